Context: an optimization exercise on an open-source flow, tuned for small area and a short achievable clock period. The choices shown serve that exercise and are no tape-out recipe. Where RTL was checked, it was by simulation tests only, not by an equivalence proof against the original. Runs are listed by start time; runs that overlapped did not see each other's results, and the first one shown may already differ from the original design. Some runs may be left out. An edit can pass the tests and still lose a function that they never use. For runs 4, 7, 12 and 15, only the layout was checked, not whether the RTL still works. No activity file was given, so power comes from the tool's default toggle rates. No driver is modelled on the clock port, so clocking that relies on it looks cheaper here than on a real chip.

==> design.v <==
package mpi_pkg;
  localparam int flit_w = 32;
  typedef logic [flit_w-1:0] flit_t;
  typedef logic [31:0]       bus_addr_t;
  typedef enum logic [1:0] {
    sel_fifo,
    sel_ctrl,
    sel_other
  } reg_sel_t;
  localparam logic [2:0] ctrl_class     = 3'b111;
  localparam int         ctrl_class_lsb = 24;
  localparam int         ctrl_src_lsb   = 27;
  localparam int         ctrl_dst_lsb   = 19;
  localparam int         ctrl_reply_bit  = 0;
  localparam int         ctrl_enable_bit = 1;
  function automatic integer size_w_f(input integer depth);
    size_w_f = $clog2(depth + 1);
    if (size_w_f < 1) begin
      size_w_f = 1;
    end
  endfunction
endpackage
`timescale 1ns/10ps
module mpi_packet_buffer #(
  parameter int buf_depth = 16
) (
  input  logic                                    clk,
  input  logic                                    rst,
  input  mpi_pkg::flit_t                          fill_flit,
  input  logic                                    fill_last,
  input  logic                                    fill_valid,
  output logic                                    fill_ready,
  output mpi_pkg::flit_t                          drain_flit,
  output logic                                    drain_last,
  output logic                                    drain_valid,
  input  logic                                    drain_ready,
  output logic [mpi_pkg::size_w_f(buf_depth)-1:0] packet_size
);
  localparam int               size_w    = mpi_pkg::size_w_f(buf_depth);
  localparam int               ptr_w     = mpi_pkg::size_w_f(buf_depth - 1);
  localparam logic [ptr_w-1:0] last_slot = ptr_w'(buf_depth - 1);
  mpi_pkg::flit_t                 mem [buf_depth];
  logic [buf_depth-1:0]  last_mem;
  logic [ptr_w-1:0]  wr_ptr;
  logic [ptr_w-1:0]  rd_ptr;
  logic [size_w-1:0] fill_count;
  logic [size_w-1:0] pkt_count;
  logic push;
  logic pop;
  assign push = fill_valid && fill_ready;
  assign pop  = drain_valid && drain_ready;
  assign fill_ready  = (fill_count != size_w'(buf_depth));
  assign drain_valid = (pkt_count != '0);
  assign drain_flit  = mem[rd_ptr];
  assign drain_last  = last_mem[rd_ptr];
  always_ff @(posedge clk) begin
    if (push) begin
      mem[wr_ptr]      <= fill_flit;
      last_mem[wr_ptr] <= fill_last;
    end
  end
  always_ff @(posedge clk) begin
    if (rst) begin
      wr_ptr     <= '0;
      rd_ptr     <= '0;
      fill_count <= '0;
      pkt_count  <= '0;
    end else begin
      if (push) begin
        wr_ptr <= (wr_ptr == last_slot) ? '0 : wr_ptr + 1'b1;
      end
      if (pop) begin
        rd_ptr <= (rd_ptr == last_slot) ? '0 : rd_ptr + 1'b1;
      end
      case ({push, pop})
        2'b10:   fill_count <= fill_count + 1'b1;
        2'b01:   fill_count <= fill_count - 1'b1;
        default: fill_count <= fill_count;
      endcase
      case ({push && fill_last, pop && drain_last})
        2'b10:   pkt_count <= pkt_count + 1'b1;
        2'b01:   pkt_count <= pkt_count - 1'b1;
        default: pkt_count <= pkt_count;
      endcase
    end
  end
  always_comb begin
    int   idx;
    logic found;
    packet_size = '0;
    found       = 1'b0;
    for (int i = 0; i < buf_depth; i++) begin
      idx = int'(rd_ptr) + i;
      if (idx >= buf_depth) begin
        idx = idx - buf_depth;
      end
      if (!found && (i < int'(fill_count))) begin
        packet_size = size_w'(i + 1);
        found       = last_mem[idx];
      end
    end
    if (pkt_count == '0) begin
      packet_size = '0;
    end
  end
endmodule
`timescale 1ns/10ps
module mpi_bus_regs (
  input  logic               clk,
  input  logic               rst,
  input  mpi_pkg::bus_addr_t bus_addr,
  input  logic               bus_we,
  input  logic               bus_en,
  output mpi_pkg::flit_t     bus_data_out,
  output logic               bus_ack,
  output logic               bus_err,
  output logic               fifo_rd_en,
  output logic               fifo_wr_en,
  input  logic               rd_ack,
  input  mpi_pkg::flit_t     rd_data,
  input  logic               wr_ack,
  input  logic               tx_busy,
  input  logic               rx_avail,
  output logic               enabled
);
  mpi_pkg::reg_sel_t sel;
  always_comb begin
    case (bus_addr[5:2])
      4'h0:    sel = mpi_pkg::sel_fifo;
      4'h1:    sel = mpi_pkg::sel_ctrl;
      default: sel = mpi_pkg::sel_other;
    endcase
  end
  always_comb begin
    bus_ack      = 1'b0;
    bus_err      = 1'b0;
    bus_data_out = '0;
    fifo_rd_en   = 1'b0;
    fifo_wr_en   = 1'b0;
    if (bus_en) begin
      case (sel)
        mpi_pkg::sel_fifo: begin
          fifo_rd_en   = !bus_we;
          fifo_wr_en   = bus_we;
          bus_ack      = bus_we ? wr_ack : rd_ack;
          bus_data_out = bus_we ? '0 : rd_data;
        end
        mpi_pkg::sel_ctrl: begin
          bus_ack = 1'b1;
          if (!bus_we) begin
            bus_data_out = {{(mpi_pkg::flit_w - 2){1'b0}}, tx_busy, rx_avail};
          end
        end
        default: bus_err = 1'b1;
      endcase
    end
  end
  always_ff @(posedge clk) begin
    if (rst) begin
      enabled <= 1'b0;
    end else if (bus_en && bus_we && (sel == mpi_pkg::sel_ctrl)) begin
      enabled <= 1'b1;
    end
  end
endmodule
`timescale 1ns/10ps
module mpi_tx_framer #(
  parameter int buf_depth = 16
) (
  input  logic           clk,
  input  logic           rst,
  input  logic           wr_en,
  input  mpi_pkg::flit_t wr_data,
  output logic           wr_ack,
  output mpi_pkg::flit_t fill_flit,
  output logic           fill_last,
  output logic           fill_valid,
  input  logic           fill_ready
);
  localparam int size_w = mpi_pkg::size_w_f(buf_depth);
  typedef enum logic [1:0] {
    tx_idle,
    tx_first,
    tx_payload
  } tx_state_t;
  tx_state_t         state;
  tx_state_t         state_nxt;
  logic [size_w-1:0] remain;
  logic [size_w-1:0] remain_nxt;
  assign fill_flit = wr_data;
  assign fill_last = (remain == size_w'(1));
  always_comb begin
    state_nxt  = state;
    remain_nxt = remain;
    wr_ack     = 1'b0;
    fill_valid = 1'b0;
    case (state)
      tx_idle: begin
        if (wr_en) begin
          wr_ack     = 1'b1;
          remain_nxt = wr_data[size_w-1:0];
          if (wr_data[size_w-1:0] != '0) begin
            state_nxt = tx_first;
          end
        end
      end
      tx_first, tx_payload: begin
        fill_valid = wr_en;
        wr_ack     = wr_en && fill_ready;
        if (wr_en && fill_ready) begin
          remain_nxt = remain - 1'b1;
          state_nxt  = (remain == size_w'(1)) ? tx_idle : tx_payload;
        end
      end
      default: state_nxt = tx_idle;
    endcase
  end
  always_ff @(posedge clk) begin
    if (rst) begin
      state  <= tx_idle;
      remain <= '0;
    end else begin
      state  <= state_nxt;
      remain <= remain_nxt;
    end
  end
endmodule
`timescale 1ns/10ps
module mpi_rx_reader #(
  parameter int buf_depth = 16
) (
  input  logic                                    clk,
  input  logic                                    rst,
  input  logic                                    rd_en,
  input  logic [mpi_pkg::size_w_f(buf_depth)-1:0] packet_size,
  output logic                                    rd_ack,
  output mpi_pkg::flit_t                          rd_data,
  input  mpi_pkg::flit_t                          drain_flit,
  input  logic                                    drain_last,
  input  logic                                    drain_valid,
  output logic                                    drain_ready
);
  typedef enum logic {
    rx_idle,
    rx_flit
  } rx_state_t;
  rx_state_t state;
  rx_state_t state_nxt;
  always_comb begin
    state_nxt   = state;
    rd_ack      = 1'b0;
    rd_data     = '0;
    drain_ready = 1'b0;
    case (state)
      rx_idle: begin
        if (rd_en) begin
          rd_ack = 1'b1;
          if (drain_valid) begin
            rd_data = mpi_pkg::flit_t'(packet_size);
            if (packet_size != '0) begin
              state_nxt = rx_flit;
            end
          end
        end
      end
      rx_flit: begin
        if (rd_en) begin
          rd_ack      = 1'b1;
          rd_data     = drain_flit;
          drain_ready = 1'b1;
          if (packet_size == 1) begin
            state_nxt = rx_idle;
          end
        end
      end
      default: state_nxt = rx_idle;
    endcase
  end
  always_ff @(posedge clk) begin
    if (rst) begin
      state <= rx_idle;
    end else begin
      state <= state_nxt;
    end
  end
endmodule
`timescale 1ns/10ps
module mpi_ctrl_responder (
  input  logic           clk,
  input  logic           rst,
  input  logic           enabled,
  input  mpi_pkg::flit_t noc_in_flit,
  input  logic           noc_in_last,
  input  logic           noc_in_valid,
  output logic           noc_in_ready,
  output mpi_pkg::flit_t noc_out_flit,
  output logic           noc_out_last,
  output logic           noc_out_valid,
  input  logic           noc_out_ready,
  output mpi_pkg::flit_t rx_fill_flit,
  output logic           rx_fill_last,
  output logic           rx_fill_valid,
  input  logic           rx_fill_ready,
  input  mpi_pkg::flit_t tx_drain_flit,
  input  logic           tx_drain_last,
  input  logic           tx_drain_valid,
  output logic           tx_drain_ready
);
  logic  pending;
  mpi_pkg::flit_t reply_flit;
  logic  rx_in_packet;
  logic  tx_in_packet;
  logic  is_req;
  logic  send_reply;
  mpi_pkg::flit_t reply_nxt;
  assign is_req = !rx_in_packet && noc_in_last
               && (noc_in_flit[mpi_pkg::ctrl_class_lsb +: 3] == mpi_pkg::ctrl_class)
               && !noc_in_flit[mpi_pkg::ctrl_reply_bit];
  assign noc_in_ready  = !pending && rx_fill_ready;
  assign rx_fill_flit  = noc_in_flit;
  assign rx_fill_last  = noc_in_last;
  assign rx_fill_valid = noc_in_valid && !pending && !is_req;
  always_comb begin
    reply_nxt                      = noc_in_flit;
    reply_nxt[mpi_pkg::ctrl_src_lsb +: 5]   = noc_in_flit[mpi_pkg::ctrl_dst_lsb +: 5];
    reply_nxt[mpi_pkg::ctrl_dst_lsb +: 5]   = noc_in_flit[mpi_pkg::ctrl_src_lsb +: 5];
    reply_nxt[mpi_pkg::ctrl_enable_bit]     = enabled;
    reply_nxt[mpi_pkg::ctrl_reply_bit]      = 1'b1;
  end
  assign send_reply     = pending && !tx_in_packet;
  assign noc_out_valid  = send_reply ? 1'b1 : tx_drain_valid;
  assign noc_out_flit   = send_reply ? reply_flit : tx_drain_flit;
  assign noc_out_last   = send_reply ? 1'b1 : tx_drain_last;
  assign tx_drain_ready = !send_reply && noc_out_ready;
  always_ff @(posedge clk) begin
    if (noc_in_valid && noc_in_ready && is_req) begin
      reply_flit <= reply_nxt;
    end
  end
  always_ff @(posedge clk) begin
    if (rst) begin
      pending      <= 1'b0;
      rx_in_packet <= 1'b0;
      tx_in_packet <= 1'b0;
    end else begin
      if (noc_in_valid && noc_in_ready && is_req) begin
        pending <= 1'b1;
      end else if (send_reply && noc_out_ready) begin
        pending <= 1'b0;
      end
      if (rx_fill_valid && rx_fill_ready) begin
        rx_in_packet <= !noc_in_last;
      end
      if (tx_drain_valid && tx_drain_ready) begin
        tx_in_packet <= !tx_drain_last;
      end
    end
  end
endmodule
`timescale 1ns/10ps
module mpi_endpoint #(
  parameter int buf_depth = 16
) (
  input  logic               clk,
  input  logic               rst,
  output mpi_pkg::flit_t     noc_out_flit,
  output logic               noc_out_last,
  output logic               noc_out_valid,
  input  logic               noc_out_ready,
  input  mpi_pkg::flit_t     noc_in_flit,
  input  logic               noc_in_last,
  input  logic               noc_in_valid,
  output logic               noc_in_ready,
  input  mpi_pkg::bus_addr_t bus_addr,
  input  logic               bus_we,
  input  logic               bus_en,
  input  mpi_pkg::flit_t     bus_data_in,
  output mpi_pkg::flit_t     bus_data_out,
  output logic               bus_ack,
  output logic               bus_err,
  output logic               irq
);
  localparam int size_w = mpi_pkg::size_w_f(buf_depth);
  mpi_pkg::flit_t tx_fill_flit;
  logic  tx_fill_last;
  logic  tx_fill_valid;
  logic  tx_fill_ready;
  mpi_pkg::flit_t tx_drain_flit;
  logic  tx_drain_last;
  logic  tx_drain_valid;
  logic  tx_drain_ready;
  mpi_pkg::flit_t rx_fill_flit;
  logic  rx_fill_last;
  logic  rx_fill_valid;
  logic  rx_fill_ready;
  mpi_pkg::flit_t rx_drain_flit;
  logic  rx_drain_last;
  logic  rx_drain_valid;
  logic  rx_drain_ready;
  logic              fifo_rd_en;
  logic              fifo_wr_en;
  logic              rd_ack;
  logic              wr_ack;
  mpi_pkg::flit_t             rd_data;
  logic              enabled;
  logic [size_w-1:0] rx_size;
  assign irq = rx_drain_valid;
  mpi_bus_regs u_bus_regs (
    .clk          (clk),
    .rst          (rst),
    .bus_addr     (bus_addr),
    .bus_we       (bus_we),
    .bus_en       (bus_en),
    .bus_data_out (bus_data_out),
    .bus_ack      (bus_ack),
    .bus_err      (bus_err),
    .fifo_rd_en   (fifo_rd_en),
    .fifo_wr_en   (fifo_wr_en),
    .rd_ack       (rd_ack),
    .rd_data      (rd_data),
    .wr_ack       (wr_ack),
    .tx_busy      (noc_out_valid),
    .rx_avail     (irq),
    .enabled      (enabled)
  );
  mpi_tx_framer #(.buf_depth(buf_depth)) u_tx_framer (
    .clk     (clk),
    .rst     (rst),
    .wr_en   (fifo_wr_en),
    .wr_data (bus_data_in),
    .wr_ack  (wr_ack),
    .fill_flit  (tx_fill_flit),
    .fill_last  (tx_fill_last),
    .fill_valid (tx_fill_valid),
    .fill_ready (tx_fill_ready)
  );
  mpi_packet_buffer #(.buf_depth(buf_depth)) u_tx_buffer (
    .clk         (clk),
    .rst         (rst),
    .fill_flit   (tx_fill_flit),
    .fill_last   (tx_fill_last),
    .fill_valid  (tx_fill_valid),
    .fill_ready  (tx_fill_ready),
    .drain_flit  (tx_drain_flit),
    .drain_last  (tx_drain_last),
    .drain_valid (tx_drain_valid),
    .drain_ready (tx_drain_ready),
    .packet_size ()
  );
  mpi_ctrl_responder u_ctrl_responder (
    .clk           (clk),
    .rst           (rst),
    .enabled       (enabled),
    .noc_in_flit   (noc_in_flit),
    .noc_in_last   (noc_in_last),
    .noc_in_valid  (noc_in_valid),
    .noc_in_ready  (noc_in_ready),
    .noc_out_flit  (noc_out_flit),
    .noc_out_last  (noc_out_last),
    .noc_out_valid (noc_out_valid),
    .noc_out_ready (noc_out_ready),
    .rx_fill_flit  (rx_fill_flit),
    .rx_fill_last  (rx_fill_last),
    .rx_fill_valid (rx_fill_valid),
    .rx_fill_ready (rx_fill_ready),
    .tx_drain_flit (tx_drain_flit),
    .tx_drain_last (tx_drain_last),
    .tx_drain_valid(tx_drain_valid),
    .tx_drain_ready(tx_drain_ready)
  );
  mpi_packet_buffer #(.buf_depth(buf_depth)) u_rx_buffer (
    .clk         (clk),
    .rst         (rst),
    .fill_flit   (rx_fill_flit),
    .fill_last   (rx_fill_last),
    .fill_valid  (rx_fill_valid),
    .fill_ready  (rx_fill_ready),
    .drain_flit  (rx_drain_flit),
    .drain_last  (rx_drain_last),
    .drain_valid (rx_drain_valid),
    .drain_ready (rx_drain_ready),
    .packet_size (rx_size)
  );
  mpi_rx_reader #(.buf_depth(buf_depth)) u_rx_reader (
    .clk         (clk),
    .rst         (rst),
    .rd_en       (fifo_rd_en),
    .packet_size (rx_size),
    .rd_ack      (rd_ack),
    .rd_data     (rd_data),
    .drain_flit  (rx_drain_flit),
    .drain_last  (rx_drain_last),
    .drain_valid (rx_drain_valid),
    .drain_ready (rx_drain_ready)
  );
endmodule
==> run.sh <==
#!/bin/bash
# synth_recipe.tcl (not shown) runs the flow's synth.tcl, then flattens the netlist and writes it again
# the make line also repeats each setting of config.mk as NAME=value (left out here)
make -C /OpenROAD-flow-scripts/flow DESIGN_CONFIG=/design/flow/config.mk WORK_HOME=/design/flow/orfs CLKGATE_MAP_FILE= SYNTH_SCRIPT=/design/flow/synth_recipe.tcl finish
==> config.mk <==
export PLATFORM = sky130hd
export DESIGN_NAME = mpi_endpoint
export DESIGN_NICKNAME = mpi_endpoint
export VERILOG_FILES = /design/flow/design.v
export SDC_FILE = /design/flow/constraint.sdc
export NUM_CORES = 4
export LEC_CHECK = 0
export CAP_MARGIN = 20
export CORE_MARGIN = 2
export CORE_UTILIZATION = 40
export SLEW_MARGIN = 20
==> constraint.sdc <==
create_clock -name core_clock -period 6.0 [get_ports {clk}]
set_input_delay 1.2000 -clock core_clock [delete_from_list [all_inputs] [get_ports {clk}]]
set_output_delay 1.2000 -clock core_clock [all_outputs]
set_load 0.01 [all_outputs]
==> results.sh, run 1 <==
export IMPL_place_congestion=0.838
export IMPL_synthesis_area_sq_mm=0.0466
export IMPL_hp_class="reg -> reg"
export IMPL_wl_per_cell_microns=27.0
export IMPL_area_growth_synth_to_final_pct=16.2
export IMPL_htree_num_levels=3
export IMPL_yosysTopAreaCell="edfxtp_1"
export IMPL_syn_inst=2301
export IMPL_syn_nets=2453
export IMPL_cts_tree="done"
export IMPL_clock_latency_ns=0.70
export IMPL_clockBufferDepth=3
export IMPL_grt_pass1_wl_microns=163000
export IMPL_synth_seq_area_share=0.724
export IMPL_hold_depth=2
export IMPL_cp_max_fo=8
export IMPL_drc=0
export IMPL_grt_usage=0.186
export IMPL_clock_skew_ns=0.0285
export IMPL_start_util=0.402
export IMPL_antenna_found_initial=19
export IMPL_clockRootBuffer="clkbuf_16"
export IMPL_cap_violations=0
export IMPL_dr_total_vias=23200
export IMPL_crit_required_ns=4.80
export IMPL_fin_nets=2662
export IMPL_die_w_microns=345
export IMPL_ant_nets=0
export IMPL_routed_wirelength_microns=112000
export IMPL_crit_type="reg -> out"
export IMPL_die_height_microns=345
export IMPL_power_density_mw_per_mm2=298
export IMPL_die_area_sq_mm=0.119
export IMPL_arrival_ns=4.57
export IMPL_layout_worst_path_cycle_share=0.962
export IMPL_vias_per_cell=5.62
export IMPL_place_hpwl_microns=66600
export IMPL_clkTransAtPathRegs_ns=0.06
export IMPL_cts_sink_count=1143
export IMPL_status="no timing/DRC/antenna violations"
export IMPL_finalHoldViolCount=0
export IMPL_grt_max_degree=57
export IMPL_fin_util=0.468
export IMPL_drt_iter0_markers=2221
export IMPL_overflow=0
export IMPL_slew_violations=0
export IMPL_cp_start_kind="register"
export IMPL_setup_viol=0
export IMPL_yosys_warnings=5
export IMPL_synthTopCellsByArea="edfxtp_1 70%, mux4_2 17%, dfxtp_1 2.4%, ha_1 1.2%, mux2_2 1.2%"
export IMPL_r2r_cells=9
export IMPL_ys_types=65
export IMPL_cts_buffers=112
export IMPL_end_kind="output pin"
export IMPL_max_freq_mhz=173
export IMPL_row_count=125
export IMPL_synth_edff_count=1087
export IMPL_boundaryPins=173
export IMPL_fp_coreArea_sq_mm=0.116
export IMPL_peakVddDrop_mv=0.273
export IMPL_async_flop_share=0
export IMPL_p_total_mw=16.2
export IMPL_drive_gt1_frac=0.257
export IMPL_synth_seq_cells=1143
export IMPL_yosysTopAreaCellShare=0.700
export IMPL_synth_flop_cell="edfxtp_1"
export IMPL_max_slew_worst_pin_slew_ns=0.997
export IMPL_syn_avg_cell_area_sq_um=20.3
export IMPL_power_leakage_nw=16.6
export IMPL_port_buffer_count=144
export IMPL_slew_headroom=0.335
export IMPL_period_minus_slack_ns=5.77
export IMPL_first_global_vias=24000
export IMPL_drt_pass1_iterations=5
-- final cells by class --
class,instances,area [sq um]
antenna,6,15.0
timing repair buffer,213,2200
fill,9521,61700
clock inverter,72,647
clock buffer,136,2940
tap,1524,1910
inverter,48,180
multi-input combinational,992,12500
sequential,1143,33800
-- flip-flops by register name, indices dropped and copies added, names as in the netlist, 4 cells and up, named ones only --
signal                       flops
u_tx_buffer.rd_ptr               4
u_tx_buffer.last_mem            16
u_tx_buffer.wr_ptr               4
u_ctrl_responder.reply_flit     31
u_tx_buffer.fill_count           5
u_rx_buffer.mem                512
u_rx_buffer.last_mem            16
u_tx_buffer.pkt_count            5
u_rx_buffer.rd_ptr               4
u_tx_buffer.mem                512
u_rx_buffer.wr_ptr               4
u_tx_framer.remain               5
u_rx_buffer.pkt_count            5
u_rx_buffer.fill_count           5
-- cells in the final DEF (no fill, tap or decap), types with 47 or more instances in the layout --
cell type / count
edfxtp_1: 1087
mux4_2: 342
clkdlybuf4s50_1: 143
clkbuf_16: 114
nor2_1: 77
nand2_1: 74
a21oi_1: 50
buf_4: 49
mux2_2: 48
dfxtp_1: 48
inv_1: 47
-- cell usage after synthesis (3+ instances only) --
cell / number
or2_2: 5
a31oi_1: 5
mux4_2: 342
nor3_1: 20
o22ai_1: 9
xor2_1: 15
a21o_1: 7
inv_1: 47
a22o_1: 10
o21ai_0: 42
nor2b_1: 9
a211oi_1: 7
nor2_1: 102
nand2b_1: 15
a21boi_0: 4
nand2_1: 74
a21oi_1: 50
mux2_2: 48
xnor2_1: 15
buf_1: 26
nor4_1: 4
mux4_1: 6
nor3b_1: 6
ha_1: 46
fa_1: 3
buf_2: 5
dfxtp_1: 56
nand3_1: 15
nand4_1: 4
o31ai_1: 5
mux2i_1: 35
and2_1: 6
and3_1: 32
clkbuf_1: 86
edfxtp_1: 1087
or3_1: 10
a221oi_1: 3
-- worst max-delay path, cell delays in order, from the launching register on --
cell and delay [ns]:
dfxtp_1 0.33, inv_1 0.12, ha_1 0.55, mux4_2 0.55, mux2i_1 0.31, mux2i_1 0.13, a221o_1 0.42, nor3b_4 0.21
buf_4 0.17, nand3_4 0.09, a211o_1 0.28, a21oi_1 0.16, clkdlybuf4s50_1 0.55
-- per-layer routing --
metal | GRT usage | vias up | share of wire
met1 | 0.247 | 12500 | 0.41
li1 | - | 9949 | -
met2 | 0.321 | 631 | 0.51
met4 | 0.0451 | 16 | 0.022
met3 | 0.0288 | 162 | 0.050
met5 | 0 | - | 0.00083
-- stage by stage --
stage,cells,hold WS [ns],cell area (sq um),setup WS [ns],TNS (ns)
global route,4130,0.514,54200,-0.00672,-0.00672
floorplan,2301,0.409,46700,0.506,0
detailed placement,3918,0.483,50500,0.506,0
global placement,3918,0.472,50500,0.615,0
finish,4134,0.489,54200,0.231,0
CTS,4126,0.491,54100,0.0254,0
-- power breakdown --
| group | total, mW | switching, mW | internal, mW |
|---|---|---|---|
| sequential | 8.84 | 0.0450 | 8.79 |
| combinational | 0.455 | 0.280 | 0.175 |
| clock | 6.87 | 2.96 | 3.91 |
-- path summary, 6_finish.rpt --
check | slack, ns | start | end
max | 0.23 | u_rx_buffer.rd_ptr[2] | bus_data_out[2]
min | 0.49 | u_tx_buffer.fill_count[4] | u_tx_buffer.fill_count[4]
max reg2reg | 2.30 | u_rx_buffer.fill_count[1] | u_rx_buffer.mem[13][6]
min reg2reg | 0.49 | u_tx_buffer.fill_count[4] | u_tx_buffer.fill_count[4]
-- repair_timing --
action | CTS | global route
cloned | 0 | 0
setup buffers | 0 | 2
gates resized for setup | 1 | 7
hold endpoints to repair | 0 | 0
pin swaps | 1 | 1
hold buffers | 0 | 0
endpoints found under the setup margin | 4 | 5
-- logic make-up after synthesis --
family / Yosys count / share of synthesized area
flip-flops: 1143 / 0.724
multiplexers: 431 / 0.188
AND/OR/NAND/NOR: 313 / 0.0329
AO/OA/AOI/OAI: 168 / 0.0225
buffers and inverters: 166 / 0.0137
adder cells (fa/ha/maj): 49 / 0.0136
XOR/XNOR: 31 / 0.00598
==> run 2: changes to the inputs <==
==> design.v (replaced) <==
package mpi_pkg;
  localparam int flit_w = 32;
  typedef logic [flit_w-1:0] flit_t;
  typedef logic [31:0]       bus_addr_t;
  typedef enum logic [1:0] {
    sel_fifo,
    sel_ctrl,
    sel_other
  } reg_sel_t;
  localparam logic [2:0] ctrl_class     = 3'b111;
  localparam int         ctrl_class_lsb = 24;
  localparam int         ctrl_src_lsb   = 27;
  localparam int         ctrl_dst_lsb   = 19;
  localparam int         ctrl_reply_bit  = 0;
  localparam int         ctrl_enable_bit = 1;
  function automatic integer size_w_f(input integer depth);
    size_w_f = $clog2(depth + 1);
    if (size_w_f < 1) begin
      size_w_f = 1;
    end
  endfunction
endpackage
`timescale 1ns/10ps
module mpi_packet_buffer (
  input  logic        clk,
  input  logic        rst,
  input  logic        push,
  input  logic [31:0] push_flit,
  input  logic        push_last,
  input  logic        pop,
  output logic [31:0] head_flit,
  output logic        head_last,
  output logic        full,
  output logic [14:0] ring_last,
  output logic [3:0]  ring_rd
);
  localparam int ring_n = 15;
  logic [31:0]       mem [ring_n];
  logic [ring_n-1:0] last_mem;
  logic [3:0]        wr_ptr;
  logic [3:0]        rd_ptr;
  logic [4:0]        count;
  logic              ring_busy;
  logic              head_used;
  logic              head_from_ring;
  logic              head_from_push;
  logic              ring_push;
  logic [31:0]       ring_flit;
  logic              ring_flit_last;
  assign full      = count[4];
  assign head_used = (count != 5'd0);
  assign ring_busy = (count[4:1] != 4'd0);
  assign head_from_ring = pop && ring_busy;
  assign head_from_push = push && (!head_used || (pop && !ring_busy));
  assign ring_push      = push && !head_from_push;
  assign ring_last = last_mem;
  assign ring_rd   = rd_ptr;
  always_comb begin
    ring_flit      = 32'd0;
    ring_flit_last = 1'b0;
    for (int i = 0; i < ring_n; i++) begin
      ring_flit      = ring_flit | ({32{rd_ptr == 4'(i)}} & mem[i]);
      ring_flit_last = ring_flit_last | ((rd_ptr == 4'(i)) & last_mem[i]);
    end
  end
  always_ff @(posedge clk) begin
    if (head_from_ring || head_from_push) begin
      head_flit <= ring_busy ? ring_flit : push_flit;
      head_last <= ring_busy ? ring_flit_last : push_last;
    end
  end
  always_ff @(posedge clk) begin
    if (ring_push) begin
      mem[wr_ptr]      <= push_flit;
      last_mem[wr_ptr] <= push_last;
    end
  end
  always_ff @(posedge clk) begin
    if (rst) begin
      wr_ptr <= 4'd0;
      rd_ptr <= 4'd0;
      count  <= 5'd0;
    end else begin
      if (ring_push) begin
        wr_ptr <= (wr_ptr == 4'(ring_n - 1)) ? 4'd0 : wr_ptr + 4'd1;
      end
      if (head_from_ring) begin
        rd_ptr <= (rd_ptr == 4'(ring_n - 1)) ? 4'd0 : rd_ptr + 4'd1;
      end
      case ({push, pop})
        2'b10:   count <= count + 5'd1;
        2'b01:   count <= count - 5'd1;
        default: count <= count;
      endcase
    end
  end
endmodule
`timescale 1ns/10ps
module mpi_endpoint #(
  parameter int buf_depth = 16
) (
  input  logic               clk,
  input  logic               rst,
  output mpi_pkg::flit_t     noc_out_flit,
  output logic               noc_out_last,
  output logic               noc_out_valid,
  input  logic               noc_out_ready,
  input  mpi_pkg::flit_t     noc_in_flit,
  input  logic               noc_in_last,
  input  logic               noc_in_valid,
  output logic               noc_in_ready,
  input  mpi_pkg::bus_addr_t bus_addr,
  input  logic               bus_we,
  input  logic               bus_en,
  input  mpi_pkg::flit_t     bus_data_in,
  output mpi_pkg::flit_t     bus_data_out,
  output logic               bus_ack,
  output logic               bus_err,
  output logic               irq
);
  logic slot_fifo;
  logic slot_ctrl;
  assign slot_fifo = (bus_addr[5:2] == 4'h0);
  assign slot_ctrl = (bus_addr[5:2] == 4'h1);
  logic fifo_wr;
  logic fifo_rd;
  assign fifo_wr = bus_en && bus_we && slot_fifo;
  assign fifo_rd = bus_en && !bus_we && slot_fifo;
  logic enabled;
  logic        tx_push;
  logic        tx_pop;
  logic [31:0] tx_head;
  logic        tx_head_last;
  logic        tx_full;
  logic [4:0]  tx_pkts;
  logic        tx_have;
  logic        tx_in_pkt;
  logic        fr_busy;
  logic [4:0]  fr_rem;
  logic        fr_last;
  assign tx_have = (tx_pkts != 5'd0);
  assign fr_last = (fr_rem == 5'd1);
  assign tx_push = fifo_wr && fr_busy && !tx_full;
  always_ff @(posedge clk) begin
    if (rst) begin
      fr_busy <= 1'b0;
      fr_rem  <= 5'd0;
    end else if (fifo_wr) begin
      if (!fr_busy) begin
        fr_rem  <= bus_data_in[4:0];
        fr_busy <= (bus_data_in[4:0] != 5'd0);
      end else if (!tx_full) begin
        fr_rem  <= fr_rem - 5'd1;
        fr_busy <= !fr_last;
      end
    end
  end
  mpi_packet_buffer u_tx_buffer (
    .clk       (clk),
    .rst       (rst),
    .push      (tx_push),
    .push_flit (bus_data_in),
    .push_last (fr_last),
    .pop       (tx_pop),
    .head_flit (tx_head),
    .head_last (tx_head_last),
    .full      (tx_full),
    .ring_last (),
    .ring_rd   ()
  );
  logic        rx_push;
  logic        rx_pop;
  logic [31:0] rx_head;
  logic        rx_head_last;
  logic        rx_full;
  logic [14:0] rx_ring_last;
  logic [3:0]  rx_ring_rd;
  logic [4:0]  rx_pkts;
  logic [3:0]  rx_in_len;
  logic        rx_in_pkt;
  logic        rd_flit;
  logic        pending;
  logic        is_req;
  logic        take_req;
  logic        send_reply;
  logic [4:0]  reply_src;
  logic [22:0] reply_mid;
  assign rx_in_pkt = (rx_in_len != 4'd0);
  assign is_req = !rx_in_pkt && noc_in_last
               && (noc_in_flit[26:24] == 3'b111) && !noc_in_flit[0];
  assign noc_in_ready = !pending && !rx_full;
  assign rx_push      = noc_in_valid && noc_in_ready && !is_req;
  assign take_req     = noc_in_valid && noc_in_ready && is_req;
  always_ff @(posedge clk) begin
    if (take_req) begin
      reply_src <= noc_in_flit[23:19];
      reply_mid <= {noc_in_flit[31:27], noc_in_flit[18:2], enabled};
    end
  end
  mpi_packet_buffer u_rx_buffer (
    .clk       (clk),
    .rst       (rst),
    .push      (rx_push),
    .push_flit (noc_in_flit),
    .push_last (noc_in_last),
    .pop       (rx_pop),
    .head_flit (rx_head),
    .head_last (rx_head_last),
    .full      (rx_full),
    .ring_last (rx_ring_last),
    .ring_rd   (rx_ring_rd)
  );
  assign send_reply    = pending && !tx_in_pkt;
  assign noc_out_valid = send_reply || tx_have;
  assign tx_pop        = tx_have && !send_reply && noc_out_ready;
  assign noc_out_last  = send_reply || tx_head_last;
  assign noc_out_flit  = send_reply
                       ? {reply_src, 3'b111, reply_mid[22:18], reply_mid[17:1], reply_mid[0], 1'b1}
                       : tx_head;
  assign irq    = (rx_pkts != 5'd0);
  assign rx_pop = fifo_rd && rd_flit;
  logic [14:0] hi_last;
  logic [3:0]  hi_pos;
  logic [3:0]  lo_pos;
  logic [3:0]  next_size;
  always_comb begin
    for (int i = 0; i < 15; i++) begin
      hi_last[i] = rx_ring_last[i] && (4'(i) >= rx_ring_rd);
    end
    hi_pos = 4'd0;
    lo_pos = 4'd0;
    for (int i = 14; i >= 0; i--) begin
      if (hi_last[i])      hi_pos = 4'(i);
      if (rx_ring_last[i]) lo_pos = 4'(i);
    end
    if (hi_last != 15'd0) begin
      next_size = hi_pos - rx_ring_rd + 4'd1;
    end else begin
      next_size = lo_pos - rx_ring_rd;
    end
  end
  logic [4:0]  size_q;
  logic        rx_done;
  logic        rx_end;
  assign rx_done = rx_push && noc_in_last;
  assign rx_end  = rx_pop && rx_head_last;
  always_ff @(posedge clk) begin
    if (rst) begin
      size_q <= 5'd0;
    end else if (rx_end) begin
      if (rx_pkts[4:1] != 4'd0) begin
        size_q <= {1'b0, next_size};
      end else if (rx_done) begin
        size_q <= {1'b0, rx_in_len} + 5'd1;
      end else begin
        size_q <= 5'd0;
      end
    end else if (rx_done && !irq) begin
      size_q <= {1'b0, rx_in_len} + 5'd1;
    end
  end
  assign bus_err      = bus_en && !slot_fifo && !slot_ctrl;
  assign bus_ack      = bus_en && (slot_ctrl || (slot_fifo && !(bus_we && fr_busy && tx_full)));
  assign bus_data_out = bus_addr[2] ? {30'd0, noc_out_valid, irq}
                      : rd_flit     ? rx_head
                      :               {27'd0, size_q};
  always_ff @(posedge clk) begin
    if (rst) begin
      enabled   <= 1'b0;
      pending   <= 1'b0;
      rx_in_len <= 4'd0;
      tx_in_pkt <= 1'b0;
      rd_flit   <= 1'b0;
      tx_pkts   <= 5'd0;
      rx_pkts   <= 5'd0;
    end else begin
      if (bus_en && bus_we && slot_ctrl) begin
        enabled <= 1'b1;
      end
      if (take_req) begin
        pending <= 1'b1;
      end else if (send_reply && noc_out_ready) begin
        pending <= 1'b0;
      end
      if (rx_push) begin
        rx_in_len <= noc_in_last ? 4'd0 : rx_in_len + 4'd1;
      end
      if (tx_pop) begin
        tx_in_pkt <= !tx_head_last;
      end
      if (fifo_rd) begin
        if (!rd_flit) begin
          rd_flit <= irq;
        end else if (rx_head_last) begin
          rd_flit <= 1'b0;
        end
      end
      case ({tx_push && fr_last, tx_pop && tx_head_last})
        2'b10:   tx_pkts <= tx_pkts + 5'd1;
        2'b01:   tx_pkts <= tx_pkts - 5'd1;
        default: tx_pkts <= tx_pkts;
      endcase
      case ({rx_done, rx_end})
        2'b10:   rx_pkts <= rx_pkts + 5'd1;
        2'b01:   rx_pkts <= rx_pkts - 5'd1;
        default: rx_pkts <= rx_pkts;
      endcase
    end
  end
endmodule
==> results.sh, run 2 <==
export IMPL_arrival_ns=4.79
export IMPL_routed_wirelength_microns=137000
export IMPL_slew_headroom=0.204
export IMPL_place_congestion=0.851
export IMPL_max_freq_mhz=223
export IMPL_place_ws_ns=0.833
export IMPL_timing_final_ws_setup_ns=1.52
export IMPL_cts_sink_count=1139
export IMPL_htree_num_levels=3
export IMPL_stdcell_area_sq_mm=0.0523
export IMPL_tns_ns=0
export IMPL_top_regs="u_rx_buffer.mem (480), u_tx_buffer.mem (480)"
export IMPL_die_area_sq_mm=0.115
export IMPL_layout_commonest_cell="edfxtp_1"
export IMPL_crit_type="in -> reg"
export IMPL_fp_coreArea_sq_mm=0.111
export IMPL_p_total_mw=16.2
export IMPL_place_area_sq_mm=0.0487
export IMPL_rsz0062_at_grt="no"
export IMPL_synth_seq_area_share=0.749
export IMPL_cap_violations=0
export IMPL_multi_input_area_sq_mm=0.0107
export IMPL_layout_worst_path_cycle_share=0.746
export IMPL_cts_tree="done"
export IMPL_period_minus_slack_ns=4.48
export IMPL_clock_skew_ns=0.0273
export IMPL_wl_per_cell_microns=29.4
export IMPL_finalHoldViolCount=0
export IMPL_fin_util=0.471
export IMPL_async_flop_share=0
export IMPL_ys_types=76
export IMPL_hold_slack_ns=0.459
export IMPL_fillers=9476
export IMPL_clockRootBuffer="clkbuf_16"
export IMPL_synth_seq_cells=1139
export IMPL_boundaryPins=173
export IMPL_end_kind="register"
export IMPL_vias_per_cell=6.07
export IMPL_grt_max_degree=61
export IMPL_area_growth_synth_to_final_pct=16.5
export IMPL_netlist_top_cells_count="1084 x edfxtp_1, 228 x a22oi_1, 210 x nor2_1"
export IMPL_power_density_mw_per_mm2=309
export IMPL_port_buffer_count=144
export IMPL_start_util=0.405
export IMPL_ant_nets=0
export IMPL_hold_depth=2
export IMPL_place_hpwl_microns=78400
export IMPL_overflow=0
export IMPL_syn_avg_cell_area_sq_um=15.6
export IMPL_first_global_vias=27800
export IMPL_setup_viol=0
export IMPL_post_cts_setup_buffer_count=0
export IMPL_drive_gt1_frac=0.125
export IMPL_power_leakage_nw=16.5
export IMPL_holdBufCountCts=0
export IMPL_synth_edff_count=1084
export IMPL_synth_most_common_cell="edfxtp_1"
export IMPL_final_cell_mix="1084 x edfxtp_1, 227 x a22oi_1, 188 x nor2_1"
export IMPL_drc=0
export IMPL_synth_flop_cell="edfxtp_1"
export IMPL_grt_usage=0.231
export IMPL_synthesis_area_sq_mm=0.0449
export IMPL_finalNonFillerCells=4645
export IMPL_die_height_microns=339
export IMPL_dr_total_vias=28200
export IMPL_status="no timing/DRC/antenna violations"
export IMPL_clock_latency_ns=0.70
export IMPL_cp_max_fo=32
export IMPL_synthTopCellsByArea="edfxtp_1 72%, a22oi_1 3.8%, dfxtp_1 2.5%, nor2_1 1.8%, a221oi_1 1.3%"
export IMPL_peakVddDrop_mv=0.287
export IMPL_drt_iter0_markers=3838
export IMPL_fin_nets=3206
export IMPL_clkTransAtPathRegs_ns=0.06
export IMPL_grt_pass1_wl_microns=195000
export IMPL_syn_inst=2872
export IMPL_r2r_cells=15
export IMPL_die_w_microns=339
export IMPL_cts_resized=0
export IMPL_cp_start_kind="primary input"
export IMPL_yosysTopAreaCellShare=0.725
export IMPL_syn_nets=3020
export IMPL_yosys_warnings=2
export IMPL_cts_buffers=111
export IMPL_antenna_found_initial=14
export IMPL_max_slew_worst_pin_slew_ns=1.19
export IMPL_slew_violations=0
export IMPL_regArea_sq_mm=0.0337
export IMPL_crit_required_ns=6.31
export IMPL_drt_pass1_iterations=8
export IMPL_hp_class="reg -> reg"
export IMPL_yosysTopAreaCell="edfxtp_1"
export IMPL_post_place_cells=4433
export IMPL_row_count=122
export IMPL_clockBufferDepth=3
run 2: changes by cell type in the layout (fill, tap and decap cells not counted), moves of 51 or more:
cell      before  now
a22oi_1        2  227
a222oi_1       0   51
nor2_1        77  188
mux4_2       342    0
a22o_1        10   66
a221oi_1       3   69
run 2: worst paths after layout:
kind,slack [ns],startpoint,endpoint
max,1.52,bus_addr[2],u_tx_buffer.mem[6][6]
max reg2reg,1.89,u_rx_buffer.rd_ptr[2],size_q[3]
min reg2reg,0.46,size_q[4],size_q[4]
min,0.46,size_q[4],size_q[4]
run 2: cells by family after synthesis:
kind of cell,share of synthesized area
mux,0.0202
flops,0.749
fa+ha+maj,0.0135
buf+inv,0.0200
xor+xnor,0.00468
simple gates,0.0701
compound gates,0.122
run 2: worst max-delay path, stage by stage:
cell             delay [ns]
clkdlybuf4s50_1        0.63
nor4_4                 0.47
nand3_2                0.16
or3b_1                 0.61
nor2_8                 0.44
nand2_1                0.34
nor3b_2                0.25
buf_4                  0.65
run 2: power breakdown:
part,switching (mW),internal [mW],total [mW]
sequential,0.0396,8.78,8.82
clock,3.02,3.86,6.88
combinational,0.311,0.142,0.453
total,3.37,12.8,16.2
run 2: cell type report:
| cell class | instances | area share |
|---|---|---|
| Antenna cell | 1 | 0.0000478 |
| Sequential cell | 1139 | 0.644 |
| Timing Repair Buffer | 246 | 0.0445 |
| Clock inverter | 74 | 0.0127 |
| Clock buffer | 137 | 0.0558 |
| Inverter | 49 | 0.00352 |
| Multi-Input combinational cell | 1511 | 0.204 |
| Tap cell | 1488 | 0.0356 |
run 2: layer usage:
metal	part of all wire	routed length, microns	vias to the layer above	global-route usage
li1	-	-	12000	-
met1	0.39	53700	14300	0.307
met2	0.48	66100	1602	0.386
met3	0.090	12300	275	0.0391
met4	0.033	4460	14	0.0753
met5	0.00064	88	-	0
==> run 3: changes to the inputs <==
--- a/config.mk
+++ b/config.mk
@@ -8,4 +8,5 @@
 export CAP_MARGIN = 20
 export CORE_MARGIN = 2
-export CORE_UTILIZATION = 40
+export CORE_UTILIZATION = 60
+export SETUP_SLACK_MARGIN = 2.5
 export SLEW_MARGIN = 20
==> results.sh, run 3 <==
export IMPL_status="no timing/DRC/antenna violations"
export IMPL_syn_inst=2872
export IMPL_layout_worst_path_cycle_share=0.612
export IMPL_clockBufferDepth=3
export IMPL_synth_edff_count=1084
export IMPL_ys_types=76
export IMPL_port_buffer_count=144
export IMPL_htree_num_levels=3
export IMPL_place_congestion=0.880
export IMPL_area_growth_synth_to_final_pct=16.6
export IMPL_max_freq_mhz=272
export IMPL_rsz0062_at_grt="yes"
export IMPL_tns_ns=0
export IMPL_layout_commonest_cell="edfxtp_1"
export IMPL_ant_nets=0
export IMPL_synthTopCellsByArea="edfxtp_1 72%, a22oi_1 3.8%, dfxtp_1 2.5%, nor2_1 1.8%, a221oi_1 1.3%"
export IMPL_die_height_microns=278
export IMPL_peakVddDrop_mv=0.362
export IMPL_holdBufCountCts=0
export IMPL_end_kind="output pin"
export IMPL_multi_input_area_sq_mm=0.0111
export IMPL_finalHoldViolCount=0
export IMPL_die_area_sq_mm=0.0770
export IMPL_arrival_ns=2.47
export IMPL_clkTransAtPathRegs_ns=0.06
export IMPL_fillers=4838
export IMPL_clock_latency_ns=0.68
export IMPL_drive_gt1_frac=0.143
export IMPL_post_place_cells=3899
export IMPL_grt_usage=0.334
export IMPL_period_minus_slack_ns=3.67
export IMPL_grt_max_degree=61
export IMPL_power_leakage_nw=16.8
export IMPL_slew_headroom=0.238
export IMPL_syn_avg_cell_area_sq_um=15.6
export IMPL_cp_max_fo=27
export IMPL_final_cell_mix="1084 x edfxtp_1, 227 x a22oi_1, 187 x nor2_1"
export IMPL_finalNonFillerCells=4131
export IMPL_p_total_mw=16.4
export IMPL_synth_seq_area_share=0.749
export IMPL_wl_per_cell_microns=31.3
export IMPL_drc=0
export IMPL_cp_slowest_cell="clkdlybuf4s50_1"
export IMPL_yosysTopAreaCellShare=0.725
export IMPL_fin_nets=3220
export IMPL_yosysTopAreaCell="edfxtp_1"
export IMPL_synth_most_common_cell="edfxtp_1"
export IMPL_top_regs="u_rx_buffer.mem (480), u_tx_buffer.mem (480)"
export IMPL_dr_total_vias=28300
export IMPL_fp_coreArea_sq_mm=0.0743
export IMPL_clockRootBuffer="clkbuf_16"
export IMPL_cts_buffers=111
export IMPL_cap_violations=0
export IMPL_cts_sink_count=1139
export IMPL_crit_required_ns=4.80
export IMPL_setup_viol=0
export IMPL_die_w_microns=278
export IMPL_row_count=100
export IMPL_cpPeakStageDelay_ns=0.54
export IMPL_async_flop_share=0
export IMPL_hp_class="reg -> reg"
export IMPL_synth_seq_cells=1139
export IMPL_crit_type="in -> out"
export IMPL_power_density_mw_per_mm2=314
export IMPL_netlist_top_cells_count="1084 x edfxtp_1, 228 x a22oi_1, 210 x nor2_1"
export IMPL_first_global_vias=27600
export IMPL_place_area_sq_mm=0.0481
export IMPL_cp_start_kind="primary input"
export IMPL_cts_tree="done"
export IMPL_clock_skew_ns=0.0281
export IMPL_synth_flop_cell="edfxtp_1"
export IMPL_place_ws_ns=1.01
export IMPL_boundaryPins=173
export IMPL_overflow=0
export IMPL_syn_nets=3020
export IMPL_stdcell_area_sq_mm=0.0524
export IMPL_max_slew_worst_pin_slew_ns=1.14
export IMPL_start_util=0.604
export IMPL_regArea_sq_mm=0.0337
export IMPL_drt_pass1_iterations=8
export IMPL_synthesis_area_sq_mm=0.0449
export IMPL_crit_chain="buf_2 > nor2b_4 > buf_12 > and2_1 > clkdlybuf4s50_1"
export IMPL_routed_wirelength_microns=129000
export IMPL_grt_pass1_wl_microns=187000
export IMPL_timing_final_ws_setup_ns=2.33
export IMPL_vias_per_cell=6.84
export IMPL_yosys_warnings=2
export IMPL_slew_violations=0
export IMPL_place_hpwl_microns=71700
export IMPL_antenna_found_initial=11
export IMPL_drt_iter0_markers=4063
[run 3: worst max-delay path: cells and delay by family]
family,cells,cell delay [ns]
buffers and inverters,3,0.91
AND/OR/NAND/NOR,2,0.32
[run 3: final timing paths]
| path | start | end | depth (start not counted) | slack, ns |
|---|---|---|---|---|
| min | enabled | reply_mid[0] | 0 | 0.47 |
| min reg2reg | enabled | reply_mid[0] | 0 | 0.47 |
| max reg2reg | u_rx_buffer.rd_ptr[2] | size_q[3] | 15 | 2.34 |
| max | bus_addr[2] | bus_data_out[9] | 5 | 2.33 |
[run 3: layout make-up]
| cell class | instances | share of cell area |
|---|---|---|
| inverters | 49 | 0.00366 |
| clock inverters | 65 | 0.0160 |
| clock buffers | 137 | 0.0559 |
| diodes | 1 | 0.0000478 |
| flip-flops and latches | 1139 | 0.643 |
| well taps | 969 | 0.0232 |
| multi-input cells | 1515 | 0.211 |
| repair buffers | 256 | 0.0470 |
[run 3: timing repair]
item / 4_1_cts / 5_1_grt
setup buffers: 16 / 9
endpoints found under the setup margin: 1080 / 428
gates resized for setup: 104 / 27
gates cloned: 3 / 1
endpoints found under the hold margin: 0 / 0
pin swaps: 9 / 11
[run 3: per-stage QoR]
| step | utilization | hold WS, ns |
|---|---|---|
| 5_1_grt | 0.705 | 0.478 |
| 6_report | 0.705 | 0.467 |
| 3_5_place_dp | 0.647 | 0.437 |
| 4_1_cts | 0.703 | 0.464 |
| 3_3_place_gp | 0.647 | 0.439 |
| 2_1_floorplan | - | 0.409 |
[run 3: where the power goes]
part	switching [mW]	internal, mW
Combinational	0.310	0.142
Clock	2.93	4.23
Sequential	0.0406	8.78
[run 3: cells by family after synthesis]
kind of cell,share of synthesized area
AO/OA/AOI/OAI,0.122
adder cells (fa/ha/maj),0.0135
multiplexers,0.0202
AND/OR/NAND/NOR,0.0701
buffers and inverters,0.0200
flip-flops,0.749
XOR/XNOR,0.00468
[run 3: metal layers]
layer  vias to the layer above  track usage  wire [microns]
met5                         -            0              63
met4                        10        0.118            4630
met3                       299       0.0490           11000
met2                      1601        0.572           65500
met1                     14400        0.441           48000
li1                      12000            -               -
==> run 4: changes to the inputs <==
--- a/design.v
+++ b/design.v
@@ -38,6 +38,7 @@
   logic [31:0]       mem [ring_n];
   logic [ring_n-1:0] last_mem;
-  logic [3:0]        wr_ptr;
+  logic [ring_n-1:0] wr_hot;
   logic [3:0]        rd_ptr;
+  logic [ring_n-1:0] rd_hot;
   logic [4:0]        count;
   logic              ring_busy;
@@ -57,13 +58,19 @@
   assign ring_rd   = rd_ptr;
   always_comb begin
+    rd_ptr = 4'd0;
+    for (int i = 0; i < ring_n; i++) begin
+      rd_ptr = rd_ptr | ({4{rd_hot[i]}} & 4'(i));
+    end
+  end
+  always_comb begin
     ring_flit      = 32'd0;
     ring_flit_last = 1'b0;
     for (int i = 0; i < ring_n; i++) begin
-      ring_flit      = ring_flit | ({32{rd_ptr == 4'(i)}} & mem[i]);
-      ring_flit_last = ring_flit_last | ((rd_ptr == 4'(i)) & last_mem[i]);
+      ring_flit      = ring_flit | ({32{rd_hot[i]}} & mem[i]);
+      ring_flit_last = ring_flit_last | (rd_hot[i] & last_mem[i]);
     end
   end
   always_ff @(posedge clk) begin
-    if (head_from_ring || head_from_push) begin
+    if (!head_used || pop) begin
       head_flit <= ring_busy ? ring_flit : push_flit;
       head_last <= ring_busy ? ring_flit_last : push_last;
@@ -71,20 +78,22 @@
   end
   always_ff @(posedge clk) begin
-    if (ring_push) begin
-      mem[wr_ptr]      <= push_flit;
-      last_mem[wr_ptr] <= push_last;
+    for (int i = 0; i < ring_n; i++) begin
+      if (wr_hot[i] && !full) begin
+        mem[i]      <= push_flit;
+        last_mem[i] <= push_last;
+      end
     end
   end
   always_ff @(posedge clk) begin
     if (rst) begin
-      wr_ptr <= 4'd0;
-      rd_ptr <= 4'd0;
+      wr_hot <= ring_n'(1);
+      rd_hot <= ring_n'(1);
       count  <= 5'd0;
     end else begin
       if (ring_push) begin
-        wr_ptr <= (wr_ptr == 4'(ring_n - 1)) ? 4'd0 : wr_ptr + 4'd1;
+        wr_hot <= {wr_hot[ring_n-2:0], wr_hot[ring_n-1]};
       end
       if (head_from_ring) begin
-        rd_ptr <= (rd_ptr == 4'(ring_n - 1)) ? 4'd0 : rd_ptr + 4'd1;
+        rd_hot <= {rd_hot[ring_n-2:0], rd_hot[ring_n-1]};
       end
       case ({push, pop})
@@ -193,5 +202,5 @@
   assign take_req     = noc_in_valid && noc_in_ready && is_req;
   always_ff @(posedge clk) begin
-    if (take_req) begin
+    if (!pending) begin
       reply_src <= noc_in_flit[23:19];
       reply_mid <= {noc_in_flit[31:27], noc_in_flit[18:2], enabled};
==> results.sh, run 4 <==
export IMPL_status="no timing/DRC/antenna violations"
export IMPL_syn_avg_cell_area_sq_um=16.4
export IMPL_vias_per_cell=6.75
export IMPL_clock_power_share=0.432
export IMPL_p_int_mw=13.6
export IMPL_grt_pass1_wl_microns=177000
export IMPL_cts_buffers=114
export IMPL_yosysTopAreaCell="edfxtp_1"
export IMPL_use_met3=0.0538
export IMPL_holdBufCountCts=0
export IMPL_clockRootBuffer="clkbuf_16"
export IMPL_cp_max_fo=6
export IMPL_cap_violations=0
export IMPL_timing_final_ws_setup_ns=2.23
export IMPL_cpPeakStageDelay_ns=0.54
export IMPL_arrival_ns=4.37
export IMPL_row_count=99
export IMPL_period_minus_slack_ns=3.77
export IMPL_synth_most_common_cell="edfxtp_1"
export IMPL_worstSetupStartpoint="u_rx_buffer.rd_hot[3]"
export IMPL_drt_pass1_iterations=6
export IMPL_netlist_top_cells_count="1084 x edfxtp_1, 167 x nand2_1, 147 x nor2_1"
export IMPL_layout_commonest_cell="edfxtp_1"
export IMPL_p_comb_frac=0.028
export IMPL_layout_worst_path_cycle_share=0.629
export IMPL_critPathCapture="size_q[3]"
export IMPL_max_slew_worst_pin_slew_ns=1.15
export IMPL_place_ws_ns=1.17
export IMPL_async_flop_share=0
export IMPL_regArea_sq_mm=0.0346
export IMPL_yosysTopAreaCellShare=0.730
export IMPL_cts_tree="done"
export IMPL_synth_seq_area_share=0.775
export IMPL_r2r_cells=16
export IMPL_htree_num_levels=3
export IMPL_wl_per_cell_microns=31.2
export IMPL_worstSetupPathDepth=16
export IMPL_synthTopCellsByArea="edfxtp_1 73%, dfxtp_1 4.4%, a22o_1 2.6%, a221oi_1 2.6%, a22oi_1 2.3%"
export IMPL_finalHoldViolCount=0
export IMPL_crit_chain="or4_4 > o22ai_4 > a21oi_2 > o32a_1 > o21ai_1 > nand2_1 > a32o_2 > ha_4 > inv_2 > ha_4 > inv_2 > fa_2 > xnor2_2 > xnor2_2 > or3_4 > a31oi_4"
export IMPL_max_freq_mhz=265
export IMPL_ant_nets=0
export IMPL_critPathBufInv=2
export IMPL_synthesis_area_sq_mm=0.0446
export IMPL_fp_coreArea_sq_mm=0.0732
export IMPL_start_util=0.609
export IMPL_tns_ns=0
export IMPL_syn_nets=2859
export IMPL_overflow=0
export IMPL_r2r_start="u_rx_buffer.rd_hot[3]"
export IMPL_slew_violations=0
export IMPL_peakVddDrop_mv=0.290
export IMPL_die_height_microns=277
export IMPL_clockBufferDepth=3
export IMPL_rr_endpoint="size_q[3]"
export IMPL_clock_skew_ns=0.0302
export IMPL_clkTransAtPathRegs_ns=0.06
export IMPL_port_buffer_count=144
export IMPL_busiest_layer="met2"
export IMPL_fin_nets=3042
export IMPL_crit_required_ns=6.60
export IMPL_slew_headroom=0.231
export IMPL_die_area_sq_mm=0.0765
export IMPL_dr_total_vias=26800
export IMPL_synth_seq_cells=1183
export IMPL_top_regs="u_rx_buffer.mem (480), u_tx_buffer.mem (480)"
export IMPL_grt_use_met2=0.536
export IMPL_yosys_warnings=3
export IMPL_cp_slowest_cell="or4_4"
export IMPL_switching_share=0.200
export IMPL_power_leakage_nw=17.5
export IMPL_crit_type="reg -> reg"
export IMPL_grt_max_degree=96
export IMPL_boundaryPins=173
export IMPL_cts_sink_count=1183
export IMPL_ys_types=73
export IMPL_routed_wirelength_microns=124000
export IMPL_final_cell_mix="1084 x edfxtp_1, 155 x nand2_1, 145 x nor2_1"
export IMPL_hp_class="reg -> reg"
export IMPL_drive_gt1_frac=0.140
export IMPL_p_seq_frac=0.540
export IMPL_drc=0
export IMPL_antenna_found_initial=9
export IMPL_power_switching_mw=3.41
export IMPL_grt_usage=0.318
export IMPL_end_kind="register"
export IMPL_drt_iter0_markers=3524
export IMPL_synth_flop_cell="edfxtp_1"
export IMPL_power_density_mw_per_mm2=328
export IMPL_die_w_microns=277
export IMPL_cp_start_kind="register"
export IMPL_area_growth_synth_to_final_pct=16.6
export IMPL_grt_use_met1=0.421
export IMPL_place_congestion=0.851
export IMPL_place_hpwl_microns=58800
export IMPL_fin_util=0.710
export IMPL_rsz0062_at_grt="yes"
export IMPL_clock_latency_ns=0.70
export IMPL_first_global_vias=26200
export IMPL_cp_top_family="compound AO/OA/AOI/OAI gates"
export IMPL_ff2ff_setup_slack_ns=2.23
export IMPL_setup_viol=0
export IMPL_fillers=4692
export IMPL_synth_edff_count=1084
export IMPL_multi_input_area_sq_mm=0.00978
export IMPL_syn_inst=2723
run 4: area by class of cell:
type,instances,share of cell area
Tap cell,959,0.0231
Sequential cell,1183,0.665
Antenna cell,5,0.000241
Multi-Input combinational cell,1324,0.188
Timing Repair Buffer,244,0.0460
Inverter,39,0.00296
Clock buffer,142,0.0581
Clock inverter,71,0.0164
run 4: worst min path at each step:
stage	to	cells after the start	from	slack, ns
after floorplan	reply_mid[0]	0	enabled	0.41
after global placement	reply_mid[0]	0	enabled	0.43
after detailed placement	reply_mid[0]	0	enabled	0.44
after CTS	reply_mid[0]	0	enabled	0.43
after global routing	reply_mid[0]	0	enabled	0.43
final	reply_mid[0]	0	enabled	0.43
run 4: metrics by stage:
| stage | hold slack [ns] | power (mW) | cells | instance area, sq um |
|---|---|---|---|---|
| 2_1_floorplan | 0.409 | 9.55 | 2723 | 44700 |
| 5_1_grt | 0.427 | 17.5 | 3966 | 52000 |
| 3_3_place_gp | 0.428 | 9.83 | 3719 | 47400 |
| 3_5_place_dp | 0.437 | 9.84 | 3720 | 47400 |
| 4_1_cts | 0.426 | 17.1 | 3945 | 51600 |
| 6_report | 0.430 | 17.0 | 3967 | 52000 |
run 4: power by group through the flow:
| stage | sequential, mW | combinational [mW] | clock [mW] |
|---|---|---|---|
| 2_1_floorplan | 9.34 | 0.207 | 0 |
| 3_3_place_gp | 9.37 | 0.458 | 0 |
| 3_5_place_dp | 9.37 | 0.473 | 0 |
| 4_1_cts | 9.20 | 0.472 | 7.42 |
| 5_1_grt | 9.20 | 0.517 | 7.73 |
| 6_report | 9.20 | 0.476 | 7.35 |
run 4: routing by layer:
metal	vias up	routed length, microns
li1	11400	-
met1	13600	46600
met2	1473	61400
met3	287	11000
met4	6	4660
met5	-	46
run 4: cells by family (layout without fill, tap and decap cells):
family                     after synthesis  after routing  synth area share
DFF                                   1183           1183             0.775
AOI/OAI and AO/OA                      698            698             0.125
and+or+nand+nor                        533            533            0.0581
buffers and inverters                  216            496            0.0192
muxes                                   37             37           0.00833
adders and majority gates               33             33            0.0103
xor gates and xnor gates                23             23           0.00452
other                                    0              5                 0
run 4: what timing repair did:
item	in CTS	in global routing
cloned	3	1
setup buffers	9	15
setup endpoints to repair	116	53
gates resized for setup	105	82
pin swaps	16	11
==> run 5: changes to the inputs <==
--- a/design.v
+++ b/design.v
@@ -22,5 +22,7 @@
 endpackage
 `timescale 1ns/10ps
-module mpi_packet_buffer (
+module mpi_packet_buffer #(
+  parameter bit rel_marks = 1'b0
+) (
   input  logic        clk,
   input  logic        rst,
@@ -32,6 +34,5 @@
   output logic        head_last,
   output logic        full,
-  output logic [14:0] ring_last,
-  output logic [3:0]  ring_rd
+  output logic [14:0] ring_last
 );
   localparam int ring_n = 15;
@@ -39,5 +40,4 @@
   logic [ring_n-1:0] last_mem;
   logic [ring_n-1:0] wr_hot;
-  logic [3:0]        rd_ptr;
   logic [ring_n-1:0] rd_hot;
   logic [4:0]        count;
@@ -55,20 +55,47 @@
   assign head_from_push = push && (!head_used || (pop && !ring_busy));
   assign ring_push      = push && !head_from_push;
-  assign ring_last = last_mem;
-  assign ring_rd   = rd_ptr;
   always_comb begin
-    rd_ptr = 4'd0;
+    ring_flit = 32'd0;
     for (int i = 0; i < ring_n; i++) begin
-      rd_ptr = rd_ptr | ({4{rd_hot[i]}} & 4'(i));
+      ring_flit = ring_flit | ({32{rd_hot[i]}} & mem[i]);
     end
   end
-  always_comb begin
-    ring_flit      = 32'd0;
-    ring_flit_last = 1'b0;
-    for (int i = 0; i < ring_n; i++) begin
-      ring_flit      = ring_flit | ({32{rd_hot[i]}} & mem[i]);
-      ring_flit_last = ring_flit_last | (rd_hot[i] & last_mem[i]);
+  generate
+    if (rel_marks) begin : g_rel
+      logic [ring_n-1:0] rel_last;
+      logic [ring_n:0]   fill_in;
+      logic [ring_n:0]   upd;
+      always_comb begin
+        for (int j = 0; j < ring_n; j++) begin
+          fill_in[j] = (count <= 5'(j + 1));
+          upd[j]     = fill_in[j] ? push_last : rel_last[j];
+        end
+        fill_in[ring_n] = 1'b1;
+        upd[ring_n]     = push_last;
+      end
+      always_ff @(posedge clk) begin
+        for (int j = 0; j < ring_n; j++) begin
+          rel_last[j] <= head_from_ring ? upd[j + 1] : upd[j];
+        end
+      end
+      assign ring_flit_last = rel_last[0];
+      assign ring_last      = rel_last;
+    end else begin : g_abs
+      always_ff @(posedge clk) begin
+        for (int i = 0; i < ring_n; i++) begin
+          if (wr_hot[i] && !full) begin
+            last_mem[i] <= push_last;
+          end
+        end
+      end
+      always_comb begin
+        ring_flit_last = 1'b0;
+        for (int i = 0; i < ring_n; i++) begin
+          ring_flit_last = ring_flit_last | (rd_hot[i] & last_mem[i]);
+        end
+      end
+      assign ring_last = '0;
     end
-  end
+  endgenerate
   always_ff @(posedge clk) begin
     if (!head_used || pop) begin
@@ -80,6 +107,5 @@
     for (int i = 0; i < ring_n; i++) begin
       if (wr_hot[i] && !full) begin
-        mem[i]      <= push_flit;
-        last_mem[i] <= push_last;
+        mem[i] <= push_flit;
       end
     end
@@ -148,5 +174,4 @@
   logic [4:0]  fr_rem;
   logic        fr_last;
-  assign tx_have = (tx_pkts != 5'd0);
   assign fr_last = (fr_rem == 5'd1);
   assign tx_push = fifo_wr && fr_busy && !tx_full;
@@ -175,6 +200,5 @@
     .head_last (tx_head_last),
     .full      (tx_full),
-    .ring_last (),
-    .ring_rd   ()
+    .ring_last ()
   );
   logic        rx_push;
@@ -184,5 +208,4 @@
   logic        rx_full;
   logic [14:0] rx_ring_last;
-  logic [3:0]  rx_ring_rd;
   logic [4:0]  rx_pkts;
   logic [3:0]  rx_in_len;
@@ -207,5 +230,5 @@
     end
   end
-  mpi_packet_buffer u_rx_buffer (
+  mpi_packet_buffer #(.rel_marks(1'b1)) u_rx_buffer (
     .clk       (clk),
     .rst       (rst),
@@ -217,9 +240,6 @@
     .head_last (rx_head_last),
     .full      (rx_full),
-    .ring_last (rx_ring_last),
-    .ring_rd   (rx_ring_rd)
+    .ring_last (rx_ring_last)
   );
-  assign send_reply    = pending && !tx_in_pkt;
-  assign noc_out_valid = send_reply || tx_have;
   assign tx_pop        = tx_have && !send_reply && noc_out_ready;
   assign noc_out_last  = send_reply || tx_head_last;
@@ -227,24 +247,10 @@
                        ? {reply_src, 3'b111, reply_mid[22:18], reply_mid[17:1], reply_mid[0], 1'b1}
                        : tx_head;
-  assign irq    = (rx_pkts != 5'd0);
   assign rx_pop = fifo_rd && rd_flit;
-  logic [14:0] hi_last;
-  logic [3:0]  hi_pos;
-  logic [3:0]  lo_pos;
   logic [3:0]  next_size;
   always_comb begin
-    for (int i = 0; i < 15; i++) begin
-      hi_last[i] = rx_ring_last[i] && (4'(i) >= rx_ring_rd);
-    end
-    hi_pos = 4'd0;
-    lo_pos = 4'd0;
+    next_size = 4'd0;
     for (int i = 14; i >= 0; i--) begin
-      if (hi_last[i])      hi_pos = 4'(i);
-      if (rx_ring_last[i]) lo_pos = 4'(i);
-    end
-    if (hi_last != 15'd0) begin
-      next_size = hi_pos - rx_ring_rd + 4'd1;
-    end else begin
-      next_size = lo_pos - rx_ring_rd;
+      if (rx_ring_last[i]) next_size = 4'(i + 1);
     end
   end
@@ -274,28 +280,47 @@
                       : rd_flit     ? rx_head
                       :               {27'd0, size_q};
+  logic       pending_nxt;
+  logic       tx_in_pkt_nxt;
+  logic [4:0] tx_pkts_nxt;
+  logic [4:0] rx_pkts_nxt;
+  always_comb begin
+    pending_nxt = pending;
+    if (take_req) begin
+      pending_nxt = 1'b1;
+    end else if (send_reply && noc_out_ready) begin
+      pending_nxt = 1'b0;
+    end
+    tx_in_pkt_nxt = tx_pop ? !tx_head_last : tx_in_pkt;
+    case ({tx_push && fr_last, tx_pop && tx_head_last})
+      2'b10:   tx_pkts_nxt = tx_pkts + 5'd1;
+      2'b01:   tx_pkts_nxt = tx_pkts - 5'd1;
+      default: tx_pkts_nxt = tx_pkts;
+    endcase
+    case ({rx_done, rx_end})
+      2'b10:   rx_pkts_nxt = rx_pkts + 5'd1;
+      2'b01:   rx_pkts_nxt = rx_pkts - 5'd1;
+      default: rx_pkts_nxt = rx_pkts;
+    endcase
+  end
   always_ff @(posedge clk) begin
     if (rst) begin
-      enabled   <= 1'b0;
-      pending   <= 1'b0;
-      rx_in_len <= 4'd0;
-      tx_in_pkt <= 1'b0;
-      rd_flit   <= 1'b0;
-      tx_pkts   <= 5'd0;
-      rx_pkts   <= 5'd0;
+      enabled       <= 1'b0;
+      pending       <= 1'b0;
+      rx_in_len     <= 4'd0;
+      tx_in_pkt     <= 1'b0;
+      rd_flit       <= 1'b0;
+      tx_pkts       <= 5'd0;
+      rx_pkts       <= 5'd0;
+      send_reply    <= 1'b0;
+      tx_have       <= 1'b0;
+      noc_out_valid <= 1'b0;
+      irq           <= 1'b0;
     end else begin
       if (bus_en && bus_we && slot_ctrl) begin
         enabled <= 1'b1;
       end
-      if (take_req) begin
-        pending <= 1'b1;
-      end else if (send_reply && noc_out_ready) begin
-        pending <= 1'b0;
-      end
       if (rx_push) begin
         rx_in_len <= noc_in_last ? 4'd0 : rx_in_len + 4'd1;
       end
-      if (tx_pop) begin
-        tx_in_pkt <= !tx_head_last;
-      end
       if (fifo_rd) begin
         if (!rd_flit) begin
@@ -305,14 +330,12 @@
         end
       end
-      case ({tx_push && fr_last, tx_pop && tx_head_last})
-        2'b10:   tx_pkts <= tx_pkts + 5'd1;
-        2'b01:   tx_pkts <= tx_pkts - 5'd1;
-        default: tx_pkts <= tx_pkts;
-      endcase
-      case ({rx_done, rx_end})
-        2'b10:   rx_pkts <= rx_pkts + 5'd1;
-        2'b01:   rx_pkts <= rx_pkts - 5'd1;
-        default: rx_pkts <= rx_pkts;
-      endcase
+      pending       <= pending_nxt;
+      tx_in_pkt     <= tx_in_pkt_nxt;
+      tx_pkts       <= tx_pkts_nxt;
+      rx_pkts       <= rx_pkts_nxt;
+      send_reply    <= pending_nxt && !tx_in_pkt_nxt;
+      tx_have       <= (tx_pkts_nxt != 5'd0);
+      noc_out_valid <= (pending_nxt && !tx_in_pkt_nxt) || (tx_pkts_nxt != 5'd0);
+      irq           <= (rx_pkts_nxt != 5'd0);
     end
   end
==> flow/run.sh (new file) <==
#!/bin/bash
# Standard ORFS layout with three changes:
#  - port buffers are buf_2 cells instead of the default delay cells,
#  - resizing may change a cell's footprint,
#  - clock tree without dummy loads, smaller clock buffers, larger clusters.
# Each tool's full output goes to a log in this folder (and ORFS's own logs).
set -euo pipefail
export BUFFER_PORTS_ARGS="-buffer_cell sky130_fd_sc_hd__buf_2"
export CTS_ARGS="-sink_clustering_enable -repair_clock_nets -dont_use_dummy_load -buf_list {sky130_fd_sc_hd__clkbuf_4 sky130_fd_sc_hd__clkbuf_8} -sink_clustering_size 20"
bash standard.sh MATCH_CELL_FOOTPRINT=0 finish > flow_make.log 2>&1
==> standard.sh (new file) <==
#!/bin/bash
# synth_recipe.tcl (not shown) runs the flow's synth.tcl, then flattens the netlist and writes it again
# the make line also repeats each setting of config.mk as NAME=value (left out here)
make -C /OpenROAD-flow-scripts/flow DESIGN_CONFIG=/design/flow/config.mk WORK_HOME=/design/flow/orfs CLKGATE_MAP_FILE= SYNTH_SCRIPT=/design/flow/synth_recipe.tcl "${@:-finish}"
--- a/config.mk
+++ b/config.mk
@@ -8,5 +8,5 @@
 export CAP_MARGIN = 20
 export CORE_MARGIN = 2
-export CORE_UTILIZATION = 60
-export SETUP_SLACK_MARGIN = 2.5
+export CORE_UTILIZATION = 65
+export SETUP_SLACK_MARGIN = 2.9
 export SLEW_MARGIN = 20
removed: run.sh
==> results.sh, run 5 <==
export IMPL_crit_type="in -> out"
export IMPL_ant_nets=0
export IMPL_boundaryPins=173
export IMPL_layout_worst_path_cycle_share=0.541
export IMPL_htree_num_levels=4
export IMPL_synth_flop_cell="edfxtp_1"
export IMPL_syn_avg_cell_area_sq_um=16.8
export IMPL_stdcell_area_sq_mm=0.0498
export IMPL_cp_max_fo=7
export IMPL_start_util=0.659
export IMPL_drc=0
export IMPL_synth_edff_count=1070
export IMPL_rsz0062_at_grt="yes"
export IMPL_clkTransAtPathRegs_ns=0.05
export IMPL_synth_seq_cells=1187
export IMPL_yosysTopAreaCellShare=0.725
export IMPL_post_place_cells=3543
export IMPL_p_total_mw=15.0
export IMPL_syn_nets=2767
export IMPL_max_slew_worst_pin_slew_ns=1.05
export IMPL_place_hpwl_microns=57800
export IMPL_hp_class="reg -> reg"
export IMPL_regArea_sq_mm=0.0345
export IMPL_synthTopCellsByArea="edfxtp_1 73%, dfxtp_1 5.3%, a22o_1 2.6%, a221oi_1 2.6%, a22oi_1 2.3%"
export IMPL_clock_latency_ns=0.83
export IMPL_routed_wirelength_microns=118000
export IMPL_syn_inst=2642
export IMPL_holdBufCountCts=0
export IMPL_die_height_microns=265
export IMPL_clockBufferDepth=3
export IMPL_overflow=0
export IMPL_fin_util=0.740
export IMPL_cts_buffers=178
export IMPL_cap_violations=0
export IMPL_hold_slack_ns=0.445
export IMPL_yosysTopAreaCell="edfxtp_1"
export IMPL_vias_per_cell=6.98
export IMPL_async_flop_share=0
export IMPL_peakVddDrop_mv=0.267
export IMPL_end_kind="output pin"
export IMPL_period_minus_slack_ns=3.24
export IMPL_power_density_mw_per_mm2=301
export IMPL_power_leakage_nw=16.2
export IMPL_ys_types=67
export IMPL_timing_final_ws_setup_ns=2.76
export IMPL_antenna_found_initial=11
export IMPL_die_area_sq_mm=0.0703
export IMPL_wl_per_cell_microns=31.2
export IMPL_grt_pass1_wl_microns=169000
export IMPL_cts_tree="done"
export IMPL_place_ws_ns=1.85
export IMPL_layout_commonest_cell="edfxtp_1"
export IMPL_area_growth_synth_to_final_pct=12.4
export IMPL_drt_pass1_iterations=8
export IMPL_status="no timing/DRC/antenna violations"
export IMPL_fin_nets=3017
export IMPL_cts_sink_count=1187
export IMPL_port_buffer_count=144
export IMPL_netlist_top_cells_count="1070 x edfxtp_1, 173 x clkbuf_1, 147 x nor2_1"
export IMPL_finalNonFillerCells=3768
export IMPL_grt_max_degree=96
export IMPL_multi_input_area_sq_mm=0.00961
export IMPL_die_w_microns=265
export IMPL_clock_skew_ns=0.0849
export IMPL_drive_gt1_frac=0.202
export IMPL_cp_start_kind="primary input"
export IMPL_crit_required_ns=4.80
export IMPL_tns_ns=0
export IMPL_arrival_ns=2.04
export IMPL_grt_usage=0.336
export IMPL_slew_violations=0
export IMPL_finalHoldViolCount=0
export IMPL_place_congestion=0.871
export IMPL_synthesis_area_sq_mm=0.0443
export IMPL_slew_headroom=0.298
export IMPL_place_area_sq_mm=0.0463
export IMPL_final_cell_mix="1070 x edfxtp_1, 178 x clkbuf_8, 147 x nor2_1"
export IMPL_top_regs="u_rx_buffer.mem (480), u_tx_buffer.mem (480)"
export IMPL_clockRootBuffer="clkbuf_8"
export IMPL_synth_most_common_cell="edfxtp_1"
export IMPL_setup_viol=0
export IMPL_dr_total_vias=26300
export IMPL_fp_coreArea_sq_mm=0.0673
export IMPL_synth_seq_area_share=0.778
export IMPL_row_count=95
export IMPL_fillers=4069
export IMPL_drt_iter0_markers=3212
export IMPL_max_freq_mhz=308
export IMPL_first_global_vias=26000
export IMPL_yosys_warnings=5
==> run 5: final timing paths <==
path / from / end / slack (ns) / cells past startpoint
hold / removal: enabled / reply_mid[0] / 0.45 / 0
setup / recovery: bus_addr[2] / bus_data_out[6] / 2.76 / 6
setup reg to reg: send_reply / noc_out_valid / 2.96 / 12
hold reg to reg: enabled / reply_mid[0] / 0.45 / 0
==> run 5: worst max-delay path, stage by stage <==
cell and delay [ns]:
buf_12 0.11, nor2b_4 0.12, buf_12 0.15, clkbuf_16 0.19, and2_4 0.15, buf_6 0.09
==> run 5: final cells by class <==
cell class,count,share of cell area
well taps,873,0.0219
multi-input cells,1245,0.193
flip-flops and latches,1187,0.693
clock buffers,178,0.0492
repair buffers,257,0.0408
inverters,23,0.00191
diodes,5,0.000251
==> run 5: what timing repair did <==
action / in CTS / in global routing
setup buffers: 17 / 21
gates resized for setup: 104 / 42
pin swaps: 19 / 19
cloned: 3 / 1
endpoints found under the setup margin: 82 / 55
==> run 5: logic make-up after synthesis <==
group | share of synthesized area
flops | 0.778
compound gates | 0.121
simple gates | 0.0511
buf+inv | 0.0183
mux | 0.0214
fa+ha+maj | 0.00638
xor+xnor | 0.00356
==> run 5: per-layer routing <==
metal,vias to the layer above,track usage,part of all wire
li1,11200,-,-
met1,13300,0.448,0.38
met2,1575,0.553,0.49
met3,257,0.0658,0.10
met4,8,0.135,0.030
met5,-,0,0.00041
==> run 5: power by group <==
| group | leakage, nW | internal, mW | switching (mW) |
|---|---|---|---|
| sequential | 10.8 | 9.17 | 0.0734 |
| clock | 1.28 | 2.60 | 2.64 |
| combinational | 4.15 | 0.175 | 0.331 |
| total | 16.2 | 11.9 | 3.05 |
==> run 6: changes to the inputs <==
--- a/design.v
+++ b/design.v
@@ -174,4 +174,5 @@
   logic [4:0]  fr_rem;
   logic        fr_last;
+  assign tx_have = (tx_pkts != 5'd0);
   assign fr_last = (fr_rem == 5'd1);
   assign tx_push = fifo_wr && fr_busy && !tx_full;
@@ -242,4 +243,6 @@
     .ring_last (rx_ring_last)
   );
+  assign send_reply    = pending && !tx_in_pkt;
+  assign noc_out_valid = send_reply || tx_have;
   assign tx_pop        = tx_have && !send_reply && noc_out_ready;
   assign noc_out_last  = send_reply || tx_head_last;
@@ -247,4 +250,5 @@
                        ? {reply_src, 3'b111, reply_mid[22:18], reply_mid[17:1], reply_mid[0], 1'b1}
                        : tx_head;
+  assign irq    = (rx_pkts != 5'd0);
   assign rx_pop = fifo_rd && rd_flit;
   logic [3:0]  next_size;
@@ -280,47 +284,28 @@
                       : rd_flit     ? rx_head
                       :               {27'd0, size_q};
-  logic       pending_nxt;
-  logic       tx_in_pkt_nxt;
-  logic [4:0] tx_pkts_nxt;
-  logic [4:0] rx_pkts_nxt;
-  always_comb begin
-    pending_nxt = pending;
-    if (take_req) begin
-      pending_nxt = 1'b1;
-    end else if (send_reply && noc_out_ready) begin
-      pending_nxt = 1'b0;
-    end
-    tx_in_pkt_nxt = tx_pop ? !tx_head_last : tx_in_pkt;
-    case ({tx_push && fr_last, tx_pop && tx_head_last})
-      2'b10:   tx_pkts_nxt = tx_pkts + 5'd1;
-      2'b01:   tx_pkts_nxt = tx_pkts - 5'd1;
-      default: tx_pkts_nxt = tx_pkts;
-    endcase
-    case ({rx_done, rx_end})
-      2'b10:   rx_pkts_nxt = rx_pkts + 5'd1;
-      2'b01:   rx_pkts_nxt = rx_pkts - 5'd1;
-      default: rx_pkts_nxt = rx_pkts;
-    endcase
-  end
   always_ff @(posedge clk) begin
     if (rst) begin
-      enabled       <= 1'b0;
-      pending       <= 1'b0;
-      rx_in_len     <= 4'd0;
-      tx_in_pkt     <= 1'b0;
-      rd_flit       <= 1'b0;
-      tx_pkts       <= 5'd0;
-      rx_pkts       <= 5'd0;
-      send_reply    <= 1'b0;
-      tx_have       <= 1'b0;
-      noc_out_valid <= 1'b0;
-      irq           <= 1'b0;
+      enabled   <= 1'b0;
+      pending   <= 1'b0;
+      rx_in_len <= 4'd0;
+      tx_in_pkt <= 1'b0;
+      rd_flit   <= 1'b0;
+      tx_pkts   <= 5'd0;
+      rx_pkts   <= 5'd0;
     end else begin
       if (bus_en && bus_we && slot_ctrl) begin
         enabled <= 1'b1;
       end
+      if (take_req) begin
+        pending <= 1'b1;
+      end else if (send_reply && noc_out_ready) begin
+        pending <= 1'b0;
+      end
       if (rx_push) begin
         rx_in_len <= noc_in_last ? 4'd0 : rx_in_len + 4'd1;
       end
+      if (tx_pop) begin
+        tx_in_pkt <= !tx_head_last;
+      end
       if (fifo_rd) begin
         if (!rd_flit) begin
@@ -330,12 +315,14 @@
         end
       end
-      pending       <= pending_nxt;
-      tx_in_pkt     <= tx_in_pkt_nxt;
-      tx_pkts       <= tx_pkts_nxt;
-      rx_pkts       <= rx_pkts_nxt;
-      send_reply    <= pending_nxt && !tx_in_pkt_nxt;
-      tx_have       <= (tx_pkts_nxt != 5'd0);
-      noc_out_valid <= (pending_nxt && !tx_in_pkt_nxt) || (tx_pkts_nxt != 5'd0);
-      irq           <= (rx_pkts_nxt != 5'd0);
+      case ({tx_push && fr_last, tx_pop && tx_head_last})
+        2'b10:   tx_pkts <= tx_pkts + 5'd1;
+        2'b01:   tx_pkts <= tx_pkts - 5'd1;
+        default: tx_pkts <= tx_pkts;
+      endcase
+      case ({rx_done, rx_end})
+        2'b10:   rx_pkts <= rx_pkts + 5'd1;
+        2'b01:   rx_pkts <= rx_pkts - 5'd1;
+        default: rx_pkts <= rx_pkts;
+      endcase
     end
   end
--- a/config.mk
+++ b/config.mk
@@ -8,5 +8,5 @@
 export CAP_MARGIN = 20
 export CORE_MARGIN = 2
-export CORE_UTILIZATION = 65
-export SETUP_SLACK_MARGIN = 2.9
+export CORE_UTILIZATION = 60
+export SETUP_SLACK_MARGIN = 2.5
 export SLEW_MARGIN = 20
==> results.sh, run 6 <==
export IMPL_die_height_microns=275
export IMPL_max_slew_worst_pin_slew_ns=1.25
export IMPL_drt_pass1_iterations=5
export IMPL_cp_start_kind="register"
export IMPL_slew_violations=0
export IMPL_clockRootBuffer="clkbuf_8"
export IMPL_layout_commonest_cell="edfxtp_1"
export IMPL_dr_total_vias=26200
export IMPL_ff2ff_setup_slack_ns=2.69
export IMPL_hp_start="size_q[4]"
export IMPL_ys_types=65
export IMPL_place_congestion=0.806
export IMPL_stdcell_area_sq_mm=0.0490
export IMPL_first_global_vias=25700
export IMPL_grt_max_degree=83
export IMPL_arrival_ns=2.31
export IMPL_cts_sink_count=1183
export IMPL_cts_buffers=183
export IMPL_cts_tree="done"
export IMPL_synth_seq_area_share=0.779
export IMPL_synth_seq_cells=1183
export IMPL_htree_num_levels=4
export IMPL_end_kind="output pin"
export IMPL_hold_depth=2
export IMPL_die_area_sq_mm=0.0758
export IMPL_setup_viol=0
export IMPL_synth_comb_area_leader="compound AO/OA/AOI/OAI gates"
export IMPL_rsz0062_at_grt="yes"
export IMPL_power_switching_mw=3.06
export IMPL_fin_nets=3034
export IMPL_place_hpwl_microns=59000
export IMPL_r2r_cells=13
export IMPL_drive_gt1_frac=0.171
export IMPL_regArea_sq_mm=0.0344
export IMPL_synthesis_area_sq_mm=0.0442
export IMPL_fillers=5038
export IMPL_synth_compound_gate_area_share=0.121
export IMPL_drc=0
export IMPL_synth_most_common_cell="edfxtp_1"
export IMPL_finalHoldViolCount=0
export IMPL_status="no timing/DRC/antenna violations"
export IMPL_synth_flop_cell="edfxtp_1"
export IMPL_cap_violations=0
export IMPL_synth_edff_count=1070
export IMPL_clock_skew_ns=0.0778
export IMPL_layout_worst_path_cycle_share=0.584
export IMPL_synth_area_mux_share=0.0141
export IMPL_clock_power_share=0.355
export IMPL_clkTransAtPathRegs_ns=0.05
export IMPL_area_growth_synth_to_final_pct=10.9
export IMPL_async_flop_share=0
export IMPL_final_cell_mix="1070 x edfxtp_1, 183 x clkbuf_8, 172 x nand2_1"
export IMPL_yosysTopAreaCell="edfxtp_1"
export IMPL_power_leakage_nw=16.0
export IMPL_syn_nets=2812
export IMPL_start_util=0.605
export IMPL_grt_pass1_wl_microns=170000
export IMPL_drt_iter0_markers=3226
export IMPL_cp_max_fo=2
export IMPL_boundaryPins=173
export IMPL_clockBufferDepth=3
export IMPL_synthTopCellsByArea="edfxtp_1 73%, dfxtp_1 5.1%, a221oi_1 2.6%, a22o_1 2.6%, a22oi_1 2.3%"
export IMPL_grt_usage=0.315
export IMPL_switching_share=0.204
export IMPL_vias_per_cell=6.77
export IMPL_r2r_start="tx_in_pkt"
export IMPL_yosys_warnings=5
export IMPL_slew_headroom=0.168
export IMPL_crit_required_ns=4.80
export IMPL_p_total_mw=15.0
export IMPL_power_density_mw_per_mm2=307
export IMPL_wl_per_cell_microns=31.0
export IMPL_synthXorXnorAreaFrac=0.00218
export IMPL_holdPathEnd="size_q[4]"
export IMPL_die_w_microns=275
export IMPL_routed_wirelength_microns=120000
export IMPL_place_area_sq_mm=0.0462
export IMPL_multi_input_area_sq_mm=0.00928
export IMPL_port_buffer_count=144
export IMPL_p_int_mw=12.0
export IMPL_yosys_area_share_adder=0.00788
export IMPL_rr_endpoint="tx_pkts[4]"
export IMPL_peakVddDrop_mv=0.204
export IMPL_overflow=0
export IMPL_max_freq_mhz=285
export IMPL_netlist_top_cells_count="1070 x edfxtp_1, 179 x nand2_1, 172 x clkbuf_1"
export IMPL_clock_latency_ns=0.82
export IMPL_fp_coreArea_sq_mm=0.0730
export IMPL_crit_type="reg -> out"
export IMPL_syn_inst=2683
export IMPL_p_seq_frac=0.613
export IMPL_yosysTopAreaCellShare=0.728
export IMPL_period_minus_slack_ns=3.51
export IMPL_antenna_found_initial=8
export IMPL_synth_simple_area_share=0.0571
export IMPL_ant_nets=0
export IMPL_p_comb_frac=0.032
export IMPL_hp_class="reg -> reg"
export IMPL_holdBufCountCts=0
export IMPL_row_count=99
export IMPL_tns_ns=0
export IMPL_top_regs="u_rx_buffer.mem (480), u_tx_buffer.mem (480)"
export IMPL_syn_avg_cell_area_sq_um=16.5
[run 6: changes by cell type in the layout (fill, tap and decap cells not counted), moves of 7 or more]
cell	change
inv_1	+13
buf_2	+42
nor2_1	-18
and2_1	+19
nand2_2	+7
and2_4	-21
mux2_2	-9
dfxtp_1	-8
mux2_4	-18
buf_4	-25
nand2_1	+82
buf_6	-42
[run 6: final cells by class]
cell class,instances,share of cell area
antenna,3,0.000153
clock buffer,183,0.0514
inverter,32,0.00253
multi-input combinational,1281,0.189
sequential,1183,0.703
tap,959,0.0245
timing repair buffer,224,0.0291
[run 6: critical path, stage by stage (launching register included)]
cell and delay, ns:
dfxtp_4 0.34, or4_4 0.51, or3_4 0.37, a21o_1 0.16, buf_2 0.13
[run 6: cells by family after synthesis]
family	Yosys count
muxes	62
and+or+nand+nor	521
DFF	1183
buffers and inverters	219
xor gates and xnor gates	11
adders and majority gates	26
AOI/OAI and AO/OA	661
[run 6: worst max path at each step]
stage                                from         endpoint  slack, ns  cells after the start
after CTS                      tx_pkts[2]  bus_data_out[1]       2.44                      4
after detailed placement  noc_in_flit[26]       rx_pkts[4]       1.85                     11
final                          tx_pkts[2]  bus_data_out[1]       2.49                      4
after global routing           tx_pkts[2]  bus_data_out[1]       2.43                      4
after global placement    noc_in_flit[26]       rx_pkts[4]       1.94                     11
after floorplan               bus_addr[4]       tx_pkts[4]       2.40                     11
[run 6: per-stage QoR]
step | util | hold WS (ns) | std cells | setup slack, ns
floorplan | - | 0.409 | 2683 | 2.40
global placement | 0.634 | 0.442 | 3671 | 1.94
detailed placement | 0.634 | 0.448 | 3671 | 1.85
CTS | 0.669 | 0.470 | 3855 | 2.44
global route | 0.671 | 0.491 | 3865 | 2.43
finish | 0.671 | 0.471 | 3865 | 2.49
[run 6: power by group through the flow]
stage / registers (mW) / clock network (mW) / logic (mW)
4_1_cts: 9.21 / 5.43 / 0.475
2_1_floorplan: 9.35 / 0 / 0.237
5_1_grt: 9.21 / 5.76 / 0.520
3_3_place_gp: 9.37 / 0 / 0.452
3_5_place_dp: 9.37 / 0 / 0.471
6_report: 9.21 / 5.34 / 0.477
[run 6: routing by layer]
metal  track usage  vias up  share of wire
li1              -    11200              -
met1         0.425    13400           0.39
met2         0.526     1339           0.50
met3        0.0563      222          0.086
met4         0.102        8          0.025
met5             0        -        0.00047
[run 6: what timing repair did]
action / in CTS / in global routing
setup endpoints to repair: 50 / 12
endpoints found under the hold margin: 0 / 0
pin swaps: 3 / 2
cloned: 0 / 3
resized for setup: 22 / 11
setup buffers: 1 / 4
==> run 7: changes to the inputs <==
--- a/design.v
+++ b/design.v
@@ -39,5 +39,5 @@
   logic [31:0]       mem [ring_n];
   logic [ring_n-1:0] last_mem;
-  logic [ring_n-1:0] wr_hot;
+  logic [3:0]        wr_ptr;
   logic [ring_n-1:0] rd_hot;
   logic [4:0]        count;
@@ -84,5 +84,5 @@
       always_ff @(posedge clk) begin
         for (int i = 0; i < ring_n; i++) begin
-          if (wr_hot[i] && !full) begin
+          if ((wr_ptr == 4'(i)) && !full) begin
             last_mem[i] <= push_last;
           end
@@ -106,5 +106,5 @@
   always_ff @(posedge clk) begin
     for (int i = 0; i < ring_n; i++) begin
-      if (wr_hot[i] && !full) begin
+      if ((wr_ptr == 4'(i)) && !full) begin
         mem[i] <= push_flit;
       end
@@ -113,10 +113,10 @@
   always_ff @(posedge clk) begin
     if (rst) begin
-      wr_hot <= ring_n'(1);
+      wr_ptr <= 4'd0;
       rd_hot <= ring_n'(1);
       count  <= 5'd0;
     end else begin
       if (ring_push) begin
-        wr_hot <= {wr_hot[ring_n-2:0], wr_hot[ring_n-1]};
+        wr_ptr <= (wr_ptr == 4'(ring_n - 1)) ? 4'd0 : wr_ptr + 4'd1;
       end
       if (head_from_ring) begin
@@ -174,5 +174,4 @@
   logic [4:0]  fr_rem;
   logic        fr_last;
-  assign tx_have = (tx_pkts != 5'd0);
   assign fr_last = (fr_rem == 5'd1);
   assign tx_push = fifo_wr && fr_busy && !tx_full;
@@ -243,6 +242,4 @@
     .ring_last (rx_ring_last)
   );
-  assign send_reply    = pending && !tx_in_pkt;
-  assign noc_out_valid = send_reply || tx_have;
   assign tx_pop        = tx_have && !send_reply && noc_out_ready;
   assign noc_out_last  = send_reply || tx_head_last;
@@ -250,5 +247,4 @@
                        ? {reply_src, 3'b111, reply_mid[22:18], reply_mid[17:1], reply_mid[0], 1'b1}
                        : tx_head;
-  assign irq    = (rx_pkts != 5'd0);
   assign rx_pop = fifo_rd && rd_flit;
   logic [3:0]  next_size;
@@ -284,28 +280,47 @@
                       : rd_flit     ? rx_head
                       :               {27'd0, size_q};
+  logic       pending_nxt;
+  logic       tx_in_pkt_nxt;
+  logic [4:0] tx_pkts_nxt;
+  logic [4:0] rx_pkts_nxt;
+  always_comb begin
+    pending_nxt = pending;
+    if (take_req) begin
+      pending_nxt = 1'b1;
+    end else if (send_reply && noc_out_ready) begin
+      pending_nxt = 1'b0;
+    end
+    tx_in_pkt_nxt = tx_pop ? !tx_head_last : tx_in_pkt;
+    case ({tx_push && fr_last, tx_pop && tx_head_last})
+      2'b10:   tx_pkts_nxt = tx_pkts + 5'd1;
+      2'b01:   tx_pkts_nxt = tx_pkts - 5'd1;
+      default: tx_pkts_nxt = tx_pkts;
+    endcase
+    case ({rx_done, rx_end})
+      2'b10:   rx_pkts_nxt = rx_pkts + 5'd1;
+      2'b01:   rx_pkts_nxt = rx_pkts - 5'd1;
+      default: rx_pkts_nxt = rx_pkts;
+    endcase
+  end
   always_ff @(posedge clk) begin
     if (rst) begin
-      enabled   <= 1'b0;
-      pending   <= 1'b0;
-      rx_in_len <= 4'd0;
-      tx_in_pkt <= 1'b0;
-      rd_flit   <= 1'b0;
-      tx_pkts   <= 5'd0;
-      rx_pkts   <= 5'd0;
+      enabled       <= 1'b0;
+      pending       <= 1'b0;
+      rx_in_len     <= 4'd0;
+      tx_in_pkt     <= 1'b0;
+      rd_flit       <= 1'b0;
+      tx_pkts       <= 5'd0;
+      rx_pkts       <= 5'd0;
+      send_reply    <= 1'b0;
+      tx_have       <= 1'b0;
+      noc_out_valid <= 1'b0;
+      irq           <= 1'b0;
     end else begin
       if (bus_en && bus_we && slot_ctrl) begin
         enabled <= 1'b1;
       end
-      if (take_req) begin
-        pending <= 1'b1;
-      end else if (send_reply && noc_out_ready) begin
-        pending <= 1'b0;
-      end
       if (rx_push) begin
         rx_in_len <= noc_in_last ? 4'd0 : rx_in_len + 4'd1;
       end
-      if (tx_pop) begin
-        tx_in_pkt <= !tx_head_last;
-      end
       if (fifo_rd) begin
         if (!rd_flit) begin
@@ -315,14 +330,12 @@
         end
       end
-      case ({tx_push && fr_last, tx_pop && tx_head_last})
-        2'b10:   tx_pkts <= tx_pkts + 5'd1;
-        2'b01:   tx_pkts <= tx_pkts - 5'd1;
-        default: tx_pkts <= tx_pkts;
-      endcase
-      case ({rx_done, rx_end})
-        2'b10:   rx_pkts <= rx_pkts + 5'd1;
-        2'b01:   rx_pkts <= rx_pkts - 5'd1;
-        default: rx_pkts <= rx_pkts;
-      endcase
+      pending       <= pending_nxt;
+      tx_in_pkt     <= tx_in_pkt_nxt;
+      tx_pkts       <= tx_pkts_nxt;
+      rx_pkts       <= rx_pkts_nxt;
+      send_reply    <= pending_nxt && !tx_in_pkt_nxt;
+      tx_have       <= (tx_pkts_nxt != 5'd0);
+      noc_out_valid <= (pending_nxt && !tx_in_pkt_nxt) || (tx_pkts_nxt != 5'd0);
+      irq           <= (rx_pkts_nxt != 5'd0);
     end
   end
==> flow/run.sh (replaced) <==
#!/bin/bash
# Standard ORFS layout (standard.sh, standard synthesis) with three changes:
#  - port buffers are buf_2 cells instead of the default delay cells,
#  - resizing may change a cell's footprint,
#  - clock tree from clkbuf_16 cells in larger sink clusters, without dummy loads.
# make's full output goes to flow_make.log in this folder; ORFS keeps each
# step's log under orfs/logs/.
set -euo pipefail
export BUFFER_PORTS_ARGS="-buffer_cell sky130_fd_sc_hd__buf_2"
export CTS_ARGS="-sink_clustering_enable -repair_clock_nets -dont_use_dummy_load -buf_list {sky130_fd_sc_hd__clkbuf_16} -sink_clustering_size 30 -sink_clustering_max_diameter 150"
bash standard.sh MATCH_CELL_FOOTPRINT=0 finish > flow_make.log 2>&1
--- a/config.mk
+++ b/config.mk
@@ -8,5 +8,5 @@
 export CAP_MARGIN = 20
 export CORE_MARGIN = 2
-export CORE_UTILIZATION = 60
-export SETUP_SLACK_MARGIN = 2.5
+export CORE_UTILIZATION = 72
+export SETUP_SLACK_MARGIN = 2.9
 export SLEW_MARGIN = 20
==> results.sh, run 7 <==
export IMPL_status="no timing/DRC/antenna violations"
export IMPL_synth_flop_cell="edfxtp_1"
export IMPL_clkTransAtPathRegs_ns=0.11
export IMPL_cts_buffers=44
export IMPL_grt_max_degree=71
export IMPL_cts_tree="done"
export IMPL_cts_sink_count=1165
export IMPL_die_area_sq_mm=0.0626
export IMPL_yosys_warnings=5
export IMPL_cp_start_kind="primary input"
export IMPL_peakVddDrop_mv=0.314
export IMPL_p_total_mw=13.1
export IMPL_drc=0
export IMPL_ys_types=73
export IMPL_clockBufferDepth=3
export IMPL_clockRootBuffer="clkbuf_16"
export IMPL_grt_usage=0.357
export IMPL_fin_nets=2818
export IMPL_htree_num_levels=2
export IMPL_top_regs="u_rx_buffer.mem (480), u_tx_buffer.mem (480)"
export IMPL_crit_required_ns=4.80
export IMPL_layout_commonest_cell="edfxtp_1"
export IMPL_boundaryPins=173
export IMPL_place_hpwl_microns=57300
export IMPL_max_slew_worst_pin_slew_ns=1.08
export IMPL_slew_headroom=0.280
export IMPL_wl_per_cell_microns=32.1
export IMPL_synth_edff_count=1070
export IMPL_vias_per_cell=7.34
export IMPL_slew_violations=0
export IMPL_routed_wirelength_microns=111000
export IMPL_synthTopCellsByArea="edfxtp_1 74%, dfxtp_1 4.4%, a22o_1 2.6%, a221oi_1 2.6%, a22oi_1 2.3%"
export IMPL_drive_gt1_frac=0.146
export IMPL_fp_coreArea_sq_mm=0.0601
export IMPL_layout_worst_path_cycle_share=0.569
export IMPL_clock_latency_ns=0.63
export IMPL_rsz0062_at_grt="yes"
export IMPL_cap_violations=0
export IMPL_fillers=3299
export IMPL_drt_pass1_iterations=6
export IMPL_start_util=0.726
export IMPL_cp_max_fo=3
export IMPL_first_global_vias=24600
export IMPL_yosysTopAreaCell="edfxtp_1"
export IMPL_place_congestion=0.874
export IMPL_power_leakage_nw=14.8
export IMPL_netlist_top_cells_count="1070 x edfxtp_1, 166 x clkbuf_1, 140 x nor2_1"
export IMPL_syn_inst=2609
export IMPL_setup_viol=0
export IMPL_end_kind="output pin"
export IMPL_r2r_cells=11
export IMPL_tns_ns=0
export IMPL_overflow=0
export IMPL_synth_seq_area_share=0.779
export IMPL_max_freq_mhz=293
export IMPL_yosysTopAreaCellShare=0.736
export IMPL_power_density_mw_per_mm2=279
export IMPL_synth_most_common_cell="edfxtp_1"
export IMPL_synth_seq_cells=1165
export IMPL_area_growth_synth_to_final_pct=7.62
export IMPL_period_minus_slack_ns=3.41
export IMPL_fin_util=0.782
export IMPL_die_height_microns=250
export IMPL_grt_pass1_wl_microns=161000
export IMPL_die_w_microns=250
export IMPL_clock_skew_ns=0.0401
export IMPL_hp_class="reg -> reg"
export IMPL_final_cell_mix="1070 x edfxtp_1, 134 x a22oi_1, 131 x a22o_1"
export IMPL_hold_depth=0
export IMPL_port_buffer_count=144
export IMPL_dr_total_vias=25500
export IMPL_syn_avg_cell_area_sq_um=16.7
export IMPL_drt_iter0_markers=3747
export IMPL_crit_type="in -> out"
export IMPL_ant_nets=0
export IMPL_arrival_ns=2.21
export IMPL_synthesis_area_sq_mm=0.0437
export IMPL_syn_nets=2734
export IMPL_finalHoldViolCount=0
export IMPL_antenna_found_initial=10
export IMPL_async_flop_share=0
export IMPL_row_count=90
[run 7: cell types whose count changed after synthesis, sizes merged, moves of 8 or more]
cell and change:
nor2 +9, mux2i -27, or2 +10, dfxtp -18
mux2 +28, nand2 -77, nor4 +8, nor2b -33
inv -10, buf +9
[run 7: metrics by stage]
stage / hold WS (ns) / setup slack, ns / instance area, sq um / std cells
2_1_floorplan: 0.409 / 1.58 / 43900 / 2609
3_3_place_gp: 0.417 / 1.70 / 45500 / 3413
3_5_place_dp: 0.424 / 1.61 / 45500 / 3413
4_1_cts: 0.453 / 2.57 / 46900 / 3468
5_1_grt: 0.466 / 2.48 / 47000 / 3474
6_report: 0.459 / 2.59 / 47000 / 3477
[run 7: report_power, final]
group	switching, mW	total [mW]	internal [mW]
logic	0.324	0.476	0.152
registers	0.0815	9.09	9.01
clock network	2.20	3.53	1.33
[run 7: cell type report]
cell class	count	area, sq um	share of cell area
Multi-Input combinational cell	1233	9260	0.197
Clock buffer	44	1100	0.0234
Sequential cell	1165	34000	0.724
Timing Repair Buffer	227	1520	0.0324
Antenna cell	4	10.0	0.000213
Inverter	22	82.6	0.00176
Tap cell	782	978	0.0208
[run 7: what timing repair did]
action,CTS,global route
resized for setup,38,18
hold buffers,0,0
setup buffers,9,5
pin swaps,10,8
gates cloned,2,0
setup endpoints to repair,64,36
[run 7: critical path, cell delays in order]
cell     delay, ns
buf_8         0.10
or4b_4        0.58
a31oi_1       0.17
buf_2         0.15
[run 7: kinds of logic after synthesis]
| family | Yosys count | synth area share |
|---|---|---|
| muxes | 63 | 0.0153 |
| xor gates and xnor gates | 20 | 0.00401 |
| DFF | 1165 | 0.779 |
| and+or+nand+nor | 451 | 0.0516 |
| adders and majority gates | 22 | 0.00648 |
| AOI/OAI and AO/OA | 676 | 0.124 |
| buffers and inverters | 212 | 0.0193 |
[run 7: worst paths after layout]
path               start             to  slack, ns
max          bus_addr[3]        bus_ack       2.59
min reg2reg      enabled   reply_mid[0]       0.46
max reg2reg      fr_busy  noc_out_valid       2.84
min              enabled   reply_mid[0]       0.46
[run 7: per-layer routing]
layer / part of all wire / global-route usage
met1: 0.36 / 0.490
met4: 0.037 / 0.133
met3: 0.11 / 0.0579
met2: 0.49 / 0.588
met5: 0.00056 / 0
==> run 8: changes to the inputs <==
--- a/design.v
+++ b/design.v
@@ -39,5 +39,5 @@
   logic [31:0]       mem [ring_n];
   logic [ring_n-1:0] last_mem;
-  logic [3:0]        wr_ptr;
+  logic [ring_n-1:0] wr_hot;
   logic [ring_n-1:0] rd_hot;
   logic [4:0]        count;
@@ -84,5 +84,5 @@
       always_ff @(posedge clk) begin
         for (int i = 0; i < ring_n; i++) begin
-          if ((wr_ptr == 4'(i)) && !full) begin
+          if (wr_hot[i] && !full) begin
             last_mem[i] <= push_last;
           end
@@ -106,5 +106,5 @@
   always_ff @(posedge clk) begin
     for (int i = 0; i < ring_n; i++) begin
-      if ((wr_ptr == 4'(i)) && !full) begin
+      if (wr_hot[i] && !full) begin
         mem[i] <= push_flit;
       end
@@ -113,10 +113,10 @@
   always_ff @(posedge clk) begin
     if (rst) begin
-      wr_ptr <= 4'd0;
+      wr_hot <= ring_n'(1);
       rd_hot <= ring_n'(1);
       count  <= 5'd0;
     end else begin
       if (ring_push) begin
-        wr_ptr <= (wr_ptr == 4'(ring_n - 1)) ? 4'd0 : wr_ptr + 4'd1;
+        wr_hot <= {wr_hot[ring_n-2:0], wr_hot[ring_n-1]};
       end
       if (head_from_ring) begin
--- a/config.mk
+++ b/config.mk
@@ -8,5 +8,5 @@
 export CAP_MARGIN = 20
 export CORE_MARGIN = 2
-export CORE_UTILIZATION = 72
+export CORE_UTILIZATION = 65
 export SETUP_SLACK_MARGIN = 2.9
 export SLEW_MARGIN = 20
==> results.sh, run 8 <==
export IMPL_place_hpwl_microns=57800
export IMPL_clkTransAtPathRegs_ns=0.12
export IMPL_finalHoldViolCount=0
export IMPL_synth_area_mux_share=0.0214
export IMPL_layout_commonest_cell="edfxtp_1"
export IMPL_start_util=0.659
export IMPL_power_density_mw_per_mm2=277
export IMPL_drc=0
export IMPL_final_cell_mix="1070 x edfxtp_1, 147 x nor2_1, 135 x a22oi_1"
export IMPL_die_w_microns=265
export IMPL_syn_avg_cell_area_sq_um=16.8
export IMPL_boundaryPins=173
export IMPL_row_count=95
export IMPL_htree_num_levels=2
export IMPL_fp_coreArea_sq_mm=0.0673
export IMPL_layout_worst_path_cycle_share=0.543
export IMPL_clockBufferDepth=3
export IMPL_arrival_ns=2.06
export IMPL_synth_compound_gate_area_share=0.121
export IMPL_routed_wirelength_microns=115000
export IMPL_cts_sink_count=1187
export IMPL_syn_nets=2767
export IMPL_setup_viol=0
export IMPL_syn_inst=2642
export IMPL_place_congestion=0.871
export IMPL_grt_pass1_wl_microns=166000
export IMPL_slew_violations=0
export IMPL_max_slew_worst_pin_slew_ns=1.06
export IMPL_synth_seq_area_share=0.778
export IMPL_yosys_warnings=5
export IMPL_die_area_sq_mm=0.0703
export IMPL_port_buffer_count=144
export IMPL_holdBufCountCts=0
export IMPL_cp_start_kind="primary input"
export IMPL_fin_util=0.717
export IMPL_async_flop_share=0
export IMPL_clock_latency_ns=0.63
export IMPL_ff2ff_setup_slack_ns=2.97
export IMPL_yosysTopAreaCellShare=0.725
export IMPL_synthesis_area_sq_mm=0.0443
export IMPL_hp_class="reg -> reg"
export IMPL_cts_buffers=45
export IMPL_drt_pass1_iterations=6
export IMPL_post_place_cells=3543
export IMPL_power_leakage_nw=15.4
export IMPL_die_height_microns=265
export IMPL_grt_max_degree=96
export IMPL_place_area_sq_mm=0.0463
export IMPL_synthXorXnorAreaFrac=0.00356
export IMPL_ant_nets=0
export IMPL_cts_tree="done"
export IMPL_rsz0062_at_grt="yes"
export IMPL_overflow=0
export IMPL_top_regs="u_rx_buffer.mem (480), u_tx_buffer.mem (480)"
export IMPL_ys_types=67
export IMPL_vias_per_cell=7.08
export IMPL_max_freq_mhz=307
export IMPL_crit_chain="buf_12 > nor2b_4 > buf_12 > clkbuf_16 > and2_4 > buf_6"
export IMPL_yosys_area_share_adder=0.00638
export IMPL_wl_per_cell_microns=31.8
export IMPL_cpPeakStageDelay_ns=0.20
export IMPL_worstSetupStartpoint="bus_addr[2]"
export IMPL_fin_nets=2878
export IMPL_synth_most_common_cell="edfxtp_1"
export IMPL_drive_gt1_frac=0.162
export IMPL_synthTopCellsByArea="edfxtp_1 73%, dfxtp_1 5.3%, a22o_1 2.6%, a221oi_1 2.6%, a22oi_1 2.3%"
export IMPL_r2r_start="u_rx_buffer.count[4]"
export IMPL_cap_violations=0
export IMPL_crit_required_ns=4.80
export IMPL_netlist_top_cells_count="1070 x edfxtp_1, 173 x clkbuf_1, 147 x nor2_1"
export IMPL_crit_type="in -> out"
export IMPL_finalNonFillerCells=3629
export IMPL_synth_flop_cell="edfxtp_1"
export IMPL_cpMostUsedCell="buf_12"
export IMPL_tns_ns=0
export IMPL_slew_headroom=0.293
export IMPL_clockRootBuffer="clkbuf_16"
export IMPL_synth_edff_count=1070
export IMPL_cp_slowest_cell="clkbuf_16"
export IMPL_hp_start="enabled"
export IMPL_stdcell_area_sq_mm=0.0482
export IMPL_drt_iter0_markers=3547
export IMPL_grt_usage=0.326
export IMPL_peakVddDrop_mv=0.275
export IMPL_antenna_found_initial=10
export IMPL_critPathBufInv=4
export IMPL_status="no timing/DRC/antenna violations"
export IMPL_area_growth_synth_to_final_pct=8.85
export IMPL_synth_comb_area_leader="compound AO/OA/AOI/OAI gates"
export IMPL_yosysTopAreaCell="edfxtp_1"
export IMPL_first_global_vias=24900
export IMPL_cp_max_fo=7
export IMPL_synth_simple_area_share=0.0511
export IMPL_dr_total_vias=25700
export IMPL_cp_top_family="buffers and inverters"
export IMPL_end_kind="output pin"
export IMPL_period_minus_slack_ns=3.26
export IMPL_clock_skew_ns=0.0423
export IMPL_synth_seq_cells=1187
## run 8: changes by cell type after synthesis, moves of 5 or more
cell | previous run | this run
o21ai_0 | 27 | 22
nor3_1 | 22 | 11
mux2i_1 | 34 | 63
dfxtp_1 | 95 | 117
clkbuf_1 | 166 | 173
buf_2 | 10 | 2
nor2_1 | 140 | 147
nor2b_1 | 10 | 42
nand2_1 | 102 | 90
nor4_1 | 12 | 3
nor3b_1 | 1 | 6
## run 8: per-layer routing
metal | GRT usage | routed length, microns
met1 | 0.449 | 44000
met2 | 0.553 | 57300
met3 | 0.0441 | 10800
met4 | 0.0967 | 3280
met5 | 0 | 56
## run 8: power breakdown
part / internal (mW) / switching (mW) / total (mW)
clock: 1.36 / 2.28 / 3.63
sequential: 9.15 / 0.0729 / 9.22
combinational: 0.165 / 0.328 / 0.493
total: 10.7 / 2.68 / 13.3
## run 8: worst paths after layout
kind         cells past startpoint          endpoint
max                              6  bus_data_out[29]
min                              0      reply_mid[0]
max reg2reg                     11               irq
min reg2reg                      0      reply_mid[0]
## run 8: cell families (layout without fill, tap and decap cells)
group / after synthesis / after routing
xor+xnor: 18 / 18
fa+ha+maj: 22 / 22
buf+inv: 210 / 319
simple gates: 449 / 449
compound gates: 665 / 665
mux: 91 / 91
other cells: 0 / 5
flops: 1187 / 1187
## run 8: area by class of cell
cell class | instances | area, sq um
sequential | 1187 | 34500
multi-input combinational | 1245 | 9530
fill | 4220 | 19100
inverter | 23 | 92.6
clock buffer | 45 | 1130
timing repair buffer | 251 | 1870
tap | 873 | 1090
antenna | 5 | 12.5
## run 8: repair_timing
action,4_1_cts,5_1_grt
gates resized for setup,67,38
cloned,3,0
pin swaps,19,20
endpoints found under the setup margin,83,34
setup buffers,19,13
## run 8: per-stage QoR
step	worst slack (ns)	total power, mW	hold WS (ns)
2_1_floorplan	2.35	9.61	0.409
3_3_place_gp	1.93	9.85	0.433
3_5_place_dp	1.85	9.87	0.432
4_1_cts	2.77	13.4	0.448
5_1_grt	2.71	13.7	0.465
6_report	2.74	13.4	0.459
==> run 9: changes to the inputs <==
--- a/design.v
+++ b/design.v
@@ -34,4 +34,5 @@
   output logic        head_last,
   output logic        full,
+  output logic        full_nxt,
   output logic [14:0] ring_last
 );
@@ -39,5 +40,5 @@
   logic [31:0]       mem [ring_n];
   logic [ring_n-1:0] last_mem;
-  logic [ring_n-1:0] wr_hot;
+  logic [3:0]        wr_ptr;
   logic [ring_n-1:0] rd_hot;
   logic [4:0]        count;
@@ -50,4 +51,6 @@
   logic              ring_flit_last;
   assign full      = count[4];
+  assign full_nxt  = rst ? 1'b0
+                   : (count[4] && !pop) || ((count == 5'd15) && push && !pop);
   assign head_used = (count != 5'd0);
   assign ring_busy = (count[4:1] != 4'd0);
@@ -84,5 +87,5 @@
       always_ff @(posedge clk) begin
         for (int i = 0; i < ring_n; i++) begin
-          if (wr_hot[i] && !full) begin
+          if ((wr_ptr == 4'(i)) && !full) begin
             last_mem[i] <= push_last;
           end
@@ -106,5 +109,5 @@
   always_ff @(posedge clk) begin
     for (int i = 0; i < ring_n; i++) begin
-      if (wr_hot[i] && !full) begin
+      if ((wr_ptr == 4'(i)) && !full) begin
         mem[i] <= push_flit;
       end
@@ -113,10 +116,10 @@
   always_ff @(posedge clk) begin
     if (rst) begin
-      wr_hot <= ring_n'(1);
+      wr_ptr <= 4'd0;
       rd_hot <= ring_n'(1);
       count  <= 5'd0;
     end else begin
       if (ring_push) begin
-        wr_hot <= {wr_hot[ring_n-2:0], wr_hot[ring_n-1]};
+        wr_ptr <= (wr_ptr == 4'(ring_n - 1)) ? 4'd0 : wr_ptr + 4'd1;
       end
       if (head_from_ring) begin
@@ -176,18 +179,32 @@
   assign fr_last = (fr_rem == 5'd1);
   assign tx_push = fifo_wr && fr_busy && !tx_full;
-  always_ff @(posedge clk) begin
-    if (rst) begin
-      fr_busy <= 1'b0;
-      fr_rem  <= 5'd0;
-    end else if (fifo_wr) begin
+  logic        fr_busy_nxt;
+  logic [4:0]  fr_rem_nxt;
+  always_comb begin
+    fr_busy_nxt = fr_busy;
+    fr_rem_nxt  = fr_rem;
+    if (fifo_wr) begin
       if (!fr_busy) begin
-        fr_rem  <= bus_data_in[4:0];
-        fr_busy <= (bus_data_in[4:0] != 5'd0);
+        fr_rem_nxt  = bus_data_in[4:0];
+        fr_busy_nxt = (bus_data_in[4:0] != 5'd0);
       end else if (!tx_full) begin
-        fr_rem  <= fr_rem - 5'd1;
-        fr_busy <= !fr_last;
+        fr_rem_nxt  = fr_rem - 5'd1;
+        fr_busy_nxt = !fr_last;
       end
     end
   end
+  logic        tx_full_nxt;
+  logic        wr_block;
+  always_ff @(posedge clk) begin
+    if (rst) begin
+      fr_busy  <= 1'b0;
+      fr_rem   <= 5'd0;
+      wr_block <= 1'b0;
+    end else begin
+      fr_busy  <= fr_busy_nxt;
+      fr_rem   <= fr_rem_nxt;
+      wr_block <= fr_busy_nxt && tx_full_nxt;
+    end
+  end
   mpi_packet_buffer u_tx_buffer (
     .clk       (clk),
@@ -200,4 +217,5 @@
     .head_last (tx_head_last),
     .full      (tx_full),
+    .full_nxt  (tx_full_nxt),
     .ring_last ()
   );
@@ -240,4 +258,5 @@
     .head_last (rx_head_last),
     .full      (rx_full),
+    .full_nxt  (),
     .ring_last (rx_ring_last)
   );
@@ -276,5 +295,5 @@
   end
   assign bus_err      = bus_en && !slot_fifo && !slot_ctrl;
-  assign bus_ack      = bus_en && (slot_ctrl || (slot_fifo && !(bus_we && fr_busy && tx_full)));
+  assign bus_ack      = bus_en && (slot_ctrl || (slot_fifo && !(bus_we && wr_block)));
   assign bus_data_out = bus_addr[2] ? {30'd0, noc_out_valid, irq}
                       : rd_flit     ? rx_head
@@ -284,4 +303,6 @@
   logic [4:0] tx_pkts_nxt;
   logic [4:0] rx_pkts_nxt;
+  logic       tx_have_nxt;
+  logic       irq_nxt;
   always_comb begin
     pending_nxt = pending;
@@ -293,12 +314,30 @@
     tx_in_pkt_nxt = tx_pop ? !tx_head_last : tx_in_pkt;
     case ({tx_push && fr_last, tx_pop && tx_head_last})
-      2'b10:   tx_pkts_nxt = tx_pkts + 5'd1;
-      2'b01:   tx_pkts_nxt = tx_pkts - 5'd1;
-      default: tx_pkts_nxt = tx_pkts;
+      2'b10: begin
+        tx_pkts_nxt = tx_pkts + 5'd1;
+        tx_have_nxt = 1'b1;
+      end
+      2'b01: begin
+        tx_pkts_nxt = tx_pkts - 5'd1;
+        tx_have_nxt = (tx_pkts != 5'd1);
+      end
+      default: begin
+        tx_pkts_nxt = tx_pkts;
+        tx_have_nxt = tx_have;
+      end
     endcase
     case ({rx_done, rx_end})
-      2'b10:   rx_pkts_nxt = rx_pkts + 5'd1;
-      2'b01:   rx_pkts_nxt = rx_pkts - 5'd1;
-      default: rx_pkts_nxt = rx_pkts;
+      2'b10: begin
+        rx_pkts_nxt = rx_pkts + 5'd1;
+        irq_nxt     = 1'b1;
+      end
+      2'b01: begin
+        rx_pkts_nxt = rx_pkts - 5'd1;
+        irq_nxt     = (rx_pkts != 5'd1);
+      end
+      default: begin
+        rx_pkts_nxt = rx_pkts;
+        irq_nxt     = irq;
+      end
     endcase
   end
@@ -335,7 +374,7 @@
       rx_pkts       <= rx_pkts_nxt;
       send_reply    <= pending_nxt && !tx_in_pkt_nxt;
-      tx_have       <= (tx_pkts_nxt != 5'd0);
-      noc_out_valid <= (pending_nxt && !tx_in_pkt_nxt) || (tx_pkts_nxt != 5'd0);
-      irq           <= (rx_pkts_nxt != 5'd0);
+      tx_have       <= tx_have_nxt;
+      noc_out_valid <= (pending_nxt && !tx_in_pkt_nxt) || tx_have_nxt;
+      irq           <= irq_nxt;
     end
   end
==> flow/run.sh (replaced) <==
#!/bin/bash
# Standard ORFS layout (standard.sh and synthesis script) with these changes:
#  - port buffers are buf_2 cells instead of the default delay cells,
#  - resizing may change a cell's footprint,
#  - clock tree from clkbuf_16 cells in larger sink clusters, without dummy loads,
#  - the slow four-input OR/NOR cells are added to the platform's don't-use list.
# make's full output goes to flow_make.log in this folder; ORFS keeps each
# step's log under orfs/logs/.
set -euo pipefail
export BUFFER_PORTS_ARGS="-buffer_cell sky130_fd_sc_hd__buf_2"
export CTS_ARGS="-sink_clustering_enable -repair_clock_nets -dont_use_dummy_load -buf_list {sky130_fd_sc_hd__clkbuf_16} -sink_clustering_size 30 -sink_clustering_max_diameter 150"
platform_dont_use="sky130_fd_sc_hd__probe_p_8 sky130_fd_sc_hd__probec_p_8 sky130_fd_sc_hd__lpflow_bleeder_1 sky130_fd_sc_hd__lpflow_clkbufkapwr_1 sky130_fd_sc_hd__lpflow_clkbufkapwr_16 sky130_fd_sc_hd__lpflow_clkbufkapwr_2 sky130_fd_sc_hd__lpflow_clkbufkapwr_4 sky130_fd_sc_hd__lpflow_clkbufkapwr_8 sky130_fd_sc_hd__lpflow_clkinvkapwr_1 sky130_fd_sc_hd__lpflow_clkinvkapwr_16 sky130_fd_sc_hd__lpflow_clkinvkapwr_2 sky130_fd_sc_hd__lpflow_clkinvkapwr_4 sky130_fd_sc_hd__lpflow_clkinvkapwr_8 sky130_fd_sc_hd__lpflow_decapkapwr_12 sky130_fd_sc_hd__lpflow_decapkapwr_3 sky130_fd_sc_hd__lpflow_decapkapwr_4 sky130_fd_sc_hd__lpflow_decapkapwr_6 sky130_fd_sc_hd__lpflow_decapkapwr_8 sky130_fd_sc_hd__lpflow_inputiso0n_1 sky130_fd_sc_hd__lpflow_inputiso0p_1 sky130_fd_sc_hd__lpflow_inputiso1n_1 sky130_fd_sc_hd__lpflow_inputiso1p_1 sky130_fd_sc_hd__lpflow_inputisolatch_1 sky130_fd_sc_hd__lpflow_isobufsrc_1 sky130_fd_sc_hd__lpflow_isobufsrc_16 sky130_fd_sc_hd__lpflow_isobufsrc_2 sky130_fd_sc_hd__lpflow_isobufsrc_4 sky130_fd_sc_hd__lpflow_isobufsrc_8 sky130_fd_sc_hd__lpflow_isobufsrckapwr_16 sky130_fd_sc_hd__lpflow_lsbuf_lh_hl_isowell_tap_1 sky130_fd_sc_hd__lpflow_lsbuf_lh_hl_isowell_tap_2 sky130_fd_sc_hd__lpflow_lsbuf_lh_hl_isowell_tap_4 sky130_fd_sc_hd__lpflow_lsbuf_lh_isowell_4 sky130_fd_sc_hd__lpflow_lsbuf_lh_isowell_tap_1 sky130_fd_sc_hd__lpflow_lsbuf_lh_isowell_tap_2 sky130_fd_sc_hd__lpflow_lsbuf_lh_isowell_tap_4"
slow4=""
for c in or4 or4b or4bb nor4 nor4b nor4bb; do
  for d in 1 2 4; do slow4="$slow4 sky130_fd_sc_hd__${c}_${d}"; done
done
bash standard.sh MATCH_CELL_FOOTPRINT=0 "DONT_USE_CELLS=$platform_dont_use$slow4" finish > flow_make.log 2>&1
--- a/config.mk
+++ b/config.mk
@@ -6,7 +6,7 @@
 export NUM_CORES = 4
 export LEC_CHECK = 0
-export CAP_MARGIN = 20
+export CAP_MARGIN = 5
 export CORE_MARGIN = 2
-export CORE_UTILIZATION = 65
-export SETUP_SLACK_MARGIN = 2.9
-export SLEW_MARGIN = 20
+export CORE_UTILIZATION = 68
+export SETUP_SLACK_MARGIN = 2.8
+export SLEW_MARGIN = 5
==> results.sh, run 9 <==
export IMPL_status="no timing/DRC/antenna violations"
export IMPL_final_cell_mix="1070 x edfxtp_1, 141 x nor2_1, 133 x a22oi_1"
export IMPL_fp_coreArea_sq_mm=0.0632
export IMPL_cp_start_kind="primary input"
export IMPL_die_w_microns=257
export IMPL_yosys_warnings=5
export IMPL_async_flop_share=0
export IMPL_syn_nets=2697
export IMPL_wl_per_cell_microns=31.8
export IMPL_drive_gt1_frac=0.144
export IMPL_synth_flop_cell="edfxtp_1"
export IMPL_clockRootBuffer="clkbuf_16"
export IMPL_syn_avg_cell_area_sq_um=17.0
export IMPL_ys_types=65
export IMPL_ant_nets=0
export IMPL_synthTopCellsByArea="edfxtp_1 74%, dfxtp_1 4.4%, a221oi_1 2.7%, a22o_1 2.7%, a22oi_1 2.3%"
export IMPL_timing_final_ws_setup_ns=2.77
export IMPL_p_total_mw=13.1
export IMPL_synth_edff_count=1070
export IMPL_layout_commonest_cell="edfxtp_1"
export IMPL_synth_seq_area_share=0.781
export IMPL_grt_usage=0.332
export IMPL_grt_max_degree=55
export IMPL_antenna_found_initial=10
export IMPL_routed_wirelength_microns=111000
export IMPL_clkTransAtPathRegs_ns=0.11
export IMPL_cap_violations=0
export IMPL_die_height_microns=257
export IMPL_netlist_top_cells_count="1070 x edfxtp_1, 158 x nor2_1, 153 x clkbuf_1"
export IMPL_fin_nets=2783
export IMPL_grt_pass1_wl_microns=160000
export IMPL_power_leakage_nw=14.8
export IMPL_synth_most_common_cell="edfxtp_1"
export IMPL_peakVddDrop_mv=0.307
export IMPL_end_kind="output pin"
export IMPL_drt_iter0_markers=3569
export IMPL_power_density_mw_per_mm2=279
export IMPL_layout_worst_path_cycle_share=0.538
export IMPL_dr_total_vias=25200
export IMPL_syn_inst=2569
export IMPL_arrival_ns=2.03
export IMPL_yosysTopAreaCellShare=0.737
export IMPL_cts_tree="done"
export IMPL_row_count=92
export IMPL_finalNonFillerCells=3502
export IMPL_post_place_cells=3447
export IMPL_slew_violations=0
export IMPL_setup_viol=0
export IMPL_cts_sink_count=1166
export IMPL_drt_pass1_iterations=6
export IMPL_synth_seq_cells=1166
export IMPL_cts_buffers=44
export IMPL_port_buffer_count=144
export IMPL_place_hpwl_microns=57300
export IMPL_htree_num_levels=2
export IMPL_area_growth_synth_to_final_pct=7.54
export IMPL_crit_type="in -> out"
export IMPL_tns_ns=0
export IMPL_rsz0062_at_grt="yes"
export IMPL_vias_per_cell=7.19
export IMPL_drc=0
export IMPL_start_util=0.690
export IMPL_period_minus_slack_ns=3.23
export IMPL_cp_max_fo=7
export IMPL_crit_required_ns=4.80
export IMPL_fin_util=0.742
export IMPL_top_regs="u_rx_buffer.mem (480), u_tx_buffer.mem (480)"
export IMPL_finalHoldViolCount=0
export IMPL_overflow=0
export IMPL_clock_latency_ns=0.62
export IMPL_synthesis_area_sq_mm=0.0436
export IMPL_slew_headroom=0.190
export IMPL_max_freq_mhz=310
export IMPL_clock_skew_ns=0.0209
export IMPL_place_congestion=0.838
export IMPL_ff2ff_setup_slack_ns=3.12
export IMPL_max_slew_worst_pin_slew_ns=1.21
export IMPL_yosysTopAreaCell="edfxtp_1"
export IMPL_die_area_sq_mm=0.0662
export IMPL_place_ws_ns=2.05
export IMPL_clockBufferDepth=3
export IMPL_first_global_vias=24100
export IMPL_boundaryPins=173
export IMPL_hp_class="reg -> reg"
[run 9: changes by cell type after synthesis, sizes merged, moves of 6 or more]
| cell | previous run | this run |
|---|---|---|
| nor2b | 42 | 6 |
| nand2 | 90 | 54 |
| mux2i | 63 | 49 |
| a21oi | 72 | 62 |
| or2 | 6 | 16 |
| buf | 14 | 29 |
| dfxtp | 117 | 96 |
| nor2 | 148 | 158 |
| or3 | 2 | 8 |
| nand3b | 3 | 11 |
| clkbuf | 173 | 153 |
| nand2b | 4 | 10 |
| nor3 | 11 | 24 |
[run 9: area by class of cell]
type | instances | area, sq um
antenna | 3 | 7.51
clock buffer | 44 | 1100
fill | 3774 | 16300
inverter | 26 | 104
multi-input combinational | 1196 | 9100
sequential | 1166 | 34100
tap | 846 | 1060
timing repair buffer | 221 | 1480
[run 9: logic make-up (layout without fill, tap and decap cells)]
family,after synthesis,in the layout,synth area share
AOI/OAI and AO/OA,656,656,0.122
xor gates and xnor gates,17,17,0.00341
adders and majority gates,25,25,0.00734
buffers and inverters,208,291,0.0186
DFF,1166,1166,0.781
muxes,79,79,0.0190
other,0,3,0
and+or+nand+nor,418,419,0.0493
[run 9: power by group]
part           switching, mW  internal, mW
combinational          0.330         0.151
clock                   2.20          1.33
sequential            0.0717          9.01
[run 9: routing by layer]
layer | vias up | GRT usage | part of all wire
met5 | - | 0 | 0.00072
met4 | 12 | 0.107 | 0.031
met3 | 207 | 0.0418 | 0.10
met2 | 1548 | 0.556 | 0.50
met1 | 12800 | 0.461 | 0.37
li1 | 10600 | - | -
[run 9: through the flow]
step | hold WS (ns) | area, sq um
2_1_floorplan | 0.409 | 43700
3_5_place_dp | 0.436 | 45500
4_1_cts | 0.465 | 46900
6_report | 0.458 | 46900
5_1_grt | 0.481 | 46900
3_3_place_gp | 0.434 | 45500
[run 9: path summary, 6_finish.rpt]
check,from,cells after the start,to
worst min-delay path,enabled,0,reply_mid[0]
worst max register to register,u_rx_buffer.count[4],4,u_rx_buffer.g_rel.rel_last[0]
worst max-delay path,bus_addr[2],6,bus_data_out[16]
worst min register to register,enabled,0,reply_mid[0]
[run 9: repair_timing]
item	CTS	global route
gates resized for setup	36	7
setup buffers	5	1
hold buffers	0	0
endpoints found under the setup margin	60	18
pin swaps	7	9
cloned	2	0
[run 9: critical path, cell delays in order]
cell and delay (ns):
buf_16 0.13, nor2b_4 0.13, buf_12 0.14, buf_12 0.16
and2_4 0.16, buf_6 0.10
==> run 10: changes to the inputs <==
--- a/config.mk
+++ b/config.mk
@@ -6,7 +6,7 @@
 export NUM_CORES = 4
 export LEC_CHECK = 0
-export CAP_MARGIN = 5
+export CAP_MARGIN = 20
 export CORE_MARGIN = 2
-export CORE_UTILIZATION = 68
-export SETUP_SLACK_MARGIN = 2.8
-export SLEW_MARGIN = 5
+export CORE_UTILIZATION = 65
+export SETUP_SLACK_MARGIN = 2.9
+export SLEW_MARGIN = 20
==> results.sh, run 10 <==
export IMPL_status="no timing/DRC/antenna violations"
export IMPL_synth_seq_area_share=0.781
export IMPL_synth_edff_count=1070
export IMPL_ant_nets=0
export IMPL_drive_gt1_frac=0.147
export IMPL_yosysTopAreaCell="edfxtp_1"
export IMPL_area_growth_synth_to_final_pct=7.67
export IMPL_top_regs="u_rx_buffer.mem (480), u_tx_buffer.mem (480)"
export IMPL_layout_worst_path_cycle_share=0.531
export IMPL_synthTopCellsByArea="edfxtp_1 74%, dfxtp_1 4.4%, a221oi_1 2.7%, a22o_1 2.7%, a22oi_1 2.3%"
export IMPL_syn_avg_cell_area_sq_um=17.0
export IMPL_arrival_ns=1.99
export IMPL_peakVddDrop_mv=0.254
export IMPL_drc=0
export IMPL_row_count=94
export IMPL_place_ws_ns=2.43
export IMPL_die_area_sq_mm=0.0692
export IMPL_htree_num_levels=2
export IMPL_clockBufferDepth=3
export IMPL_final_cell_mix="1070 x edfxtp_1, 141 x nor2_1, 133 x a22oi_1"
export IMPL_hp_class="reg -> reg"
export IMPL_fin_util=0.711
export IMPL_grt_usage=0.319
export IMPL_cts_buffers=44
export IMPL_stdcell_area_sq_mm=0.0470
export IMPL_finalHoldViolCount=0
export IMPL_synth_flop_cell="edfxtp_1"
export IMPL_tns_ns=0
export IMPL_ys_types=65
export IMPL_overflow=0
export IMPL_place_congestion=0.807
export IMPL_routed_wirelength_microns=112000
export IMPL_place_hpwl_microns=57400
export IMPL_antenna_found_initial=9
export IMPL_max_freq_mhz=314
export IMPL_cp_max_fo=2
export IMPL_port_buffer_count=144
export IMPL_fp_coreArea_sq_mm=0.0661
export IMPL_slew_violations=0
export IMPL_power_leakage_nw=14.8
export IMPL_die_w_microns=263
export IMPL_clockRootBuffer="clkbuf_16"
export IMPL_p_comb_frac=0.037
export IMPL_cts_sink_count=1166
export IMPL_switching_share=0.200
export IMPL_ff2ff_setup_slack_ns=3.21
export IMPL_vias_per_cell=7.13
export IMPL_first_global_vias=23800
export IMPL_place_area_sq_mm=0.0455
export IMPL_power_density_mw_per_mm2=279
export IMPL_rsz0062_at_grt="yes"
export IMPL_clock_skew_ns=0.0490
export IMPL_netlist_top_cells_count="1070 x edfxtp_1, 158 x nor2_1, 153 x clkbuf_1"
export IMPL_syn_inst=2569
export IMPL_wl_per_cell_microns=31.8
export IMPL_yosysTopAreaCellShare=0.737
export IMPL_power_switching_mw=2.63
export IMPL_yosys_warnings=5
export IMPL_crit_type="in -> out"
export IMPL_holdBufCountCts=0
export IMPL_synth_seq_cells=1166
export IMPL_crit_required_ns=4.80
export IMPL_boundaryPins=173
export IMPL_clock_power_share=0.271
export IMPL_slew_headroom=0.326
export IMPL_clkTransAtPathRegs_ns=0.12
export IMPL_fillers=4168
export IMPL_drt_iter0_markers=3409
export IMPL_p_int_mw=10.5
export IMPL_start_util=0.660
export IMPL_drt_pass1_iterations=6
export IMPL_syn_nets=2697
export IMPL_dr_total_vias=25100
export IMPL_layout_commonest_cell="edfxtp_1"
export IMPL_grt_pass1_wl_microns=161000
export IMPL_period_minus_slack_ns=3.19
export IMPL_clock_latency_ns=0.64
export IMPL_synthesis_area_sq_mm=0.0436
export IMPL_end_kind="output pin"
export IMPL_async_flop_share=0
export IMPL_die_height_microns=263
export IMPL_grt_max_degree=49
export IMPL_hold_slack_ns=0.456
export IMPL_cap_violations=0
export IMPL_setup_viol=0
export IMPL_timing_final_ws_setup_ns=2.81
export IMPL_cts_tree="done"
export IMPL_fin_nets=2782
export IMPL_synth_most_common_cell="edfxtp_1"
export IMPL_p_seq_frac=0.692
export IMPL_max_slew_worst_pin_slew_ns=1.01
export IMPL_cp_start_kind="primary input"
run 10: cell counts after synthesis:
Identical to the previous run, type by type.
run 10: layout make-up:
cell class / count / area (sq um) / share of cell area
tap: 864 / 1080 / 0.0230
sequential: 1166 / 34100 / 0.725
multi-input combinational: 1196 / 9110 / 0.194
inverter: 26 / 104 / 0.00221
timing repair buffer: 220 / 1500 / 0.0318
antenna: 1 / 2.50 / 0.0000533
clock buffer: 44 / 1100 / 0.0234
run 10: worst max-delay path, cell delays in order:
cell,delay (ns)
buf_6,0.10
or3_1,0.37
a211oi_2,0.15
buf_2,0.17
run 10: power by group through the flow:
stage                     Combinational (mW)  Sequential (mW)  Clock, mW
final                                  0.484             9.08       3.56
after global placement                 0.445             9.26          0
after CTS                              0.475             9.08       3.59
after global routing                   0.524             9.10       3.84
after floorplan                        0.239             9.23          0
after detailed placement               0.465             9.27          0
run 10: path summary, 6_finish.rpt:
path                                            from                     to  depth (start not counted)
worst max-delay path                     bus_addr[4]                bus_ack                          4
worst min-delay path                         enabled           reply_mid[0]                          0
worst max register to register  u_rx_buffer.count[4]  u_rx_buffer.wr_ptr[1]                          6
worst min register to register               enabled           reply_mid[0]                          0
run 10: logic make-up (layout without fill, tap and decap cells):
family / after synthesis / count (layout) / share of synthesized area
AND/OR/NAND/NOR: 418 / 419 / 0.0493
flip-flops: 1166 / 1166 / 0.781
buffers and inverters: 208 / 290 / 0.0186
multiplexers: 79 / 79 / 0.0190
AO/OA/AOI/OAI: 656 / 656 / 0.122
XOR/XNOR: 17 / 17 / 0.00341
adder cells (fa/ha/maj): 25 / 25 / 0.00734
other: 0 / 1 / 0
run 10: through the flow:
stage / std cells / power, mW
after floorplan: 2569 / 9.47
after global placement: 3463 / 9.71
after detailed placement: 3463 / 9.73
after CTS: 3515 / 13.1
after global routing: 3516 / 13.5
final: 3517 / 13.1
run 10: layer usage:
| metal | up-vias | share of wire | GRT usage |
|---|---|---|---|
| met5 | - | 0.00086 | 0 |
| met4 | 16 | 0.027 | 0.0819 |
| met3 | 193 | 0.091 | 0.0449 |
| met2 | 1329 | 0.50 | 0.544 |
| met1 | 12900 | 0.38 | 0.439 |
| li1 | 10600 | - | - |
run 10: what timing repair did:
action / CTS / global route
pin swaps: 15 / 0
gates resized for setup: 34 / 7
cloned: 2 / 0
endpoints found under the setup margin: 62 / 34
setup buffers: 6 / 0
==> run 11: changes to the inputs <==
--- a/flow/run.sh
+++ b/flow/run.sh
@@ -4,5 +4,5 @@
 #  - resizing may change a cell's footprint,
 #  - clock tree from clkbuf_16 cells in larger sink clusters, without dummy loads,
-#  - the slow four-input OR/NOR cells are added to the platform's don't-use list.
+#  - the slow three- and four-input OR/NOR cells are added to the platform's don't-use list.
 # make's full output goes to flow_make.log in this folder; ORFS keeps each
 # step's log under orfs/logs/.
@@ -12,5 +12,5 @@
 platform_dont_use="sky130_fd_sc_hd__probe_p_8 sky130_fd_sc_hd__probec_p_8 sky130_fd_sc_hd__lpflow_bleeder_1 sky130_fd_sc_hd__lpflow_clkbufkapwr_1 sky130_fd_sc_hd__lpflow_clkbufkapwr_16 sky130_fd_sc_hd__lpflow_clkbufkapwr_2 sky130_fd_sc_hd__lpflow_clkbufkapwr_4 sky130_fd_sc_hd__lpflow_clkbufkapwr_8 sky130_fd_sc_hd__lpflow_clkinvkapwr_1 sky130_fd_sc_hd__lpflow_clkinvkapwr_16 sky130_fd_sc_hd__lpflow_clkinvkapwr_2 sky130_fd_sc_hd__lpflow_clkinvkapwr_4 sky130_fd_sc_hd__lpflow_clkinvkapwr_8 sky130_fd_sc_hd__lpflow_decapkapwr_12 sky130_fd_sc_hd__lpflow_decapkapwr_3 sky130_fd_sc_hd__lpflow_decapkapwr_4 sky130_fd_sc_hd__lpflow_decapkapwr_6 sky130_fd_sc_hd__lpflow_decapkapwr_8 sky130_fd_sc_hd__lpflow_inputiso0n_1 sky130_fd_sc_hd__lpflow_inputiso0p_1 sky130_fd_sc_hd__lpflow_inputiso1n_1 sky130_fd_sc_hd__lpflow_inputiso1p_1 sky130_fd_sc_hd__lpflow_inputisolatch_1 sky130_fd_sc_hd__lpflow_isobufsrc_1 sky130_fd_sc_hd__lpflow_isobufsrc_16 sky130_fd_sc_hd__lpflow_isobufsrc_2 sky130_fd_sc_hd__lpflow_isobufsrc_4 sky130_fd_sc_hd__lpflow_isobufsrc_8 sky130_fd_sc_hd__lpflow_isobufsrckapwr_16 sky130_fd_sc_hd__lpflow_lsbuf_lh_hl_isowell_tap_1 sky130_fd_sc_hd__lpflow_lsbuf_lh_hl_isowell_tap_2 sky130_fd_sc_hd__lpflow_lsbuf_lh_hl_isowell_tap_4 sky130_fd_sc_hd__lpflow_lsbuf_lh_isowell_4 sky130_fd_sc_hd__lpflow_lsbuf_lh_isowell_tap_1 sky130_fd_sc_hd__lpflow_lsbuf_lh_isowell_tap_2 sky130_fd_sc_hd__lpflow_lsbuf_lh_isowell_tap_4"
 slow4=""
-for c in or4 or4b or4bb nor4 nor4b nor4bb; do
+for c in or3 or3b nor3 nor3b or4 or4b or4bb nor4 nor4b nor4bb; do
   for d in 1 2 4; do slow4="$slow4 sky130_fd_sc_hd__${c}_${d}"; done
 done
--- a/config.mk
+++ b/config.mk
@@ -9,4 +9,4 @@
 export CORE_MARGIN = 2
 export CORE_UTILIZATION = 65
-export SETUP_SLACK_MARGIN = 2.9
+export SETUP_SLACK_MARGIN = 2.95
 export SLEW_MARGIN = 20
==> results.sh, run 11 <==
export IMPL_synthesis_area_sq_mm=0.0437
export IMPL_fillers=4328
export IMPL_fp_coreArea_sq_mm=0.0668
export IMPL_clkTransAtPathRegs_ns=0.11
export IMPL_synthTopCellsByArea="edfxtp_1 74%, dfxtp_1 4.4%, a22o_1 2.6%, a221oi_1 2.6%, a22oi_1 2.3%"
export IMPL_syn_inst=2588
export IMPL_regArea_sq_mm=0.0341
export IMPL_synth_edff_count=1070
export IMPL_die_height_microns=263
export IMPL_arrival_ns=2.03
export IMPL_power_leakage_nw=14.9
export IMPL_grt_usage=0.328
export IMPL_fin_util=0.706
export IMPL_rsz0062_at_grt="yes"
export IMPL_grt_use_met2=0.559
export IMPL_yosysTopAreaCell="edfxtp_1"
export IMPL_fin_nets=2811
export IMPL_grt_max_degree=70
export IMPL_synth_seq_area_share=0.780
export IMPL_tns_ns=0
export IMPL_row_count=95
export IMPL_peakVddDrop_mv=0.363
export IMPL_setup_viol=0
export IMPL_cp_top_family="buffers and inverters"
export IMPL_max_freq_mhz=310
export IMPL_ff2ff_setup_slack_ns=3.22
export IMPL_cpMostUsedCell="buf_12"
export IMPL_cts_sink_count=1166
export IMPL_drt_pass1_iterations=9
export IMPL_rr_endpoint="u_tx_buffer.count[4]"
export IMPL_cts_buffers=44
export IMPL_synth_seq_cells=1166
export IMPL_busiest_layer="met2"
export IMPL_die_w_microns=263
export IMPL_wl_per_cell_microns=32.2
export IMPL_slew_headroom=0.348
export IMPL_r2r_start="fr_busy"
export IMPL_die_area_sq_mm=0.0693
export IMPL_async_flop_share=0
export IMPL_drt_iter0_markers=3596
export IMPL_slew_violations=0
export IMPL_period_minus_slack_ns=3.23
export IMPL_multi_input_area_sq_mm=0.00919
export IMPL_cap_violations=0
export IMPL_hold_slack_ns=0.470
export IMPL_cpPeakStageDelay_ns=0.17
export IMPL_first_global_vias=24500
export IMPL_cp_slowest_cell="buf_12"
export IMPL_place_congestion=0.831
export IMPL_ys_types=59
export IMPL_crit_required_ns=4.80
export IMPL_clock_latency_ns=0.65
export IMPL_use_met3=0.0422
export IMPL_crit_type="in -> out"
export IMPL_grt_use_met1=0.445
export IMPL_cts_tree="done"
export IMPL_clockRootBuffer="clkbuf_16"
export IMPL_yosys_warnings=5
export IMPL_synth_flop_cell="edfxtp_1"
export IMPL_boundaryPins=173
export IMPL_finalHoldViolCount=0
export IMPL_layout_commonest_cell="edfxtp_1"
export IMPL_worstSetupPathDepth=6
export IMPL_r2r_cells=9
export IMPL_synth_most_common_cell="edfxtp_1"
export IMPL_end_kind="output pin"
export IMPL_port_buffer_count=144
export IMPL_clockBufferDepth=3
export IMPL_drc=0
export IMPL_cp_start_kind="primary input"
export IMPL_holdPathEnd="reply_mid[0]"
export IMPL_power_density_mw_per_mm2=278
export IMPL_yosysTopAreaCellShare=0.736
export IMPL_routed_wirelength_microns=115000
export IMPL_status="no timing/DRC/antenna violations"
export IMPL_layout_worst_path_cycle_share=0.538
export IMPL_start_util=0.654
export IMPL_antenna_found_initial=11
export IMPL_hp_start="enabled"
export IMPL_clock_skew_ns=0.0452
export IMPL_overflow=0
export IMPL_area_growth_synth_to_final_pct=8.00
export IMPL_hold_depth=0
export IMPL_crit_chain="buf_12 > nor2b_4 > buf_12 > buf_12 > and2_4 > buf_6"
export IMPL_syn_avg_cell_area_sq_um=16.9
export IMPL_ant_nets=0
export IMPL_holdBufCountCts=0
export IMPL_final_cell_mix="1070 x edfxtp_1, 149 x nor2_1, 131 x a22o_1, 131 x a22oi_1, 130 x a221oi_1"
export IMPL_cp_max_fo=7
export IMPL_critPathBufInv=4
export IMPL_top_regs="u_rx_buffer.mem (480), u_tx_buffer.mem (480)"
export IMPL_p_total_mw=13.1
export IMPL_max_slew_worst_pin_slew_ns=0.977
export IMPL_vias_per_cell=7.10
export IMPL_syn_nets=2716
export IMPL_htree_num_levels=2
export IMPL_grt_pass1_wl_microns=165000
export IMPL_dr_total_vias=25300
export IMPL_place_hpwl_microns=57700
export IMPL_drive_gt1_frac=0.148
export IMPL_hp_class="reg -> reg"
export IMPL_netlist_top_cells_count="1070 x edfxtp_1, 180 x nor2_1, 156 x clkbuf_1"
-- run 11: cell count changes in the layout (fill, tap and decap cells not counted), sizes merged, moves of 5 or more --
cell | before | now
nor3 | 24 | 0
and3 | 69 | 75
nand2 | 54 | 71
a21oi | 62 | 56
nor2b | 7 | 12
nor2 | 158 | 180
nor3b | 5 | 0
or3 | 8 | 0
buf | 219 | 225
nand2b | 10 | 18
-- run 11: metrics by stage --
stage	area, sq um	setup slack, ns	instances
global placement	45600	2.40	3495
detailed placement	45600	2.31	3495
finish	47200	2.77	3557
global route	47200	2.77	3556
CTS	47100	2.79	3548
floorplan	43700	2.95	2588
-- run 11: cell families after synthesis --
family          Yosys count  synth area share
flops                  1166             0.780
mux                      78            0.0187
xor+xnor                 20           0.00401
buf+inv                 205            0.0177
compound gates          657             0.123
simple gates            437            0.0492
fa+ha+maj                25           0.00734
-- run 11: final cells by class --
cell class	count	area share
well taps	873	0.0232
clock buffers	44	0.0233
multi-input cells	1217	0.195
inverters	27	0.00215
repair buffers	227	0.0340
flip-flops and latches	1166	0.722
diodes	3	0.000159
-- run 11: worst register-to-register path, delay by kind of cell, from the launching register on --
family                     cells  cell delay [ns]
adders and majority gates      2             0.69
DFF                            1             0.70
xor gates and xnor gates       1             0.16
AOI/OAI and AO/OA              2             0.39
muxes                          1             0.23
and+or+nand+nor                3             0.45
-- run 11: worst max path at each step --
| stage | startpoint | to | slack (ns) |
|---|---|---|---|
| final | bus_addr[2] | bus_data_out[29] | 2.77 |
| after detailed placement | noc_in_flit[0] | rx_pkts[3] | 2.31 |
| after global routing | bus_addr[2] | bus_data_out[29] | 2.77 |
| after CTS | bus_addr[2] | bus_data_out[28] | 2.79 |
| after floorplan | noc_in_last | rx_pkts[3] | 2.95 |
| after global placement | noc_in_last | rx_pkts[3] | 2.40 |
-- run 11: power breakdown --
group	internal (mW)	switching, mW	total (mW)
logic	0.154	0.326	0.480
clock network	1.33	2.23	3.56
registers	9.01	0.0737	9.09
total	10.5	2.63	13.1
-- run 11: per-layer routing --
metal	up-vias	wire (microns)
li1	10700	-
met1	13000	43200
met2	1389	57800
met3	202	10000
met4	6	3470
met5	-	35
-- run 11: timing repair --
action	in CTS	in global routing
pin swaps	20	4
setup buffers	6	6
hold endpoints to repair	0	0
cloned	3	0
setup endpoints to repair	63	35
resized for setup	51	12
==> run 12: changes to the inputs <==
--- a/design.v
+++ b/design.v
@@ -135,4 +135,148 @@
 endmodule
 `timescale 1ns/10ps
+module mpi_rx_reader (
+  input  logic        clk,
+  input  logic        rst,
+  input  logic        push,
+  input  logic [31:0] push_flit,
+  input  logic        push_last,
+  input  logic        rd_en,
+  output logic        full,
+  output logic        irq,
+  output logic        in_pkt,
+  output logic [31:0] rd_data
+);
+  localparam int ring_n = 16;
+  logic [31:0]       mem [ring_n];
+  logic [3:0]        wr_ptr;
+  logic [ring_n-1:0] rd_hot;
+  logic [ring_n-1:0] rel_last;
+  logic [4:0]        fill;
+  logic [4:0]        pkts;
+  logic [3:0]        in_len;
+  logic              rd_flit;
+  logic              rd_last;
+  logic              ring_full;
+  logic              take;
+  logic              done;
+  logic              pop;
+  logic              pkt_end;
+  logic [31:0]       ring_flit;
+  logic [3:0]        next_size;
+  logic              load;
+  logic              load_flit;
+  logic [4:0]        load_size;
+  assign full      = fill[4];
+  assign in_pkt    = (in_len != 4'd0);
+  assign ring_full = fill[4] && !rd_flit;
+  assign done      = push && push_last;
+  assign pop       = rd_en && rd_flit;
+  assign pkt_end   = pop && rd_last;
+  assign take      = rd_en && (rd_flit ? !rd_last : irq);
+  always_comb begin
+    ring_flit = 32'd0;
+    for (int i = 0; i < ring_n; i++) begin
+      ring_flit = ring_flit | ({32{rd_hot[i]}} & mem[i]);
+    end
+  end
+  always_comb begin
+    next_size = 4'd0;
+    for (int i = ring_n - 2; i >= 0; i--) begin
+      if (rel_last[i]) next_size = 4'(i + 1);
+    end
+  end
+  always_comb begin
+    load_flit = take;
+    load_size = 5'd0;
+    load      = 1'b0;
+    if (rst) begin
+      load      = 1'b1;
+      load_flit = 1'b0;
+    end else if (take) begin
+      load      = 1'b1;
+    end else if (pkt_end) begin
+      load      = 1'b1;
+      if (pkts[4:1] != 4'd0) begin
+        load_size = {1'b0, next_size};
+      end else if (done) begin
+        load_size = {1'b0, in_len} + 5'd1;
+      end
+    end else if (done && !irq) begin
+      load      = 1'b1;
+      load_size = {1'b0, in_len} + 5'd1;
+    end
+  end
+  always_ff @(posedge clk) begin
+    if (load) begin
+      rd_data <= load_flit ? ring_flit : {27'd0, load_size};
+      rd_last <= rel_last[0];
+    end
+  end
+  always_ff @(posedge clk) begin
+    for (int i = 0; i < ring_n; i++) begin
+      if ((wr_ptr == 4'(i)) && !ring_full) begin
+        mem[i] <= push_flit;
+      end
+    end
+  end
+  logic [ring_n:0] fill_in;
+  logic [ring_n:0] upd;
+  always_comb begin
+    for (int j = 0; j < ring_n; j++) begin
+      fill_in[j] = rd_flit ? (fill <= 5'(j + 1)) : (fill <= 5'(j));
+      upd[j]     = fill_in[j] ? push_last : rel_last[j];
+    end
+    fill_in[ring_n] = 1'b1;
+    upd[ring_n]     = push_last;
+  end
+  always_ff @(posedge clk) begin
+    for (int j = 0; j < ring_n; j++) begin
+      rel_last[j] <= take ? upd[j + 1] : upd[j];
+    end
+  end
+  always_ff @(posedge clk) begin
+    if (rst) begin
+      wr_ptr  <= 4'd0;
+      rd_hot  <= ring_n'(1);
+      fill    <= 5'd0;
+      pkts    <= 5'd0;
+      in_len  <= 4'd0;
+      rd_flit <= 1'b0;
+      irq     <= 1'b0;
+    end else begin
+      if (push) begin
+        wr_ptr <= wr_ptr + 4'd1;
+        in_len <= push_last ? 4'd0 : in_len + 4'd1;
+      end
+      if (take) begin
+        rd_hot <= {rd_hot[ring_n-2:0], rd_hot[ring_n-1]};
+      end
+      case ({push, pop})
+        2'b10:   fill <= fill + 5'd1;
+        2'b01:   fill <= fill - 5'd1;
+        default: fill <= fill;
+      endcase
+      case ({done, pkt_end})
+        2'b10: begin
+          pkts <= pkts + 5'd1;
+          irq  <= 1'b1;
+        end
+        2'b01: begin
+          pkts <= pkts - 5'd1;
+          irq  <= (pkts != 5'd1);
+        end
+        default: ;
+      endcase
+      if (rd_en) begin
+        if (!rd_flit) begin
+          rd_flit <= irq;
+        end else if (rd_last) begin
+          rd_flit <= 1'b0;
+        end
+      end
+    end
+  end
+endmodule
+`timescale 1ns/10ps
 module mpi_endpoint #(
   parameter int buf_depth = 16
@@ -221,13 +365,7 @@
   );
   logic        rx_push;
-  logic        rx_pop;
-  logic [31:0] rx_head;
-  logic        rx_head_last;
   logic        rx_full;
-  logic [14:0] rx_ring_last;
-  logic [4:0]  rx_pkts;
-  logic [3:0]  rx_in_len;
   logic        rx_in_pkt;
-  logic        rd_flit;
+  logic [31:0] rx_rd_data;
   logic        pending;
   logic        is_req;
@@ -236,5 +374,4 @@
   logic [4:0]  reply_src;
   logic [22:0] reply_mid;
-  assign rx_in_pkt = (rx_in_len != 4'd0);
   assign is_req = !rx_in_pkt && noc_in_last
                && (noc_in_flit[26:24] == 3'b111) && !noc_in_flit[0];
@@ -248,5 +385,5 @@
     end
   end
-  mpi_packet_buffer #(.rel_marks(1'b1)) u_rx_buffer (
+  mpi_rx_reader u_rx_reader (
     .clk       (clk),
     .rst       (rst),
@@ -254,10 +391,9 @@
     .push_flit (noc_in_flit),
     .push_last (noc_in_last),
-    .pop       (rx_pop),
-    .head_flit (rx_head),
-    .head_last (rx_head_last),
+    .rd_en     (fifo_rd),
     .full      (rx_full),
-    .full_nxt  (),
-    .ring_last (rx_ring_last)
+    .irq       (irq),
+    .in_pkt    (rx_in_pkt),
+    .rd_data   (rx_rd_data)
   );
   assign tx_pop        = tx_have && !send_reply && noc_out_ready;
@@ -266,43 +402,11 @@
                        ? {reply_src, 3'b111, reply_mid[22:18], reply_mid[17:1], reply_mid[0], 1'b1}
                        : tx_head;
-  assign rx_pop = fifo_rd && rd_flit;
-  logic [3:0]  next_size;
-  always_comb begin
-    next_size = 4'd0;
-    for (int i = 14; i >= 0; i--) begin
-      if (rx_ring_last[i]) next_size = 4'(i + 1);
-    end
-  end
-  logic [4:0]  size_q;
-  logic        rx_done;
-  logic        rx_end;
-  assign rx_done = rx_push && noc_in_last;
-  assign rx_end  = rx_pop && rx_head_last;
-  always_ff @(posedge clk) begin
-    if (rst) begin
-      size_q <= 5'd0;
-    end else if (rx_end) begin
-      if (rx_pkts[4:1] != 4'd0) begin
-        size_q <= {1'b0, next_size};
-      end else if (rx_done) begin
-        size_q <= {1'b0, rx_in_len} + 5'd1;
-      end else begin
-        size_q <= 5'd0;
-      end
-    end else if (rx_done && !irq) begin
-      size_q <= {1'b0, rx_in_len} + 5'd1;
-    end
-  end
   assign bus_err      = bus_en && !slot_fifo && !slot_ctrl;
   assign bus_ack      = bus_en && (slot_ctrl || (slot_fifo && !(bus_we && wr_block)));
-  assign bus_data_out = bus_addr[2] ? {30'd0, noc_out_valid, irq}
-                      : rd_flit     ? rx_head
-                      :               {27'd0, size_q};
+  assign bus_data_out = bus_addr[2] ? {30'd0, noc_out_valid, irq} : rx_rd_data;
   logic       pending_nxt;
   logic       tx_in_pkt_nxt;
   logic [4:0] tx_pkts_nxt;
-  logic [4:0] rx_pkts_nxt;
   logic       tx_have_nxt;
-  logic       irq_nxt;
   always_comb begin
     pending_nxt = pending;
@@ -327,18 +431,4 @@
       end
     endcase
-    case ({rx_done, rx_end})
-      2'b10: begin
-        rx_pkts_nxt = rx_pkts + 5'd1;
-        irq_nxt     = 1'b1;
-      end
-      2'b01: begin
-        rx_pkts_nxt = rx_pkts - 5'd1;
-        irq_nxt     = (rx_pkts != 5'd1);
-      end
-      default: begin
-        rx_pkts_nxt = rx_pkts;
-        irq_nxt     = irq;
-      end
-    endcase
   end
   always_ff @(posedge clk) begin
@@ -346,35 +436,19 @@
       enabled       <= 1'b0;
       pending       <= 1'b0;
-      rx_in_len     <= 4'd0;
       tx_in_pkt     <= 1'b0;
-      rd_flit       <= 1'b0;
       tx_pkts       <= 5'd0;
-      rx_pkts       <= 5'd0;
       send_reply    <= 1'b0;
       tx_have       <= 1'b0;
       noc_out_valid <= 1'b0;
-      irq           <= 1'b0;
     end else begin
       if (bus_en && bus_we && slot_ctrl) begin
         enabled <= 1'b1;
       end
-      if (rx_push) begin
-        rx_in_len <= noc_in_last ? 4'd0 : rx_in_len + 4'd1;
-      end
-      if (fifo_rd) begin
-        if (!rd_flit) begin
-          rd_flit <= irq;
-        end else if (rx_head_last) begin
-          rd_flit <= 1'b0;
-        end
-      end
       pending       <= pending_nxt;
       tx_in_pkt     <= tx_in_pkt_nxt;
       tx_pkts       <= tx_pkts_nxt;
-      rx_pkts       <= rx_pkts_nxt;
       send_reply    <= pending_nxt && !tx_in_pkt_nxt;
       tx_have       <= tx_have_nxt;
       noc_out_valid <= (pending_nxt && !tx_in_pkt_nxt) || tx_have_nxt;
-      irq           <= irq_nxt;
     end
   end
==> results.sh, run 12 <==
export IMPL_status="no timing/DRC/antenna violations"
export IMPL_slew_headroom=0.142
export IMPL_routed_wirelength_microns=119000
export IMPL_switching_share=0.199
export IMPL_die_w_microns=267
export IMPL_r2r_start="u_rx_reader.rd_flit"
export IMPL_largest_register_ffs=512
export IMPL_yosys_area_share_adder=0.00827
export IMPL_p_seq_frac=0.691
export IMPL_r2r_cells=4
export IMPL_ant_nets=0
export IMPL_peakVddDrop_mv=0.359
export IMPL_netlist_top_cells_count="1102 x edfxtp_1, 171 x a22o_1, 169 x a221oi_1"
export IMPL_arrival_ns=1.93
export IMPL_syn_nets=2766
export IMPL_place_hpwl_microns=62000
export IMPL_clock_latency_ns=0.64
export IMPL_synth_area_mux_share=0.0189
export IMPL_p_comb_frac=0.038
export IMPL_async_flop_share=0
export IMPL_clkTransAtPathRegs_ns=0.11
export IMPL_drt_pass1_iterations=6
export IMPL_synth_seq_area_share=0.780
export IMPL_crit_type="in -> out"
export IMPL_synth_most_common_cell="edfxtp_1"
export IMPL_crit_required_ns=4.80
export IMPL_clock_skew_ns=0.0396
export IMPL_die_area_sq_mm=0.0710
export IMPL_critPathCapture="bus_data_out[1]"
export IMPL_yosysTopAreaCell="edfxtp_1"
export IMPL_fin_nets=2861
export IMPL_power_leakage_nw=15.2
export IMPL_grt_pass1_wl_microns=169000
export IMPL_vias_per_cell=7.10
export IMPL_synth_compound_gate_area_share=0.123
export IMPL_layout_commonest_cell="edfxtp_1"
export IMPL_clockBufferDepth=3
export IMPL_area_growth_synth_to_final_pct=7.64
export IMPL_synth_seq_cells=1195
export IMPL_clock_power_share=0.270
export IMPL_cp_start_kind="primary input"
export IMPL_place_congestion=0.845
export IMPL_holdBufCountCts=0
export IMPL_row_count=96
export IMPL_boundaryPins=173
export IMPL_cap_violations=0
export IMPL_max_slew_worst_pin_slew_ns=1.29
export IMPL_tns_ns=0
export IMPL_regArea_sq_mm=0.0350
export IMPL_synth_comb_area_leader="compound AO/OA/AOI/OAI gates"
export IMPL_power_switching_mw=2.68
export IMPL_fillers=4379
export IMPL_start_util=0.654
export IMPL_cts_sink_count=1195
export IMPL_synthTopCellsByArea="edfxtp_1 74%, dfxtp_1 4.2%, a22o_1 3.3%, a221oi_1 3.3%, a22oi_1 2.0%"
export IMPL_dr_total_vias=25700
export IMPL_rsz0062_at_grt="yes"
export IMPL_layout_worst_path_cycle_share=0.521
export IMPL_place_area_sq_mm=0.0467
export IMPL_top_regs="u_rx_reader.mem (512), u_tx_buffer.mem (480)"
export IMPL_worstSetupStartpoint="bus_addr[2]"
export IMPL_first_global_vias=25000
export IMPL_cts_buffers=45
export IMPL_grt_usage=0.333
export IMPL_final_cell_mix="1102 x edfxtp_1, 171 x a22o_1, 169 x a221oi_1"
export IMPL_ff2ff_setup_slack_ns=3.35
export IMPL_grt_max_degree=68
export IMPL_synthXorXnorAreaFrac=0.00430
export IMPL_clockRootBuffer="clkbuf_16"
export IMPL_cts_tree="done"
export IMPL_max_freq_mhz=320
export IMPL_synth_simple_area_share=0.0456
export IMPL_htree_num_levels=2
export IMPL_syn_avg_cell_area_sq_um=17.0
export IMPL_end_kind="output pin"
export IMPL_ys_types=66
export IMPL_period_minus_slack_ns=3.13
export IMPL_wl_per_cell_microns=32.9
export IMPL_yosys_warnings=5
export IMPL_stdcell_area_sq_mm=0.0482
export IMPL_hp_class="reg -> reg"
export IMPL_port_buffer_count=144
export IMPL_finalHoldViolCount=0
export IMPL_fp_coreArea_sq_mm=0.0685
export IMPL_setup_viol=0
export IMPL_regMostFlops="u_rx_reader.mem"
export IMPL_p_int_mw=10.8
export IMPL_rr_endpoint="u_rx_reader.mem[11][31]"
export IMPL_syn_inst=2634
export IMPL_cp_max_fo=5
export IMPL_synth_flop_cell="edfxtp_1"
export IMPL_overflow=0
export IMPL_multi_input_area_sq_mm=0.00932
export IMPL_drc=0
export IMPL_die_height_microns=267
export IMPL_antenna_found_initial=9
export IMPL_slew_violations=0
export IMPL_power_density_mw_per_mm2=279
export IMPL_drt_iter0_markers=3270
export IMPL_synthesis_area_sq_mm=0.0448
export IMPL_synth_edff_count=1102
export IMPL_yosysTopAreaCellShare=0.739
export IMPL_drive_gt1_frac=0.143
[run 12: cell count changes in the layout (fill, tap and decap cells not counted), sizes merged, moves of 26 or more]
cell and change:
a222oi -32, a31oi +26, nor2 -30, a221oi +39
a41oi -35, a22o +40, edfxtp +32, nor2b +27
[run 12: worst min path at each step]
| stage | from | to | slack, ns | cells after the start |
|---|---|---|---|---|
| floorplan | enabled | reply_mid[0] | 0.41 | 0 |
| global placement | enabled | reply_mid[0] | 0.42 | 0 |
| detailed placement | enabled | reply_mid[0] | 0.43 | 0 |
| CTS | enabled | reply_mid[0] | 0.45 | 0 |
| global route | enabled | reply_mid[0] | 0.46 | 0 |
| finish | enabled | reply_mid[0] | 0.45 | 0 |
[run 12: what timing repair did]
item	CTS	global route
pin swaps	4	1
setup buffers	12	3
resized for setup	32	22
setup endpoints to repair	85	34
endpoints found under the hold margin	0	0
cloned	2	0
[run 12: area by class of cell]
| type | instances | share of cell area |
|---|---|---|
| antenna | 2 | 0.000104 |
| clock buffer | 45 | 0.0234 |
| inverter | 37 | 0.00288 |
| multi-input combinational | 1223 | 0.193 |
| sequential | 1195 | 0.725 |
| tap | 882 | 0.0229 |
| timing repair buffer | 227 | 0.0320 |
[run 12: logic make-up after synthesis]
logic type               count (synthesis)
AND/OR/NAND/NOR                        410
AO/OA/AOI/OAI                          681
buffers and inverters                  216
multiplexers                            81
adder cells (fa/ha/maj)                 29
flip-flops                            1195
XOR/XNOR                                22
[run 12: stage by stage]
step	hold slack [ns]	utilization	worst slack (ns)	std cells	power, mW
floorplan	0.409	-	2.91	2634	9.69
global placement	0.417	0.682	2.12	3547	9.94
detailed placement	0.429	0.682	2.00	3547	9.96
CTS	0.447	0.702	2.83	3606	13.5
global route	0.463	0.704	2.86	3611	13.8
finish	0.447	0.704	2.87	3611	13.4
[run 12: power groups by stage]
stage	Sequential [mW]	Combinational [mW]	Clock (mW)
2_1_floorplan	9.45	0.242	0
3_3_place_gp	9.47	0.464	0
3_5_place_dp	9.48	0.480	0
4_1_cts	9.29	0.505	3.66
5_1_grt	9.30	0.552	3.92
6_report	9.29	0.516	3.63
[run 12: critical path, stage by stage]
cell and delay, ns:
buf_16 0.12, buf_12 0.16, mux2_4 0.31, buf_6 0.12
[run 12: layer usage]
metal,vias to the layer above,part of all wire,GRT usage
met5,-,0.00030,0
met4,6,0.042,0.123
met3,254,0.088,0.0446
met2,1330,0.50,0.562
met1,13200,0.37,0.450
li1,10800,-,-
==> run 13: changes to the inputs <==
==> design.v: back to that of run 9 <==
--- a/flow/run.sh
+++ b/flow/run.sh
@@ -4,5 +4,7 @@
 #  - resizing may change a cell's footprint,
 #  - clock tree from clkbuf_16 cells in larger sink clusters, without dummy loads,
-#  - the slow three- and four-input OR/NOR cells are added to the platform's don't-use list.
+#  - the slow four-input OR/NOR cells are added to the platform's don't-use list,
+#  - synthesis maps with ABC's delay relaxed for area (a copy of ORFS's scripts
+#    whose abc_speed.script differs; every other step uses ORFS's own scripts).
 # make's full output goes to flow_make.log in this folder; ORFS keeps each
 # step's log under orfs/logs/.
@@ -12,6 +14,22 @@
 platform_dont_use="sky130_fd_sc_hd__probe_p_8 sky130_fd_sc_hd__probec_p_8 sky130_fd_sc_hd__lpflow_bleeder_1 sky130_fd_sc_hd__lpflow_clkbufkapwr_1 sky130_fd_sc_hd__lpflow_clkbufkapwr_16 sky130_fd_sc_hd__lpflow_clkbufkapwr_2 sky130_fd_sc_hd__lpflow_clkbufkapwr_4 sky130_fd_sc_hd__lpflow_clkbufkapwr_8 sky130_fd_sc_hd__lpflow_clkinvkapwr_1 sky130_fd_sc_hd__lpflow_clkinvkapwr_16 sky130_fd_sc_hd__lpflow_clkinvkapwr_2 sky130_fd_sc_hd__lpflow_clkinvkapwr_4 sky130_fd_sc_hd__lpflow_clkinvkapwr_8 sky130_fd_sc_hd__lpflow_decapkapwr_12 sky130_fd_sc_hd__lpflow_decapkapwr_3 sky130_fd_sc_hd__lpflow_decapkapwr_4 sky130_fd_sc_hd__lpflow_decapkapwr_6 sky130_fd_sc_hd__lpflow_decapkapwr_8 sky130_fd_sc_hd__lpflow_inputiso0n_1 sky130_fd_sc_hd__lpflow_inputiso0p_1 sky130_fd_sc_hd__lpflow_inputiso1n_1 sky130_fd_sc_hd__lpflow_inputiso1p_1 sky130_fd_sc_hd__lpflow_inputisolatch_1 sky130_fd_sc_hd__lpflow_isobufsrc_1 sky130_fd_sc_hd__lpflow_isobufsrc_16 sky130_fd_sc_hd__lpflow_isobufsrc_2 sky130_fd_sc_hd__lpflow_isobufsrc_4 sky130_fd_sc_hd__lpflow_isobufsrc_8 sky130_fd_sc_hd__lpflow_isobufsrckapwr_16 sky130_fd_sc_hd__lpflow_lsbuf_lh_hl_isowell_tap_1 sky130_fd_sc_hd__lpflow_lsbuf_lh_hl_isowell_tap_2 sky130_fd_sc_hd__lpflow_lsbuf_lh_hl_isowell_tap_4 sky130_fd_sc_hd__lpflow_lsbuf_lh_isowell_4 sky130_fd_sc_hd__lpflow_lsbuf_lh_isowell_tap_1 sky130_fd_sc_hd__lpflow_lsbuf_lh_isowell_tap_2 sky130_fd_sc_hd__lpflow_lsbuf_lh_isowell_tap_4"
 slow4=""
-for c in or3 or3b nor3 nor3b or4 or4b or4bb nor4 nor4b nor4bb; do
+for c in or4 or4b or4bb nor4 nor4b nor4bb; do
   for d in 1 2 4; do slow4="$slow4 sky130_fd_sc_hd__${c}_${d}"; done
 done
+rm -rf abc_scripts
+cp -r "$FLOW_HOME/scripts" abc_scripts
+cat > abc_scripts/abc_speed.script <<'ABC'
+&get -n
+&st
+&syn2
+&dch -f
+&nf -R 1000 -p
+&put
+buffer -c
+topo
+stime -c
+upsize -c
+dnsize -c
+ABC
+bash standard.sh MATCH_CELL_FOOTPRINT=0 "DONT_USE_CELLS=$platform_dont_use$slow4" "SCRIPTS_DIR=$PWD/abc_scripts" synth > flow_synth.log 2>&1
 bash standard.sh MATCH_CELL_FOOTPRINT=0 "DONT_USE_CELLS=$platform_dont_use$slow4" finish > flow_make.log 2>&1
--- a/config.mk
+++ b/config.mk
@@ -8,5 +8,5 @@
 export CAP_MARGIN = 20
 export CORE_MARGIN = 2
-export CORE_UTILIZATION = 65
-export SETUP_SLACK_MARGIN = 2.95
+export CORE_UTILIZATION = 70
+export SETUP_SLACK_MARGIN = 2.9
 export SLEW_MARGIN = 20
==> results.sh, run 13 <==
export IMPL_status="no timing/DRC/antenna violations"
export IMPL_arrival_ns=2.01
export IMPL_top_regs="u_rx_buffer.mem (480), u_tx_buffer.mem (480)"
export IMPL_routed_wirelength_microns=107000
export IMPL_layout_worst_path_cycle_share=0.535
export IMPL_synth_most_common_cell="edfxtp_1"
export IMPL_synthTopCellsByArea="edfxtp_1 75%, a222oi_1 5.0%, dfxtp_1 4.5%, nor2_1 1.7%, nand2_1 1.6%"
export IMPL_drc=0
export IMPL_slew_headroom=0.244
export IMPL_fp_coreArea_sq_mm=0.0606
export IMPL_max_slew_worst_pin_slew_ns=1.13
export IMPL_netlist_top_cells_count="1070 x edfxtp_1, 216 x a222oi_1, 193 x nor2_1"
export IMPL_clockRootBuffer="clkbuf_16"
export IMPL_syn_avg_cell_area_sq_um=16.4
export IMPL_layout_commonest_cell="edfxtp_1"
export IMPL_fin_util=0.768
export IMPL_fillers=3437
export IMPL_place_area_sq_mm=0.0450
export IMPL_cap_violations=0
export IMPL_synth_flop_cell="edfxtp_1"
export IMPL_period_minus_slack_ns=3.21
export IMPL_overflow=0
export IMPL_yosysTopAreaCell="edfxtp_1"
export IMPL_cts_buffers=44
export IMPL_grt_pass1_wl_microns=155000
export IMPL_yosys_warnings=5
export IMPL_fin_nets=2849
export IMPL_die_w_microns=252
export IMPL_stdcell_area_sq_mm=0.0465
export IMPL_max_freq_mhz=312
export IMPL_cts_sink_count=1166
export IMPL_slew_violations=0
export IMPL_cp_max_fo=7
export IMPL_synth_seq_area_share=0.790
export IMPL_clock_skew_ns=0.0253
export IMPL_clock_latency_ns=0.64
export IMPL_yosysTopAreaCellShare=0.745
export IMPL_cp_start_kind="primary input"
export IMPL_rsz0062_at_grt="yes"
export IMPL_synth_seq_cells=1166
export IMPL_peakVddDrop_mv=0.290
export IMPL_r2r_cells=5
export IMPL_start_util=0.712
export IMPL_holdPathEnd="reply_mid[0]"
export IMPL_tns_ns=0
export IMPL_end_kind="output pin"
export IMPL_finalNonFillerCells=3511
export IMPL_row_count=90
export IMPL_vias_per_cell=7.11
export IMPL_first_global_vias=24600
export IMPL_port_buffer_count=144
export IMPL_post_place_cells=3442
export IMPL_r2r_start="u_tx_buffer.count[4]"
export IMPL_syn_nets=2751
export IMPL_area_growth_synth_to_final_pct=7.97
export IMPL_drive_gt1_frac=0.143
export IMPL_clockBufferDepth=3
export IMPL_rr_endpoint="u_tx_buffer.rd_hot[3]"
export IMPL_setup_viol=0
export IMPL_holdBufCountCts=0
export IMPL_drt_pass1_iterations=10
export IMPL_cts_tree="done"
export IMPL_async_flop_share=0
export IMPL_grt_usage=0.337
export IMPL_wl_per_cell_microns=30.5
export IMPL_hold_slack_ns=0.456
export IMPL_place_hpwl_microns=56500
export IMPL_power_density_mw_per_mm2=284
export IMPL_clkTransAtPathRegs_ns=0.10
export IMPL_grt_max_degree=43
export IMPL_antenna_found_initial=10
export IMPL_hold_depth=0
export IMPL_place_congestion=0.852
export IMPL_synthesis_area_sq_mm=0.0431
export IMPL_dr_total_vias=25000
export IMPL_final_cell_mix="1070 x edfxtp_1, 216 x a222oi_1, 178 x nand2_1"
export IMPL_htree_num_levels=2
export IMPL_synth_edff_count=1070
export IMPL_boundaryPins=173
export IMPL_die_height_microns=252
export IMPL_die_area_sq_mm=0.0636
export IMPL_ys_types=57
export IMPL_ff2ff_setup_slack_ns=3.26
export IMPL_power_leakage_nw=15.0
export IMPL_finalHoldViolCount=0
export IMPL_syn_inst=2623
export IMPL_crit_required_ns=4.80
export IMPL_ant_nets=0
export IMPL_hp_class="reg -> reg"
export IMPL_crit_type="in -> out"
export IMPL_hp_start="enabled"
export IMPL_drt_iter0_markers=4329
[run 13: worst max path at each step]
stage               slack [ns]                    to   startpoint
finish                    2.79       bus_data_out[7]  bus_addr[2]
global route              2.77       bus_data_out[7]  bus_addr[2]
CTS                       2.78      bus_data_out[21]  bus_addr[2]
detailed placement        2.04  u_tx_buffer.count[4]  bus_addr[3]
global placement          2.05  u_tx_buffer.count[4]  bus_addr[3]
floorplan                 2.45  u_tx_buffer.count[4]  bus_addr[3]
[run 13: kinds of logic (layout without fill, tap and decap cells)]
kind of cell / count (synthesis) / count (layout) / synth area share
flops: 1166 / 1166 / 0.790
simple gates: 612 / 613 / 0.0654
compound gates: 541 / 541 / 0.101
buf+inv: 198 / 293 / 0.0174
mux: 62 / 62 / 0.0152
fa+ha+maj: 25 / 25 / 0.00743
xor+xnor: 19 / 19 / 0.00386
other cells: 0 / 10 / 0
[run 13: final cells by class]
class,count,area (sq um),area share
inverter,25,96.3,0.00207
timing repair buffer,224,1550,0.0334
sequential,1166,34100,0.732
antenna,10,25.0,0.000538
clock buffer,44,1100,0.0237
tap,782,978,0.0210
multi-input combinational,1260,8730,0.188
[run 13: per-layer routing]
| layer | track usage | share of wire |
|---|---|---|
| met2 | 0.586 | 0.51 |
| met1 | 0.437 | 0.35 |
| met5 | 0 | 0.00052 |
| met4 | 0.132 | 0.034 |
| met3 | 0.0478 | 0.10 |
[run 13: report_power, final]
| group | total [mW] | internal [mW] | switching, mW |
|---|---|---|---|
| sequential | 9.13 | 9.05 | 0.0848 |
| combinational | 0.570 | 0.175 | 0.395 |
| clock | 3.53 | 1.33 | 2.20 |
[run 13: repair_timing]
item | 4_1_cts | 5_1_grt
gates resized for setup | 49 | 10
setup buffers | 11 | 2
setup endpoints to repair | 62 | 34
hold endpoints to repair | 0 | 0
pin swaps | 19 | 10
cloned | 2 | 0
[run 13: stage by stage]
step / power [mW] / setup WS, ns
2_1_floorplan: 9.57 / 2.45
3_3_place_gp: 9.84 / 2.05
3_5_place_dp: 9.87 / 2.04
4_1_cts: 13.2 / 2.78
5_1_grt: 13.6 / 2.77
6_report: 13.2 / 2.79
[run 13: worst max-delay path: stages]
cell	delay, ns
buf_16	0.11
nor2b_4	0.13
buf_12	0.14
buf_12	0.16
and2_4	0.16
buf_6	0.10
==> run 14: changes to the inputs <==
--- a/config.mk
+++ b/config.mk
@@ -8,5 +8,5 @@
 export CAP_MARGIN = 20
 export CORE_MARGIN = 2
-export CORE_UTILIZATION = 70
+export CORE_UTILIZATION = 65
 export SETUP_SLACK_MARGIN = 2.9
 export SLEW_MARGIN = 20
==> results.sh, run 14 <==
export IMPL_status="no timing/DRC/antenna violations"
export IMPL_async_flop_share=0
export IMPL_fillers=4134
export IMPL_layout_worst_path_cycle_share=0.530
export IMPL_syn_avg_cell_area_sq_um=16.4
export IMPL_port_buffer_count=144
export IMPL_place_congestion=0.844
export IMPL_die_area_sq_mm=0.0684
export IMPL_syn_nets=2751
export IMPL_worstSetupStartpoint="bus_addr[5]"
export IMPL_arrival_ns=1.98
export IMPL_place_hpwl_microns=56600
export IMPL_wl_per_cell_microns=30.0
export IMPL_p_int_mw=10.6
export IMPL_ant_nets=0
export IMPL_end_kind="output pin"
export IMPL_clockBufferDepth=3
export IMPL_first_global_vias=24000
export IMPL_drt_pass1_iterations=6
export IMPL_synth_edff_count=1070
export IMPL_fp_coreArea_sq_mm=0.0657
export IMPL_r2r_start="u_rx_buffer.count[4]"
export IMPL_switching_share=0.204
export IMPL_holdBufCountCts=0
export IMPL_drive_gt1_frac=0.141
export IMPL_power_switching_mw=2.71
export IMPL_dr_total_vias=24800
export IMPL_cp_max_fo=3
export IMPL_setup_viol=0
export IMPL_area_growth_synth_to_final_pct=7.84
export IMPL_drc=0
export IMPL_row_count=94
export IMPL_htree_num_levels=2
export IMPL_antenna_found_initial=11
export IMPL_cts_sink_count=1166
export IMPL_critPathCapture="bus_ack"
export IMPL_period_minus_slack_ns=3.18
export IMPL_yosys_warnings=5
export IMPL_tns_ns=0
export IMPL_max_freq_mhz=315
export IMPL_place_ws_ns=2.01
export IMPL_drt_iter0_markers=3968
export IMPL_cts_tree="done"
export IMPL_finalHoldViolCount=0
export IMPL_cp_start_kind="primary input"
export IMPL_crit_required_ns=4.80
export IMPL_grt_usage=0.313
export IMPL_clock_latency_ns=0.64
export IMPL_yosysTopAreaCellShare=0.745
export IMPL_layout_commonest_cell="edfxtp_1"
export IMPL_synth_flop_cell="edfxtp_1"
export IMPL_hp_class="reg -> reg"
export IMPL_cap_violations=0
export IMPL_die_height_microns=262
export IMPL_cts_buffers=44
export IMPL_synth_seq_cells=1166
export IMPL_top_regs="u_rx_buffer.mem (480), u_tx_buffer.mem (480)"
export IMPL_synth_seq_area_share=0.790
export IMPL_rr_endpoint="u_rx_buffer.g_rel.rel_last[12]"
export IMPL_die_w_microns=262
export IMPL_overflow=0
export IMPL_routed_wirelength_microns=108000
export IMPL_peakVddDrop_mv=0.249
export IMPL_vias_per_cell=6.93
export IMPL_crit_type="in -> out"
export IMPL_ys_types=57
export IMPL_synthTopCellsByArea="edfxtp_1 75%, a222oi_1 5.0%, dfxtp_1 4.5%, nor2_1 1.7%, nand2_1 1.6%"
export IMPL_clock_skew_ns=0.0532
export IMPL_clock_power_share=0.268
export IMPL_p_seq_frac=0.689
export IMPL_fin_nets=2848
export IMPL_clockRootBuffer="clkbuf_16"
export IMPL_synthesis_area_sq_mm=0.0431
export IMPL_final_cell_mix="1070 x edfxtp_1, 216 x a222oi_1, 178 x nand2_1"
export IMPL_rsz0062_at_grt="yes"
export IMPL_slew_violations=0
export IMPL_start_util=0.656
export IMPL_synth_most_common_cell="edfxtp_1"
export IMPL_power_density_mw_per_mm2=285
export IMPL_grt_max_degree=43
export IMPL_syn_inst=2623
export IMPL_r2r_cells=7
export IMPL_power_leakage_nw=14.9
export IMPL_boundaryPins=173
export IMPL_ff2ff_setup_slack_ns=3.25
export IMPL_yosysTopAreaCell="edfxtp_1"
export IMPL_grt_pass1_wl_microns=155000
export IMPL_slew_headroom=0.249
export IMPL_timing_final_ws_setup_ns=2.82
export IMPL_max_slew_worst_pin_slew_ns=1.13
export IMPL_p_comb_frac=0.043
export IMPL_clkTransAtPathRegs_ns=0.11
export IMPL_netlist_top_cells_count="1070 x edfxtp_1, 216 x a222oi_1, 193 x nor2_1"
-- run 14: power by group through the flow --
stage / Combinational (mW) / Clock (mW) / Sequential, mW
global route: 0.621 / 3.84 / 9.14
global placement: 0.541 / 0 / 9.31
floorplan: 0.300 / 0 / 9.27
CTS: 0.568 / 3.58 / 9.13
detailed placement: 0.559 / 0 / 9.31
finish: 0.570 / 3.56 / 9.13
-- run 14: how the worst min path moves through the flow --
stage,start,to,cells past startpoint
2_1_floorplan,enabled,reply_mid[0],0
3_3_place_gp,enabled,reply_mid[0],0
3_5_place_dp,enabled,reply_mid[0],0
4_1_cts,enabled,reply_mid[0],0
5_1_grt,enabled,reply_mid[0],0
6_report,enabled,reply_mid[0],0
-- run 14: logic make-up (layout without fill, tap and decap cells) --
| kind of cell | count (synthesis) | in the layout | share of synthesized area |
|---|---|---|---|
| compound gates | 541 | 541 | 0.101 |
| xor+xnor | 19 | 19 | 0.00386 |
| fa+ha+maj | 25 | 25 | 0.00743 |
| buf+inv | 198 | 292 | 0.0174 |
| flops | 1166 | 1166 | 0.790 |
| mux | 62 | 62 | 0.0152 |
| other cells | 0 | 5 | 0 |
| simple gates | 612 | 613 | 0.0654 |
-- run 14: through the flow --
step                hold WS, ns  utilization  total power, mW  cells  area (sq um)
floorplan                 0.409            -             9.57   2623         43200
global placement          0.430        0.685             9.85   3520         45000
detailed placement        0.432        0.685             9.87   3521         45100
CTS                       0.470        0.705             13.3   3576         46400
global route              0.485        0.707             13.6   3585         46500
finish                    0.461        0.707             13.3   3587         46500
-- run 14: area by class of cell --
type	count	area (sq um)	area share
Sequential cell	1166	34100	0.733
Multi-Input combinational cell	1260	8690	0.187
Timing Repair Buffer	223	1450	0.0311
Clock buffer	44	1100	0.0237
Tap cell	864	1080	0.0233
Inverter	25	96.3	0.00207
Antenna cell	5	12.5	0.000269
-- run 14: critical path: stages --
cell and delay [ns]:
buf_6 0.10, nor3_4 0.21, nand2_2 0.12, a31oi_1 0.18, buf_2 0.17
-- run 14: timing repair --
action	4_1_cts	5_1_grt
gates cloned	1	1
pin swaps	4	14
setup buffers	10	5
resized for setup	16	21
endpoints found under the setup margin	63	33
-- run 14: layer usage --
layer  track usage  routed length (microns)
met1         0.434                    41000
met2         0.532                    54000
met3        0.0407                    10000
met4        0.0813                     2610
met5             0                       48
==> run 15: changes to the inputs <==
--- a/design.v
+++ b/design.v
@@ -42,4 +42,8 @@
   logic [3:0]        wr_ptr;
   logic [ring_n-1:0] rd_hot;
+  logic [3:0]        rd_ptr;
+  always_comb begin
+    for (int i = 0; i < ring_n; i++) rd_hot[i] = (rd_ptr == 4'(i));
+  end
   logic [4:0]        count;
   logic              ring_busy;
@@ -117,5 +121,5 @@
     if (rst) begin
       wr_ptr <= 4'd0;
-      rd_hot <= ring_n'(1);
+      rd_ptr <= 4'd0;
       count  <= 5'd0;
     end else begin
@@ -124,5 +128,5 @@
       end
       if (head_from_ring) begin
-        rd_hot <= {rd_hot[ring_n-2:0], rd_hot[ring_n-1]};
+        rd_ptr <= (rd_ptr == 4'(ring_n - 1)) ? 4'd0 : rd_ptr + 4'd1;
       end
       case ({push, pop})
==> results.sh, run 15 <==
export IMPL_overflow=0
export IMPL_fin_util=0.718
export IMPL_fin_nets=2781
export IMPL_clockRootBuffer="clkbuf_16"
export IMPL_crit_type="in -> out"
export IMPL_ys_types=60
export IMPL_synth_most_common_cell="edfxtp_1"
export IMPL_cp_top_family="buffers and inverters"
export IMPL_max_freq_mhz=309
export IMPL_place_hpwl_microns=56200
export IMPL_top_regs="u_rx_buffer.mem (480), u_tx_buffer.mem (480)"
export IMPL_cp_slowest_cell="clkbuf_16"
export IMPL_crit_chain="buf_12 > nor2b_4 > buf_12 > clkbuf_16 > and2_1 > buf_2"
export IMPL_drt_iter0_markers=4160
export IMPL_port_buffer_count=144
export IMPL_syn_nets=2637
export IMPL_period_minus_slack_ns=3.24
export IMPL_drt_pass1_iterations=10
export IMPL_power_leakage_nw=14.8
export IMPL_crit_required_ns=4.80
export IMPL_yosysTopAreaCellShare=0.756
export IMPL_fillers=4038
export IMPL_cap_violations=0
export IMPL_arrival_ns=2.04
export IMPL_routed_wirelength_microns=108000
export IMPL_holdBufCountCts=0
export IMPL_cp_max_fo=8
export IMPL_stdcell_area_sq_mm=0.0464
export IMPL_clock_skew_ns=0.0712
export IMPL_synth_seq_cells=1144
export IMPL_clock_latency_ns=0.63
export IMPL_place_congestion=0.870
export IMPL_drc=0
export IMPL_max_slew_worst_pin_slew_ns=1.02
export IMPL_dr_total_vias=24600
export IMPL_cts_tree="done"
export IMPL_cpPeakStageDelay_ns=0.18
export IMPL_ant_nets=0
export IMPL_peakVddDrop_mv=0.367
export IMPL_tns_ns=0
export IMPL_layout_commonest_cell="edfxtp_1"
export IMPL_clkTransAtPathRegs_ns=0.11
export IMPL_cts_sink_count=1144
export IMPL_die_height_microns=260
export IMPL_end_kind="output pin"
export IMPL_syn_inst=2509
export IMPL_start_util=0.658
export IMPL_status="no timing/DRC/antenna violations"
export IMPL_critPathBufInv=4
export IMPL_slew_violations=0
export IMPL_synth_seq_area_share=0.791
export IMPL_drive_gt1_frac=0.161
export IMPL_grt_usage=0.320
export IMPL_grt_max_degree=47
export IMPL_antenna_found_initial=9
export IMPL_netlist_top_cells_count="1070 x edfxtp_1, 224 x a222oi_1, 178 x nor2_1"
export IMPL_synthTopCellsByArea="edfxtp_1 76%, a222oi_1 5.3%, dfxtp_1 3.5%, nor2_1 1.6%, a21oi_1 1.5%"
export IMPL_vias_per_cell=7.01
export IMPL_area_growth_synth_to_final_pct=9.13
export IMPL_yosys_warnings=5
export IMPL_fp_coreArea_sq_mm=0.0646
export IMPL_slew_headroom=0.319
export IMPL_power_density_mw_per_mm2=280
export IMPL_grt_pass1_wl_microns=156000
export IMPL_layout_worst_path_cycle_share=0.540
export IMPL_synth_flop_cell="edfxtp_1"
export IMPL_final_cell_mix="1070 x edfxtp_1, 224 x a222oi_1, 141 x nand2_1"
export IMPL_die_area_sq_mm=0.0674
export IMPL_first_global_vias=23700
export IMPL_p_total_mw=13.0
export IMPL_finalHoldViolCount=0
export IMPL_rsz0062_at_grt="yes"
export IMPL_die_w_microns=260
export IMPL_async_flop_share=0
export IMPL_cpMostUsedCell="buf_12"
export IMPL_wl_per_cell_microns=30.8
export IMPL_clockBufferDepth=3
export IMPL_boundaryPins=173
export IMPL_row_count=93
export IMPL_yosysTopAreaCell="edfxtp_1"
export IMPL_hp_class="reg -> reg"
export IMPL_cp_start_kind="primary input"
export IMPL_cts_buffers=44
export IMPL_syn_avg_cell_area_sq_um=16.9
export IMPL_place_ws_ns=2.37
export IMPL_synth_edff_count=1070
export IMPL_place_area_sq_mm=0.0447
export IMPL_timing_final_ws_setup_ns=2.76
export IMPL_synthesis_area_sq_mm=0.0425
export IMPL_setup_viol=0
export IMPL_htree_num_levels=2
run 15: final timing paths:
kind	from	to	slack, ns	cells past startpoint
hold reg to reg	enabled	reply_mid[0]	0.46	0
hold / removal	enabled	reply_mid[0]	0.46	0
setup reg to reg	u_tx_buffer.rd_ptr[2]	u_tx_buffer.head_flit[25]	3.10	7
setup / recovery	bus_addr[2]	bus_data_out[18]	2.76	6
run 15: timing repair:
action	CTS	global route
setup buffers	10	7
gates resized for setup	38	21
setup endpoints to repair	65	32
pin swaps	15	12
gates cloned	3	1
run 15: power breakdown:
part           switching [mW]  leakage, nW  total [mW]  internal (mW)
Sequential             0.0707         10.4        8.94           8.87
Combinational           0.377         3.87       0.548          0.170
Clock                    2.17        0.542        3.50           1.33
run 15: cells by family (layout without fill, tap and decap cells):
kind of cell | count (synthesis) | count (layout) | synth area share
XOR/XNOR | 16 | 16 | 0.00330
AND/OR/NAND/NOR | 519 | 520 | 0.0576
AO/OA/AOI/OAI | 576 | 576 | 0.109
flip-flops | 1144 | 1144 | 0.791
other | 0 | 4 | 0
buffers and inverters | 166 | 307 | 0.0156
multiplexers | 63 | 63 | 0.0157
adder cells (fa/ha/maj) | 25 | 25 | 0.00754
run 15: metrics by stage:
| step | hold WS, ns | instances |
|---|---|---|
| after global routing | 0.477 | 3507 |
| after floorplan | 0.409 | 2509 |
| after global placement | 0.417 | 3439 |
| after detailed placement | 0.439 | 3440 |
| after CTS | 0.457 | 3497 |
| final | 0.462 | 3510 |
run 15: layer usage:
layer / global-route usage / vias to the layer above / wire length [microns]
met5: 0 / - / 73
met2: 0.542 / 1479 / 54100
met3: 0.0503 / 202 / 11300
met1: 0.437 / 12400 / 39800
li1: - / 10500 / -
met4: 0.0936 / 10 / 2950
run 15: area by class of cell:
type / count / area [sq um] / area share
inverters: 30 / 118 / 0.00254
well taps: 855 / 1070 / 0.0231
flip-flops and latches: 1144 / 33600 / 0.725
multi-input cells: 1200 / 8780 / 0.189
clock buffers: 44 / 1100 / 0.0237
repair buffers: 233 / 1660 / 0.0359
diodes: 4 / 10.0 / 0.000216

## static timing again, ports no longer ideal
The flow's constraints put no driver on any port. The routed layouts listed below were extracted and timed again, unchanged, in two steps.
Step 1, drivers: a clkbuf_16 drives clk and a buf_2 each remaining input, both assumed.
Step 2 adds t to the input delays and takes it off the output delays; t is the mean of the earliest and latest rising clock arrival at the registers after step 1. Input paths then give back, and output paths get back, about the clock's delay inside the block.
Three values: ideal, step 1, step 2; two values: the first two.
run | shift t [ns] | slack for setup (ns) | clock arrival spread, ns | worst slew at a driven data input, ns
run 1 | 0.756 | 0.231 / 0.162 / 0.531 | 0.034 / 0.034 | 0.15
run 2 | 0.746 | 1.523 / 1.557 / 0.812 | 0.029 / 0.029 | 0.14
run 3 | 0.742 | 2.328 / 2.300 / 1.931 | 0.030 / 0.031 | 0.12
run 4 | 0.753 | 2.225 / 2.225 / 1.870 | 0.032 / 0.032 | 0.12
run 5 | 0.849 | 2.757 / 2.708 / 2.027 | 0.097 / 0.097 | 0.12
run 6 | 0.849 | 2.494 / 2.430 / 1.924 | 0.080 / 0.080 | 0.13
run 7 | 0.676 | 2.589 / 2.547 / 1.946 | 0.044 / 0.045 | 0.12
run 8 | 0.683 | 2.744 / 2.696 / 2.199 | 0.048 / 0.048 | 0.11
run 9 | 0.673 | 2.772 / 2.712 / 2.506 | 0.025 / 0.024 | 0.11
run 10 | 0.681 | 2.814 / 2.779 / 2.470 | 0.051 / 0.051 | 0.12
run 11 | 0.689 | 2.771 / 2.716 / 2.473 | 0.053 / 0.053 | 0.11
run 12 | 0.682 | 2.874 / 2.702 / 2.265 | 0.043 / 0.043 | 0.17
run 13 | 0.691 | 2.792 / 2.733 / 2.233 | 0.030 / 0.030 | 0.12
run 14 | 0.678 | 2.821 / 2.786 / 2.237 | 0.058 / 0.058 | 0.12
run 15 | 0.662 | 2.761 / 2.713 / 2.433 | 0.075 / 0.076 | 0.13
After both steps setup and hold are still met in every run listed. The setup slack of run 5, which loses most, moves by -0.049 ns with the drivers and by -0.730 ns with both steps.
